From an optimization exercise on the open Yosys and OpenROAD flow, aimed at a short achievable clock period and few clock cycles; shortcuts taken in it are not production practice.
Function was checked by simulation only, so behaviour that the tests miss may differ from the original.
Runs are listed by start time; runs that overlapped did not see each other's results, and the first one shown may already differ from the original design.
Not every run is shown, and edits may drop behaviour that the tests do not exercise.
Power is estimated from default activity; no workload was simulated.

$ cat flow/design.v
`timescale 1ns/1ps
`default_nettype none
package sodor_pkg;
    localparam int XLEN     = 32;
    localparam int NUM_REGS = 32;
    typedef logic [XLEN-1:0] word_t;
    typedef logic [31:0]     inst_t;
    typedef logic [4:0]      reg_addr_t;
    typedef logic [3:0]      alu_op_t;
    localparam logic [6:0] OP_ALU_I  = 7'b0010011;
    localparam logic [6:0] OP_ALU_R  = 7'b0110011;
    localparam logic [6:0] OP_BRANCH = 7'b1100011;
    localparam alu_op_t ALU_ADD  = 4'd0;
    localparam alu_op_t ALU_SUB  = 4'd1;
    localparam alu_op_t ALU_SLL  = 4'd2;
    localparam alu_op_t ALU_SRL  = 4'd3;
    localparam alu_op_t ALU_SRA  = 4'd4;
    localparam alu_op_t ALU_AND  = 4'd5;
    localparam alu_op_t ALU_OR   = 4'd6;
    localparam alu_op_t ALU_XOR  = 4'd7;
    localparam alu_op_t ALU_SLT  = 4'd8;
    localparam alu_op_t ALU_SLTU = 4'd9;
    localparam logic [2:0] F3_BEQ  = 3'b000;
    localparam logic [2:0] F3_BNE  = 3'b001;
    localparam logic [2:0] F3_BLT  = 3'b100;
    localparam logic [2:0] F3_BGE  = 3'b101;
    localparam logic [2:0] F3_BLTU = 3'b110;
    localparam logic [2:0] F3_BGEU = 3'b111;
    localparam inst_t NOP_INST = 32'h0000_0013;
    localparam word_t RESET_PC = '0;
    typedef struct packed {
        logic       valid;
        word_t      pc;
        logic [2:0] funct3;
        alu_op_t    alu_op;
        logic       is_alu;
        logic       is_branch;
        logic       use_imm;
        reg_addr_t  rd;
        word_t      rs1_data;
        word_t      rs2_data;
        word_t      imm;
        word_t      br_offset;
    } exe_t;
    typedef struct packed {
        logic      valid;
        reg_addr_t rd;
        word_t     data;
    } fwd_t;
    typedef struct packed {
        logic  taken;
        word_t target;
    } redirect_t;
    typedef struct packed {
        logic      valid;
        word_t     pc;
        logic      is_branch;
        logic      taken;
        logic      writes_rd;
        reg_addr_t rd;
        word_t     data;
    } retire_t;
endpackage
`default_nettype wire
`timescale 1ns/1ps
`default_nettype none
module regfile (
    input  logic                 clk,
    input  sodor_pkg::reg_addr_t rs1_addr_i,
    input  sodor_pkg::reg_addr_t rs2_addr_i,
    output sodor_pkg::word_t     rs1_data_o,
    output sodor_pkg::word_t     rs2_data_o,
    input  sodor_pkg::fwd_t      wr_i
);
    sodor_pkg::word_t regs [0:sodor_pkg::NUM_REGS-1];
    function automatic sodor_pkg::word_t read_port(input sodor_pkg::reg_addr_t addr,
                                                   input sodor_pkg::word_t stored,
                                                   input logic wr_valid,
                                                   input sodor_pkg::reg_addr_t wr_rd,
                                                   input sodor_pkg::word_t wr_data);
        sodor_pkg::word_t value;
        if (addr == '0) begin
            value = '0;
        end else if (wr_valid && (wr_rd == addr)) begin
            value = wr_data;
        end else begin
            value = stored;
        end
        read_port = value;
    endfunction
    always_ff @(posedge clk) begin
        if (wr_i.valid && (wr_i.rd != '0)) begin
            regs[wr_i.rd] <= wr_i.data;
        end
    end
    assign rs1_data_o = read_port(rs1_addr_i, regs[rs1_addr_i], wr_i.valid, wr_i.rd, wr_i.data);
    assign rs2_data_o = read_port(rs2_addr_i, regs[rs2_addr_i], wr_i.valid, wr_i.rd, wr_i.data);
endmodule
`default_nettype wire
`timescale 1ns/1ps
`default_nettype none
module front_end (
    input  logic                 clk,
    input  logic                 reset,
    input  sodor_pkg::inst_t     imem_data_i,
    output sodor_pkg::word_t     pc_o,
    input  sodor_pkg::redirect_t redirect_i,
    input  sodor_pkg::fwd_t      exe_fwd_i,
    input  sodor_pkg::fwd_t      mem_fwd_i,
    input  sodor_pkg::fwd_t      wr_i,
    output sodor_pkg::exe_t      exe_o
);
    sodor_pkg::word_t      pc_q;
    logic       if_valid_q;
    sodor_pkg::inst_t      if_inst_q;
    sodor_pkg::word_t      if_pc_q;
    sodor_pkg::exe_t       exe_d;
    sodor_pkg::exe_t       exe_q;
    logic [6:0] opcode;
    logic [6:0] funct7;
    sodor_pkg::reg_addr_t  rs1_addr;
    sodor_pkg::reg_addr_t  rs2_addr;
    sodor_pkg::word_t      rf_rs1;
    sodor_pkg::word_t      rf_rs2;
    logic       is_alu_i;
    logic       is_alu_r;
    sodor_pkg::alu_op_t    alu_op;
    function automatic sodor_pkg::word_t bypass(input sodor_pkg::reg_addr_t addr, input sodor_pkg::word_t rf_data);
        sodor_pkg::word_t value;
        if (exe_fwd_i.valid && (exe_fwd_i.rd == addr)) begin
            value = exe_fwd_i.data;
        end else if (mem_fwd_i.valid && (mem_fwd_i.rd == addr)) begin
            value = mem_fwd_i.data;
        end else begin
            value = rf_data;
        end
        bypass = value;
    endfunction
    always_ff @(posedge clk) begin
        if (reset) begin
            pc_q <= sodor_pkg::RESET_PC;
        end else if (redirect_i.taken) begin
            pc_q <= redirect_i.target;
        end else begin
            pc_q <= pc_q + 32'd4;
        end
    end
    always_ff @(posedge clk) begin
        if_valid_q <= !(reset || redirect_i.taken);
        if_inst_q  <= redirect_i.taken ? sodor_pkg::NOP_INST : imem_data_i;
        if_pc_q    <= pc_q;
    end
    assign opcode   = if_inst_q[6:0];
    assign funct7   = if_inst_q[31:25];
    assign rs1_addr = if_inst_q[19:15];
    assign rs2_addr = if_inst_q[24:20];
    assign is_alu_i = (opcode == sodor_pkg::OP_ALU_I);
    assign is_alu_r = (opcode == sodor_pkg::OP_ALU_R);
    regfile u_regfile (
        .clk        (clk),
        .rs1_addr_i (rs1_addr),
        .rs2_addr_i (rs2_addr),
        .rs1_data_o (rf_rs1),
        .rs2_data_o (rf_rs2),
        .wr_i       (wr_i)
    );
    always_comb begin
        case (if_inst_q[14:12])
            3'b000:  alu_op = (is_alu_r && funct7[5]) ? sodor_pkg::ALU_SUB : sodor_pkg::ALU_ADD;
            3'b001:  alu_op = sodor_pkg::ALU_SLL;
            3'b010:  alu_op = sodor_pkg::ALU_SLT;
            3'b011:  alu_op = sodor_pkg::ALU_SLTU;
            3'b100:  alu_op = sodor_pkg::ALU_XOR;
            3'b101:  alu_op = funct7[5] ? sodor_pkg::ALU_SRA : sodor_pkg::ALU_SRL;
            3'b110:  alu_op = sodor_pkg::ALU_OR;
            default: alu_op = sodor_pkg::ALU_AND;
        endcase
    end
    always_comb begin
        exe_d.valid     = if_valid_q;
        exe_d.pc        = if_pc_q;
        exe_d.funct3    = if_inst_q[14:12];
        exe_d.alu_op    = alu_op;
        exe_d.is_alu    = is_alu_i || is_alu_r;
        exe_d.is_branch = (opcode == sodor_pkg::OP_BRANCH);
        exe_d.use_imm   = is_alu_i;
        exe_d.rd        = if_inst_q[11:7];
        exe_d.rs1_data  = bypass(rs1_addr, rf_rs1);
        exe_d.rs2_data  = bypass(rs2_addr, rf_rs2);
        exe_d.imm       = {{20{if_inst_q[31]}}, if_inst_q[31:20]};
        exe_d.br_offset = {{19{if_inst_q[31]}}, if_inst_q[31], if_inst_q[7],
                           if_inst_q[30:25], if_inst_q[11:8], 1'b0};
    end
    always_ff @(posedge clk) begin
        exe_q <= exe_d;
        if (reset || redirect_i.taken) begin
            exe_q.valid <= 1'b0;
        end
    end
    assign pc_o  = pc_q;
    assign exe_o = exe_q;
endmodule
`default_nettype wire
`timescale 1ns/1ps
`default_nettype none
module alu_unit (
    input  sodor_pkg::exe_t exe_i,
    output sodor_pkg::fwd_t result_o
);
    sodor_pkg::word_t      op_a;
    sodor_pkg::word_t      op_b;
    sodor_pkg::word_t      result;
    logic [4:0] shamt;
    assign op_a  = exe_i.rs1_data;
    assign op_b  = exe_i.use_imm ? exe_i.imm : exe_i.rs2_data;
    assign shamt = op_b[4:0];
    always_comb begin
        case (exe_i.alu_op)
            sodor_pkg::ALU_ADD:  result = op_a + op_b;
            sodor_pkg::ALU_SUB:  result = op_a - op_b;
            sodor_pkg::ALU_SLL:  result = op_a << shamt;
            sodor_pkg::ALU_SRL:  result = op_a >> shamt;
            sodor_pkg::ALU_SRA:  result = sodor_pkg::word_t'($signed(op_a) >>> shamt);
            sodor_pkg::ALU_AND:  result = op_a & op_b;
            sodor_pkg::ALU_OR:   result = op_a | op_b;
            sodor_pkg::ALU_XOR:  result = op_a ^ op_b;
            sodor_pkg::ALU_SLT:  result = {{(sodor_pkg::XLEN-1){1'b0}}, $signed(op_a) < $signed(op_b)};
            sodor_pkg::ALU_SLTU: result = {{(sodor_pkg::XLEN-1){1'b0}}, op_a < op_b};
            default:  result = '0;
        endcase
    end
    always_comb begin
        result_o.valid = exe_i.valid && exe_i.is_alu && (exe_i.rd != '0);
        result_o.rd    = exe_i.rd;
        result_o.data  = result;
    end
endmodule
`default_nettype wire
`timescale 1ns/1ps
`default_nettype none
module branch_unit (
    input  sodor_pkg::exe_t      exe_i,
    output sodor_pkg::redirect_t redirect_o
);
    sodor_pkg::word_t rs1;
    sodor_pkg::word_t rs2;
    logic  cond;
    assign rs1 = exe_i.rs1_data;
    assign rs2 = exe_i.rs2_data;
    always_comb begin
        case (exe_i.funct3)
            sodor_pkg::F3_BEQ:  cond = (rs1 == rs2);
            sodor_pkg::F3_BNE:  cond = (rs1 != rs2);
            sodor_pkg::F3_BLT:  cond = ($signed(rs1) < $signed(rs2));
            sodor_pkg::F3_BGE:  cond = ($signed(rs1) >= $signed(rs2));
            sodor_pkg::F3_BLTU: cond = (rs1 < rs2);
            sodor_pkg::F3_BGEU: cond = (rs1 >= rs2);
            default: cond = 1'b0;
        endcase
    end
    always_comb begin
        redirect_o.taken  = exe_i.valid && exe_i.is_branch && cond;
        redirect_o.target = exe_i.pc + exe_i.br_offset;
    end
endmodule
`default_nettype wire
`timescale 1ns/1ps
`default_nettype none
module writeback_stage (
    input  logic                 clk,
    input  logic                 reset,
    input  sodor_pkg::exe_t      exe_i,
    input  sodor_pkg::fwd_t      alu_i,
    input  sodor_pkg::redirect_t redirect_i,
    output sodor_pkg::fwd_t      mem_fwd_o,
    output sodor_pkg::fwd_t      wr_o,
    output sodor_pkg::retire_t   retire_o
);
    sodor_pkg::retire_t ret_d;
    sodor_pkg::retire_t mem_q;
    sodor_pkg::retire_t wb_q;
    always_comb begin
        ret_d.valid     = exe_i.valid;
        ret_d.pc        = exe_i.pc;
        ret_d.is_branch = exe_i.is_branch;
        ret_d.taken     = redirect_i.taken;
        ret_d.writes_rd = alu_i.valid;
        ret_d.rd        = exe_i.rd;
        ret_d.data      = alu_i.data;
    end
    always_ff @(posedge clk) begin
        mem_q <= ret_d;
        wb_q  <= mem_q;
        if (reset) begin
            mem_q.valid     <= 1'b0;
            mem_q.writes_rd <= 1'b0;
            wb_q.valid      <= 1'b0;
            wb_q.writes_rd  <= 1'b0;
        end
    end
    always_comb begin
        mem_fwd_o.valid = mem_q.valid && mem_q.writes_rd;
        mem_fwd_o.rd    = mem_q.rd;
        mem_fwd_o.data  = mem_q.data;
    end
    always_comb begin
        wr_o.valid = wb_q.valid && wb_q.writes_rd;
        wr_o.rd    = wb_q.rd;
        wr_o.data  = wb_q.data;
    end
    assign retire_o = wb_q;
endmodule
`default_nettype wire
`timescale 1ns/1ps
`default_nettype none
module sodor_core (
    input  logic               clk,
    input  logic               reset,
    input  logic [31:0]        imem_data_i,
    output logic [31:0]        pc_o,
    output logic               retire_valid_o,
    output logic [31:0]        retire_pc_o,
    output logic               retire_is_branch_o,
    output logic               retire_taken_o,
    output logic               retire_writes_rd_o,
    output logic [4:0]         retire_rd_o,
    output logic [31:0]        retire_data_o
);
    sodor_pkg::retire_t   retire;
    sodor_pkg::exe_t      exe;
    sodor_pkg::fwd_t      exe_fwd;
    sodor_pkg::redirect_t redirect;
    sodor_pkg::fwd_t      mem_fwd;
    sodor_pkg::fwd_t      wr;
    front_end u_front_end (
        .clk         (clk),
        .reset       (reset),
        .imem_data_i (imem_data_i),
        .pc_o        (pc_o),
        .redirect_i  (redirect),
        .exe_fwd_i   (exe_fwd),
        .mem_fwd_i   (mem_fwd),
        .wr_i        (wr),
        .exe_o       (exe)
    );
    alu_unit u_alu_unit (
        .exe_i    (exe),
        .result_o (exe_fwd)
    );
    branch_unit u_branch_unit (
        .exe_i      (exe),
        .redirect_o (redirect)
    );
    writeback_stage u_writeback_stage (
        .clk        (clk),
        .reset      (reset),
        .exe_i      (exe),
        .alu_i      (exe_fwd),
        .redirect_i (redirect),
        .mem_fwd_o  (mem_fwd),
        .wr_o       (wr),
        .retire_o   (retire)
    );
    assign retire_valid_o     = retire.valid;
    assign retire_pc_o        = retire.pc;
    assign retire_is_branch_o = retire.is_branch;
    assign retire_taken_o     = retire.taken;
    assign retire_writes_rd_o = retire.writes_rd;
    assign retire_rd_o        = retire.rd;
    assign retire_data_o      = retire.data;
endmodule
`default_nettype wire
$ cat flow/run.sh
#!/bin/bash
# synth_recipe.tcl (not shown) runs the flow's synth.tcl, then flattens the netlist and writes it again
# the make line also repeats each setting of config.mk as NAME=value (left out here)
make -C /OpenROAD-flow-scripts/flow DESIGN_CONFIG=/design/flow/config.mk WORK_HOME=/design/flow/orfs CLKGATE_MAP_FILE= SYNTH_SCRIPT=/design/flow/synth_recipe.tcl finish
$ cat flow/config.mk
export PLATFORM = sky130hd
export DESIGN_NAME = sodor_core
export DESIGN_NICKNAME = sodor_core
export VERILOG_FILES = /design/flow/design.v
export SDC_FILE = /design/flow/constraint.sdc
export NUM_CORES = 4
export LEC_CHECK = 0
export CAP_MARGIN = 20
export CORE_MARGIN = 2
export CORE_UTILIZATION = 40
export SLEW_MARGIN = 20
$ cat flow/constraint.sdc
create_clock -name core_clock -period 6.0 [get_ports {clk}]
set_input_delay 1.2000 -clock core_clock [delete_from_list [all_inputs] [get_ports {clk}]]
set_output_delay 1.2000 -clock core_clock [all_outputs]
set_load 0.01 [all_outputs]
==> flow_metrics.env, run 1 <==
export IMPL_antenna_left=0
export IMPL_wire_per_inst_um=31.3
export IMPL_clock_skew_ps=46.5
export IMPL_power_frac_clock=0.362
export IMPL_cp_max_fo=28
export IMPL_fin_cells=8023
export IMPL_use_met2=0.437
export IMPL_synth_cell_types=90
export IMPL_worstHoldPathType="reg2reg"
export IMPL_grt_use_met1=0.365
export IMPL_worstPathCellList="clkinv_1 -> buf_4 -> a21boi_0 -> ha_1 -> or3_4 -> nor4_1 -> o41ai_1 -> a2111oi_0 -> buf_4 -> and3_1 -> a21oi_1 -> xnor2_1 -> a2111oi_1 -> mux2i_1"
export IMPL_period_share=0.878
export IMPL_r2r_start="u_front_end.exe_q[133]$_DFF_P_"
export IMPL_critPathSlowestCell="a2111oi_1"
export IMPL_synth_edf_count=1024
export IMPL_seq_power_share=0.447
export IMPL_r2r_end="u_front_end.exe_q[113]$_DFF_P_"
export IMPL_hold_buffers=0
export IMPL_cp_required_ps=6620
export IMPL_power_total_uw=26000
export IMPL_hp_start="u_front_end.if_pc_q[31]$_DFF_P_"
export IMPL_vias_per_cell=6.34
export IMPL_syn_inst=5451
export IMPL_p_sw_uw=7710
export IMPL_clk_latency_ps=820
export IMPL_reg2reg_depth=14
export IMPL_endpoint_kind="flip-flop"
export IMPL_overflow=0
export IMPL_rrSetupSlack_ps=730
export IMPL_tritoncts="done"
export IMPL_clockRootBuffer="clkbuf_16"
export IMPL_die_area_mm2=0.179
export IMPL_seq_area_frac_synth=0.542
export IMPL_setup_tns_ps=0
export IMPL_cts_path_max_buffers=3
export IMPL_design_core_area_mm2=0.174
export IMPL_startpoint_type="flip-flop"
export IMPL_synth_area_leaders="edfxtp_1 44%, dfxtp_1 10%, mux4_2 10%, mux2i_1 8.7%, ha_1 3.0%"
export IMPL_p_leak_uw=0.0290
export IMPL_drtIter0Drc=6234
export IMPL_synth_commonest_cells="1024 x edfxtp_1, 613 x mux2i_1, 367 x dfxtp_1, 364 x a21oi_1, 349 x nor2_1"
export IMPL_ys_warn_count=5
export IMPL_setup_slack_ps=735
export IMPL_yosysMostFrequentCell="edfxtp_1"
export IMPL_synth_top_area_share=0.437
export IMPL_syn_to_final_growth_pct=14.1
export IMPL_grt_pass1_vias=50169
export IMPL_start_util=0.404
export IMPL_crit_arrival_ps=5880
export IMPL_nNetsFinal=5781
export IMPL_hold_worst_slack_ps=324
export IMPL_die_h_um=423
export IMPL_numPortBuffers=138
export IMPL_combinationalPowerShare=0.191
export IMPL_core_rowCount=153
export IMPL_track_usage=0.274
export IMPL_finalCriticalPeriod_ps=5270
export IMPL_cts_sinks=1391
export IMPL_yosys_most_used_dff="edfxtp_1"
export IMPL_busiest_layer="met2"
export IMPL_routed_wl_um=251000
export IMPL_grt_util_met3=0.0491
export IMPL_ys_ff_latch=1391
export IMPL_drc=0
export IMPL_avgSynthCellArea_um2=12.9
export IMPL_dr_pass1_iters=8
export IMPL_worstHoldPathCells=0
export IMPL_post_cts_resized=0
export IMPL_drive_gt1_frac=0.153
export IMPL_pre_cts_slack_ps=805
export IMPL_grt_pass1_wl_um=358000
export IMPL_cpPeakStageDelay_ps=800
export IMPL_max_freq_ghz=0.190
export IMPL_path_class="reg2reg"
export IMPL_yosysTopAreaCell="edfxtp_1"
export IMPL_slew_violations=0
export IMPL_antenna_found_initial=3
export IMPL_hpwl_um=159000
export IMPL_routabilityCongestion=0.975
export IMPL_syn_area_mm2=0.0703
export IMPL_holdPathEnd="u_front_end.exe_q[174]$_DFF_P_"
export IMPL_path_common_cell="buf_4"
export IMPL_io_pin_count=139
export IMPL_setup_viol=0
export IMPL_grt_max_degree=91
export IMPL_vias=50839
export IMPL_post_cts_setup_buffer_count=0
export IMPL_grt_setup_unrepaired="no"
export IMPL_maxCapViolCount=0
export IMPL_async_reset_ff_frac=0
export IMPL_p_int_uw=18200
export IMPL_switching_share=0.297
export IMPL_ir_drop_v=0.000382
export IMPL_path_clk_slew_ps=60
export IMPL_tightest_slew_ps=1160
export IMPL_die_w_um=423
export IMPL_dpl_cell_count=7746
export IMPL_status="timing/DRC/antenna clean"
export IMPL_hold_viol_final=0
export IMPL_numCtsBuffers=153
export IMPL_cts_max_level=4
export IMPL_p_per_area_mw_per_mm2=323
export IMPL_relSlewSlack=0.223
[cell usage in the layout, fill, tap and decap left out, drive strengths merged, types with 189 or more instances in the layout]
cell type  count
clkbuf       207
buf          189
a221oi       192
nor2         349
edfxtp      1024
mux4         312
mux2i        615
o21ai        231
a21oi        364
dfxtp        367
nand2        237
[power groups by stage]
stage	Sequential, uW	Clock (uW)	Combinational, uW
2_1_floorplan	11900	0	2690
3_3_place_gp	11800	0	4830
3_5_place_dp	11800	0	4850
4_1_cts	11600	9500	4870
5_1_grt	11600	9890	5270
6_report	11600	9380	4960
[worst max-delay path, delay by kind of cell (launching register included)]
kind / cells / cell delay, ps
compound gates: 5 / 2100
flops: 1 / 470
simple gates: 3 / 1220
fa+ha+maj: 1 / 430
mux: 1 / 140
buf+inv: 3 / 590
xor+xnor: 1 / 130
[sequential cells by signal, indices dropped and copies added, names as in the netlist]
register and cells:
u_front_end.pc_q 32, u_front_end.if_pc_q 32, u_writeback_stage.mem_q 73, u_front_end.exe_q 124, u_front_end.u_regfile.regs 1024, u_front_end.if_inst_q 32
u_front_end.if_valid_q 1, u_writeback_stage.wb_q 73
[per-layer routing]
metal	vias to the layer above	routed length [um]
li1	21631	-
met1	26070	102000
met2	2570	117000
met3	568	20900
met4	0	11800
met5	-	0
[cell type report]
cell class	instances	area, um2
diodes	1	2.50
clock buffers	207	4150
clock inverters	67	825
fillers	15553	94000
inverters	171	643
multi-input cells	3534	30500
flip-flops and latches	1391	38100
well taps	2325	2910
repair buffers	327	3090
[cell families after synthesis]
group | after synthesis | synth area share
compound gates | 1370 | 0.130
mux | 989 | 0.198
other cells | 1 | 0.0000533
simple gates | 867 | 0.0552
buf+inv | 557 | 0.0313
fa+ha+maj | 169 | 0.0304
xor+xnor | 107 | 0.0133
flops | 1391 | 0.542
[worst max path at each step]
stage / start / endpoint / cells past startpoint
floorplan: u_front_end.exe_q[133]$_DFF_P_ / u_front_end.exe_q[126]$_DFF_P_ / 18
global placement: u_front_end.exe_q[133]$_DFF_P_ / u_front_end.exe_q[81]$_DFF_P_ / 14
detailed placement: u_front_end.exe_q[133]$_DFF_P_ / u_front_end.exe_q[113]$_DFF_P_ / 14
CTS: u_front_end.exe_q[133]$_DFF_P_ / u_front_end.exe_q[113]$_DFF_P_ / 14
global route: u_front_end.exe_q[133]$_DFF_P_ / u_front_end.exe_q[113]$_DFF_P_ / 14
finish: u_front_end.exe_q[133]$_DFF_P_ / u_front_end.exe_q[113]$_DFF_P_ / 14
[per-stage QoR]
| stage | util | cell area, um2 |
|---|---|---|
| 2_1_floorplan | - | 70400 |
| 5_1_grt | 0.461 | 80200 |
| 6_report | 0.461 | 80200 |
| 3_3_place_gp | 0.431 | 75200 |
| 3_5_place_dp | 0.432 | 75200 |
| 4_1_cts | 0.460 | 80200 |
Testbench counts, summed over its fixed seeds: cycles 39,964.
==> run 2: changes to the inputs <==
==> flow/design.v (replaced) <==
`timescale 1ns/1ps
`default_nettype none
package sodor_pkg;
    localparam int XLEN     = 32;
    localparam int NUM_REGS = 32;
    typedef logic [XLEN-1:0] word_t;
    typedef logic [31:0]     inst_t;
    typedef logic [4:0]      reg_addr_t;
    localparam logic [6:0] OP_ALU_I  = 7'b0010011;
    localparam logic [6:0] OP_ALU_R  = 7'b0110011;
    localparam logic [6:0] OP_BRANCH = 7'b1100011;
    localparam word_t RESET_PC = '0;
    typedef struct packed {
        logic add;
        logic sll;
        logic slt;
        logic sltu;
        logic xor_;
        logic sr;
        logic or_;
        logic and_;
    } alu_sel_t;
endpackage
`default_nettype wire
`timescale 1ns/1ps
`default_nettype none
module regfile (
    input  logic                 clk,
    input  sodor_pkg::reg_addr_t rs1_addr_i,
    input  sodor_pkg::reg_addr_t rs2_addr_i,
    output sodor_pkg::word_t     rs1_data_o,
    output sodor_pkg::word_t     rs2_data_o,
    input  logic                 we_i,
    input  sodor_pkg::reg_addr_t wr_addr_i,
    input  sodor_pkg::word_t     wr_data_i
);
    sodor_pkg::word_t regs [1:sodor_pkg::NUM_REGS-1];
    always_ff @(posedge clk) begin
        if (we_i && (wr_addr_i != '0)) begin
            regs[wr_addr_i] <= wr_data_i;
        end
    end
    assign rs1_data_o = (rs1_addr_i == '0) ? '0 : regs[rs1_addr_i];
    assign rs2_data_o = (rs2_addr_i == '0) ? '0 : regs[rs2_addr_i];
endmodule
`default_nettype wire
`timescale 1ns/1ps
`default_nettype none
module front_end (
    input  logic                 clk,
    input  logic                 reset,
    input  sodor_pkg::inst_t     imem_data_i,
    output sodor_pkg::word_t     pc_o,
    input  logic                 mispredict_i,
    input  sodor_pkg::word_t     redirect_pc_i,
    input  sodor_pkg::word_t     alu_result_i,
    input  logic                 w_wr_i,
    input  sodor_pkg::reg_addr_t w_rd_i,
    input  sodor_pkg::word_t     w_data_i,
    output logic                 x_valid_o,
    output sodor_pkg::word_t     x_pc_o,
    output sodor_pkg::word_t     x_alt_pc_o,
    output logic                 x_pred_o,
    output logic                 x_is_branch_o,
    output logic                 x_wr_o,
    output sodor_pkg::reg_addr_t x_rd_o,
    output logic [2:0]           x_funct3_o,
    output logic                 x_sub_o,
    output logic                 x_sra_o,
    output sodor_pkg::alu_sel_t  x_sel_o,
    output sodor_pkg::word_t     x_op_a_o,
    output sodor_pkg::word_t     x_op_b_o
);
    sodor_pkg::word_t     pc_q;
    sodor_pkg::inst_t     inst;
    logic [6:0]           opcode;
    logic [2:0]           funct3;
    sodor_pkg::reg_addr_t rs1_addr;
    sodor_pkg::reg_addr_t rs2_addr;
    sodor_pkg::reg_addr_t rd_addr;
    logic                 is_alu_i;
    logic                 is_alu_r;
    logic                 is_alu;
    logic                 is_branch;
    logic                 pred_taken;
    logic                 f_wr;
    logic                 kill;
    sodor_pkg::word_t     imm;
    logic [12:0]          br_off;
    sodor_pkg::word_t     pc_plus4;
    sodor_pkg::word_t     br_target;
    logic [13:0]          tgt_lo;
    logic [18:0]          pc_hi_inc;
    logic [18:0]          pc_hi_dec;
    logic [18:0]          tgt_hi;
    sodor_pkg::word_t     next_pc;
    sodor_pkg::word_t     rf_rs1;
    sodor_pkg::word_t     rf_rs2;
    sodor_pkg::word_t     early_rs1;
    sodor_pkg::word_t     early_rs2;
    sodor_pkg::word_t     op_a;
    sodor_pkg::word_t     op_b;
    logic                 x_hit1;
    logic                 x_hit2;
    sodor_pkg::alu_sel_t  sel;
    logic                 x_valid_q;
    sodor_pkg::word_t     x_pc_q;
    sodor_pkg::word_t     x_alt_pc_q;
    logic                 x_pred_q;
    logic                 x_is_branch_q;
    logic                 x_wr_q;
    sodor_pkg::reg_addr_t x_rd_q;
    logic [2:0]           x_funct3_q;
    logic                 x_sub_q;
    logic                 x_sra_q;
    sodor_pkg::alu_sel_t  x_sel_q;
    sodor_pkg::word_t     x_op_a_q;
    sodor_pkg::word_t     x_op_b_q;
    assign inst      = imem_data_i;
    assign opcode    = inst[6:0];
    assign funct3    = inst[14:12];
    assign rs1_addr  = inst[19:15];
    assign rs2_addr  = inst[24:20];
    assign rd_addr   = inst[11:7];
    assign is_alu_i  = (opcode == sodor_pkg::OP_ALU_I);
    assign is_alu_r  = (opcode == sodor_pkg::OP_ALU_R);
    assign is_alu    = is_alu_i || is_alu_r;
    assign is_branch = (opcode == sodor_pkg::OP_BRANCH);
    assign f_wr      = is_alu && (rd_addr != '0);
    assign imm       = {{20{inst[31]}}, inst[31:20]};
    assign br_off    = {inst[31], inst[7], inst[30:25], inst[11:8], 1'b0};
    assign pred_taken = is_branch && inst[31] && (funct3[2:1] != 2'b01);
    assign pc_plus4  = pc_q + 32'd4;
    assign tgt_lo    = {1'b0, pc_q[12:0]} + {1'b0, br_off};
    assign pc_hi_inc = pc_q[31:13] + 19'd1;
    assign pc_hi_dec = pc_q[31:13] - 19'd1;
    always_comb begin
        case ({br_off[12], tgt_lo[13]})
            2'b01:   tgt_hi = pc_hi_inc;
            2'b10:   tgt_hi = pc_hi_dec;
            default: tgt_hi = pc_q[31:13];
        endcase
    end
    assign br_target = {tgt_hi, tgt_lo[12:0]};
    assign next_pc   = pred_taken ? br_target : pc_plus4;
    assign kill = reset || mispredict_i;
    always_ff @(posedge clk) begin
        if (reset) begin
            pc_q <= sodor_pkg::RESET_PC;
        end else if (mispredict_i) begin
            pc_q <= redirect_pc_i;
        end else begin
            pc_q <= next_pc;
        end
    end
    regfile u_regfile (
        .clk        (clk),
        .rs1_addr_i (rs1_addr),
        .rs2_addr_i (rs2_addr),
        .rs1_data_o (rf_rs1),
        .rs2_data_o (rf_rs2),
        .we_i       (w_wr_i),
        .wr_addr_i  (w_rd_i),
        .wr_data_i  (w_data_i)
    );
    assign early_rs1 = (w_wr_i && (w_rd_i == rs1_addr)) ? w_data_i : rf_rs1;
    assign early_rs2 = (w_wr_i && (w_rd_i == rs2_addr)) ? w_data_i : rf_rs2;
    assign x_hit1    = x_wr_q && (x_rd_q == rs1_addr);
    assign x_hit2    = x_wr_q && (x_rd_q == rs2_addr);
    assign op_a      = x_hit1 ? alu_result_i : early_rs1;
    assign op_b      = is_alu_i ? imm : (x_hit2 ? alu_result_i : early_rs2);
    always_comb begin
        sel      = '0;
        sel.add  = (funct3 == 3'b000);
        sel.sll  = (funct3 == 3'b001);
        sel.slt  = (funct3 == 3'b010);
        sel.sltu = (funct3 == 3'b011);
        sel.xor_ = (funct3 == 3'b100);
        sel.sr   = (funct3 == 3'b101);
        sel.or_  = (funct3 == 3'b110);
        sel.and_ = (funct3 == 3'b111);
    end
    always_ff @(posedge clk) begin
        x_valid_q     <= !kill;
        x_wr_q        <= f_wr && !kill;
        x_pc_q        <= pc_q;
        x_alt_pc_q    <= pred_taken ? pc_plus4 : br_target;
        x_pred_q      <= pred_taken;
        x_is_branch_q <= is_branch;
        x_rd_q        <= rd_addr;
        x_funct3_q    <= funct3;
        x_sub_q       <= is_branch || (funct3[2:1] == 2'b01) ||
                         (is_alu_r && (funct3 == 3'b000) && inst[30]);
        x_sra_q       <= inst[30];
        x_sel_q       <= sel;
        x_op_a_q      <= op_a;
        x_op_b_q      <= op_b;
    end
    assign pc_o          = pc_q;
    assign x_valid_o     = x_valid_q;
    assign x_pc_o        = x_pc_q;
    assign x_alt_pc_o    = x_alt_pc_q;
    assign x_pred_o      = x_pred_q;
    assign x_is_branch_o = x_is_branch_q;
    assign x_wr_o        = x_wr_q;
    assign x_rd_o        = x_rd_q;
    assign x_funct3_o    = x_funct3_q;
    assign x_sub_o       = x_sub_q;
    assign x_sra_o       = x_sra_q;
    assign x_sel_o       = x_sel_q;
    assign x_op_a_o      = x_op_a_q;
    assign x_op_b_o      = x_op_b_q;
endmodule
`default_nettype wire
`timescale 1ns/1ps
`default_nettype none
module alu_unit (
    input  sodor_pkg::word_t    op_a_i,
    input  sodor_pkg::word_t    op_b_i,
    input  logic                sub_i,     
    input  logic                sra_i,
    input  sodor_pkg::alu_sel_t sel_i,
    output sodor_pkg::word_t    result_o,
    output logic                eq_o,
    output logic                lt_o,
    output logic                ltu_o
);
    sodor_pkg::word_t b_eff;
    sodor_pkg::word_t sum;
    logic             carry;
    sodor_pkg::word_t sll_res;
    sodor_pkg::word_t sr_res;
    logic [4:0]       shamt;
    assign b_eff        = sub_i ? ~op_b_i : op_b_i;
    assign {carry, sum} = {1'b0, op_a_i} + {1'b0, b_eff} + {32'd0, sub_i};
    assign eq_o  = (op_a_i == op_b_i);
    assign ltu_o = !carry;
    assign lt_o  = (op_a_i[31] ^ op_b_i[31]) ? op_a_i[31] : sum[31];
    assign shamt   = op_b_i[4:0];
    assign sll_res = op_a_i << shamt;
    assign sr_res  = sodor_pkg::word_t'($signed({sra_i & op_a_i[31], op_a_i}) >>> shamt);
    assign result_o = ({32{sel_i.add}}  & sum)
                    | ({32{sel_i.sll}}  & sll_res)
                    | ({32{sel_i.slt}}  & {31'd0, lt_o})
                    | ({32{sel_i.sltu}} & {31'd0, ltu_o})
                    | ({32{sel_i.xor_}} & (op_a_i ^ op_b_i))
                    | ({32{sel_i.sr}}   & sr_res)
                    | ({32{sel_i.or_}}  & (op_a_i | op_b_i))
                    | ({32{sel_i.and_}} & (op_a_i & op_b_i));
endmodule
`default_nettype wire
`timescale 1ns/1ps
`default_nettype none
module branch_unit (
    input  logic [2:0] funct3_i,
    input  logic       eq_i,
    input  logic       lt_i,
    input  logic       ltu_i,
    output logic       cond_o
);
    always_comb begin
        case (funct3_i)
            3'b000:  cond_o = eq_i;
            3'b001:  cond_o = !eq_i;
            3'b100:  cond_o = lt_i;
            3'b101:  cond_o = !lt_i;
            3'b110:  cond_o = ltu_i;
            3'b111:  cond_o = !ltu_i;
            default: cond_o = 1'b0;
        endcase
    end
endmodule
`default_nettype wire
`timescale 1ns/1ps
`default_nettype none
module writeback_stage (
    input  logic                 clk,
    input  logic                 reset,
    input  logic                 x_valid_i,
    input  sodor_pkg::word_t     x_pc_i,
    input  logic                 x_is_branch_i,
    input  logic                 x_taken_i,
    input  logic                 x_wr_i,
    input  sodor_pkg::reg_addr_t x_rd_i,
    input  sodor_pkg::word_t     x_data_i,
    output logic                 w_valid_o,
    output sodor_pkg::word_t     w_pc_o,
    output logic                 w_is_branch_o,
    output logic                 w_taken_o,
    output logic                 w_wr_o,
    output sodor_pkg::reg_addr_t w_rd_o,
    output sodor_pkg::word_t     w_data_o
);
    logic                 valid_q;
    sodor_pkg::word_t     pc_q;
    logic                 is_branch_q;
    logic                 taken_q;
    logic                 wr_q;
    sodor_pkg::reg_addr_t rd_q;
    sodor_pkg::word_t     data_q;
    always_ff @(posedge clk) begin
        valid_q     <= x_valid_i && !reset;
        wr_q        <= x_wr_i && !reset;
        pc_q        <= x_pc_i;
        is_branch_q <= x_is_branch_i;
        taken_q     <= x_taken_i;
        rd_q        <= x_rd_i;
        data_q      <= x_data_i;
    end
    assign w_valid_o     = valid_q;
    assign w_pc_o        = pc_q;
    assign w_is_branch_o = is_branch_q;
    assign w_taken_o     = taken_q;
    assign w_wr_o        = wr_q;
    assign w_rd_o        = rd_q;
    assign w_data_o      = data_q;
endmodule
`default_nettype wire
`timescale 1ns/1ps
`default_nettype none
module sodor_core (
    input  logic               clk,
    input  logic               reset,
    input  logic [31:0]        imem_data_i,
    output logic [31:0]        pc_o,
    output logic               retire_valid_o,
    output logic [31:0]        retire_pc_o,
    output logic               retire_is_branch_o,
    output logic               retire_taken_o,
    output logic               retire_writes_rd_o,
    output logic [4:0]         retire_rd_o,
    output logic [31:0]        retire_data_o
);
    logic                 x_valid;
    sodor_pkg::word_t     x_pc;
    sodor_pkg::word_t     x_alt_pc;
    logic                 x_pred;
    logic                 x_is_branch;
    logic                 x_wr;
    sodor_pkg::reg_addr_t x_rd;
    logic [2:0]           x_funct3;
    logic                 x_sub;
    logic                 x_sra;
    sodor_pkg::alu_sel_t  x_sel;
    sodor_pkg::word_t     x_op_a;
    sodor_pkg::word_t     x_op_b;
    sodor_pkg::word_t     alu_result;
    logic                 eq;
    logic                 lt;
    logic                 ltu;
    logic                 cond;
    logic                 taken;
    logic                 mispredict;
    logic                 w_valid;
    sodor_pkg::word_t     w_pc;
    logic                 w_is_branch;
    logic                 w_taken;
    logic                 w_wr;
    sodor_pkg::reg_addr_t w_rd;
    sodor_pkg::word_t     w_data;
    front_end u_front_end (
        .clk           (clk),
        .reset         (reset),
        .imem_data_i   (imem_data_i),
        .pc_o          (pc_o),
        .mispredict_i  (mispredict),
        .redirect_pc_i (x_alt_pc),
        .alu_result_i  (alu_result),
        .w_wr_i        (w_wr),
        .w_rd_i        (w_rd),
        .w_data_i      (w_data),
        .x_valid_o     (x_valid),
        .x_pc_o        (x_pc),
        .x_alt_pc_o    (x_alt_pc),
        .x_pred_o      (x_pred),
        .x_is_branch_o (x_is_branch),
        .x_wr_o        (x_wr),
        .x_rd_o        (x_rd),
        .x_funct3_o    (x_funct3),
        .x_sub_o       (x_sub),
        .x_sra_o       (x_sra),
        .x_sel_o       (x_sel),
        .x_op_a_o      (x_op_a),
        .x_op_b_o      (x_op_b)
    );
    alu_unit u_alu_unit (
        .op_a_i   (x_op_a),
        .op_b_i   (x_op_b),
        .sub_i    (x_sub),
        .sra_i    (x_sra),
        .sel_i    (x_sel),
        .result_o (alu_result),
        .eq_o     (eq),
        .lt_o     (lt),
        .ltu_o    (ltu)
    );
    branch_unit u_branch_unit (
        .funct3_i (x_funct3),
        .eq_i     (eq),
        .lt_i     (lt),
        .ltu_i    (ltu),
        .cond_o   (cond)
    );
    assign taken      = x_valid && x_is_branch && cond;
    assign mispredict = x_valid && x_is_branch && (cond != x_pred);
    writeback_stage u_writeback_stage (
        .clk           (clk),
        .reset         (reset),
        .x_valid_i     (x_valid),
        .x_pc_i        (x_pc),
        .x_is_branch_i (x_is_branch),
        .x_taken_i     (taken),
        .x_wr_i        (x_wr),
        .x_rd_i        (x_rd),
        .x_data_i      (alu_result),
        .w_valid_o     (w_valid),
        .w_pc_o        (w_pc),
        .w_is_branch_o (w_is_branch),
        .w_taken_o     (w_taken),
        .w_wr_o        (w_wr),
        .w_rd_o        (w_rd),
        .w_data_o      (w_data)
    );
    assign retire_valid_o     = w_valid;
    assign retire_pc_o        = w_pc;
    assign retire_is_branch_o = w_is_branch;
    assign retire_taken_o     = w_taken;
    assign retire_writes_rd_o = w_wr;
    assign retire_rd_o        = w_rd;
    assign retire_data_o      = w_data;
endmodule
`default_nettype wire
==> flow_metrics.env, run 2 <==
export IMPL_drc=0
export IMPL_regMostFlops="u_front_end.u_regfile.regs"
export IMPL_routed_wl_met2_um=103000
export IMPL_cpPeakStageDelay_ps=440
export IMPL_numCtsBuffers=139
export IMPL_synth_cell_types=84
export IMPL_routabilityCongestion=0.945
export IMPL_max_freq_ghz=0.179
export IMPL_n_fill_cell=13906
export IMPL_drtIter0Drc=5836
export IMPL_met1Wirelength_um=86100
export IMPL_ys_ff_latch=1246
export IMPL_yosysMostFrequentCell="edfxtp_1"
export IMPL_multi_input_area_mm2=0.0275
export IMPL_ir_drop_v=0.000308
export IMPL_setup_tns_ps=0
export IMPL_synth_edf_count=992
export IMPL_route_met3_wl_um=20600
export IMPL_start_util=0.403
export IMPL_relSlewSlack=0.198
export IMPL_post_cts_setup_buffer_count=0
export IMPL_vias_per_cell=6.42
export IMPL_antenna_left=0
export IMPL_worstPathCellList="clkdlybuf4s50_1 -> ha_1 -> fa_1 -> a21o_1 -> a21oi_2 -> o21bai_1 -> a2111o_1 -> a41oi_1 -> o21bai_1 -> a21oi_2 -> ha_4 -> buf_4 -> ha_1 -> a21oi_1 -> o21ai_0 -> nor2_1 -> nor4_1 -> o311a_1 -> o41ai_1 -> buf_4 -> xor2_1 -> or3_1 -> a31oi_1"
export IMPL_startpoint="imem_data_i[8]"
export IMPL_core_rowCount=146
export IMPL_crit_arrival_ps=6330
export IMPL_syn_inst=4621
export IMPL_design_core_area_mm2=0.159
export IMPL_slew_violations=0
export IMPL_p_leak_uw=0.0252
export IMPL_final_common_cell="edfxtp_1"
export IMPL_cp_max_fo=5
export IMPL_maxCapViolCount=0
export IMPL_clk_latency_ps=800
export IMPL_finalCriticalPeriod_ps=5600
export IMPL_vias=44686
export IMPL_tightest_slew_ps=1200
export IMPL_tritoncts="done"
export IMPL_clock_skew_ps=43.6
export IMPL_numPortBuffers=138
export IMPL_grt_pass1_vias=43487
export IMPL_topRoutingLayerUsed="met5"
export IMPL_setup_viol=0
export IMPL_worstHoldPathType="reg2reg"
export IMPL_finish_utilization=0.461
export IMPL_track_usage=0.265
export IMPL_yosysTopAreaCell="edfxtp_1"
export IMPL_die_h_um=404
export IMPL_path_clk_slew_ps=60
export IMPL_largest_register_ffs=992
export IMPL_startpoint_type="primary input"
export IMPL_overflow=0
export IMPL_fin_area_mm2=0.0731
export IMPL_cts_path_max_buffers=3
export IMPL_syn_area_mm2=0.0639
export IMPL_worstHoldPathCells=0
export IMPL_seq_area_frac_synth=0.545
export IMPL_layout_common_cells="992 x edfxtp_1, 460 x mux4_2, 291 x a21oi_1, 280 x mux2i_1, 272 x nor2_1"
export IMPL_routed_wl_um=219000
export IMPL_die_w_um=404
export IMPL_avgSynthCellArea_um2=13.8
export IMPL_synth_top_area_share=0.466
export IMPL_grt_pass1_wl_um=313000
export IMPL_hpwl_um=139000
export IMPL_holdPathEnd="u_writeback_stage.pc_q[3]$_DFF_P_"
export IMPL_nNetsFinal=4933
export IMPL_r2r_start="u_front_end.pc_q[1]$_SDFFE_PP0P_"
export IMPL_rrSetupSlack_ps=930
export IMPL_yosys_most_used_dff="edfxtp_1"
export IMPL_grt_setup_unrepaired="no"
export IMPL_reg2reg_depth=22
export IMPL_antenna_found_initial=7
export IMPL_cp_required_ps=6730
export IMPL_io_pin_count=139
export IMPL_synth_commonest_cells="992 x edfxtp_1, 460 x mux4_2, 308 x nor2_1, 294 x a21oi_1, 280 x mux2i_1"
export IMPL_period_share=0.933
export IMPL_endpoint_kind="flip-flop"
export IMPL_wire_per_inst_um=31.4
export IMPL_placed_area_mm2=0.0686
export IMPL_r2r_end="u_front_end.x_alt_pc_q[31]$_DFF_P_"
export IMPL_dr_pass1_iters=7
export IMPL_hold_worst_slack_ps=299
export IMPL_synth_area_leaders="edfxtp_1 47%, mux4_2 16%, dfxtp_1 8.0%, mux2i_1 4.4%, ha_1 2.5%"
export IMPL_clockRootBuffer="clkbuf_16"
export IMPL_syn_to_final_growth_pct=14.3
export IMPL_status="timing/DRC/antenna clean"
export IMPL_async_reset_ff_frac=0
export IMPL_hold_viol_final=0
export IMPL_grt_max_degree=119
export IMPL_path_class="in2reg"
export IMPL_cts_max_level=4
export IMPL_cts_sinks=1246
export IMPL_regArea_mm2=0.0349
export IMPL_p_per_area_mw_per_mm2=308
export IMPL_drive_gt1_frac=0.208
export IMPL_critPathSlowestCell="a2111o_1"
export IMPL_ys_warn_count=4
export IMPL_hp_start="u_front_end.x_pc_q[3]$_DFF_P_"
export IMPL_die_area_mm2=0.163
## run 2: changes by cell type after synthesis, moves of 55 or more
cell      change
dfxtp_1     -113
o211ai_1     -81
inv_1        -55
a221oi_1    -120
mux4_2      +148
a21oi_1      -70
mux2i_1     -333
a211oi_1     +72
## run 2: final cells by class
| cell class | instances | share of cell area |
|---|---|---|
| inverters | 117 | 0.00603 |
| clock buffers | 191 | 0.0528 |
| well taps | 2072 | 0.0355 |
| repair buffers | 349 | 0.0431 |
| flip-flops and latches | 1246 | 0.477 |
| clock inverters | 66 | 0.00844 |
| diodes | 3 | 0.000103 |
| multi-input cells | 2916 | 0.377 |
## run 2: critical path, delay by kind of cell
kind | cells | cell delay (ps)
AO/OA/AOI/OAI | 12 | 2710
buffers and inverters | 3 | 760
AND/OR/NAND/NOR | 3 | 550
adder cells (fa/ha/maj) | 4 | 1050
XOR/XNOR | 1 | 70
## run 2: worst max path at each step
stage / to / slack [ps] / depth (start not counted)
finish: u_front_end.x_alt_pc_q[31]$_DFF_P_ / 400 / 23
global route: u_front_end.x_alt_pc_q[31]$_DFF_P_ / 70 / 23
CTS: u_front_end.x_alt_pc_q[31]$_DFF_P_ / 230 / 23
detailed placement: u_front_end.x_alt_pc_q[31]$_DFF_P_ / -570 / 23
global placement: u_front_end.x_alt_pc_q[31]$_DFF_P_ / -570 / 23
floorplan: u_front_end.x_alt_pc_q[31]$_DFF_P_ / 60 / 20
## run 2: cells by family (layout without fill, tap and decap cells)
group / Yosys count / count (layout) / synth area share
buf+inv: 459 / 723 / 0.0294
fa+ha+maj: 130 / 130 / 0.0258
other cells: 0 / 3 / 0
flops: 1246 / 1246 / 0.545
compound gates: 1034 / 1034 / 0.107
mux: 794 / 794 / 0.216
simple gates: 838 / 838 / 0.0599
xor+xnor: 120 / 120 / 0.0164
## run 2: timing repair
action,CTS,global route
gates resized for setup,0,2
hold buffers,0,0
setup endpoints to repair,0,6
## run 2: through the flow
stage	setup WS, ps	power [uW]	cells
floorplan	62.0	12600	4621
global placement	-570	14200	6698
finish	401	22500	6960
CTS	234	22500	6956
detailed placement	-572	14200	6699
global route	67.2	23300	6958
## run 2: metal layers
| metal | track usage | vias up |
|---|---|---|
| li1 | - | 18700 |
| met1 | 0.356 | 22997 |
| met2 | 0.422 | 2492 |
| met3 | 0.0539 | 491 |
| met4 | 0.102 | 6 |
| met5 | 0 | - |
## run 2: power breakdown
| part | switching [uW] | internal [uW] |
|---|---|---|
| clock | 3580 | 4840 |
| combinational | 2560 | 1440 |
| sequential | 247 | 9870 |
| total | 6380 | 16100 |
Testbench counts for the RTL of run 2, summed over its fixed seeds: cycles 33,888.
==> run 3: changes to the inputs <==
--- a/flow/design.v
+++ b/flow/design.v
@@ -53,6 +53,7 @@
     output sodor_pkg::word_t     pc_o,
     input  logic                 mispredict_i,
     input  sodor_pkg::word_t     redirect_pc_i,
+    input  logic                 x_taken_i,
     input  sodor_pkg::word_t     alu_result_i,
     input  logic                 w_wr_i,
     input  sodor_pkg::reg_addr_t w_rd_i,
@@ -61,6 +62,7 @@
     output sodor_pkg::word_t     x_pc_o,
     output sodor_pkg::word_t     x_alt_pc_o,
     output logic                 x_pred_o,
+    output logic                 x_bwd_o,
     output logic                 x_is_branch_o,
     output logic                 x_wr_o,
     output sodor_pkg::reg_addr_t x_rd_o,
@@ -82,6 +84,8 @@
     logic                 is_alu_r;
     logic                 is_alu;
     logic                 is_branch;
+    logic                 bwd_branch;
+    logic                 loop_exit;
     logic                 pred_taken;
     logic                 f_wr;
     logic                 kill;
@@ -107,6 +111,7 @@
     sodor_pkg::word_t     x_pc_q;
     sodor_pkg::word_t     x_alt_pc_q;
     logic                 x_pred_q;
+    logic                 x_bwd_q;
     logic                 x_is_branch_q;
     logic                 x_wr_q;
     sodor_pkg::reg_addr_t x_rd_q;
@@ -129,7 +134,17 @@
     assign f_wr      = is_alu && (rd_addr != '0);
     assign imm       = {{20{inst[31]}}, inst[31:20]};
     assign br_off    = {inst[31], inst[7], inst[30:25], inst[11:8], 1'b0};
-    assign pred_taken = is_branch && inst[31] && (funct3[2:1] != 2'b01);
+    assign bwd_branch = is_branch && inst[31] && (funct3[2:1] != 2'b01);
+    assign pred_taken = bwd_branch && !loop_exit;
+    loop_predictor u_loop_predictor (
+        .clk         (clk),
+        .reset       (reset),
+        .f_pc_i      (pc_q),
+        .exit_o      (loop_exit),
+        .x_update_i  (x_valid_q && x_bwd_q),
+        .x_pc_i      (x_pc_q),
+        .x_taken_i   (x_taken_i)
+    );
     assign pc_plus4  = pc_q + 32'd4;
     assign tgt_lo    = {1'b0, pc_q[12:0]} + {1'b0, br_off};
     assign pc_hi_inc = pc_q[31:13] + 19'd1;
@@ -186,6 +201,7 @@
         x_pc_q        <= pc_q;
         x_alt_pc_q    <= pred_taken ? pc_plus4 : br_target;
         x_pred_q      <= pred_taken;
+        x_bwd_q       <= bwd_branch;
         x_is_branch_q <= is_branch;
         x_rd_q        <= rd_addr;
         x_funct3_q    <= funct3;
@@ -201,6 +217,7 @@
     assign x_pc_o        = x_pc_q;
     assign x_alt_pc_o    = x_alt_pc_q;
     assign x_pred_o      = x_pred_q;
+    assign x_bwd_o       = x_bwd_q;
     assign x_is_branch_o = x_is_branch_q;
     assign x_wr_o        = x_wr_q;
     assign x_rd_o        = x_rd_q;
@@ -212,6 +229,74 @@
     assign x_op_b_o      = x_op_b_q;
 endmodule
 `default_nettype wire
+`default_nettype none
+module loop_predictor #(
+    parameter int ENTRIES = 8,
+    parameter int TAG_W   = 16,
+    parameter int CNT_W   = 6
+) (
+    input  logic             clk,
+    input  logic             reset,
+    input  sodor_pkg::word_t f_pc_i,
+    output logic             exit_o,
+    input  logic             x_update_i,
+    input  sodor_pkg::word_t x_pc_i,
+    input  logic             x_taken_i
+);
+    logic             valid_q [ENTRIES];
+    logic             conf_q  [ENTRIES];
+    logic [TAG_W-1:0] tag_q   [ENTRIES];
+    logic [CNT_W-1:0] cnt_q   [ENTRIES];
+    logic [CNT_W-1:0] trip_q  [ENTRIES];
+    logic [2:0] victim_q;
+    logic [TAG_W-1:0] f_tag;
+    logic [TAG_W-1:0] x_tag;
+    logic [ENTRIES-1:0] f_exit;
+    logic [ENTRIES-1:0] x_hit;
+    assign f_tag = f_pc_i[TAG_W+1:2];
+    assign x_tag = x_pc_i[TAG_W+1:2];
+    always_comb begin
+        for (int i = 0; i < ENTRIES; i++) begin
+            f_exit[i] = valid_q[i] && conf_q[i] && (tag_q[i] == f_tag) &&
+                        (cnt_q[i] == trip_q[i]);
+            x_hit[i]  = valid_q[i] && (tag_q[i] == x_tag);
+        end
+    end
+    assign exit_o = |f_exit;
+    always_ff @(posedge clk) begin
+        if (reset) begin
+            for (int i = 0; i < ENTRIES; i++) begin
+                valid_q[i] <= 1'b0;
+            end
+            victim_q <= '0;
+        end else if (x_update_i) begin
+            if (|x_hit) begin
+                for (int i = 0; i < ENTRIES; i++) begin
+                    if (x_hit[i]) begin
+                        if (x_taken_i) begin
+                            if (cnt_q[i] == '1) begin
+                                conf_q[i] <= 1'b0;
+                            end else begin
+                                cnt_q[i] <= cnt_q[i] + 1'b1;
+                            end
+                        end else begin
+                            trip_q[i] <= cnt_q[i];
+                            conf_q[i] <= (cnt_q[i] != '1);
+                            cnt_q[i]  <= '0;
+                        end
+                    end
+                end
+            end else if (x_taken_i) begin
+                valid_q[victim_q] <= 1'b1;
+                conf_q[victim_q]  <= 1'b0;
+                tag_q[victim_q]   <= x_tag;
+                cnt_q[victim_q]   <= 1;
+                victim_q          <= victim_q + 1'b1;
+            end
+        end
+    end
+endmodule
+`default_nettype wire
 `timescale 1ns/1ps
 `default_nettype none
 module alu_unit (
@@ -365,6 +450,7 @@
         .pc_o          (pc_o),
         .mispredict_i  (mispredict),
         .redirect_pc_i (x_alt_pc),
+        .x_taken_i     (cond),
         .alu_result_i  (alu_result),
         .w_wr_i        (w_wr),
         .w_rd_i        (w_rd),
@@ -373,6 +459,7 @@
         .x_pc_o        (x_pc),
         .x_alt_pc_o    (x_alt_pc),
         .x_pred_o      (x_pred),
+        .x_bwd_o       (),
         .x_is_branch_o (x_is_branch),
         .x_wr_o        (x_wr),
         .x_rd_o        (x_rd),
--- a/flow/config.mk
+++ b/flow/config.mk
@@ -5,7 +5,10 @@
 export SDC_FILE = /design/flow/constraint.sdc
 export NUM_CORES = 4
 export LEC_CHECK = 0
+export ABC_CLOCK_PERIOD_IN_PS = 2500
 export CAP_MARGIN = 20
 export CORE_MARGIN = 2
 export CORE_UTILIZATION = 40
+export GPL_TIMING_DRIVEN = 1
+export SETUP_SLACK_MARGIN = 3.3
 export SLEW_MARGIN = 20
==> flow_metrics.env, run 3 <==
export IMPL_yosysTopAreaCell="edfxtp_1"
export IMPL_dr_pass1_iters=6
export IMPL_drive_gt1_frac=0.356
export IMPL_yosysMostFrequentCell="edfxtp_1"
export IMPL_grt_pass1_wl_um=410000
export IMPL_path_clk_slew_ps=60
export IMPL_core_rowCount=161
export IMPL_ir_drop_v=0.000269
export IMPL_status="timing/DRC/antenna clean"
export IMPL_antenna_left=0
export IMPL_numPortBuffers=138
export IMPL_die_h_um=443
export IMPL_async_reset_ff_frac=0
export IMPL_startpoint_type="primary input"
export IMPL_antenna_found_initial=22
export IMPL_tritoncts="done"
export IMPL_critPathSlowestCell="or3_4"
export IMPL_setup_slack_ps=761
export IMPL_clock_skew_ps=66.1
export IMPL_io_pin_count=139
export IMPL_grt_util_met3=0.0668
export IMPL_fin_area_mm2=0.0997
export IMPL_ys_warn_count=6
export IMPL_maxCapViolCount=0
export IMPL_avgSynthCellArea_um2=13.6
export IMPL_routabilityCongestion=0.937
export IMPL_yosys_area_share_simple=0.0802
export IMPL_path_class="in2reg"
export IMPL_finalCriticalPeriod_ps=5240
export IMPL_synth_xor_area_frac=0.0479
export IMPL_worstHoldPathType="reg2reg"
export IMPL_pre_cts_slack_ps=-517
export IMPL_crit_arrival_ps=5970
export IMPL_busiest_layer="met2"
export IMPL_path_common_cell="a21o_1"
export IMPL_nNetsFinal=6592
export IMPL_syn_to_final_growth_pct=29.1
export IMPL_relSlewSlack=0.165
export IMPL_hp_start="u_front_end.x_pc_q[31]$_DFF_P_"
export IMPL_largest_register_ffs=992
export IMPL_numCtsBuffers=166
export IMPL_clockRootBuffer="clkbuf_16"
export IMPL_syn_area_mm2=0.0772
export IMPL_muxShareOfSynthArea=0.192
export IMPL_p_per_area_mw_per_mm2=295
export IMPL_layout_common_cells="1168 x edfxtp_1, 502 x mux4_2, 451 x buf_4, 269 x nor2_1, 265 x xor2_1"
export IMPL_drtIter0Drc=7485
export IMPL_synth_area_leaders="edfxtp_1 45%, mux4_2 15%, dfxtp_1 8.3%, mux2i_1 3.4%, xor2_1 3.2%"
export IMPL_clk_latency_ps=840
export IMPL_vias=58089
export IMPL_cts_max_level=4
export IMPL_routed_wl_um=293000
export IMPL_hpwl_um=167000
export IMPL_synth_edf_count=1168
export IMPL_synth_cell_types=99
export IMPL_vias_per_cell=6.39
export IMPL_grt_max_degree=66
export IMPL_final_common_cell="edfxtp_1"
export IMPL_startpoint="imem_data_i[8]"
export IMPL_synth_top_area_share=0.454
export IMPL_synth_comb_area_leader="multiplexers"
export IMPL_grt_use_met1=0.380
export IMPL_cp_max_fo=3
export IMPL_reg_top3="u_front_end.u_regfile.regs (992), u_front_end.u_loop_predictor.tag_q (128)"
export IMPL_drc=0
export IMPL_endpoint_kind="flip-flop"
export IMPL_r2r_start="u_front_end.pc_q[1]$_SDFFE_PP0P_"
export IMPL_setup_viol=0
export IMPL_hold_buffers=0
export IMPL_p_leak_uw=0.0356
export IMPL_syn_inst=5694
export IMPL_cts_path_max_buffers=3
export IMPL_start_util=0.402
export IMPL_use_met2=0.447
export IMPL_grt_pass1_vias=56013
export IMPL_regMostFlops="u_front_end.u_regfile.regs"
export IMPL_track_usage=0.289
export IMPL_hold_viol_final=0
export IMPL_wire_per_inst_um=32.2
export IMPL_max_freq_ghz=0.191
export IMPL_cpPeakStageDelay_ps=400
export IMPL_die_area_mm2=0.197
export IMPL_cts_sinks=1490
export IMPL_seq_area_frac_synth=0.538
export IMPL_yosys_most_used_dff="edfxtp_1"
export IMPL_synth_compound_area_share=0.0932
export IMPL_grt_setup_unrepaired="yes"
export IMPL_placed_area_mm2=0.0832
export IMPL_synth_commonest_cells="1168 x edfxtp_1, 502 x mux4_2, 322 x dfxtp_1, 322 x nor2_1, 320 x a21oi_1"
export IMPL_die_w_um=443
export IMPL_synth_fa_ha_area_frac=0.0228
export IMPL_design_core_area_mm2=0.192
export IMPL_ys_ff_latch=1490
export IMPL_slew_violations=0
export IMPL_overflow=0
export IMPL_cp_required_ps=6730
export IMPL_period_share=0.873
export IMPL_tightest_slew_ps=1250
run 3: cells by family (layout without fill, tap and decap cells):
| kind of cell | after synthesis | in the layout |
|---|---|---|
| mux | 842 | 842 |
| buf+inv | 502 | 1367 |
| simple gates | 1209 | 1212 |
| fa+ha+maj | 139 | 139 |
| other cells | 0 | 8 |
| xor+xnor | 422 | 422 |
| compound gates | 1090 | 1090 |
| flops | 1490 | 1490 |
run 3: report_power, final:
part,switching (uW),internal (uW)
Sequential,321,11700
Clock,4480,5970
Combinational,3720,3300
Total,8520,20900
run 3: what timing repair did:
action                                  in CTS  in global routing
pin swaps                                  236                154
gates resized for setup                   1298                270
setup buffers                              361                 86
endpoints found under the setup margin     948                501
cloned                                      78                  7
run 3: per-layer routing:
| metal | up-vias | part of all wire |
|---|---|---|
| met5 | - | 0.00028 |
| met4 | 14 | 0.058 |
| met1 | 29655 | 0.38 |
| li1 | 24011 | - |
| met2 | 3626 | 0.46 |
| met3 | 783 | 0.11 |
run 3: cell type report:
type                       instances  area (um2)
fill                           15904       92500
sequential                      1490       41800
multi-input combinational       3705       37200
timing repair buffer             957       11600
clock buffer                     217        4590
tap                             2526        3160
clock inverter                    94         988
inverter                          99         384
antenna                            8        20.0
run 3: worst max-delay path: cells and delay by family:
kind                       cells  cell delay (ps)
muxes                          1              160
and+or+nand+nor                2              700
adders and majority gates      4              870
xor gates and xnor gates       1              160
AOI/OAI and AO/OA             13             2420
buffers and inverters          4              450
run 3: metrics by stage:
stage	setup TNS (ps)	utilization	instances	hold WS [ps]	power, uW
2_1_floorplan	0	-	5694	310	14800
3_3_place_gp	-7640	0.432	8243	310	16400
3_5_place_dp	-7840	0.433	8245	312	16400
4_1_cts	0	0.508	8995	326	28900
5_1_grt	0	0.519	9092	328	30200
6_report	0	0.519	9096	326	29500
run 3: final timing paths:
path | slack [ps] | cells past startpoint | endpoint
min reg2reg | 330 | 0 | u_writeback_stage.pc_q[31]$_DFF_P_
min | 330 | 0 | u_writeback_stage.pc_q[31]$_DFF_P_
max reg2reg | 870 | 24 | u_front_end.pc_q[29]$_SDFF_PP0_
max | 760 | 25 | u_front_end.pc_q[29]$_SDFF_PP0_
Testbench counts for the RTL of run 3, summed over its fixed seeds: cycles 33,106.
==> run 4: changes to the inputs <==
--- a/flow/design.v
+++ b/flow/design.v
@@ -54,15 +54,16 @@
     input  logic                 mispredict_i,
     input  sodor_pkg::word_t     redirect_pc_i,
     input  logic                 x_taken_i,
+    input  sodor_pkg::word_t     x_target_i,
     input  sodor_pkg::word_t     alu_result_i,
     input  logic                 w_wr_i,
     input  sodor_pkg::reg_addr_t w_rd_i,
     input  sodor_pkg::word_t     w_data_i,
     output logic                 x_valid_o,
     output sodor_pkg::word_t     x_pc_o,
-    output sodor_pkg::word_t     x_alt_pc_o,
+    output sodor_pkg::word_t     x_pc4_o,
+    output logic [12:0]          x_br_off_o,
     output logic                 x_pred_o,
-    output logic                 x_bwd_o,
     output logic                 x_is_branch_o,
     output logic                 x_wr_o,
     output sodor_pkg::reg_addr_t x_rd_o,
@@ -85,18 +86,12 @@
     logic                 is_alu;
     logic                 is_branch;
     logic                 bwd_branch;
-    logic                 loop_exit;
     logic                 pred_taken;
+    sodor_pkg::word_t     pred_target;
     logic                 f_wr;
     logic                 kill;
     sodor_pkg::word_t     imm;
-    logic [12:0]          br_off;
     sodor_pkg::word_t     pc_plus4;
-    sodor_pkg::word_t     br_target;
-    logic [13:0]          tgt_lo;
-    logic [18:0]          pc_hi_inc;
-    logic [18:0]          pc_hi_dec;
-    logic [18:0]          tgt_hi;
     sodor_pkg::word_t     next_pc;
     sodor_pkg::word_t     rf_rs1;
     sodor_pkg::word_t     rf_rs2;
@@ -109,7 +104,8 @@
     sodor_pkg::alu_sel_t  sel;
     logic                 x_valid_q;
     sodor_pkg::word_t     x_pc_q;
-    sodor_pkg::word_t     x_alt_pc_q;
+    sodor_pkg::word_t     x_pc4_q;
+    logic [12:0]          x_br_off_q;
     logic                 x_pred_q;
     logic                 x_bwd_q;
     logic                 x_is_branch_q;
@@ -121,6 +117,13 @@
     sodor_pkg::alu_sel_t  x_sel_q;
     sodor_pkg::word_t     x_op_a_q;
     sodor_pkg::word_t     x_op_b_q;
+    function automatic logic [29:0] inc30(input logic [29:0] a);
+        logic [29:0] r;
+        for (int i = 0; i < 30; i++) begin
+            r[i] = a[i] ^ ((i == 0) ? 1'b1 : &(a | ~((30'd1 << i) - 30'd1)));
+        end
+        inc30 = r;
+    endfunction
     assign inst      = imem_data_i;
     assign opcode    = inst[6:0];
     assign funct3    = inst[14:12];
@@ -133,32 +136,21 @@
     assign is_branch = (opcode == sodor_pkg::OP_BRANCH);
     assign f_wr      = is_alu && (rd_addr != '0);
     assign imm       = {{20{inst[31]}}, inst[31:20]};
-    assign br_off    = {inst[31], inst[7], inst[30:25], inst[11:8], 1'b0};
     assign bwd_branch = is_branch && inst[31] && (funct3[2:1] != 2'b01);
-    assign pred_taken = bwd_branch && !loop_exit;
-    loop_predictor u_loop_predictor (
-        .clk         (clk),
-        .reset       (reset),
-        .f_pc_i      (pc_q),
-        .exit_o      (loop_exit),
-        .x_update_i  (x_valid_q && x_bwd_q),
-        .x_pc_i      (x_pc_q),
-        .x_taken_i   (x_taken_i)
+    loop_btb u_loop_btb (
+        .clk        (clk),
+        .reset      (reset),
+        .f_pc_i     (pc_q),
+        .taken_o    (pred_taken),
+        .target_o   (pred_target),
+        .x_update_i (x_valid_q && x_bwd_q),
+        .x_pc_i     (x_pc_q),
+        .x_taken_i  (x_taken_i),
+        .x_target_i (x_target_i)
     );
-    assign pc_plus4  = pc_q + 32'd4;
-    assign tgt_lo    = {1'b0, pc_q[12:0]} + {1'b0, br_off};
-    assign pc_hi_inc = pc_q[31:13] + 19'd1;
-    assign pc_hi_dec = pc_q[31:13] - 19'd1;
-    always_comb begin
-        case ({br_off[12], tgt_lo[13]})
-            2'b01:   tgt_hi = pc_hi_inc;
-            2'b10:   tgt_hi = pc_hi_dec;
-            default: tgt_hi = pc_q[31:13];
-        endcase
-    end
-    assign br_target = {tgt_hi, tgt_lo[12:0]};
-    assign next_pc   = pred_taken ? br_target : pc_plus4;
-    assign kill = reset || mispredict_i;
+    assign pc_plus4 = {inc30(pc_q[31:2]), pc_q[1:0]};
+    assign next_pc  = pred_taken ? pred_target : pc_plus4;
+    assign kill     = reset || mispredict_i;
     always_ff @(posedge clk) begin
         if (reset) begin
             pc_q <= sodor_pkg::RESET_PC;
@@ -199,7 +191,8 @@
         x_valid_q     <= !kill;
         x_wr_q        <= f_wr && !kill;
         x_pc_q        <= pc_q;
-        x_alt_pc_q    <= pred_taken ? pc_plus4 : br_target;
+        x_pc4_q       <= pc_plus4;
+        x_br_off_q    <= {inst[31], inst[7], inst[30:25], inst[11:8], 1'b0};
         x_pred_q      <= pred_taken;
         x_bwd_q       <= bwd_branch;
         x_is_branch_q <= is_branch;
@@ -215,9 +208,9 @@
     assign pc_o          = pc_q;
     assign x_valid_o     = x_valid_q;
     assign x_pc_o        = x_pc_q;
-    assign x_alt_pc_o    = x_alt_pc_q;
+    assign x_pc4_o       = x_pc4_q;
+    assign x_br_off_o    = x_br_off_q;
     assign x_pred_o      = x_pred_q;
-    assign x_bwd_o       = x_bwd_q;
     assign x_is_branch_o = x_is_branch_q;
     assign x_wr_o        = x_wr_q;
     assign x_rd_o        = x_rd_q;
@@ -230,50 +223,66 @@
 endmodule
 `default_nettype wire
 `default_nettype none
-module loop_predictor #(
+module loop_btb #(
     parameter int ENTRIES = 8,
-    parameter int TAG_W   = 16,
     parameter int CNT_W   = 6
 ) (
     input  logic             clk,
     input  logic             reset,
     input  sodor_pkg::word_t f_pc_i,
-    output logic             exit_o,
+    output logic             taken_o,
+    output sodor_pkg::word_t target_o,
     input  logic             x_update_i,
     input  sodor_pkg::word_t x_pc_i,
-    input  logic             x_taken_i
+    input  logic             x_taken_i,
+    input  sodor_pkg::word_t x_target_i
 );
-    logic             valid_q [ENTRIES];
-    logic             conf_q  [ENTRIES];
-    logic [TAG_W-1:0] tag_q   [ENTRIES];
-    logic [CNT_W-1:0] cnt_q   [ENTRIES];
-    logic [CNT_W-1:0] trip_q  [ENTRIES];
-    logic [2:0] victim_q;
-    logic [TAG_W-1:0] f_tag;
-    logic [TAG_W-1:0] x_tag;
+    logic             valid_q  [ENTRIES];
+    logic             conf_q   [ENTRIES];
+    logic [31:1]      tag_q    [ENTRIES];
+    sodor_pkg::word_t target_q [ENTRIES];
+    logic [CNT_W-1:0] cnt_q    [ENTRIES];
+    logic [CNT_W-1:0] trip_q   [ENTRIES];
+    logic [2:0]       victim_q;
+    logic             u_update_q;
+    logic             u_taken_q;
+    logic [31:1]      u_pc_q;
+    sodor_pkg::word_t u_target_q;
+    logic [ENTRIES-1:0] u_hit;
+    logic [ENTRIES-1:0] f_hit;
     logic [ENTRIES-1:0] f_exit;
-    logic [ENTRIES-1:0] x_hit;
-    assign f_tag = f_pc_i[TAG_W+1:2];
-    assign x_tag = x_pc_i[TAG_W+1:2];
     always_comb begin
+        taken_o  = 1'b0;
+        target_o = '0;
         for (int i = 0; i < ENTRIES; i++) begin
-            f_exit[i] = valid_q[i] && conf_q[i] && (tag_q[i] == f_tag) &&
-                        (cnt_q[i] == trip_q[i]);
-            x_hit[i]  = valid_q[i] && (tag_q[i] == x_tag);
+            f_hit[i]  = valid_q[i] && (tag_q[i] == f_pc_i[31:1]);
+            f_exit[i] = conf_q[i] && (cnt_q[i] == trip_q[i]);
+            taken_o   = taken_o | (f_hit[i] & !f_exit[i]);
+            target_o  = target_o | ({32{f_hit[i]}} & target_q[i]);
+        end
+    end
+    always_ff @(posedge clk) begin
+        u_update_q <= x_update_i && !reset;
+        u_taken_q  <= x_taken_i;
+        u_pc_q     <= x_pc_i[31:1];
+        u_target_q <= x_target_i;
+    end
+    always_comb begin
+        for (int i = 0; i < ENTRIES; i++) begin
+            u_hit[i] = valid_q[i] && (tag_q[i] == u_pc_q);
         end
     end
-    assign exit_o = |f_exit;
     always_ff @(posedge clk) begin
         if (reset) begin
             for (int i = 0; i < ENTRIES; i++) begin
                 valid_q[i] <= 1'b0;
             end
             victim_q <= '0;
-        end else if (x_update_i) begin
-            if (|x_hit) begin
+        end else if (u_update_q) begin
+            if (|u_hit) begin
                 for (int i = 0; i < ENTRIES; i++) begin
-                    if (x_hit[i]) begin
-                        if (x_taken_i) begin
+                    if (u_hit[i]) begin
+                        if (u_taken_q) begin
                             if (cnt_q[i] == '1) begin
                                 conf_q[i] <= 1'b0;
                             end else begin
@@ -286,12 +295,13 @@
                         end
                     end
                 end
-            end else if (x_taken_i) begin
-                valid_q[victim_q] <= 1'b1;
-                conf_q[victim_q]  <= 1'b0;
-                tag_q[victim_q]   <= x_tag;
-                cnt_q[victim_q]   <= 1;
-                victim_q          <= victim_q + 1'b1;
+            end else if (u_taken_q) begin
+                valid_q[victim_q]  <= 1'b1;
+                conf_q[victim_q]   <= 1'b0;
+                tag_q[victim_q]    <= u_pc_q;
+                target_q[victim_q] <= u_target_q;
+                cnt_q[victim_q]    <= 1;
+                victim_q           <= victim_q + 1'b1;
             end
         end
     end
@@ -337,23 +347,82 @@
 `timescale 1ns/1ps
 `default_nettype none
 module branch_unit (
-    input  logic [2:0] funct3_i,
-    input  logic       eq_i,
-    input  logic       lt_i,
-    input  logic       ltu_i,
-    output logic       cond_o
+    input  logic             valid_i,
+    input  logic             is_branch_i,
+    input  logic             pred_i,
+    input  logic [2:0]       funct3_i,
+    input  logic             eq_i,
+    input  logic             lt_i,
+    input  logic             ltu_i,
+    input  sodor_pkg::word_t pc_i,
+    input  sodor_pkg::word_t pc4_i,
+    input  logic [12:0]      br_off_i,
+    output logic             taken_o,
+    output sodor_pkg::word_t target_o,
+    output logic             mispredict_o,
+    output sodor_pkg::word_t redirect_pc_o
 );
+    logic        cond;
+    logic [13:0] tgt_lo;
+    logic [18:0] tgt_hi;
+    function automatic logic [13:0] add13(input logic [12:0] a, input logic [12:0] b);
+        logic [12:0] p0;
+        logic [12:0] g;
+        logic [12:0] p;
+        logic [13:0] s;
+        p0 = a ^ b;
+        g  = a & b;
+        p  = p0;
+        for (int d = 1; d < 13; d = d * 2) begin
+            for (int i = 12; i >= d; i--) begin
+                g[i] = g[i] | (p[i] & g[i-d]);
+                p[i] = p[i] & p[i-d];
+            end
+        end
+        s[0] = p0[0];
+        for (int i = 1; i < 13; i++) begin
+            s[i] = p0[i] ^ g[i-1];
+        end
+        s[13] = g[12];
+        add13 = s;
+    endfunction
+    function automatic logic [18:0] inc19(input logic [18:0] a);
+        logic [18:0] r;
+        for (int i = 0; i < 19; i++) begin
+            r[i] = a[i] ^ ((i == 0) ? 1'b1 : &(a | ~((19'd1 << i) - 19'd1)));
+        end
+        inc19 = r;
+    endfunction
+    function automatic logic [18:0] dec19(input logic [18:0] a);
+        logic [18:0] r;
+        for (int i = 0; i < 19; i++) begin
+            r[i] = a[i] ^ ((i == 0) ? 1'b1 : &(~a | ~((19'd1 << i) - 19'd1)));
+        end
+        dec19 = r;
+    endfunction
     always_comb begin
         case (funct3_i)
-            3'b000:  cond_o = eq_i;
-            3'b001:  cond_o = !eq_i;
-            3'b100:  cond_o = lt_i;
-            3'b101:  cond_o = !lt_i;
-            3'b110:  cond_o = ltu_i;
-            3'b111:  cond_o = !ltu_i;
-            default: cond_o = 1'b0;
+            3'b000:  cond = eq_i;
+            3'b001:  cond = !eq_i;
+            3'b100:  cond = lt_i;
+            3'b101:  cond = !lt_i;
+            3'b110:  cond = ltu_i;
+            3'b111:  cond = !ltu_i;
+            default: cond = 1'b0;
+        endcase
+    end
+    assign tgt_lo = add13(pc_i[12:0], br_off_i);
+    always_comb begin
+        case ({br_off_i[12], tgt_lo[13]})
+            2'b01:   tgt_hi = inc19(pc_i[31:13]);
+            2'b10:   tgt_hi = dec19(pc_i[31:13]);
+            default: tgt_hi = pc_i[31:13];
         endcase
     end
+    assign target_o = {tgt_hi, tgt_lo[12:0]};
+    assign taken_o       = valid_i && is_branch_i && cond;
+    assign mispredict_o  = valid_i && (is_branch_i ? (cond != pred_i) : pred_i);
+    assign redirect_pc_o = pred_i ? pc4_i : target_o;
 endmodule
 `default_nettype wire
 `timescale 1ns/1ps
@@ -418,7 +487,8 @@
 );
     logic                 x_valid;
     sodor_pkg::word_t     x_pc;
-    sodor_pkg::word_t     x_alt_pc;
+    sodor_pkg::word_t     x_pc4;
+    logic [12:0]          x_br_off;
     logic                 x_pred;
     logic                 x_is_branch;
     logic                 x_wr;
@@ -433,9 +503,10 @@
     logic                 eq;
     logic                 lt;
     logic                 ltu;
-    logic                 cond;
     logic                 taken;
+    sodor_pkg::word_t     target;
     logic                 mispredict;
+    sodor_pkg::word_t     redirect_pc;
     logic                 w_valid;
     sodor_pkg::word_t     w_pc;
     logic                 w_is_branch;
@@ -449,17 +520,18 @@
         .imem_data_i   (imem_data_i),
         .pc_o          (pc_o),
         .mispredict_i  (mispredict),
-        .redirect_pc_i (x_alt_pc),
-        .x_taken_i     (cond),
+        .redirect_pc_i (redirect_pc),
+        .x_taken_i     (taken),
+        .x_target_i    (target),
         .alu_result_i  (alu_result),
         .w_wr_i        (w_wr),
         .w_rd_i        (w_rd),
         .w_data_i      (w_data),
         .x_valid_o     (x_valid),
         .x_pc_o        (x_pc),
-        .x_alt_pc_o    (x_alt_pc),
+        .x_pc4_o       (x_pc4),
+        .x_br_off_o    (x_br_off),
         .x_pred_o      (x_pred),
-        .x_bwd_o       (),
         .x_is_branch_o (x_is_branch),
         .x_wr_o        (x_wr),
         .x_rd_o        (x_rd),
@@ -482,14 +554,21 @@
         .ltu_o    (ltu)
     );
     branch_unit u_branch_unit (
-        .funct3_i (x_funct3),
-        .eq_i     (eq),
-        .lt_i     (lt),
-        .ltu_i    (ltu),
-        .cond_o   (cond)
+        .valid_i       (x_valid),
+        .is_branch_i   (x_is_branch),
+        .pred_i        (x_pred),
+        .funct3_i      (x_funct3),
+        .eq_i          (eq),
+        .lt_i          (lt),
+        .ltu_i         (ltu),
+        .pc_i          (x_pc),
+        .pc4_i         (x_pc4),
+        .br_off_i      (x_br_off),
+        .taken_o       (taken),
+        .target_o      (target),
+        .mispredict_o  (mispredict),
+        .redirect_pc_o (redirect_pc)
     );
-    assign taken      = x_valid && x_is_branch && cond;
-    assign mispredict = x_valid && x_is_branch && (cond != x_pred);
     writeback_stage u_writeback_stage (
         .clk           (clk),
         .reset         (reset),
==> flow_metrics.env, run 4 <==
export IMPL_syn_to_final_growth_pct=32.1
export IMPL_yosysMostFrequentCell="edfxtp_1"
export IMPL_cts_path_max_buffers=3
export IMPL_largest_register_ffs=992
export IMPL_track_usage=0.306
export IMPL_antenna_found_initial=9
export IMPL_finish_utilization=0.531
export IMPL_tightest_slew_ps=1070
export IMPL_numCtsBuffers=202
export IMPL_core_rowCount=175
export IMPL_io_pin_count=139
export IMPL_path_common_cell="buf_6"
export IMPL_synth_top_area_share=0.508
export IMPL_reg_top3="u_front_end.u_regfile.regs (992), u_front_end.u_loop_btb.target_q (256), u_front_end.u_loop_btb.tag_q (248)"
export IMPL_nNetsFinal=7597
export IMPL_wire_per_inst_um=34.6
export IMPL_drc=0
export IMPL_hold_buffers=0
export IMPL_setup_viol=0
export IMPL_synth_commonest_cells="1544 x edfxtp_1, 468 x mux4_2, 413 x nor2_1, 390 x xnor2_1, 359 x dfxtp_1"
export IMPL_fin_area_mm2=0.120
export IMPL_tritoncts="done"
export IMPL_path_clk_slew_ps=60
export IMPL_final_common_cell="edfxtp_1"
export IMPL_fin_cells=10629
export IMPL_placed_area_mm2=0.0983
export IMPL_die_h_um=481
export IMPL_status="timing/DRC/antenna clean"
export IMPL_cts_max_level=4
export IMPL_finalCriticalPeriod_ps=5010
export IMPL_cpPeakStageDelay_ps=350
export IMPL_vias_per_cell=6.36
export IMPL_critPathSlowestCell="dfxtp_4"
export IMPL_syn_inst=6395
export IMPL_regMostFlops="u_front_end.u_regfile.regs"
export IMPL_clock_skew_ps=72.5
export IMPL_cp_required_ps=6740
export IMPL_routabilityCongestion=0.999
export IMPL_avgSynthCellArea_um2=14.3
export IMPL_cp_max_fo=2
export IMPL_synth_area_leaders="edfxtp_1 51%, mux4_2 12%, dfxtp_1 7.9%, xnor2_1 3.7%, mux2i_1 3.4%"
export IMPL_endpoint_kind="flip-flop"
export IMPL_crit_family="buffers and inverters"
export IMPL_layout_common_cells="1544 x edfxtp_1, 557 x buf_4, 468 x mux4_2, 344 x nor2_1, 327 x buf_6"
export IMPL_maxCapViolCount=0
export IMPL_seq_area_frac_synth=0.587
export IMPL_yosysTopAreaCell="edfxtp_1"
export IMPL_clk_latency_ps=890
export IMPL_drive_gt1_frac=0.368
export IMPL_routed_wl_um=368000
export IMPL_startpoint_type="flip-flop"
export IMPL_design_core_area_mm2=0.227
export IMPL_synth_edf_count=1544
export IMPL_overflow=0
export IMPL_hold_viol_final=0
export IMPL_ir_drop_v=0.000298
export IMPL_antenna_left=0
export IMPL_setup_tns_ps=0
export IMPL_dpl_cell_count=9366
export IMPL_relSlewSlack=0.289
export IMPL_worstHoldPathType="reg2reg"
export IMPL_clockRootBuffer="clkbuf_16"
export IMPL_drtIter0Drc=8993
export IMPL_max_freq_ghz=0.200
export IMPL_die_w_um=481
export IMPL_slew_violations=0
export IMPL_vias=67608
export IMPL_p_leak_uw=0.0433
export IMPL_synth_cell_types=84
export IMPL_p_per_area_mw_per_mm2=286
export IMPL_numPortBuffers=138
export IMPL_grt_pass1_wl_um=503000
export IMPL_n_fill_cell=17998
export IMPL_die_area_mm2=0.232
export IMPL_ys_ff_latch=1903
export IMPL_async_reset_ff_frac=0
export IMPL_crit_arrival_ps=5750
export IMPL_period_share=0.835
export IMPL_cts_sinks=1903
export IMPL_crit_buf_inv=32
export IMPL_grt_max_degree=55
export IMPL_grt_pass1_vias=66024
export IMPL_ys_warn_count=6
export IMPL_rrSetupSlack_ps=990
export IMPL_yosys_most_used_dff="edfxtp_1"
export IMPL_syn_area_mm2=0.0912
export IMPL_path_class="reg2reg"
export IMPL_power_total_uw=34400
export IMPL_hpwl_um=199000
export IMPL_start_util=0.402
export IMPL_dr_pass1_iters=9
export IMPL_grt_setup_unrepaired="yes"
## run 4: cell count changes after synthesis, moves of 34 or more
| cell | before | now |
|---|---|---|
| a21oi_1 | 320 | 251 |
| a221oi_1 | 45 | 144 |
| a22o_1 | 2 | 52 |
| clkbuf_1 | 239 | 288 |
| dfxtp_1 | 322 | 359 |
| edfxtp_1 | 1168 | 1544 |
| mux2i_1 | 259 | 306 |
| mux4_2 | 502 | 468 |
| nand2_1 | 264 | 210 |
| nand3_1 | 107 | 45 |
| nand4_1 | 70 | 169 |
| nor2_1 | 322 | 413 |
| xnor2_1 | 139 | 390 |
## run 4: layout make-up
| class | instances | area (um2) | share of cell area |
|---|---|---|---|
| flip-flops and latches | 1903 | 54000 | 0.448 |
| multi-input cells | 3939 | 39900 | 0.331 |
| repair buffers | 1258 | 15500 | 0.129 |
| clock buffers | 271 | 5610 | 0.0466 |
| well taps | 3009 | 3760 | 0.0312 |
| clock inverters | 110 | 1160 | 0.00959 |
| inverters | 126 | 510 | 0.00424 |
| repair inverters | 8 | 60.1 | 0.000498 |
| diodes | 5 | 12.5 | 0.000104 |
## run 4: worst reg2reg max path, delay by kind of cell (launching register included)
kind | cells | cell delay, ps
buffers and inverters | 32 | 3350
AO/OA/AOI/OAI | 4 | 420
adder cells (fa/ha/maj) | 2 | 390
flip-flops | 1 | 350
AND/OR/NAND/NOR | 3 | 290
multiplexers | 1 | 80
## run 4: worst paths after layout
path / startpoint / endpoint / cells past startpoint
max: u_front_end.x_pc4_q[1]$_DFF_P_ / u_front_end.pc_q[5]$_SDFF_PP0_ / 42
min: u_front_end.x_pc4_q[0]$_DFF_P_ / u_writeback_stage.pc_q[0]$_DFF_P_ / 0
max reg2reg: u_front_end.x_pc4_q[1]$_DFF_P_ / u_front_end.pc_q[5]$_SDFF_PP0_ / 42
min reg2reg: u_front_end.x_pc4_q[0]$_DFF_P_ / u_writeback_stage.pc_q[0]$_DFF_P_ / 0
## run 4: cells by family (layout without fill, tap and decap cells)
family                     Yosys count  count (layout)  synth area share
muxes                              824             824             0.155
xor gates and xnor gates           696             696            0.0669
DFF                               1903            1903             0.587
buffers and inverters              563            1773            0.0246
and+or+nand+nor                   1155            1165            0.0617
other                                0               5                 0
adders and majority gates          125             125            0.0173
AOI/OAI and AO/OA                 1129            1129            0.0869
## run 4: power breakdown
| part | leakage, uW | internal (uW) | switching [uW] |
|---|---|---|---|
| Clock | 0.00330 | 7150 | 5590 |
| Sequential | 0.0172 | 14800 | 307 |
| Combinational | 0.0229 | 3020 | 3570 |
## run 4: timing repair
action | CTS | global route
gates cloned | 85 | 22
setup buffers | 630 | 140
endpoints found under the setup margin | 1569 | 847
pin swaps | 165 | 179
resized for setup | 1428 | 389
## run 4: routing by layer
metal / up-vias / GRT usage / routed length [um]
li1: 27338 / - / -
met2: 4510 / 0.484 / 170000
met3: 1219 / 0.0593 / 36100
met4: 2 / 0.213 / 30900
met5: - / 0 / 15
met1: 34539 / 0.379 / 131000
## run 4: per-stage QoR
step | hold WS (ps) | setup WS [ps]
2_1_floorplan | 325 | 1530
3_3_place_gp | 334 | 921
3_5_place_dp | 341 | 870
4_1_cts | 341 | 1090
5_1_grt | 349 | 800
6_report | 352 | 992
Testbench counts for the RTL of run 4, summed over its fixed seeds: cycles 33,514.
==> run 5: changes to the inputs <==
--- a/flow/design.v
+++ b/flow/design.v
@@ -351,9 +351,8 @@
     input  logic             is_branch_i,
     input  logic             pred_i,
     input  logic [2:0]       funct3_i,
-    input  logic             eq_i,
-    input  logic             lt_i,
-    input  logic             ltu_i,
+    input  sodor_pkg::word_t op_a_i,
+    input  sodor_pkg::word_t op_b_i,
     input  sodor_pkg::word_t pc_i,
     input  sodor_pkg::word_t pc4_i,
     input  logic [12:0]      br_off_i,
@@ -363,68 +362,42 @@
     output sodor_pkg::word_t redirect_pc_o
 );
     logic        cond;
-    logic [13:0] tgt_lo;
-    logic [18:0] tgt_hi;
-    function automatic logic [13:0] add13(input logic [12:0] a, input logic [12:0] b);
-        logic [12:0] p0;
-        logic [12:0] g;
-        logic [12:0] p;
-        logic [13:0] s;
-        p0 = a ^ b;
-        g  = a & b;
-        p  = p0;
-        for (int d = 1; d < 13; d = d * 2) begin
-            for (int i = 12; i >= d; i--) begin
-                g[i] = g[i] | (p[i] & g[i-d]);
-                p[i] = p[i] & p[i-d];
-            end
-        end
-        s[0] = p0[0];
-        for (int i = 1; i < 13; i++) begin
-            s[i] = p0[i] ^ g[i-1];
-        end
-        s[13] = g[12];
-        add13 = s;
-    endfunction
-    function automatic logic [18:0] inc19(input logic [18:0] a);
-        logic [18:0] r;
-        for (int i = 0; i < 19; i++) begin
-            r[i] = a[i] ^ ((i == 0) ? 1'b1 : &(a | ~((19'd1 << i) - 19'd1)));
-        end
-        inc19 = r;
-    endfunction
-    function automatic logic [18:0] dec19(input logic [18:0] a);
-        logic [18:0] r;
-        for (int i = 0; i < 19; i++) begin
-            r[i] = a[i] ^ ((i == 0) ? 1'b1 : &(~a | ~((19'd1 << i) - 19'd1)));
-        end
-        dec19 = r;
-    endfunction
+    logic        eq;
+    logic        lt;
+    logic        ltu;
+    assign eq  = (op_a_i == op_b_i);
+    assign ltu = (op_a_i < op_b_i);
+    assign lt  = ($signed(op_a_i) < $signed(op_b_i));
     always_comb begin
         case (funct3_i)
-            3'b000:  cond = eq_i;
-            3'b001:  cond = !eq_i;
-            3'b100:  cond = lt_i;
-            3'b101:  cond = !lt_i;
-            3'b110:  cond = ltu_i;
-            3'b111:  cond = !ltu_i;
+            3'b000:  cond = eq;
+            3'b001:  cond = !eq;
+            3'b100:  cond = lt;
+            3'b101:  cond = !lt;
+            3'b110:  cond = ltu;
+            3'b111:  cond = !ltu;
             default: cond = 1'b0;
         endcase
     end
-    assign tgt_lo = add13(pc_i[12:0], br_off_i);
-    always_comb begin
-        case ({br_off_i[12], tgt_lo[13]})
-            2'b01:   tgt_hi = inc19(pc_i[31:13]);
-            2'b10:   tgt_hi = dec19(pc_i[31:13]);
-            default: tgt_hi = pc_i[31:13];
-        endcase
-    end
-    assign target_o = {tgt_hi, tgt_lo[12:0]};
+    pc_adder u_pc_adder (
+        .pc_i     (pc_i),
+        .off_i    (br_off_i),
+        .target_o (target_o)
+    );
     assign taken_o       = valid_i && is_branch_i && cond;
     assign mispredict_o  = valid_i && (is_branch_i ? (cond != pred_i) : pred_i);
     assign redirect_pc_o = pred_i ? pc4_i : target_o;
 endmodule
 `default_nettype wire
+`default_nettype none
+module pc_adder (
+    input  sodor_pkg::word_t pc_i,
+    input  logic [12:0]      off_i,
+    output sodor_pkg::word_t target_o
+);
+    assign target_o = pc_i + {{19{off_i[12]}}, off_i};
+endmodule
+`default_nettype wire
 `timescale 1ns/1ps
 `default_nettype none
 module writeback_stage (
@@ -558,9 +531,8 @@
         .is_branch_i   (x_is_branch),
         .pred_i        (x_pred),
         .funct3_i      (x_funct3),
-        .eq_i          (eq),
-        .lt_i          (lt),
-        .ltu_i         (ltu),
+        .op_a_i        (x_op_a),
+        .op_b_i        (x_op_b),
         .pc_i          (x_pc),
         .pc4_i         (x_pc4),
         .br_off_i      (x_br_off),
--- a/flow/config.mk
+++ b/flow/config.mk
@@ -12,3 +12,4 @@
 export GPL_TIMING_DRIVEN = 1
 export SETUP_SLACK_MARGIN = 3.3
 export SLEW_MARGIN = 20
+export SYNTH_HIERARCHICAL = 1
==> flow_metrics.env, run 5 <==
export IMPL_crit_arrival_ps=4290
export IMPL_status="timing/DRC/antenna clean"
export IMPL_power_frac_clock=0.373
export IMPL_period_share=0.588
export IMPL_routed_wl_um=373000
export IMPL_p_leak_uw=0.0436
export IMPL_numCtsBuffers=205
export IMPL_layout_common_cells="1544 x edfxtp_1, 573 x buf_4, 403 x mux4_2, 390 x mux2i_1, 317 x xnor2_1"
export IMPL_nNetsFinal=7949
export IMPL_cp_max_fo=13
export IMPL_ys_warn_count=12
export IMPL_die_area_mm2=0.242
export IMPL_vias_per_cell=6.35
export IMPL_cts_sinks=1936
export IMPL_fin_area_mm2=0.121
export IMPL_hpwl_um=219000
export IMPL_antenna_left=0
export IMPL_relSlewSlack=0.253
export IMPL_grt_pass1_wl_um=506000
export IMPL_track_usage=0.292
export IMPL_path_class="reg2reg"
export IMPL_dpl_cell_count=10021
export IMPL_grt_setup_unrepaired="yes"
export IMPL_design_core_area_mm2=0.237
export IMPL_drtIter0Drc=9828
export IMPL_tritoncts="done"
export IMPL_avgSynthCellArea_um2=13.9
export IMPL_numPortBuffers=138
export IMPL_setup_viol=0
export IMPL_ir_drop_v=0.000286
export IMPL_die_h_um=492
export IMPL_routabilityCongestion=1.00
export IMPL_die_w_um=492
export IMPL_clk_latency_ps=900
export IMPL_seq_power_share=0.452
export IMPL_hold_viol_final=0
export IMPL_drc=0
export IMPL_r2r_start="u_front_end.x_op_a_q[15]$_DFF_P_"
export IMPL_max_freq_ghz=0.283
export IMPL_holdPathEnd="u_front_end.x_pc4_q[0]$_DFF_P_"
export IMPL_setup_tns_ps=0
export IMPL_slew_violations=0
export IMPL_reg_top3="u_front_end.u_regfile.regs (992), u_front_end.u_loop_btb.target_q (256), u_front_end.u_loop_btb.tag_q (248)"
export IMPL_antenna_found_initial=24
export IMPL_clockRootBuffer="clkbuf_16"
export IMPL_clock_skew_ps=92.9
export IMPL_hp_start="u_front_end.pc_q[0]$_SDFFE_PP0P_"
export IMPL_largest_register_ffs=992
export IMPL_drive_gt1_frac=0.322
export IMPL_p_sw_uw=9340
export IMPL_overflow=0
export IMPL_endpoint_kind="flip-flop"
export IMPL_hold_buffers=0
export IMPL_syn_to_final_growth_pct=26.8
export IMPL_start_util=0.401
export IMPL_reg2reg_depth=15
export IMPL_finalCriticalPeriod_ps=3530
export IMPL_cp_required_ps=6760
export IMPL_p_per_area_mw_per_mm2=281
export IMPL_p_int_uw=24600
export IMPL_grt_pass1_vias=66795
export IMPL_fin_cells=11089
export IMPL_combinationalPowerShare=0.174
export IMPL_regMostFlops="u_front_end.u_regfile.regs"
export IMPL_final_common_cell="edfxtp_1"
export IMPL_core_rowCount=179
export IMPL_grt_max_degree=72
export IMPL_cts_max_level=4
export IMPL_vias=70435
export IMPL_syn_area_mm2=0.0953
export IMPL_path_clk_slew_ps=70
export IMPL_syn_inst=6851
export IMPL_tightest_slew_ps=1120
export IMPL_rrSetupSlack_ps=2470
export IMPL_cts_path_max_buffers=3
export IMPL_worstHoldPathType="reg2reg"
export IMPL_dr_pass1_iters=6
export IMPL_startpoint_type="flip-flop"
export IMPL_r2r_end="u_front_end.x_wr_q$_DFF_P_"
export IMPL_wire_per_inst_um=33.7
export IMPL_maxCapViolCount=0
export IMPL_worstHoldPathCells=0
export IMPL_placed_area_mm2=0.101
export IMPL_switching_share=0.275
export IMPL_io_pin_count=139
-- run 5: power by group through the flow --
stage                     sequential, uW  clock (uW)  combinational, uW
final                              15300       12700               5910
after global routing               15300       13300               6110
after CTS                          15300       12800               5390
after detailed placement           15600           0               3920
after global placement             15600           0               3900
after floorplan                    15700           0               2250
-- run 5: worst max path at each step --
| stage | startpoint | to | slack [ps] | depth (start not counted) |
|---|---|---|---|---|
| floorplan | reset | u_front_end.u_loop_btb.tag_q[7][0]$_DFFE_PP_ | 1670 | 5 |
| global placement | u_front_end.x_op_a_q[13]$_DFF_P_ | u_front_end.x_wr_q$_DFF_P_ | 1170 | 12 |
| detailed placement | u_front_end.x_op_a_q[21]$_DFF_P_ | u_front_end.x_wr_q$_DFF_P_ | 1120 | 12 |
| CTS | u_front_end.x_op_b_q[16]$_DFF_P_ | u_front_end.pc_q[14]$_SDFF_PP0_ | 2450 | 15 |
| global route | u_front_end.x_op_b_q[25]$_DFF_P_ | u_front_end.pc_q[22]$_SDFF_PP0_ | 2430 | 15 |
| finish | u_front_end.x_op_a_q[15]$_DFF_P_ | u_front_end.x_wr_q$_DFF_P_ | 2470 | 15 |
-- run 5: cell type report --
class | count | area, um2
Antenna cell | 8 | 20.0
Clock buffer | 276 | 5640
Clock inverter | 105 | 1010
Fill cell | 19702 | 117000
Inverter | 153 | 603
Multi-Input combinational cell | 4329 | 41300
Sequential cell | 1936 | 54700
Tap cell | 3167 | 3960
Timing Repair Buffer | 1114 | 13400
Timing Repair inverter | 1 | 11.3
-- run 5: repair_timing --
action	4_1_cts	5_1_grt
endpoints found under the setup margin	1482	770
gates resized for setup	1317	396
pin swaps	164	150
setup buffers	439	139
gates cloned	63	38
-- run 5: worst max-delay path: stages (launching register included) --
cell and delay, ps:
dfxtp_4 430, ha_4 310, nand4_1 200, nor4_4 390, nand3_1 130, xor2_1 170
nor4b_2 400, a2111oi_4 100, buf_6 160, mux2i_4 190, buf_12 150, buf_12 130
buf_16 140, nor2_4 180, o21ai_4 150, nor2_2 140
-- run 5: per-stage QoR --
step | setup WS (ps) | total power (uW) | utilization | hold slack (ps)
CTS | 2450 | 33500 | 0.493 | 377
detailed placement | 1120 | 19600 | 0.426 | 369
finish | 2470 | 33900 | 0.509 | 377
floorplan | 1670 | 17900 | - | 347
global route | 2430 | 34700 | 0.509 | 388
global placement | 1170 | 19500 | 0.426 | 360
-- run 5: routing by layer --
metal	vias up	wire (um)	GRT usage
met2	4803	164000	0.440
met4	18	23100	0.145
met3	1065	47200	0.0813
met1	35978	139000	0.388
met5	-	109	0
li1	28571	-	-
Testbench counts for the RTL of run 5, summed over its fixed seeds: cycles 33,514.
==> run 6: changes to the inputs <==
--- a/flow/design.v
+++ b/flow/design.v
@@ -54,8 +54,9 @@
     input  logic                 mispredict_i,
     input  sodor_pkg::word_t     redirect_pc_i,
     input  logic                 x_taken_i,
-    input  sodor_pkg::word_t     x_target_i,
-    input  sodor_pkg::word_t     alu_result_i,
+    input  sodor_pkg::word_t     alu_sum_i,
+    input  sodor_pkg::word_t     alu_diff_i,
+    input  sodor_pkg::word_t     alu_other_i,
     input  logic                 w_wr_i,
     input  sodor_pkg::reg_addr_t w_rd_i,
     input  sodor_pkg::word_t     w_data_i,
@@ -67,7 +68,12 @@
     output logic                 x_is_branch_o,
     output logic                 x_wr_o,
     output sodor_pkg::reg_addr_t x_rd_o,
-    output logic [2:0]           x_funct3_o,
+    output logic                 x_k_eq_o,
+    output logic                 x_k_lt_o,
+    output logic                 x_k_ltu_o,
+    output logic                 x_inv_o,
+    output logic                 x_flip_o,
+    output logic                 x_pred_never_o,
     output logic                 x_sub_o,
     output logic                 x_sra_o,
     output sodor_pkg::alu_sel_t  x_sel_o,
@@ -75,6 +81,10 @@
     output sodor_pkg::word_t     x_op_b_o
 );
     sodor_pkg::word_t     pc_q;
+    sodor_pkg::word_t     pc_pred_q;
+    sodor_pkg::word_t     pc_redir_q;
+    logic                 redir_q;
+    sodor_pkg::word_t     pc_out_q;
     sodor_pkg::inst_t     inst;
     logic [6:0]           opcode;
     logic [2:0]           funct3;
@@ -87,7 +97,10 @@
     logic                 is_branch;
     logic                 bwd_branch;
     logic                 pred_taken;
+    logic                 loop_exit;
     sodor_pkg::word_t     pred_target;
+    sodor_pkg::word_t     pred_target_a;
+    sodor_pkg::word_t     pred_target_b;
     logic                 f_wr;
     logic                 kill;
     sodor_pkg::word_t     imm;
@@ -100,6 +113,11 @@
     sodor_pkg::word_t     op_a;
     sodor_pkg::word_t     op_b;
     logic                 x_hit1;
+    logic                 byp_add;
+    logic                 byp_sub;
+    logic                 byp_oth;
+    sodor_pkg::word_t     rest_a;
+    sodor_pkg::word_t     rest_b;
     logic                 x_hit2;
     sodor_pkg::alu_sel_t  sel;
     logic                 x_valid_q;
@@ -111,7 +129,12 @@
     logic                 x_is_branch_q;
     logic                 x_wr_q;
     sodor_pkg::reg_addr_t x_rd_q;
-    logic [2:0]           x_funct3_q;
+    logic                 x_k_eq_q;
+    logic                 x_k_lt_q;
+    logic                 x_k_ltu_q;
+    logic                 x_inv_q;
+    logic                 x_flip_q;
+    logic                 x_pred_never_q;
     logic                 x_sub_q;
     logic                 x_sra_q;
     sodor_pkg::alu_sel_t  x_sel_q;
@@ -137,27 +160,49 @@
     assign f_wr      = is_alu && (rd_addr != '0);
     assign imm       = {{20{inst[31]}}, inst[31:20]};
     assign bwd_branch = is_branch && inst[31] && (funct3[2:1] != 2'b01);
-    loop_btb u_loop_btb (
+    loop_predictor u_loop_predictor (
         .clk        (clk),
         .reset      (reset),
-        .f_pc_i     (pc_q),
-        .taken_o    (pred_taken),
-        .target_o   (pred_target),
+        .f_pc_a_i   (pc_pred_q),
+        .f_pc_b_i   (pc_redir_q),
+        .f_sel_b_i  (redir_q),
+        .exit_o     (loop_exit),
         .x_update_i (x_valid_q && x_bwd_q),
         .x_pc_i     (x_pc_q),
-        .x_taken_i  (x_taken_i),
-        .x_target_i (x_target_i)
+        .x_taken_i  (x_taken_i)
     );
-    assign pc_plus4 = {inc30(pc_q[31:2]), pc_q[1:0]};
+    assign pred_taken = bwd_branch && !loop_exit;
+    fetch_target_adder u_fetch_target_a (
+        .pc_i     (pc_pred_q),
+        .off_i    ({inst[31], inst[7], inst[30:25], inst[11:8], 1'b0}),
+        .target_o (pred_target_a)
+    );
+    fetch_target_adder u_fetch_target_b (
+        .pc_i     (pc_redir_q),
+        .off_i    ({inst[31], inst[7], inst[30:25], inst[11:8], 1'b0}),
+        .target_o (pred_target_b)
+    );
+    assign pred_target = redir_q ? pred_target_b : pred_target_a;
+    assign pc_plus4 = redir_q ? {inc30(pc_redir_q[31:2]), pc_redir_q[1:0]}
+                              : {inc30(pc_pred_q[31:2]), pc_pred_q[1:0]};
     assign next_pc  = pred_taken ? pred_target : pc_plus4;
     assign kill     = reset || mispredict_i;
     always_ff @(posedge clk) begin
         if (reset) begin
-            pc_q <= sodor_pkg::RESET_PC;
-        end else if (mispredict_i) begin
-            pc_q <= redirect_pc_i;
+            pc_pred_q <= sodor_pkg::RESET_PC;
+            redir_q   <= 1'b0;
+        end else begin
+            pc_pred_q <= next_pc;
+            redir_q   <= mispredict_i;
+        end
+        pc_redir_q <= redirect_pc_i;
+    end
+    assign pc_q = redir_q ? pc_redir_q : pc_pred_q;
+    always_ff @(posedge clk) begin
+        if (reset) begin
+            pc_out_q <= sodor_pkg::RESET_PC;
         end else begin
-            pc_q <= next_pc;
+            pc_out_q <= mispredict_i ? redirect_pc_i : next_pc;
         end
     end
     regfile u_regfile (
@@ -174,8 +219,30 @@
     assign early_rs2 = (w_wr_i && (w_rd_i == rs2_addr)) ? w_data_i : rf_rs2;
     assign x_hit1    = x_wr_q && (x_rd_q == rs1_addr);
     assign x_hit2    = x_wr_q && (x_rd_q == rs2_addr);
-    assign op_a      = x_hit1 ? alu_result_i : early_rs1;
-    assign op_b      = is_alu_i ? imm : (x_hit2 ? alu_result_i : early_rs2);
+    assign byp_add   = x_sel_q.add && !x_sub_q;
+    assign byp_sub   = x_sel_q.add && x_sub_q;
+    assign byp_oth   = !x_sel_q.add;
+    assign rest_a    = ({32{x_hit1 && byp_oth}} & alu_other_i)
+                     | ({32{!x_hit1}}           & early_rs1);
+    assign rest_b    = ({32{is_alu_i}}                         & imm)
+                     | ({32{!is_alu_i && x_hit2 && byp_oth}}   & alu_other_i)
+                     | ({32{!is_alu_i && !x_hit2}}             & early_rs2);
+    bypass_mux u_bypass_a (
+        .sel_sum_i  (x_hit1 && byp_add),
+        .sel_diff_i (x_hit1 && byp_sub),
+        .sum_i      (alu_sum_i),
+        .diff_i     (alu_diff_i),
+        .rest_i     (rest_a),
+        .y_o        (op_a)
+    );
+    bypass_mux u_bypass_b (
+        .sel_sum_i  (!is_alu_i && x_hit2 && byp_add),
+        .sel_diff_i (!is_alu_i && x_hit2 && byp_sub),
+        .sum_i      (alu_sum_i),
+        .diff_i     (alu_diff_i),
+        .rest_i     (rest_b),
+        .y_o        (op_b)
+    );
     always_comb begin
         sel      = '0;
         sel.add  = (funct3 == 3'b000);
@@ -197,15 +264,19 @@
         x_bwd_q       <= bwd_branch;
         x_is_branch_q <= is_branch;
         x_rd_q        <= rd_addr;
-        x_funct3_q    <= funct3;
-        x_sub_q       <= is_branch || (funct3[2:1] == 2'b01) ||
-                         (is_alu_r && (funct3 == 3'b000) && inst[30]);
+        x_k_eq_q      <= is_branch && (funct3[2:1] == 2'b00);
+        x_k_lt_q      <= is_branch && (funct3[2:1] == 2'b10);
+        x_k_ltu_q     <= is_branch && (funct3[2:1] == 2'b11);
+        x_inv_q       <= funct3[0];
+        x_flip_q      <= funct3[0] ^ pred_taken;
+        x_pred_never_q <= pred_taken && !(is_branch && (funct3[2:1] != 2'b01));
+        x_sub_q       <= is_alu_r && inst[30];
         x_sra_q       <= inst[30];
         x_sel_q       <= sel;
         x_op_a_q      <= op_a;
         x_op_b_q      <= op_b;
     end
-    assign pc_o          = pc_q;
+    assign pc_o          = pc_out_q;
     assign x_valid_o     = x_valid_q;
     assign x_pc_o        = x_pc_q;
     assign x_pc4_o       = x_pc4_q;
@@ -214,7 +285,12 @@
     assign x_is_branch_o = x_is_branch_q;
     assign x_wr_o        = x_wr_q;
     assign x_rd_o        = x_rd_q;
-    assign x_funct3_o    = x_funct3_q;
+    assign x_k_eq_o      = x_k_eq_q;
+    assign x_k_lt_o      = x_k_lt_q;
+    assign x_k_ltu_o     = x_k_ltu_q;
+    assign x_inv_o       = x_inv_q;
+    assign x_flip_o      = x_flip_q;
+    assign x_pred_never_o = x_pred_never_q;
     assign x_sub_o       = x_sub_q;
     assign x_sra_o       = x_sra_q;
     assign x_sel_o       = x_sel_q;
@@ -223,49 +299,47 @@
 endmodule
 `default_nettype wire
 `default_nettype none
-module loop_btb #(
+module loop_predictor #(
     parameter int ENTRIES = 8,
     parameter int CNT_W   = 6
 ) (
     input  logic             clk,
     input  logic             reset,
-    input  sodor_pkg::word_t f_pc_i,
-    output logic             taken_o,
-    output sodor_pkg::word_t target_o,
+    input  sodor_pkg::word_t f_pc_a_i,
+    input  sodor_pkg::word_t f_pc_b_i,
+    input  logic             f_sel_b_i,
+    output logic             exit_o,
     input  logic             x_update_i,
     input  sodor_pkg::word_t x_pc_i,
-    input  logic             x_taken_i,
-    input  sodor_pkg::word_t x_target_i
+    input  logic             x_taken_i
 );
     logic             valid_q  [ENTRIES];
     logic             conf_q   [ENTRIES];
     logic [31:1]      tag_q    [ENTRIES];
-    sodor_pkg::word_t target_q [ENTRIES];
     logic [CNT_W-1:0] cnt_q    [ENTRIES];
     logic [CNT_W-1:0] trip_q   [ENTRIES];
     logic [2:0]       victim_q;
     logic             u_update_q;
     logic             u_taken_q;
     logic [31:1]      u_pc_q;
-    sodor_pkg::word_t u_target_q;
-    logic [ENTRIES-1:0] u_hit;
-    logic [ENTRIES-1:0] f_hit;
     logic [ENTRIES-1:0] f_exit;
+    logic [ENTRIES-1:0] u_hit;
+    logic             exit_a;
+    logic             exit_b;
     always_comb begin
-        taken_o  = 1'b0;
-        target_o = '0;
+        exit_a = 1'b0;
+        exit_b = 1'b0;
         for (int i = 0; i < ENTRIES; i++) begin
-            f_hit[i]  = valid_q[i] && (tag_q[i] == f_pc_i[31:1]);
-            f_exit[i] = conf_q[i] && (cnt_q[i] == trip_q[i]);
-            taken_o   = taken_o | (f_hit[i] & !f_exit[i]);
-            target_o  = target_o | ({32{f_hit[i]}} & target_q[i]);
+            f_exit[i] = valid_q[i] && conf_q[i] && (cnt_q[i] == trip_q[i]);
+            exit_a    = exit_a | (f_exit[i] & (tag_q[i] == f_pc_a_i[31:1]));
+            exit_b    = exit_b | (f_exit[i] & (tag_q[i] == f_pc_b_i[31:1]));
         end
     end
+    assign exit_o = f_sel_b_i ? exit_b : exit_a;
     always_ff @(posedge clk) begin
         u_update_q <= x_update_i && !reset;
         u_taken_q  <= x_taken_i;
         u_pc_q     <= x_pc_i[31:1];
-        u_target_q <= x_target_i;
     end
     always_comb begin
         for (int i = 0; i < ENTRIES; i++) begin
@@ -296,15 +370,80 @@
                     end
                 end
             end else if (u_taken_q) begin
-                valid_q[victim_q]  <= 1'b1;
-                conf_q[victim_q]   <= 1'b0;
-                tag_q[victim_q]    <= u_pc_q;
-                target_q[victim_q] <= u_target_q;
-                cnt_q[victim_q]    <= 1;
-                victim_q           <= victim_q + 1'b1;
+                valid_q[victim_q] <= 1'b1;
+                conf_q[victim_q]  <= 1'b0;
+                tag_q[victim_q]   <= u_pc_q;
+                cnt_q[victim_q]   <= 1;
+                victim_q          <= victim_q + 1'b1;
+            end
+        end
+    end
+endmodule
+`default_nettype wire
+`default_nettype none
+module fetch_target_adder (
+    input  sodor_pkg::word_t pc_i,
+    input  logic [12:0]      off_i,
+    output sodor_pkg::word_t target_o
+);
+    logic [12:0] p0;
+    logic [12:0] g;
+    logic [12:0] p;
+    logic [13:0] lo;
+    logic [18:0] hi;
+    logic [18:0] hi_inc;
+    logic [18:0] hi_dec;
+    always_comb begin
+        p0 = pc_i[12:0] ^ off_i;
+        g  = pc_i[12:0] & off_i;
+        p  = p0;
+        for (int d = 1; d < 13; d = d * 2) begin
+            for (int i = 12; i >= d; i--) begin
+                g[i] = g[i] | (p[i] & g[i-d]);
+                p[i] = p[i] & p[i-d];
             end
         end
+        lo[0] = p0[0];
+        for (int i = 1; i < 13; i++) begin
+            lo[i] = p0[i] ^ g[i-1];
+        end
+        lo[13] = g[12];
     end
+    pc_hi_incdec u_incdec (
+        .hi_i  (pc_i[31:13]),
+        .inc_o (hi_inc),
+        .dec_o (hi_dec)
+    );
+    always_comb begin
+        case ({off_i[12], lo[13]})
+            2'b01:   hi = hi_inc;
+            2'b10:   hi = hi_dec;
+            default: hi = pc_i[31:13];
+        endcase
+    end
+    assign target_o = {hi, lo[12:0]};
+endmodule
+`default_nettype wire
+`default_nettype none
+module bypass_mux (
+    input  logic             sel_sum_i,
+    input  logic             sel_diff_i,
+    input  sodor_pkg::word_t sum_i,
+    input  sodor_pkg::word_t diff_i,
+    input  sodor_pkg::word_t rest_i,
+    output sodor_pkg::word_t y_o
+);
+    assign y_o = ({32{sel_sum_i}} & sum_i) | ({32{sel_diff_i}} & diff_i) | rest_i;
+endmodule
+`default_nettype wire
+`default_nettype none
+module pc_hi_incdec (
+    input  logic [18:0] hi_i,
+    output logic [18:0] inc_o,
+    output logic [18:0] dec_o
+);
+    assign inc_o = hi_i + 19'd1;
+    assign dec_o = hi_i - 19'd1;
 endmodule
 `default_nettype wire
 `timescale 1ns/1ps
@@ -315,44 +454,94 @@
     input  logic                sub_i,     
     input  logic                sra_i,
     input  sodor_pkg::alu_sel_t sel_i,
-    output sodor_pkg::word_t    result_o,
-    output logic                eq_o,
-    output logic                lt_o,
-    output logic                ltu_o
+    input  logic                lt_i,      
+    input  logic                ltu_i,
+    output sodor_pkg::word_t    sum_o,      
+    output sodor_pkg::word_t    diff_o,     
+    output sodor_pkg::word_t    other_o,    
+    output sodor_pkg::word_t    result_o
 );
-    sodor_pkg::word_t b_eff;
+    sodor_pkg::word_t other;
     sodor_pkg::word_t sum;
-    logic             carry;
+    sodor_pkg::word_t diff;
     sodor_pkg::word_t sll_res;
     sodor_pkg::word_t sr_res;
-    logic [4:0]       shamt;
-    assign b_eff        = sub_i ? ~op_b_i : op_b_i;
-    assign {carry, sum} = {1'b0, op_a_i} + {1'b0, b_eff} + {32'd0, sub_i};
-    assign eq_o  = (op_a_i == op_b_i);
-    assign ltu_o = !carry;
-    assign lt_o  = (op_a_i[31] ^ op_b_i[31]) ? op_a_i[31] : sum[31];
-    assign shamt   = op_b_i[4:0];
-    assign sll_res = op_a_i << shamt;
-    assign sr_res  = sodor_pkg::word_t'($signed({sra_i & op_a_i[31], op_a_i}) >>> shamt);
-    assign result_o = ({32{sel_i.add}}  & sum)
-                    | ({32{sel_i.sll}}  & sll_res)
-                    | ({32{sel_i.slt}}  & {31'd0, lt_o})
-                    | ({32{sel_i.sltu}} & {31'd0, ltu_o})
+    alu_adder u_add (
+        .a_i (op_a_i),
+        .b_i (op_b_i),
+        .y_o (sum)
+    );
+    alu_subtractor u_sub (
+        .a_i (op_a_i),
+        .b_i (op_b_i),
+        .y_o (diff)
+    );
+    alu_shifter u_shift (
+        .a_i     (op_a_i),
+        .shamt_i (op_b_i[4:0]),
+        .sra_i   (sra_i),
+        .sll_o   (sll_res),
+        .sr_o    (sr_res)
+    );
+    assign other    = ({32{sel_i.sll}}  & sll_res)
+                    | ({32{sel_i.slt}}  & {31'd0, lt_i})
+                    | ({32{sel_i.sltu}} & {31'd0, ltu_i})
                     | ({32{sel_i.xor_}} & (op_a_i ^ op_b_i))
                     | ({32{sel_i.sr}}   & sr_res)
                     | ({32{sel_i.or_}}  & (op_a_i | op_b_i))
                     | ({32{sel_i.and_}} & (op_a_i & op_b_i));
+    assign result_o = ({32{sel_i.add & !sub_i}} & sum)
+                    | ({32{sel_i.add &  sub_i}} & diff)
+                    | other;
+    assign sum_o    = sum;
+    assign diff_o   = diff;
+    assign other_o  = other;
+endmodule
+`default_nettype wire
+`default_nettype none
+module alu_adder (
+    input  sodor_pkg::word_t a_i,
+    input  sodor_pkg::word_t b_i,
+    output sodor_pkg::word_t y_o
+);
+    assign y_o = a_i + b_i;
+endmodule
+`default_nettype wire
+`default_nettype none
+module alu_subtractor (
+    input  sodor_pkg::word_t a_i,
+    input  sodor_pkg::word_t b_i,
+    output sodor_pkg::word_t y_o
+);
+    assign y_o = a_i - b_i;
+endmodule
+`default_nettype wire
+`default_nettype none
+module alu_shifter (
+    input  sodor_pkg::word_t a_i,
+    input  logic [4:0]       shamt_i,
+    input  logic             sra_i,
+    output sodor_pkg::word_t sll_o,
+    output sodor_pkg::word_t sr_o
+);
+    assign sll_o = a_i << shamt_i;
+    assign sr_o  = sodor_pkg::word_t'($signed({sra_i & a_i[31], a_i}) >>> shamt_i);
 endmodule
 `default_nettype wire
 `timescale 1ns/1ps
 `default_nettype none
 module branch_unit (
     input  logic             valid_i,
-    input  logic             is_branch_i,
     input  logic             pred_i,
-    input  logic [2:0]       funct3_i,
-    input  sodor_pkg::word_t op_a_i,
-    input  sodor_pkg::word_t op_b_i,
+    input  logic             k_eq_i,
+    input  logic             k_lt_i,
+    input  logic             k_ltu_i,
+    input  logic             inv_i,
+    input  logic             flip_i,
+    input  logic             pred_never_i,
+    input  logic             eq_i,
+    input  logic             lt_i,
+    input  logic             ltu_i,
     input  sodor_pkg::word_t pc_i,
     input  sodor_pkg::word_t pc4_i,
     input  logic [12:0]      br_off_i,
@@ -361,31 +550,18 @@
     output logic             mispredict_o,
     output sodor_pkg::word_t redirect_pc_o
 );
-    logic        cond;
-    logic        eq;
-    logic        lt;
-    logic        ltu;
-    assign eq  = (op_a_i == op_b_i);
-    assign ltu = (op_a_i < op_b_i);
-    assign lt  = ($signed(op_a_i) < $signed(op_b_i));
-    always_comb begin
-        case (funct3_i)
-            3'b000:  cond = eq;
-            3'b001:  cond = !eq;
-            3'b100:  cond = lt;
-            3'b101:  cond = !lt;
-            3'b110:  cond = ltu;
-            3'b111:  cond = !ltu;
-            default: cond = 1'b0;
-        endcase
-    end
     pc_adder u_pc_adder (
         .pc_i     (pc_i),
         .off_i    (br_off_i),
         .target_o (target_o)
     );
-    assign taken_o       = valid_i && is_branch_i && cond;
-    assign mispredict_o  = valid_i && (is_branch_i ? (cond != pred_i) : pred_i);
+    assign taken_o = valid_i && ((k_eq_i  && (eq_i  ^ inv_i)) ||
+                                 (k_lt_i  && (lt_i  ^ inv_i)) ||
+                                 (k_ltu_i && (ltu_i ^ inv_i)));
+    assign mispredict_o = valid_i && ((k_eq_i  && (eq_i  ^ flip_i)) ||
+                                      (k_lt_i  && (lt_i  ^ flip_i)) ||
+                                      (k_ltu_i && (ltu_i ^ flip_i)) ||
+                                      pred_never_i);
     assign redirect_pc_o = pred_i ? pc4_i : target_o;
 endmodule
 `default_nettype wire
@@ -398,6 +574,19 @@
     assign target_o = pc_i + {{19{off_i[12]}}, off_i};
 endmodule
 `default_nettype wire
+`default_nettype none
+module compare_unit (
+    input  sodor_pkg::word_t a_i,
+    input  sodor_pkg::word_t b_i,
+    output logic             eq_o,
+    output logic             lt_o,
+    output logic             ltu_o
+);
+    assign eq_o  = (a_i == b_i);
+    assign ltu_o = (a_i < b_i);
+    assign lt_o  = ($signed(a_i) < $signed(b_i));
+endmodule
+`default_nettype wire
 `timescale 1ns/1ps
 `default_nettype none
 module writeback_stage (
@@ -466,13 +655,21 @@
     logic                 x_is_branch;
     logic                 x_wr;
     sodor_pkg::reg_addr_t x_rd;
-    logic [2:0]           x_funct3;
+    logic                 x_k_eq;
+    logic                 x_k_lt;
+    logic                 x_k_ltu;
+    logic                 x_inv;
+    logic                 x_flip;
+    logic                 x_pred_never;
     logic                 x_sub;
     logic                 x_sra;
     sodor_pkg::alu_sel_t  x_sel;
     sodor_pkg::word_t     x_op_a;
     sodor_pkg::word_t     x_op_b;
     sodor_pkg::word_t     alu_result;
+    sodor_pkg::word_t     alu_sum;
+    sodor_pkg::word_t     alu_diff;
+    sodor_pkg::word_t     alu_other;
     logic                 eq;
     logic                 lt;
     logic                 ltu;
@@ -495,8 +692,9 @@
         .mispredict_i  (mispredict),
         .redirect_pc_i (redirect_pc),
         .x_taken_i     (taken),
-        .x_target_i    (target),
-        .alu_result_i  (alu_result),
+        .alu_sum_i     (alu_sum),
+        .alu_diff_i    (alu_diff),
+        .alu_other_i   (alu_other),
         .w_wr_i        (w_wr),
         .w_rd_i        (w_rd),
         .w_data_i      (w_data),
@@ -508,7 +706,12 @@
         .x_is_branch_o (x_is_branch),
         .x_wr_o        (x_wr),
         .x_rd_o        (x_rd),
-        .x_funct3_o    (x_funct3),
+        .x_k_eq_o      (x_k_eq),
+        .x_k_lt_o      (x_k_lt),
+        .x_k_ltu_o     (x_k_ltu),
+        .x_inv_o       (x_inv),
+        .x_flip_o      (x_flip),
+        .x_pred_never_o (x_pred_never),
         .x_sub_o       (x_sub),
         .x_sra_o       (x_sra),
         .x_sel_o       (x_sel),
@@ -521,18 +724,32 @@
         .sub_i    (x_sub),
         .sra_i    (x_sra),
         .sel_i    (x_sel),
-        .result_o (alu_result),
-        .eq_o     (eq),
-        .lt_o     (lt),
-        .ltu_o    (ltu)
+        .lt_i     (lt),
+        .ltu_i    (ltu),
+        .sum_o    (alu_sum),
+        .diff_o   (alu_diff),
+        .other_o  (alu_other),
+        .result_o (alu_result)
+    );
+    compare_unit u_compare_unit (
+        .a_i   (x_op_a),
+        .b_i   (x_op_b),
+        .eq_o  (eq),
+        .lt_o  (lt),
+        .ltu_o (ltu)
     );
     branch_unit u_branch_unit (
         .valid_i       (x_valid),
-        .is_branch_i   (x_is_branch),
         .pred_i        (x_pred),
-        .funct3_i      (x_funct3),
-        .op_a_i        (x_op_a),
-        .op_b_i        (x_op_b),
+        .k_eq_i        (x_k_eq),
+        .k_lt_i        (x_k_lt),
+        .k_ltu_i       (x_k_ltu),
+        .inv_i         (x_inv),
+        .flip_i        (x_flip),
+        .pred_never_i  (x_pred_never),
+        .eq_i          (eq),
+        .lt_i          (lt),
+        .ltu_i         (ltu),
         .pc_i          (x_pc),
         .pc4_i         (x_pc4),
         .br_off_i      (x_br_off),
--- a/flow/config.mk
+++ b/flow/config.mk
@@ -8,8 +8,8 @@
 export ABC_CLOCK_PERIOD_IN_PS = 2500
 export CAP_MARGIN = 20
 export CORE_MARGIN = 2
-export CORE_UTILIZATION = 40
+export CORE_UTILIZATION = 50
 export GPL_TIMING_DRIVEN = 1
-export SETUP_SLACK_MARGIN = 3.3
+export SETUP_SLACK_MARGIN = 3.5
 export SLEW_MARGIN = 20
 export SYNTH_HIERARCHICAL = 1
==> flow_metrics.env, run 6 <==
export IMPL_die_w_um=448
export IMPL_slew_violations=0
export IMPL_layout_common_cells="1288 x edfxtp_1, 666 x buf_4, 570 x xnor2_1, 426 x xor2_1, 413 x mux2i_1"
export IMPL_drive_gt1_frac=0.353
export IMPL_yosys_most_used_dff="edfxtp_1"
export IMPL_synth_top_area_share=0.392
export IMPL_drc=0
export IMPL_numPortBuffers=138
export IMPL_endpoint_kind="flip-flop"
export IMPL_yosysMostFrequentCell="edfxtp_1"
export IMPL_worstHoldPathCells=0
export IMPL_avgSynthCellArea_um2=12.5
export IMPL_crit_buf_inv=4
export IMPL_relSlewSlack=0.217
export IMPL_hp_start="u_front_end.x_is_branch_q$_DFF_P_"
export IMPL_grt_setup_unrepaired="yes"
export IMPL_cp_required_ps=6750
export IMPL_setup_tns_ps=0
export IMPL_synth_area_leaders="edfxtp_1 39%, mux4_2 9.3%, dfxtp_1 8.7%, xnor2_1 5.4%, mux2i_1 4.4%"
export IMPL_max_freq_ghz=0.275
export IMPL_grt_pass1_vias=76029
export IMPL_critPathSlowestCell="dfxtp_1"
export IMPL_worstPathCellList="buf_12 -> xnor2_1 -> nand4_1 -> nor4_2 -> nand4_1 -> o32ai_4 -> nor4_2 -> a22oi_2 -> nor2b_2 -> nand4_1 -> buf_4 -> buf_6 -> inv_4 -> a211oi_1 -> a21oi_2 -> nor2_4"
export IMPL_path_common_cell="nand4_1"
export IMPL_p_leak_uw=0.0468
export IMPL_yosysTopAreaCell="edfxtp_1"
export IMPL_clk_latency_ps=890
export IMPL_syn_area_mm2=0.0986
export IMPL_clockRootBuffer="clkbuf_16"
export IMPL_vias_per_cell=6.80
export IMPL_grt_pass1_wl_um=570000
export IMPL_die_area_mm2=0.201
export IMPL_maxCapViolCount=0
export IMPL_final_common_cell="edfxtp_1"
export IMPL_async_reset_ff_frac=0
export IMPL_hold_worst_slack_ps=326
export IMPL_overflow=0
export IMPL_syn_inst=7892
export IMPL_wire_per_inst_um=35.6
export IMPL_die_h_um=448
export IMPL_reg2reg_depth=16
export IMPL_cts_path_max_buffers=3
export IMPL_drtIter0Drc=10479
export IMPL_status="timing/DRC/antenna clean"
export IMPL_synth_commonest_cells="1288 x edfxtp_1, 612 x xnor2_1, 448 x xor2_1, 434 x mux2i_1, 428 x dfxtp_1"
export IMPL_crit_arrival_ps=4380
export IMPL_finish_utilization=0.644
export IMPL_tritoncts="done"
export IMPL_worstHoldPathType="reg2reg"
export IMPL_hpwl_um=251000
export IMPL_antenna_left=0
export IMPL_clock_skew_ps=69.9
export IMPL_period_share=0.606
export IMPL_seq_area_frac_synth=0.479
export IMPL_setup_viol=0
export IMPL_cp_max_fo=21
export IMPL_rrSetupSlack_ps=2360
export IMPL_r2r_end="u_front_end.pc_out_q[2]$_SDFF_PP0_"
export IMPL_synth_cell_types=129
export IMPL_syn_to_final_growth_pct=28.4
export IMPL_largest_register_ffs=992
export IMPL_io_pin_count=139
export IMPL_reg_top3="u_front_end.u_regfile.regs (992), u_front_end.u_loop_predictor.tag_q (248)"
export IMPL_ys_warn_count=12
export IMPL_hold_viol_final=0
export IMPL_path_class="reg2reg"
export IMPL_crit_family="simple AND/OR/NAND/NOR gates"
export IMPL_dr_pass1_iters=8
export IMPL_startpoint_type="flip-flop"
export IMPL_hold_buffers=0
export IMPL_track_usage=0.399
export IMPL_setup_slack_ps=2360
export IMPL_vias=79308
export IMPL_ys_ff_latch=1716
export IMPL_path_clk_slew_ps=60
export IMPL_finalCriticalPeriod_ps=3640
export IMPL_pre_cts_slack_ps=841
export IMPL_antenna_found_initial=28
export IMPL_nNetsFinal=9119
export IMPL_start_util=0.502
export IMPL_power_total_uw=37400
export IMPL_grt_max_degree=70
export IMPL_numCtsBuffers=188
export IMPL_ir_drop_v=0.000289
export IMPL_p_per_area_mw_per_mm2=295
export IMPL_core_rowCount=163
export IMPL_cts_max_level=4
export IMPL_r2r_start="u_front_end.pc_redir_q[20]$_DFF_P_"
export IMPL_cts_sinks=1716
export IMPL_synth_edf_count=1288
export IMPL_cpPeakStageDelay_ps=360
export IMPL_regMostFlops="u_front_end.u_regfile.regs"
export IMPL_design_core_area_mm2=0.197
export IMPL_routabilityCongestion=1.00
export IMPL_tightest_slew_ps=1170
export IMPL_holdPathEnd="u_writeback_stage.is_branch_q$_DFF_P_"
export IMPL_routed_wl_um=415000
[run 6: changes by cell type in the layout (fill, tap and decap cells not counted), moves of 58 or more]
cell	delta
edfxtp_1	-256
xnor2_1	+253
xor2_1	+161
mux2_4	+100
buf_4	+93
a21o_1	+76
nand2_1	+59
a221o_1	+58
[run 6: metrics by stage]
stage / cells / instance area [um2]
after floorplan: 7895 / 100000
after global routing: 11649 / 127000
after global placement: 10430 / 104000
after detailed placement: 10431 / 104000
after CTS: 11393 / 122000
final: 11655 / 127000
[run 6: power by group]
| part | internal (uW) | switching, uW | total [uW] |
|---|---|---|---|
| clock | 6850 | 5110 | 12000 |
| combinational | 4980 | 6190 | 11200 |
| sequential | 13500 | 798 | 14300 |
| total | 25300 | 12100 | 37400 |
[run 6: layer usage]
| layer | vias up | track usage | wire [um] |
|---|---|---|---|
| met5 | - | 0 | 223 |
| met4 | 32 | 0.280 | 37700 |
| met3 | 1582 | 0.0947 | 44500 |
| met2 | 5391 | 0.626 | 187000 |
| met1 | 39993 | 0.488 | 146000 |
| li1 | 32310 | - | - |
[run 6: worst max-delay path by stage]
stage | start | endpoint | slack [ps] | depth (start not counted)
floorplan | imem_data_i[26] | u_front_end.pc_out_q[23]$_SDFF_PP0_ | 2480 | 14
global placement | imem_data_i[28] | u_front_end.pc_out_q[17]$_SDFF_PP0_ | 850 | 14
detailed placement | imem_data_i[26] | u_front_end.pc_out_q[30]$_SDFF_PP0_ | 840 | 12
CTS | imem_data_i[19] | u_front_end.x_op_a_q[29]$_DFF_P_ | 2460 | 9
global route | u_front_end.x_op_b_q[25]$_DFF_P_ | u_front_end.pc_out_q[30]$_SDFF_PP0_ | 2310 | 14
finish | u_front_end.pc_redir_q[20]$_DFF_P_ | u_front_end.pc_out_q[2]$_SDFF_PP0_ | 2360 | 16
[run 6: cells by family (layout without fill, tap and decap cells)]
group	after synthesis	after routing	synth area share
simple gates	1758	1762	0.0956
flops	1716	1716	0.479
compound gates	1317	1317	0.0959
xor+xnor	1065	1065	0.0950
mux	1041	1041	0.164
buf+inv	747	1848	0.0393
fa+ha+maj	247	247	0.0317
other cells	1	19	0.0000380
[run 6: worst register-to-register path: stages (launching register included)]
cell	delay, ps
dfxtp_1	360
buf_12	220
xnor2_1	190
nand4_1	160
nor4_2	330
nand4_1	360
o32ai_4	270
nor4_2	90
a22oi_2	300
nor2b_2	90
nand4_1	180
buf_4	150
buf_6	110
inv_4	60
a211oi_1	260
a21oi_2	90
nor2_4	300
[run 6: Yosys stat by module (local to each module, per instance), a selection]
module	cells inside	copies in the design	area [um2]	flops+latches
front_end	1023	1	10500	255
pc_hi_incdec	103	2	716	0
branch_unit	49	1	641	0
pc_adder	237	1	1690	0
regfile	2601	1	46500	992
fetch_target_adder	147	2	957	0
[run 6: what timing repair did]
action | in CTS | in global routing
cloned | 103 | 24
setup endpoints to repair | 1453 | 749
resized for setup | 1832 | 427
pin swaps | 283 | 215
setup buffers | 507 | 223
[run 6: area by class of cell]
cell class,instances,area [um2]
Inverter,207,826
Antenna cell,15,37.5
Clock inverter,95,1040
Timing Repair Buffer,1283,15600
Multi-Input combinational cell,5436,52500
Fill cell,14657,69900
Tap cell,2640,3300
Timing Repair inverter,6,42.5
Clock buffer,257,5280
Sequential cell,1716,48000
Testbench counts for the RTL of run 6, summed over its fixed seeds: cycles 33,106.
==> run 7: changes to the inputs <==
--- a/flow/design.v
+++ b/flow/design.v
@@ -57,6 +57,8 @@
     input  sodor_pkg::word_t     alu_sum_i,
     input  sodor_pkg::word_t     alu_diff_i,
     input  sodor_pkg::word_t     alu_other_i,
+    input  logic                 alu_lt_i,
+    input  logic                 alu_ltu_i,
     input  logic                 w_wr_i,
     input  sodor_pkg::reg_addr_t w_rd_i,
     input  sodor_pkg::word_t     w_data_i,
@@ -84,7 +86,6 @@
     sodor_pkg::word_t     pc_pred_q;
     sodor_pkg::word_t     pc_redir_q;
     logic                 redir_q;
-    sodor_pkg::word_t     pc_out_q;
     sodor_pkg::inst_t     inst;
     logic [6:0]           opcode;
     logic [2:0]           funct3;
@@ -198,13 +199,6 @@
         pc_redir_q <= redirect_pc_i;
     end
     assign pc_q = redir_q ? pc_redir_q : pc_pred_q;
-    always_ff @(posedge clk) begin
-        if (reset) begin
-            pc_out_q <= sodor_pkg::RESET_PC;
-        end else begin
-            pc_out_q <= mispredict_i ? redirect_pc_i : next_pc;
-        end
-    end
     regfile u_regfile (
         .clk        (clk),
         .rs1_addr_i (rs1_addr),
@@ -221,7 +215,7 @@
     assign x_hit2    = x_wr_q && (x_rd_q == rs2_addr);
     assign byp_add   = x_sel_q.add && !x_sub_q;
     assign byp_sub   = x_sel_q.add && x_sub_q;
-    assign byp_oth   = !x_sel_q.add;
+    assign byp_oth   = !x_sel_q.add && !x_sel_q.slt && !x_sel_q.sltu;
     assign rest_a    = ({32{x_hit1 && byp_oth}} & alu_other_i)
                      | ({32{!x_hit1}}           & early_rs1);
     assign rest_b    = ({32{is_alu_i}}                         & imm)
@@ -230,6 +224,10 @@
     bypass_mux u_bypass_a (
         .sel_sum_i  (x_hit1 && byp_add),
         .sel_diff_i (x_hit1 && byp_sub),
+        .sel_lt_i   (x_hit1 && x_sel_q.slt),
+        .sel_ltu_i  (x_hit1 && x_sel_q.sltu),
+        .lt_i       (alu_lt_i),
+        .ltu_i      (alu_ltu_i),
         .sum_i      (alu_sum_i),
         .diff_i     (alu_diff_i),
         .rest_i     (rest_a),
@@ -238,6 +236,10 @@
     bypass_mux u_bypass_b (
         .sel_sum_i  (!is_alu_i && x_hit2 && byp_add),
         .sel_diff_i (!is_alu_i && x_hit2 && byp_sub),
+        .sel_lt_i   (!is_alu_i && x_hit2 && x_sel_q.slt),
+        .sel_ltu_i  (!is_alu_i && x_hit2 && x_sel_q.sltu),
+        .lt_i       (alu_lt_i),
+        .ltu_i      (alu_ltu_i),
         .sum_i      (alu_sum_i),
         .diff_i     (alu_diff_i),
         .rest_i     (rest_b),
@@ -276,7 +278,7 @@
         x_op_a_q      <= op_a;
         x_op_b_q      <= op_b;
     end
-    assign pc_o          = pc_out_q;
+    assign pc_o          = pc_q;
     assign x_valid_o     = x_valid_q;
     assign x_pc_o        = x_pc_q;
     assign x_pc4_o       = x_pc4_q;
@@ -301,7 +303,8 @@
 `default_nettype none
 module loop_predictor #(
     parameter int ENTRIES = 8,
-    parameter int CNT_W   = 6
+    parameter int CNT_W   = 6,
+    parameter int TAG_W   = 12
 ) (
     input  logic             clk,
     input  logic             reset,
@@ -315,13 +318,13 @@
 );
     logic             valid_q  [ENTRIES];
     logic             conf_q   [ENTRIES];
-    logic [31:1]      tag_q    [ENTRIES];
+    logic [TAG_W:1]   tag_q    [ENTRIES];
     logic [CNT_W-1:0] cnt_q    [ENTRIES];
     logic [CNT_W-1:0] trip_q   [ENTRIES];
     logic [2:0]       victim_q;
     logic             u_update_q;
     logic             u_taken_q;
-    logic [31:1]      u_pc_q;
+    logic [TAG_W:1]   u_pc_q;
     logic [ENTRIES-1:0] f_exit;
     logic [ENTRIES-1:0] u_hit;
     logic             exit_a;
@@ -331,15 +334,15 @@
         exit_b = 1'b0;
         for (int i = 0; i < ENTRIES; i++) begin
             f_exit[i] = valid_q[i] && conf_q[i] && (cnt_q[i] == trip_q[i]);
-            exit_a    = exit_a | (f_exit[i] & (tag_q[i] == f_pc_a_i[31:1]));
-            exit_b    = exit_b | (f_exit[i] & (tag_q[i] == f_pc_b_i[31:1]));
+            exit_a    = exit_a | (f_exit[i] & (tag_q[i] == f_pc_a_i[TAG_W:1]));
+            exit_b    = exit_b | (f_exit[i] & (tag_q[i] == f_pc_b_i[TAG_W:1]));
         end
     end
     assign exit_o = f_sel_b_i ? exit_b : exit_a;
     always_ff @(posedge clk) begin
         u_update_q <= x_update_i && !reset;
         u_taken_q  <= x_taken_i;
-        u_pc_q     <= x_pc_i[31:1];
+        u_pc_q     <= x_pc_i[TAG_W:1];
     end
     always_comb begin
         for (int i = 0; i < ENTRIES; i++) begin
@@ -428,12 +431,17 @@
 module bypass_mux (
     input  logic             sel_sum_i,
     input  logic             sel_diff_i,
+    input  logic             sel_lt_i,
+    input  logic             sel_ltu_i,
+    input  logic             lt_i,
+    input  logic             ltu_i,
     input  sodor_pkg::word_t sum_i,
     input  sodor_pkg::word_t diff_i,
     input  sodor_pkg::word_t rest_i,
     output sodor_pkg::word_t y_o
 );
-    assign y_o = ({32{sel_sum_i}} & sum_i) | ({32{sel_diff_i}} & diff_i) | rest_i;
+    assign y_o = ({32{sel_sum_i}} & sum_i) | ({32{sel_diff_i}} & diff_i) | rest_i
+               | {31'd0, (sel_lt_i & lt_i) | (sel_ltu_i & ltu_i)};
 endmodule
 `default_nettype wire
 `default_nettype none
@@ -484,14 +492,14 @@
         .sr_o    (sr_res)
     );
     assign other    = ({32{sel_i.sll}}  & sll_res)
-                    | ({32{sel_i.slt}}  & {31'd0, lt_i})
-                    | ({32{sel_i.sltu}} & {31'd0, ltu_i})
                     | ({32{sel_i.xor_}} & (op_a_i ^ op_b_i))
                     | ({32{sel_i.sr}}   & sr_res)
                     | ({32{sel_i.or_}}  & (op_a_i | op_b_i))
                     | ({32{sel_i.and_}} & (op_a_i & op_b_i));
     assign result_o = ({32{sel_i.add & !sub_i}} & sum)
                     | ({32{sel_i.add &  sub_i}} & diff)
+                    | ({32{sel_i.slt}}  & {31'd0, lt_i})
+                    | ({32{sel_i.sltu}} & {31'd0, ltu_i})
                     | other;
     assign sum_o    = sum;
     assign diff_o   = diff;
@@ -599,37 +607,53 @@
     input  logic                 x_wr_i,
     input  sodor_pkg::reg_addr_t x_rd_i,
     input  sodor_pkg::word_t     x_data_i,
-    output logic                 w_valid_o,
-    output sodor_pkg::word_t     w_pc_o,
-    output logic                 w_is_branch_o,
-    output logic                 w_taken_o,
     output logic                 w_wr_o,
     output sodor_pkg::reg_addr_t w_rd_o,
-    output sodor_pkg::word_t     w_data_o
+    output sodor_pkg::word_t     w_data_o,
+    output logic                 r_valid_o,
+    output sodor_pkg::word_t     r_pc_o,
+    output logic                 r_is_branch_o,
+    output logic                 r_taken_o,
+    output logic                 r_writes_rd_o,
+    output sodor_pkg::reg_addr_t r_rd_o,
+    output sodor_pkg::word_t     r_data_o
 );
+    logic                 wr_q;
+    sodor_pkg::reg_addr_t rd_q;
+    sodor_pkg::word_t     data_q;
     logic                 valid_q;
     sodor_pkg::word_t     pc_q;
     logic                 is_branch_q;
     logic                 taken_q;
-    logic                 wr_q;
-    sodor_pkg::reg_addr_t rd_q;
-    sodor_pkg::word_t     data_q;
+    logic                 writes_rd_q;
+    sodor_pkg::reg_addr_t ret_rd_q;
+    sodor_pkg::word_t     ret_data_q;
+    always_ff @(posedge clk) begin
+        wr_q   <= x_wr_i && !reset;
+        rd_q   <= x_rd_i;
+        data_q <= x_data_i;
+    end
     always_ff @(posedge clk) begin
-        valid_q     <= x_valid_i && !reset;
-        wr_q        <= x_wr_i && !reset;
-        pc_q        <= x_pc_i;
-        is_branch_q <= x_is_branch_i;
-        taken_q     <= x_taken_i;
-        rd_q        <= x_rd_i;
-        data_q      <= x_data_i;
-    end
-    assign w_valid_o     = valid_q;
-    assign w_pc_o        = pc_q;
-    assign w_is_branch_o = is_branch_q;
-    assign w_taken_o     = taken_q;
+        valid_q <= x_valid_i && !reset;
+        if (x_valid_i) begin
+            pc_q        <= x_pc_i;
+            is_branch_q <= x_is_branch_i;
+            taken_q     <= x_taken_i;
+            writes_rd_q <= x_wr_i;
+            ret_rd_q    <= x_rd_i;
+            ret_data_q  <= x_data_i;
+        end
+    end
     assign w_wr_o        = wr_q;
     assign w_rd_o        = rd_q;
     assign w_data_o      = data_q;
+    assign r_valid_o     = valid_q;
+    assign r_pc_o        = pc_q;
+    assign r_is_branch_o = is_branch_q;
+    assign r_taken_o     = taken_q;
+    assign r_writes_rd_o = writes_rd_q;
+    assign r_rd_o        = ret_rd_q;
+    assign r_data_o      = ret_data_q;
 endmodule
 `default_nettype wire
 `timescale 1ns/1ps
@@ -677,10 +701,6 @@
     sodor_pkg::word_t     target;
     logic                 mispredict;
     sodor_pkg::word_t     redirect_pc;
-    logic                 w_valid;
-    sodor_pkg::word_t     w_pc;
-    logic                 w_is_branch;
-    logic                 w_taken;
     logic                 w_wr;
     sodor_pkg::reg_addr_t w_rd;
     sodor_pkg::word_t     w_data;
@@ -695,6 +715,8 @@
         .alu_sum_i     (alu_sum),
         .alu_diff_i    (alu_diff),
         .alu_other_i   (alu_other),
+        .alu_lt_i      (lt),
+        .alu_ltu_i     (ltu),
         .w_wr_i        (w_wr),
         .w_rd_i        (w_rd),
         .w_data_i      (w_data),
@@ -768,20 +790,16 @@
         .x_wr_i        (x_wr),
         .x_rd_i        (x_rd),
         .x_data_i      (alu_result),
-        .w_valid_o     (w_valid),
-        .w_pc_o        (w_pc),
-        .w_is_branch_o (w_is_branch),
-        .w_taken_o     (w_taken),
         .w_wr_o        (w_wr),
         .w_rd_o        (w_rd),
-        .w_data_o      (w_data)
+        .w_data_o      (w_data),
+        .r_valid_o     (retire_valid_o),
+        .r_pc_o        (retire_pc_o),
+        .r_is_branch_o (retire_is_branch_o),
+        .r_taken_o     (retire_taken_o),
+        .r_writes_rd_o (retire_writes_rd_o),
+        .r_rd_o        (retire_rd_o),
+        .r_data_o      (retire_data_o)
     );
-    assign retire_valid_o     = w_valid;
-    assign retire_pc_o        = w_pc;
-    assign retire_is_branch_o = w_is_branch;
-    assign retire_taken_o     = w_taken;
-    assign retire_writes_rd_o = w_wr;
-    assign retire_rd_o        = w_rd;
-    assign retire_data_o      = w_data;
 endmodule
 `default_nettype wire
==> flow_metrics.env, run 7 <==
export IMPL_reg_top3="u_front_end.u_regfile.regs (992), u_front_end.u_loop_predictor.tag_q (96)"
export IMPL_cp_required_ps=6690
export IMPL_grt_setup_unrepaired="yes"
export IMPL_max_freq_ghz=0.297
export IMPL_largest_register_ffs=992
export IMPL_fin_area_mm2=0.110
export IMPL_path_class="reg2reg"
export IMPL_tritoncts="done"
export IMPL_finalCriticalPeriod_ps=3370
export IMPL_hold_viol_final=0
export IMPL_regArea_mm2=0.0436
export IMPL_maxCapViolCount=0
export IMPL_worstHoldPathType="reg2reg"
export IMPL_drc=0
export IMPL_avgSynthCellArea_um2=12.8
export IMPL_track_usage=0.351
export IMPL_numCtsBuffers=170
export IMPL_synth_area_leaders="edfxtp_1 41%, mux4_2 10%, dfxtp_1 7.8%, mux2i_1 5.3%, xnor2_1 3.5%"
export IMPL_r2r_end="u_front_end.x_op_b_q[8]$_DFF_P_"
export IMPL_setup_viol=0
export IMPL_cpPeakStageDelay_ps=570
export IMPL_cp_max_fo=6
export IMPL_die_h_um=424
export IMPL_hp_start="u_front_end.x_pc_q[8]$_DFF_P_"
export IMPL_vias=67486
export IMPL_synth_commonest_cells="1208 x edfxtp_1, 463 x mux2i_1, 407 x mux4_2, 350 x xnor2_1, 343 x dfxtp_1"
export IMPL_grt_pass1_wl_um=460000
export IMPL_clk_latency_ps=830
export IMPL_critPathSlowestCell="mux4_2"
export IMPL_yosys_most_used_dff="edfxtp_1"
export IMPL_hold_worst_slack_ps=393
export IMPL_endpoint_kind="flip-flop"
export IMPL_routed_wl_um=325000
export IMPL_ys_ff_latch=1551
export IMPL_ys_warn_count=12
export IMPL_n_fill_cell=13212
export IMPL_synth_edf_count=1208
export IMPL_path_clk_slew_ps=60
export IMPL_antenna_left=0
export IMPL_multi_input_area_mm2=0.0465
export IMPL_yosysTopAreaCell="edfxtp_1"
export IMPL_dr_pass1_iters=8
export IMPL_routabilityCongestion=0.943
export IMPL_synth_cell_types=121
export IMPL_regMostFlops="u_front_end.u_regfile.regs"
export IMPL_fin_cells=10106
export IMPL_worstPathCellList="buf_6 -> buf_12 -> buf_16 -> buf_12 -> mux4_2 -> a21oi_2 -> o22ai_2 -> a311o_1 -> a22oi_1 -> o211ai_1 -> buf_4 -> a32oi_4 -> o21ai_2 -> a221o_1"
export IMPL_syn_area_mm2=0.0882
export IMPL_dpl_cell_count=9094
export IMPL_crit_arrival_ps=4050
export IMPL_syn_to_final_growth_pct=24.7
export IMPL_seq_area_frac_synth=0.489
export IMPL_drive_gt1_frac=0.349
export IMPL_die_w_um=424
export IMPL_worstHoldPathCells=0
export IMPL_rrSetupSlack_ps=2630
export IMPL_async_reset_ff_frac=0
export IMPL_r2r_start="u_front_end.x_op_b_q[0]$_DFF_P_"
export IMPL_numPortBuffers=138
export IMPL_start_util=0.502
export IMPL_wire_per_inst_um=32.2
export IMPL_layout_common_cells="1208 x edfxtp_1, 558 x buf_4, 450 x mux2i_1, 407 x mux4_2, 333 x xnor2_1"
export IMPL_p_per_area_mw_per_mm2=294
export IMPL_reg2reg_depth=14
export IMPL_p_leak_uw=0.0403
export IMPL_design_core_area_mm2=0.176
export IMPL_path_common_cell="buf_12"
export IMPL_overflow=0
export IMPL_finish_utilization=0.626
export IMPL_cts_path_max_buffers=3
export IMPL_hold_buffers=0
export IMPL_tightest_slew_ps=1140
export IMPL_grt_pass1_vias=64926
export IMPL_vias_per_cell=6.68
export IMPL_cts_sinks=1551
export IMPL_startpoint_type="flip-flop"
export IMPL_yosysMostFrequentCell="edfxtp_1"
export IMPL_final_common_cell="edfxtp_1"
export IMPL_die_area_mm2=0.180
export IMPL_holdPathEnd="u_front_end.u_loop_predictor.u_pc_q[8]$_DFF_P_"
export IMPL_syn_inst=6904
export IMPL_core_rowCount=154
export IMPL_ir_drop_v=0.000311
export IMPL_synth_top_area_share=0.411
export IMPL_clockRootBuffer="clkbuf_16"
export IMPL_antenna_found_initial=12
export IMPL_clock_skew_ps=46.5
export IMPL_io_pin_count=139
export IMPL_placed_area_mm2=0.0928
export IMPL_slew_violations=0
export IMPL_nNetsFinal=7901
export IMPL_period_share=0.561
export IMPL_relSlewSlack=0.237
export IMPL_setup_tns_ps=0
export IMPL_status="timing/DRC/antenna clean"
export IMPL_grt_max_degree=65
export IMPL_cts_max_level=4
export IMPL_drtIter0Drc=8453
export IMPL_hpwl_um=195000
==> run 7: cell count changes in the layout (fill, tap and decap cells not counted), sizes merged, moves of 29 or more <==
cell | previous run | this run
mux2 | 190 | 157
clkbuf | 280 | 239
nand3 | 155 | 203
nand4 | 272 | 134
dfxtp | 428 | 343
nor2 | 361 | 311
xnor2 | 617 | 350
edfxtp | 1288 | 1208
buf | 1195 | 980
nor4 | 156 | 90
nand2 | 372 | 342
a211oi | 86 | 57
xor2 | 448 | 253
mux2i | 435 | 464
==> run 7: repair_timing <==
item	CTS	global route
endpoints found under the hold margin	0	0
resized for setup	1392	368
pin swaps	325	225
setup buffers	472	164
endpoints found under the setup margin	1212	709
cloned	48	9
==> run 7: layout make-up <==
cell class,count,area share
clock inverters,83,0.00752
clock buffers,229,0.0418
repair inverters,6,0.000728
diodes,6,0.000137
well taps,2340,0.0266
flip-flops and latches,1551,0.397
repair buffers,1021,0.0973
multi-input cells,4683,0.423
inverters,187,0.00664
==> run 7: worst max-delay path, delay by kind of cell, from the launching register on <==
family | cells | cell delay, ps
mux | 1 | 570
compound gates | 8 | 1580
buf+inv | 5 | 730
flops | 1 | 370
==> run 7: per-module statistics from Yosys (local to each module, per instance), a selection <==
| module | flops+latches | area [um2] |
|---|---|---|
| regfile | 992 | 46500 |
| front_end | 223 | 9470 |
| alu_shifter | 0 | 3920 |
| writeback_stage | 111 | 2960 |
| alu_unit | 0 | 2620 |
| alu_subtractor | 0 | 1840 |
| alu_adder | 0 | 1740 |
| pc_adder | 0 | 1690 |
| fetch_target_adder | 0 | 957 |
| compare_unit | 0 | 822 |
| pc_hi_incdec | 0 | 716 |
| bypass_mux | 0 | 398 |
==> run 7: metrics by stage <==
stage	power, uW	setup slack [ps]
3_5_place_dp	19900	1020
4_1_cts	31600	2600
3_3_place_gp	19800	982
5_1_grt	33300	2620
2_1_floorplan	17600	2410
6_report	32300	2630
==> run 7: routing by layer <==
metal,up-vias,track usage,share of wire
li1,28361,-,-
met1,34427,0.481,0.40
met2,3869,0.537,0.45
met3,819,0.0750,0.10
met4,10,0.160,0.054
met5,-,0,0.00020
==> run 7: how the worst max path moves through the flow <==
stage | from | end | slack (ps) | cells after the start
after floorplan | imem_data_i[26] | u_front_end.pc_pred_q[31]$_SDFF_PP0_ | 2410 | 15
after global placement | imem_data_i[28] | u_front_end.pc_pred_q[31]$_SDFF_PP0_ | 980 | 13
after detailed placement | imem_data_i[26] | u_front_end.pc_pred_q[31]$_SDFF_PP0_ | 1020 | 13
after global routing | u_front_end.redir_q$_SDFF_PP0_ | pc_o[31] | 2620 | 5
after CTS | u_front_end.redir_q$_SDFF_PP0_ | pc_o[31] | 2600 | 5
final | u_front_end.x_op_b_q[0]$_DFF_P_ | u_front_end.x_op_b_q[8]$_DFF_P_ | 2630 | 14
==> run 7: report_power, final <==
| part | total [uW] | switching, uW | internal, uW |
|---|---|---|---|
| clock network | 10300 | 4520 | 5810 |
| registers | 13100 | 777 | 12300 |
| logic | 8900 | 4900 | 4000 |
==> run 7: cells by family (layout without fill, tap and decap cells) <==
logic type               after synthesis  in the layout  share of synthesized area
other                                  1             10                  0.0000425
buffers and inverters                679           1526                     0.0389
AND/OR/NAND/NOR                     1488           1494                     0.0885
adder cells (fa/ha/maj)              247            247                     0.0355
flip-flops                          1551           1551                      0.489
AO/OA/AOI/OAI                       1298           1298                      0.106
multiplexers                        1037           1037                      0.182
XOR/XNOR                             603            603                     0.0599
Testbench counts for the RTL of run 7, summed over its fixed seeds: cycles 33,106.
==> run 8: changes to the inputs <==
--- a/flow/design.v
+++ b/flow/design.v
@@ -57,12 +57,16 @@
     input  sodor_pkg::word_t     alu_sum_i,
     input  sodor_pkg::word_t     alu_diff_i,
     input  sodor_pkg::word_t     alu_other_i,
+    input  sodor_pkg::word_t     alu_sll_i,
+    input  sodor_pkg::word_t     alu_sr_i,
     input  logic                 alu_lt_i,
     input  logic                 alu_ltu_i,
     input  logic                 w_wr_i,
     input  sodor_pkg::reg_addr_t w_rd_i,
     input  sodor_pkg::word_t     w_data_i,
     output logic                 x_valid_o,
+    output logic                 x_valid_raw_o,    
+    output logic                 x_squash_o,
     output sodor_pkg::word_t     x_pc_o,
     output sodor_pkg::word_t     x_pc4_o,
     output logic [12:0]          x_br_off_o,
@@ -80,7 +84,8 @@
     output logic                 x_sra_o,
     output sodor_pkg::alu_sel_t  x_sel_o,
     output sodor_pkg::word_t     x_op_a_o,
-    output sodor_pkg::word_t     x_op_b_o
+    output sodor_pkg::word_t     x_op_b_o,
+    output logic [4:0]           x_shamt_o
 );
     sodor_pkg::word_t     pc_q;
     sodor_pkg::word_t     pc_pred_q;
@@ -103,7 +108,8 @@
     sodor_pkg::word_t     pred_target_a;
     sodor_pkg::word_t     pred_target_b;
     logic                 f_wr;
-    logic                 kill;
+    logic                 x_valid;
+    logic                 x_wr;
     sodor_pkg::word_t     imm;
     sodor_pkg::word_t     pc_plus4;
     sodor_pkg::word_t     next_pc;
@@ -168,7 +174,7 @@
         .f_pc_b_i   (pc_redir_q),
         .f_sel_b_i  (redir_q),
         .exit_o     (loop_exit),
-        .x_update_i (x_valid_q && x_bwd_q),
+        .x_update_i (x_valid && x_bwd_q),
         .x_pc_i     (x_pc_q),
         .x_taken_i  (x_taken_i)
     );
@@ -187,16 +193,16 @@
     assign pc_plus4 = redir_q ? {inc30(pc_redir_q[31:2]), pc_redir_q[1:0]}
                               : {inc30(pc_pred_q[31:2]), pc_pred_q[1:0]};
     assign next_pc  = pred_taken ? pred_target : pc_plus4;
-    assign kill     = reset || mispredict_i;
+    assign x_valid  = x_valid_q && !redir_q;
+    assign x_wr     = x_wr_q && !redir_q;
     always_ff @(posedge clk) begin
+        pc_pred_q <= next_pc;
+        redir_q   <= reset || mispredict_i;
         if (reset) begin
-            pc_pred_q <= sodor_pkg::RESET_PC;
-            redir_q   <= 1'b0;
+            pc_redir_q <= sodor_pkg::RESET_PC;
         end else begin
-            pc_pred_q <= next_pc;
-            redir_q   <= mispredict_i;
+            pc_redir_q <= redirect_pc_i;
         end
-        pc_redir_q <= redirect_pc_i;
     end
     assign pc_q = redir_q ? pc_redir_q : pc_pred_q;
     regfile u_regfile (
@@ -211,11 +217,11 @@
     );
     assign early_rs1 = (w_wr_i && (w_rd_i == rs1_addr)) ? w_data_i : rf_rs1;
     assign early_rs2 = (w_wr_i && (w_rd_i == rs2_addr)) ? w_data_i : rf_rs2;
-    assign x_hit1    = x_wr_q && (x_rd_q == rs1_addr);
-    assign x_hit2    = x_wr_q && (x_rd_q == rs2_addr);
+    assign x_hit1    = x_wr && (x_rd_q == rs1_addr);
+    assign x_hit2    = x_wr && (x_rd_q == rs2_addr);
     assign byp_add   = x_sel_q.add && !x_sub_q;
     assign byp_sub   = x_sel_q.add && x_sub_q;
-    assign byp_oth   = !x_sel_q.add && !x_sel_q.slt && !x_sel_q.sltu;
+    assign byp_oth   = x_sel_q.xor_ || x_sel_q.or_ || x_sel_q.and_;
     assign rest_a    = ({32{x_hit1 && byp_oth}} & alu_other_i)
                      | ({32{!x_hit1}}           & early_rs1);
     assign rest_b    = ({32{is_alu_i}}                         & imm)
@@ -225,6 +231,10 @@
         .sel_sum_i  (x_hit1 && byp_add),
         .sel_diff_i (x_hit1 && byp_sub),
         .sel_lt_i   (x_hit1 && x_sel_q.slt),
+        .sel_sll_i  (x_hit1 && x_sel_q.sll),
+        .sel_sr_i   (x_hit1 && x_sel_q.sr),
+        .sll_i      (alu_sll_i),
+        .sr_i       (alu_sr_i),
         .sel_ltu_i  (x_hit1 && x_sel_q.sltu),
         .lt_i       (alu_lt_i),
         .ltu_i      (alu_ltu_i),
@@ -237,6 +247,10 @@
         .sel_sum_i  (!is_alu_i && x_hit2 && byp_add),
         .sel_diff_i (!is_alu_i && x_hit2 && byp_sub),
         .sel_lt_i   (!is_alu_i && x_hit2 && x_sel_q.slt),
+        .sel_sll_i  (!is_alu_i && x_hit2 && x_sel_q.sll),
+        .sel_sr_i   (!is_alu_i && x_hit2 && x_sel_q.sr),
+        .sll_i      (alu_sll_i),
+        .sr_i       (alu_sr_i),
         .sel_ltu_i  (!is_alu_i && x_hit2 && x_sel_q.sltu),
         .lt_i       (alu_lt_i),
         .ltu_i      (alu_ltu_i),
@@ -257,8 +271,8 @@
         sel.and_ = (funct3 == 3'b111);
     end
     always_ff @(posedge clk) begin
-        x_valid_q     <= !kill;
-        x_wr_q        <= f_wr && !kill;
+        x_valid_q     <= !reset;
+        x_wr_q        <= f_wr && !reset;
         x_pc_q        <= pc_q;
         x_pc4_q       <= pc_plus4;
         x_br_off_q    <= {inst[31], inst[7], inst[30:25], inst[11:8], 1'b0};
@@ -278,14 +292,28 @@
         x_op_a_q      <= op_a;
         x_op_b_q      <= op_b;
     end
-    assign pc_o          = pc_q;
-    assign x_valid_o     = x_valid_q;
+    pc_port u_pc_port (
+        .clk          (clk),
+        .reset        (reset),
+        .mispredict_i (mispredict_i),
+        .pc_redir_i   (pc_redir_q),
+        .pc_pred_i    (pc_pred_q),
+        .pc_o         (pc_o)
+    );
+    shamt_reg u_shamt_reg (
+        .clk     (clk),
+        .d_i     (op_b[4:0]),
+        .q_o     (x_shamt_o)
+    );
+    assign x_valid_o     = x_valid;
+    assign x_valid_raw_o = x_valid_q;
+    assign x_squash_o    = redir_q;
     assign x_pc_o        = x_pc_q;
     assign x_pc4_o       = x_pc4_q;
     assign x_br_off_o    = x_br_off_q;
     assign x_pred_o      = x_pred_q;
     assign x_is_branch_o = x_is_branch_q;
-    assign x_wr_o        = x_wr_q;
+    assign x_wr_o        = x_wr;
     assign x_rd_o        = x_rd_q;
     assign x_k_eq_o      = x_k_eq_q;
     assign x_k_lt_o      = x_k_lt_q;
@@ -433,6 +461,10 @@
     input  logic             sel_diff_i,
     input  logic             sel_lt_i,
     input  logic             sel_ltu_i,
+    input  logic             sel_sll_i,
+    input  logic             sel_sr_i,
+    input  sodor_pkg::word_t sll_i,
+    input  sodor_pkg::word_t sr_i,
     input  logic             lt_i,
     input  logic             ltu_i,
     input  sodor_pkg::word_t sum_i,
@@ -440,7 +472,8 @@
     input  sodor_pkg::word_t rest_i,
     output sodor_pkg::word_t y_o
 );
-    assign y_o = ({32{sel_sum_i}} & sum_i) | ({32{sel_diff_i}} & diff_i) | rest_i
+    assign y_o = ({32{sel_sum_i}} & sum_i) | ({32{sel_diff_i}} & diff_i)
+               | ({32{sel_sll_i}} & sll_i) | ({32{sel_sr_i}} & sr_i) | rest_i
                | {31'd0, (sel_lt_i & lt_i) | (sel_ltu_i & ltu_i)};
 endmodule
 `default_nettype wire
@@ -454,20 +487,48 @@
     assign dec_o = hi_i - 19'd1;
 endmodule
 `default_nettype wire
+`default_nettype none
+module shamt_reg (
+    input  logic       clk,
+    input  logic [4:0] d_i,
+    output logic [4:0] q_o
+);
+    logic [4:0] q;
+    always_ff @(posedge clk) begin
+        q <= d_i;
+    end
+    assign q_o = q;
+endmodule
+`default_nettype wire
+`default_nettype none
+module pc_port (
+    input  logic             clk,
+    input  logic             reset,
+    input  logic             mispredict_i,
+    input  sodor_pkg::word_t pc_redir_i,
+    input  sodor_pkg::word_t pc_pred_i,
+    output sodor_pkg::word_t pc_o
+);
+    logic sel_q;
+    always_ff @(posedge clk) begin
+        sel_q <= reset || mispredict_i;
+    end
+    assign pc_o = sel_q ? pc_redir_i : pc_pred_i;
+endmodule
+`default_nettype wire
 `timescale 1ns/1ps
 `default_nettype none
 module alu_unit (
     input  sodor_pkg::word_t    op_a_i,
     input  sodor_pkg::word_t    op_b_i,
-    input  logic                sub_i,     
+    input  logic [4:0]          shamt_i,   
     input  logic                sra_i,
     input  sodor_pkg::alu_sel_t sel_i,
-    input  logic                lt_i,      
-    input  logic                ltu_i,
-    output sodor_pkg::word_t    sum_o,      
-    output sodor_pkg::word_t    diff_o,     
-    output sodor_pkg::word_t    other_o,    
-    output sodor_pkg::word_t    result_o
+    output sodor_pkg::word_t    sum_o,
+    output sodor_pkg::word_t    diff_o,
+    output sodor_pkg::word_t    sll_o,
+    output sodor_pkg::word_t    sr_o,
+    output sodor_pkg::word_t    other_o     
 );
     sodor_pkg::word_t other;
     sodor_pkg::word_t sum;
@@ -486,24 +547,19 @@
     );
     alu_shifter u_shift (
         .a_i     (op_a_i),
-        .shamt_i (op_b_i[4:0]),
+        .shamt_i (shamt_i),
         .sra_i   (sra_i),
         .sll_o   (sll_res),
         .sr_o    (sr_res)
     );
-    assign other    = ({32{sel_i.sll}}  & sll_res)
-                    | ({32{sel_i.xor_}} & (op_a_i ^ op_b_i))
-                    | ({32{sel_i.sr}}   & sr_res)
+    assign other    = ({32{sel_i.xor_}} & (op_a_i ^ op_b_i))
                     | ({32{sel_i.or_}}  & (op_a_i | op_b_i))
                     | ({32{sel_i.and_}} & (op_a_i & op_b_i));
-    assign result_o = ({32{sel_i.add & !sub_i}} & sum)
-                    | ({32{sel_i.add &  sub_i}} & diff)
-                    | ({32{sel_i.slt}}  & {31'd0, lt_i})
-                    | ({32{sel_i.sltu}} & {31'd0, ltu_i})
-                    | other;
     assign sum_o    = sum;
     assign diff_o   = diff;
     assign other_o  = other;
+    assign sll_o    = sll_res;
+    assign sr_o     = sr_res;
 endmodule
 `default_nettype wire
 `default_nettype none
@@ -540,6 +596,7 @@
 `default_nettype none
 module branch_unit (
     input  logic             valid_i,
+    input  logic             squash_i,
     input  logic             pred_i,
     input  logic             k_eq_i,
     input  logic             k_lt_i,
@@ -563,10 +620,10 @@
         .off_i    (br_off_i),
         .target_o (target_o)
     );
-    assign taken_o = valid_i && ((k_eq_i  && (eq_i  ^ inv_i)) ||
+    assign taken_o = valid_i && !squash_i && ((k_eq_i  && (eq_i  ^ inv_i)) ||
                                  (k_lt_i  && (lt_i  ^ inv_i)) ||
                                  (k_ltu_i && (ltu_i ^ inv_i)));
-    assign mispredict_o = valid_i && ((k_eq_i  && (eq_i  ^ flip_i)) ||
+    assign mispredict_o = valid_i && !squash_i && ((k_eq_i  && (eq_i  ^ flip_i)) ||
                                       (k_lt_i  && (lt_i  ^ flip_i)) ||
                                       (k_ltu_i && (ltu_i ^ flip_i)) ||
                                       pred_never_i);
@@ -606,7 +663,15 @@
     input  logic                 x_taken_i,
     input  logic                 x_wr_i,
     input  sodor_pkg::reg_addr_t x_rd_i,
-    input  sodor_pkg::word_t     x_data_i,
+    input  sodor_pkg::alu_sel_t  x_sel_i,
+    input  logic                 x_sub_i,
+    input  sodor_pkg::word_t     x_sum_i,
+    input  sodor_pkg::word_t     x_diff_i,
+    input  sodor_pkg::word_t     x_sll_i,
+    input  sodor_pkg::word_t     x_sr_i,
+    input  sodor_pkg::word_t     x_other_i,
+    input  logic                 x_lt_i,
+    input  logic                 x_ltu_i,
     output logic                 w_wr_o,
     output sodor_pkg::reg_addr_t w_rd_o,
     output sodor_pkg::word_t     w_data_o,
@@ -618,42 +683,111 @@
     output sodor_pkg::reg_addr_t r_rd_o,
     output sodor_pkg::word_t     r_data_o
 );
+    logic                 valid_q;
+    sodor_pkg::word_t     pc_q;
+    logic                 is_branch_q;
+    logic                 taken_q;
     logic                 wr_q;
     sodor_pkg::reg_addr_t rd_q;
-    sodor_pkg::word_t     data_q;
+    sodor_pkg::alu_sel_t  sel_q;
+    logic                 sub_q;
+    sodor_pkg::word_t     sum_q;
+    sodor_pkg::word_t     diff_q;
+    sodor_pkg::word_t     sll_q;
+    sodor_pkg::word_t     sr_q;
+    sodor_pkg::word_t     other_q;
+    logic                 lt_q;
+    logic                 ltu_q;
+    sodor_pkg::word_t     data;
+    always_ff @(posedge clk) begin
+        valid_q     <= x_valid_i && !reset;
+        wr_q        <= x_wr_i && !reset;
+        pc_q        <= x_pc_i;
+        is_branch_q <= x_is_branch_i;
+        taken_q     <= x_taken_i;
+        rd_q        <= x_rd_i;
+        sel_q       <= x_sel_i;
+        sub_q       <= x_sub_i;
+        sum_q       <= x_sum_i;
+        diff_q      <= x_diff_i;
+        sll_q       <= x_sll_i;
+        sr_q        <= x_sr_i;
+        other_q     <= x_other_i;
+        lt_q        <= x_lt_i;
+        ltu_q       <= x_ltu_i;
+    end
+    assign data = ({32{sel_q.add & !sub_q}} & sum_q)
+                | ({32{sel_q.add &  sub_q}} & diff_q)
+                | ({32{sel_q.slt}}  & {31'd0, lt_q})
+                | ({32{sel_q.sltu}} & {31'd0, ltu_q})
+                | ({32{sel_q.sll}}  & sll_q)
+                | ({32{sel_q.sr}}   & sr_q)
+                | other_q;
+    retire_regs u_retire_regs (
+        .clk           (clk),
+        .reset         (reset),
+        .x_valid_i     (valid_q),
+        .x_pc_i        (pc_q),
+        .x_is_branch_i (is_branch_q),
+        .x_taken_i     (taken_q),
+        .x_wr_i        (wr_q),
+        .x_rd_i        (rd_q),
+        .x_data_i      (data),
+        .r_valid_o     (r_valid_o),
+        .r_pc_o        (r_pc_o),
+        .r_is_branch_o (r_is_branch_o),
+        .r_taken_o     (r_taken_o),
+        .r_writes_rd_o (r_writes_rd_o),
+        .r_rd_o        (r_rd_o),
+        .r_data_o      (r_data_o)
+    );
+    assign w_wr_o   = wr_q;
+    assign w_rd_o   = rd_q;
+    assign w_data_o = data;
+endmodule
+`default_nettype wire
+`default_nettype none
+module retire_regs (
+    input  logic                 clk,
+    input  logic                 reset,
+    input  logic                 x_valid_i,
+    input  sodor_pkg::word_t     x_pc_i,
+    input  logic                 x_is_branch_i,
+    input  logic                 x_taken_i,
+    input  logic                 x_wr_i,
+    input  sodor_pkg::reg_addr_t x_rd_i,
+    input  sodor_pkg::word_t     x_data_i,
+    output logic                 r_valid_o,
+    output sodor_pkg::word_t     r_pc_o,
+    output logic                 r_is_branch_o,
+    output logic                 r_taken_o,
+    output logic                 r_writes_rd_o,
+    output sodor_pkg::reg_addr_t r_rd_o,
+    output sodor_pkg::word_t     r_data_o
+);
     logic                 valid_q;
     sodor_pkg::word_t     pc_q;
     logic                 is_branch_q;
     logic                 taken_q;
     logic                 writes_rd_q;
-    sodor_pkg::reg_addr_t ret_rd_q;
-    sodor_pkg::word_t     ret_data_q;
-    always_ff @(posedge clk) begin
-        wr_q   <= x_wr_i && !reset;
-        rd_q   <= x_rd_i;
-        data_q <= x_data_i;
-    end
+    sodor_pkg::reg_addr_t rd_q;
+    sodor_pkg::word_t     data_q;
     always_ff @(posedge clk) begin
-        valid_q <= x_valid_i && !reset;
-        if (x_valid_i) begin
-            pc_q        <= x_pc_i;
-            is_branch_q <= x_is_branch_i;
-            taken_q     <= x_taken_i;
-            writes_rd_q <= x_wr_i;
-            ret_rd_q    <= x_rd_i;
-            ret_data_q  <= x_data_i;
-        end
+        valid_q     <= x_valid_i && !reset;
+        pc_q        <= x_pc_i;
+        is_branch_q <= x_is_branch_i;
+        taken_q     <= x_taken_i;
+        writes_rd_q <= x_wr_i;
+        rd_q        <= x_rd_i;
+        data_q      <= x_data_i;
     end
-    assign w_wr_o        = wr_q;
-    assign w_rd_o        = rd_q;
-    assign w_data_o      = data_q;
     assign r_valid_o     = valid_q;
     assign r_pc_o        = pc_q;
     assign r_is_branch_o = is_branch_q;
     assign r_taken_o     = taken_q;
     assign r_writes_rd_o = writes_rd_q;
-    assign r_rd_o        = ret_rd_q;
-    assign r_data_o      = ret_data_q;
+    assign r_rd_o        = rd_q;
+    assign r_data_o      = data_q;
 endmodule
 `default_nettype wire
 `timescale 1ns/1ps
@@ -672,6 +806,8 @@
     output logic [31:0]        retire_data_o
 );
     logic                 x_valid;
+    logic                 x_valid_raw;
+    logic                 x_squash;
     sodor_pkg::word_t     x_pc;
     sodor_pkg::word_t     x_pc4;
     logic [12:0]          x_br_off;
@@ -690,10 +826,12 @@
     sodor_pkg::alu_sel_t  x_sel;
     sodor_pkg::word_t     x_op_a;
     sodor_pkg::word_t     x_op_b;
-    sodor_pkg::word_t     alu_result;
     sodor_pkg::word_t     alu_sum;
     sodor_pkg::word_t     alu_diff;
     sodor_pkg::word_t     alu_other;
+    sodor_pkg::word_t     alu_sll;
+    sodor_pkg::word_t     alu_sr;
+    logic [4:0]           x_shamt;
     logic                 eq;
     logic                 lt;
     logic                 ltu;
@@ -715,12 +853,16 @@
         .alu_sum_i     (alu_sum),
         .alu_diff_i    (alu_diff),
         .alu_other_i   (alu_other),
+        .alu_sll_i     (alu_sll),
+        .alu_sr_i      (alu_sr),
         .alu_lt_i      (lt),
         .alu_ltu_i     (ltu),
         .w_wr_i        (w_wr),
         .w_rd_i        (w_rd),
         .w_data_i      (w_data),
         .x_valid_o     (x_valid),
+        .x_valid_raw_o (x_valid_raw),
+        .x_squash_o    (x_squash),
         .x_pc_o        (x_pc),
         .x_pc4_o       (x_pc4),
         .x_br_off_o    (x_br_off),
@@ -738,20 +880,20 @@
         .x_sra_o       (x_sra),
         .x_sel_o       (x_sel),
         .x_op_a_o      (x_op_a),
-        .x_op_b_o      (x_op_b)
+        .x_op_b_o      (x_op_b),
+        .x_shamt_o     (x_shamt)
     );
     alu_unit u_alu_unit (
         .op_a_i   (x_op_a),
         .op_b_i   (x_op_b),
-        .sub_i    (x_sub),
+        .shamt_i  (x_shamt),
         .sra_i    (x_sra),
         .sel_i    (x_sel),
-        .lt_i     (lt),
-        .ltu_i    (ltu),
         .sum_o    (alu_sum),
         .diff_o   (alu_diff),
-        .other_o  (alu_other),
-        .result_o (alu_result)
+        .sll_o    (alu_sll),
+        .sr_o     (alu_sr),
+        .other_o  (alu_other)
     );
     compare_unit u_compare_unit (
         .a_i   (x_op_a),
@@ -761,7 +903,8 @@
         .ltu_o (ltu)
     );
     branch_unit u_branch_unit (
-        .valid_i       (x_valid),
+        .valid_i       (x_valid_raw),
+        .squash_i      (x_squash),
         .pred_i        (x_pred),
         .k_eq_i        (x_k_eq),
         .k_lt_i        (x_k_lt),
@@ -789,7 +932,15 @@
         .x_taken_i     (taken),
         .x_wr_i        (x_wr),
         .x_rd_i        (x_rd),
-        .x_data_i      (alu_result),
+        .x_sel_i       (x_sel),
+        .x_sub_i       (x_sub),
+        .x_sum_i       (alu_sum),
+        .x_diff_i      (alu_diff),
+        .x_sll_i       (alu_sll),
+        .x_sr_i        (alu_sr),
+        .x_other_i     (alu_other),
+        .x_lt_i        (lt),
+        .x_ltu_i       (ltu),
         .w_wr_o        (w_wr),
         .w_rd_o        (w_rd),
         .w_data_o      (w_data),
==> flow_metrics.env, run 8 <==
export IMPL_crit_buf_inv=4
export IMPL_yosysMostFrequentCell="edfxtp_1"
export IMPL_antenna_found_initial=14
export IMPL_syn_area_mm2=0.0925
export IMPL_regArea_mm2=0.0465
export IMPL_start_util=0.504
export IMPL_cts_sinks=1728
export IMPL_drive_gt1_frac=0.373
export IMPL_vias_per_cell=6.63
export IMPL_crit_family="buffers and inverters"
export IMPL_period_share=0.550
export IMPL_cts_path_max_buffers=3
export IMPL_grt_max_degree=65
export IMPL_yosys_most_used_dff="edfxtp_1"
export IMPL_max_freq_ghz=0.303
export IMPL_design_core_area_mm2=0.183
export IMPL_die_area_mm2=0.188
export IMPL_multi_input_area_mm2=0.0481
export IMPL_seq_area_frac_synth=0.497
export IMPL_reg2reg_depth=9
export IMPL_numPortBuffers=138
export IMPL_crit_arrival_ps=2100
export IMPL_nNetsFinal=8555
export IMPL_rrSetupSlack_ps=2950
export IMPL_io_pin_count=139
export IMPL_yosysTopAreaCell="edfxtp_1"
export IMPL_die_w_um=434
export IMPL_avgSynthCellArea_um2=12.6
export IMPL_finish_utilization=0.648
export IMPL_hold_worst_slack_ps=325
export IMPL_numCtsBuffers=186
export IMPL_layout_common_cells="1136 x edfxtp_1, 636 x buf_4, 421 x mux2i_1, 409 x mux4_2, 407 x dfxtp_1"
export IMPL_track_usage=0.362
export IMPL_die_h_um=434
export IMPL_grt_setup_unrepaired="yes"
export IMPL_finalCriticalPeriod_ps=3300
export IMPL_regMostFlops="u_front_end.u_regfile.regs"
export IMPL_startpoint_type="flip-flop"
export IMPL_async_reset_ff_frac=0
export IMPL_n_fill_cell=13457
export IMPL_hpwl_um=206000
export IMPL_synth_area_leaders="edfxtp_1 37%, dfxtp_1 13%, mux4_2 9.9%, mux2i_1 4.9%, ha_1 3.3%"
export IMPL_reg_top3="u_front_end.u_regfile.regs (992), u_front_end.u_loop_predictor.tag_q (96)"
export IMPL_path_depth=5
export IMPL_p_leak_uw=0.0446
export IMPL_path_class="reg2out"
export IMPL_ys_warn_count=15
export IMPL_pre_cts_slack_ps=798
export IMPL_largest_register_ffs=992
export IMPL_path_clk_slew_ps=70
export IMPL_wire_per_inst_um=32.3
export IMPL_antenna_left=0
export IMPL_grt_pass1_vias=68592
export IMPL_path_common_cell="buf_6"
export IMPL_worstHoldPathCells=0
export IMPL_final_common_cell="edfxtp_1"
export IMPL_cts_max_level=4
export IMPL_synth_cell_types=123
export IMPL_tightest_slew_ps=1160
export IMPL_vias=72248
export IMPL_routed_wl_um=353000
export IMPL_overflow=0
export IMPL_syn_inst=7359
export IMPL_cp_required_ps=4800
export IMPL_clockRootBuffer="clkbuf_16"
export IMPL_r2r_start="u_front_end.pc_pred_q[16]$_DFF_P_"
export IMPL_dpl_cell_count=9707
export IMPL_setup_tns_ps=0
export IMPL_hp_start="u_writeback_stage.pc_q[20]$_DFF_P_"
export IMPL_tritoncts="done"
export IMPL_r2r_end="u_front_end.pc_pred_q[29]$_DFF_P_"
export IMPL_relSlewSlack=0.226
export IMPL_synth_commonest_cells="1136 x edfxtp_1, 592 x dfxtp_1, 455 x mux2i_1, 416 x nand2_1, 408 x mux4_2"
export IMPL_critPathSlowestCell="dfxtp_4"
export IMPL_ir_drop_v=0.000373
export IMPL_synth_edf_count=1136
export IMPL_core_rowCount=157
export IMPL_clk_latency_ps=860
export IMPL_cp_max_fo=5
export IMPL_hold_buffers=0
export IMPL_maxCapViolCount=0
export IMPL_grt_pass1_wl_um=491000
export IMPL_p_per_area_mw_per_mm2=354
export IMPL_clock_skew_ps=30.8
export IMPL_status="timing/DRC/antenna clean"
export IMPL_hold_viol_final=0
export IMPL_setup_slack_ps=2700
export IMPL_slew_violations=0
export IMPL_dr_pass1_iters=9
export IMPL_cpPeakStageDelay_ps=370
export IMPL_holdPathEnd="u_writeback_stage.u_retire_regs.pc_q[20]$_DFF_P_"
export IMPL_endpoint_kind="output pin"
export IMPL_synth_top_area_share=0.369
export IMPL_drc=0
export IMPL_worstPathCellList="buf_4 -> buf_6 -> buf_8 -> mux2_4 -> buf_6"
export IMPL_fin_cells=10902
export IMPL_ys_ff_latch=1728
export IMPL_routabilityCongestion=0.963
export IMPL_worstHoldPathType="reg2reg"
export IMPL_drtIter0Drc=9345
export IMPL_setup_viol=0
export IMPL_syn_to_final_growth_pct=28.5
==> run 8: cell count changes in the layout (fill, tap and decap cells not counted), sizes merged, moves of 36 or more <==
cell and delta:
dfxtp +249, buf +211, a221o -57, nor2b +36, edfxtp -72, nand2 +75, o211ai -48, a21oi +159
a222oi +62
==> run 8: repair_timing <==
action	in CTS	in global routing
setup buffers	589	187
setup endpoints to repair	1245	514
gates resized for setup	1720	556
endpoints found under the hold margin	0	0
pin swaps	382	300
gates cloned	58	9
==> run 8: how the worst max path moves through the flow <==
stage / slack (ps) / from / endpoint
floorplan: 2180 / imem_data_i[26] / u_front_end.pc_pred_q[29]$_DFF_P_
global placement: 810 / imem_data_i[8] / u_front_end.pc_pred_q[29]$_DFF_P_
detailed placement: 800 / imem_data_i[8] / u_front_end.pc_pred_q[29]$_DFF_P_
CTS: 2680 / u_front_end.u_pc_port.sel_q$_DFF_P_ / pc_o[30]
global route: 2670 / u_front_end.u_pc_port.sel_q$_DFF_P_ / pc_o[27]
finish: 2700 / u_front_end.u_pc_port.sel_q$_DFF_P_ / pc_o[3]
==> run 8: worst reg2reg max path: stages (launching register included) <==
cell and delay (ps):
dfxtp_1 320, buf_4 250, nand4_1 250, nor4_1 770, nand3_1 180, xnor2_1 180
a22oi_2 160, o21ai_1 100, mux4_2 450, a221o_1 270
==> run 8: routing by layer <==
layer	part of all wire	track usage
met1	0.37	0.467
met2	0.45	0.558
met3	0.099	0.0716
met4	0.077	0.229
met5	0.00035	0
==> run 8: cell families after synthesis <==
| logic type | count (synthesis) | share of synthesized area |
|---|---|---|
| adder cells (fa/ha/maj) | 247 | 0.0338 |
| other | 1 | 0.0000405 |
| multiplexers | 1030 | 0.173 |
| buffers and inverters | 719 | 0.0398 |
| AND/OR/NAND/NOR | 1589 | 0.0889 |
| XOR/XNOR | 604 | 0.0572 |
| AO/OA/AOI/OAI | 1441 | 0.110 |
| flip-flops | 1728 | 0.497 |
==> run 8: per-stage QoR <==
step                      area (um2)  power, uW
after floorplan                93600      22400
after global placement         97100      26000
after detailed placement       97100      26100
after CTS                     115000      40500
after global routing          119000      43400
final                         119000      42100
==> run 8: final cells by class <==
cell class / count / area share
timing repair buffer: 1231 / 0.119
multi-input combinational: 4923 / 0.404
clock buffer: 235 / 0.0431
clock inverter: 114 / 0.00996
antenna: 3 / 0.0000631
tap: 2464 / 0.0259
sequential: 1728 / 0.391
inverter: 203 / 0.00669
timing repair inverter: 1 / 0.0000631
==> run 8: power by group <==
| part | internal, uW | leakage, uW | total, uW | switching [uW] |
|---|---|---|---|---|
| clock | 6760 | 0.00309 | 11900 | 5130 |
| sequential | 14300 | 0.0154 | 15500 | 1220 |
| combinational | 6900 | 0.0261 | 14700 | 7810 |
| total | 27900 | 0.0446 | 42100 | 14200 |
==> run 8: per-module statistics from Yosys, one instance, submodules excluded, a selection <==
module,cells,flip-flops and latches
regfile,2601,992
writeback_stage,322,209
retire_regs,74,73
fetch_target_adder,153,0
compare_unit,115,0
pc_port,38,1
Testbench counts for the RTL of run 8, summed over its fixed seeds: cycles 33,114.
==> run 9: changes to the inputs <==
--- a/flow/design.v
+++ b/flow/design.v
@@ -85,7 +85,9 @@
     output sodor_pkg::alu_sel_t  x_sel_o,
     output sodor_pkg::word_t     x_op_a_o,
     output sodor_pkg::word_t     x_op_b_o,
-    output logic [4:0]           x_shamt_o
+    output logic [4:0]           x_shamt_o,
+    output sodor_pkg::word_t     x_cmp_a_o,
+    output sodor_pkg::word_t     x_cmp_b_o
 );
     sodor_pkg::word_t     pc_q;
     sodor_pkg::word_t     pc_pred_q;
@@ -292,13 +294,44 @@
         x_op_a_q      <= op_a;
         x_op_b_q      <= op_b;
     end
-    pc_port u_pc_port (
+    pc_port u_pc_port0 (
         .clk          (clk),
         .reset        (reset),
         .mispredict_i (mispredict_i),
-        .pc_redir_i   (pc_redir_q),
-        .pc_pred_i    (pc_pred_q),
-        .pc_o         (pc_o)
+        .pc_redir_i   (pc_redir_q[7:0]),
+        .pc_pred_i    (pc_pred_q[7:0]),
+        .pc_o         (pc_o[7:0])
+    );
+    pc_port u_pc_port1 (
+        .clk          (clk),
+        .reset        (reset),
+        .mispredict_i (mispredict_i),
+        .pc_redir_i   (pc_redir_q[15:8]),
+        .pc_pred_i    (pc_pred_q[15:8]),
+        .pc_o         (pc_o[15:8])
+    );
+    pc_port u_pc_port2 (
+        .clk          (clk),
+        .reset        (reset),
+        .mispredict_i (mispredict_i),
+        .pc_redir_i   (pc_redir_q[23:16]),
+        .pc_pred_i    (pc_pred_q[23:16]),
+        .pc_o         (pc_o[23:16])
+    );
+    pc_port u_pc_port3 (
+        .clk          (clk),
+        .reset        (reset),
+        .mispredict_i (mispredict_i),
+        .pc_redir_i   (pc_redir_q[31:24]),
+        .pc_pred_i    (pc_pred_q[31:24]),
+        .pc_o         (pc_o[31:24])
+    );
+    operand_copy u_cmp_copy (
+        .clk (clk),
+        .a_i (op_a),
+        .b_i (op_b),
+        .a_o (x_cmp_a_o),
+        .b_o (x_cmp_b_o)
     );
     shamt_reg u_shamt_reg (
         .clk     (clk),
@@ -349,6 +382,7 @@
     logic [TAG_W:1]   tag_q    [ENTRIES];
     logic [CNT_W-1:0] cnt_q    [ENTRIES];
     logic [CNT_W-1:0] trip_q   [ENTRIES];
+    logic             exit_q   [ENTRIES];
     logic [2:0]       victim_q;
     logic             u_update_q;
     logic             u_taken_q;
@@ -361,7 +395,7 @@
         exit_a = 1'b0;
         exit_b = 1'b0;
         for (int i = 0; i < ENTRIES; i++) begin
-            f_exit[i] = valid_q[i] && conf_q[i] && (cnt_q[i] == trip_q[i]);
+            f_exit[i] = exit_q[i];
             exit_a    = exit_a | (f_exit[i] & (tag_q[i] == f_pc_a_i[TAG_W:1]));
             exit_b    = exit_b | (f_exit[i] & (tag_q[i] == f_pc_b_i[TAG_W:1]));
         end
@@ -381,6 +415,7 @@
         if (reset) begin
             for (int i = 0; i < ENTRIES; i++) begin
                 valid_q[i] <= 1'b0;
+                exit_q[i]  <= 1'b0;
             end
             victim_q <= '0;
         end else if (u_update_q) begin
@@ -390,19 +425,23 @@
                         if (u_taken_q) begin
                             if (cnt_q[i] == '1) begin
                                 conf_q[i] <= 1'b0;
+                                exit_q[i] <= 1'b0;
                             end else begin
-                                cnt_q[i] <= cnt_q[i] + 1'b1;
+                                cnt_q[i]  <= cnt_q[i] + 1'b1;
+                                exit_q[i] <= conf_q[i] && (cnt_q[i] + 1'b1 == trip_q[i]);
                             end
                         end else begin
                             trip_q[i] <= cnt_q[i];
                             conf_q[i] <= (cnt_q[i] != '1);
                             cnt_q[i]  <= '0;
+                            exit_q[i] <= (cnt_q[i] == '0);
                         end
                     end
                 end
             end else if (u_taken_q) begin
                 valid_q[victim_q] <= 1'b1;
                 conf_q[victim_q]  <= 1'b0;
+                exit_q[victim_q]  <= 1'b0;
                 tag_q[victim_q]   <= u_pc_q;
                 cnt_q[victim_q]   <= 1;
                 victim_q          <= victim_q + 1'b1;
@@ -505,9 +544,9 @@
     input  logic             clk,
     input  logic             reset,
     input  logic             mispredict_i,
-    input  sodor_pkg::word_t pc_redir_i,
-    input  sodor_pkg::word_t pc_pred_i,
-    output sodor_pkg::word_t pc_o
+    input  logic [7:0]       pc_redir_i,
+    input  logic [7:0]       pc_pred_i,
+    output logic [7:0]       pc_o
 );
     logic sel_q;
     always_ff @(posedge clk) begin
@@ -516,6 +555,24 @@
     assign pc_o = sel_q ? pc_redir_i : pc_pred_i;
 endmodule
 `default_nettype wire
+`default_nettype none
+module operand_copy (
+    input  logic             clk,
+    input  sodor_pkg::word_t a_i,
+    input  sodor_pkg::word_t b_i,
+    output sodor_pkg::word_t a_o,
+    output sodor_pkg::word_t b_o
+);
+    sodor_pkg::word_t a_q;
+    sodor_pkg::word_t b_q;
+    always_ff @(posedge clk) begin
+        a_q <= a_i;
+        b_q <= b_i;
+    end
+    assign a_o = a_q;
+    assign b_o = b_q;
+endmodule
+`default_nettype wire
 `timescale 1ns/1ps
 `default_nettype none
 module alu_unit (
@@ -832,6 +889,8 @@
     sodor_pkg::word_t     alu_sll;
     sodor_pkg::word_t     alu_sr;
     logic [4:0]           x_shamt;
+    sodor_pkg::word_t     x_cmp_a;
+    sodor_pkg::word_t     x_cmp_b;
     logic                 eq;
     logic                 lt;
     logic                 ltu;
@@ -881,7 +940,9 @@
         .x_sel_o       (x_sel),
         .x_op_a_o      (x_op_a),
         .x_op_b_o      (x_op_b),
-        .x_shamt_o     (x_shamt)
+        .x_shamt_o     (x_shamt),
+        .x_cmp_a_o     (x_cmp_a),
+        .x_cmp_b_o     (x_cmp_b)
     );
     alu_unit u_alu_unit (
         .op_a_i   (x_op_a),
@@ -896,8 +957,8 @@
         .other_o  (alu_other)
     );
     compare_unit u_compare_unit (
-        .a_i   (x_op_a),
-        .b_i   (x_op_b),
+        .a_i   (x_cmp_a),
+        .b_i   (x_cmp_b),
         .eq_o  (eq),
         .lt_o  (lt),
         .ltu_o (ltu)
==> flow_metrics.env, run 9 <==
export IMPL_tightest_slew_ps=1040
export IMPL_cp_max_fo=7
export IMPL_ys_ff_latch=1803
export IMPL_async_reset_ff_frac=0
export IMPL_synth_commonest_cells="1136 x edfxtp_1, 667 x dfxtp_1, 467 x mux2i_1, 441 x nand2_1, 394 x xnor2_1"
export IMPL_worstHoldPathType="reg2reg"
export IMPL_syn_area_mm2=0.0951
export IMPL_largest_register_ffs=992
export IMPL_start_util=0.502
export IMPL_busiest_layer="met2"
export IMPL_grt_pass1_vias=72240
export IMPL_period_share=0.521
export IMPL_syn_inst=7651
export IMPL_grt_pass1_wl_um=521000
export IMPL_maxCapViolCount=0
export IMPL_grt_setup_unrepaired="yes"
export IMPL_critPathSlowestCell="dfxtp_4"
export IMPL_overflow=0
export IMPL_dr_pass1_iters=9
export IMPL_synth_top_area_share=0.359
export IMPL_p_sw_uw=14500
export IMPL_clock_skew_ps=84.1
export IMPL_crit_buf_inv=2
export IMPL_clk_latency_ps=890
export IMPL_power_total_uw=43400
export IMPL_setup_slack_ps=2870
export IMPL_routed_wl_um=374000
export IMPL_cts_sinks=1803
export IMPL_setup_tns_ps=0
export IMPL_setup_viol=0
export IMPL_die_h_um=440
export IMPL_finish_utilization=0.643
export IMPL_hold_buffers=0
export IMPL_cp_required_ps=4800
export IMPL_synth_cell_types=128
export IMPL_p_per_area_mw_per_mm2=356
export IMPL_ir_drop_v=0.000298
export IMPL_cpPeakStageDelay_ps=460
export IMPL_core_rowCount=160
export IMPL_cts_max_level=4
export IMPL_regMostFlops="u_front_end.u_regfile.regs"
export IMPL_ys_warn_count=16
export IMPL_seq_power_share=0.377
export IMPL_yosysMostFrequentCell="edfxtp_1"
export IMPL_vias_per_cell=6.67
export IMPL_rrSetupSlack_ps=2880
export IMPL_path_clk_slew_ps=70
export IMPL_hold_viol_final=0
export IMPL_drive_gt1_frac=0.357
export IMPL_p_leak_uw=0.0454
export IMPL_track_usage=0.374
export IMPL_hpwl_um=218000
export IMPL_path_common_cell="buf_6"
export IMPL_use_met2=0.585
export IMPL_grt_max_degree=62
export IMPL_numCtsBuffers=194
export IMPL_power_frac_clock=0.293
export IMPL_cts_path_max_buffers=3
export IMPL_tritoncts="done"
export IMPL_yosys_most_used_dff="edfxtp_1"
export IMPL_max_freq_ghz=0.320
export IMPL_slew_violations=0
export IMPL_p_int_uw=28800
export IMPL_path_class="reg2out"
export IMPL_clockRootBuffer="clkbuf_16"
export IMPL_syn_to_final_growth_pct=28.1
export IMPL_crit_family="flip-flops"
export IMPL_antenna_left=0
export IMPL_startpoint_type="flip-flop"
export IMPL_combinationalPowerShare=0.330
export IMPL_design_core_area_mm2=0.190
export IMPL_nNetsFinal=8790
export IMPL_yosysTopAreaCell="edfxtp_1"
export IMPL_vias=74660
export IMPL_layout_common_cells="1136 x edfxtp_1, 572 x buf_4, 470 x dfxtp_1, 431 x mux2i_1, 394 x mux4_2"
export IMPL_routabilityCongestion=0.996
export IMPL_final_common_cell="edfxtp_1"
export IMPL_switching_share=0.335
export IMPL_status="timing/DRC/antenna clean"
export IMPL_relSlewSlack=0.307
export IMPL_numPortBuffers=138
export IMPL_die_w_um=440
export IMPL_worstPathCellList="buf_6 -> mux2_4 -> buf_6"
export IMPL_seq_area_frac_synth=0.499
export IMPL_grt_util_met3=0.0840
export IMPL_synth_edf_count=1136
export IMPL_drtIter0Drc=9292
export IMPL_antenna_found_initial=17
export IMPL_grt_use_met1=0.469
export IMPL_crit_arrival_ps=1930
export IMPL_endpoint_kind="output pin"
export IMPL_reg_top3="u_front_end.u_regfile.regs (992), u_front_end.u_loop_predictor.tag_q (96)"
export IMPL_wire_per_inst_um=33.4
export IMPL_avgSynthCellArea_um2=12.4
export IMPL_io_pin_count=139
export IMPL_drc=0
export IMPL_finalCriticalPeriod_ps=3130
export IMPL_pre_cts_slack_ps=1080
export IMPL_synth_area_leaders="edfxtp_1 36%, dfxtp_1 14%, mux4_2 9.2%, mux2i_1 4.9%, xnor2_1 3.6%"
export IMPL_die_area_mm2=0.194
## run 9: worst reg2reg max path: stages (launching register included)
cell,delay [ps]
dfxtp_2,580
buf_4,520
nor2_4,270
a222oi_1,900
inv_1,220
a222oi_1,390
nand2_1,130
## run 9: Yosys stat by module (local to each module, per instance), excerpt
module              area, um2  cells  flip-flops and latches  times used
regfile                 46500   2601                     992           1
front_end                9720   1028                     223           1
writeback_stage          5300    322                     209           1
alu_shifter              3890    456                       0           1
alu_adder                1860    271                       0           1
alu_subtractor           1840    279                       0           1
pc_adder                 1710    237                       0           1
alu_unit                 1530    202                       0           1
retire_regs              1480     74                      73           1
fetch_target_adder       1020    153                       0           2
compare_unit              822    115                       0           1
pc_hi_incdec              749    105                       0           2
bypass_mux                699    109                       0           2
pc_port                   158     11                       1           4
shamt_reg                 100      5                       5           1
## run 9: logic make-up after synthesis
family	count (synthesis)	share of synthesized area
AOI/OAI and AO/OA	1521	0.113
xor gates and xnor gates	610	0.0563
adders and majority gates	255	0.0339
buffers and inverters	748	0.0392
DFF	1803	0.499
muxes	1029	0.166
other	1	0.0000394
and+or+nand+nor	1684	0.0925
## run 9: through the flow
step	cell area, um2	instances	hold WS [ps]
2_1_floorplan	96300	7654	310
3_3_place_gp	99500	10010	310
3_5_place_dp	99600	10011	312
4_1_cts	118000	11015	251
5_1_grt	122000	11187	265
6_report	122000	11191	260
## run 9: what timing repair did
item	4_1_cts	5_1_grt
resized for setup	1785	450
endpoints found under the setup margin	1593	533
setup buffers	561	155
gates cloned	76	13
pin swaps	352	276
## run 9: area by class of cell
cell class / count / area [um2]
fillers: 13838 / 67700
inverters: 233 / 905
repair inverters: 1 / 5.00
flip-flops and latches: 1803 / 48000
diodes: 8 / 20.0
clock inverters: 117 / 1470
clock buffers: 250 / 5320
repair buffers: 1158 / 13700
multi-input cells: 5110 / 49300
well taps: 2511 / 3140
## run 9: final timing paths
kind                                        startpoint                                              end  depth (start not counted)
hold / removal       u_writeback_stage.pc_q[4]$_DFF_P_  u_writeback_stage.u_retire_regs.pc_q[4]$_DFF_P_                          0
setup / recovery  u_front_end.u_pc_port0.sel_q$_DFF_P_                                          pc_o[0]                          3
hold reg to reg      u_writeback_stage.pc_q[4]$_DFF_P_  u_writeback_stage.u_retire_regs.pc_q[4]$_DFF_P_                          0
setup reg to reg  u_front_end.u_shamt_reg.q[4]$_DFF_P_                 u_front_end.x_op_b_q[14]$_DFF_P_                          6
## run 9: layer usage
| metal | share of wire | routed length [um] | vias to the layer above |
|---|---|---|---|
| li1 | - | - | 31176 |
| met1 | 0.37 | 137000 | 37510 |
| met2 | 0.45 | 169000 | 4642 |
| met3 | 0.10 | 37700 | 1314 |
| met4 | 0.080 | 30000 | 18 |
| met5 | 0.00035 | 130 | - |
## run 9: power by group through the flow
| stage | sequential [uW] | clock [uW] | combinational (uW) |
|---|---|---|---|
| floorplan | 15800 | 0 | 7290 |
| global placement | 16800 | 0 | 9860 |
| detailed placement | 16800 | 0 | 9900 |
| CTS | 16300 | 12800 | 13000 |
| global route | 16400 | 13300 | 15000 |
| finish | 16300 | 12700 | 14300 |
Testbench counts for the RTL of run 9, summed over its fixed seeds: cycles 33,114.
==> run 10: changes to the inputs <==
--- a/flow/design.v
+++ b/flow/design.v
@@ -87,7 +87,9 @@
     output sodor_pkg::word_t     x_op_b_o,
     output logic [4:0]           x_shamt_o,
     output sodor_pkg::word_t     x_cmp_a_o,
-    output sodor_pkg::word_t     x_cmp_b_o
+    output sodor_pkg::word_t     x_cmp_b_o,
+    output sodor_pkg::word_t     x_add_a_o,
+    output sodor_pkg::word_t     x_add_b_o
 );
     sodor_pkg::word_t     pc_q;
     sodor_pkg::word_t     pc_pred_q;
@@ -333,6 +335,13 @@
         .a_o (x_cmp_a_o),
         .b_o (x_cmp_b_o)
     );
+    operand_copy u_add_copy (
+        .clk (clk),
+        .a_i (op_a),
+        .b_i (op_b),
+        .a_o (x_add_a_o),
+        .b_o (x_add_b_o)
+    );
     shamt_reg u_shamt_reg (
         .clk     (clk),
         .d_i     (op_b[4:0]),
@@ -578,6 +587,8 @@
 module alu_unit (
     input  sodor_pkg::word_t    op_a_i,
     input  sodor_pkg::word_t    op_b_i,
+    input  sodor_pkg::word_t    add_a_i,   
+    input  sodor_pkg::word_t    add_b_i,   
     input  logic [4:0]          shamt_i,   
     input  logic                sra_i,
     input  sodor_pkg::alu_sel_t sel_i,
@@ -593,13 +604,13 @@
     sodor_pkg::word_t sll_res;
     sodor_pkg::word_t sr_res;
     alu_adder u_add (
-        .a_i (op_a_i),
-        .b_i (op_b_i),
+        .a_i (add_a_i),
+        .b_i (add_b_i),
         .y_o (sum)
     );
     alu_subtractor u_sub (
-        .a_i (op_a_i),
-        .b_i (op_b_i),
+        .a_i (add_a_i),
+        .b_i (add_b_i),
         .y_o (diff)
     );
     alu_shifter u_shift (
@@ -891,6 +902,8 @@
     logic [4:0]           x_shamt;
     sodor_pkg::word_t     x_cmp_a;
     sodor_pkg::word_t     x_cmp_b;
+    sodor_pkg::word_t     x_add_a;
+    sodor_pkg::word_t     x_add_b;
     logic                 eq;
     logic                 lt;
     logic                 ltu;
@@ -942,11 +955,15 @@
         .x_op_b_o      (x_op_b),
         .x_shamt_o     (x_shamt),
         .x_cmp_a_o     (x_cmp_a),
-        .x_cmp_b_o     (x_cmp_b)
+        .x_cmp_b_o     (x_cmp_b),
+        .x_add_a_o     (x_add_a),
+        .x_add_b_o     (x_add_b)
     );
     alu_unit u_alu_unit (
         .op_a_i   (x_op_a),
         .op_b_i   (x_op_b),
+        .add_a_i  (x_add_a),
+        .add_b_i  (x_add_b),
         .shamt_i  (x_shamt),
         .sra_i    (x_sra),
         .sel_i    (x_sel),
==> flow_metrics.env, run 10 <==
export IMPL_critPathSlowestCell="dfxtp_4"
export IMPL_cp_max_fo=7
export IMPL_relSlewSlack=0.298
export IMPL_period_share=0.529
export IMPL_yosys_most_used_dff="edfxtp_1"
export IMPL_clk_latency_ps=880
export IMPL_io_pin_count=139
export IMPL_dr_pass1_iters=9
export IMPL_seq_power_share=0.377
export IMPL_maxCapViolCount=0
export IMPL_fin_cells=11395
export IMPL_hold_viol_final=0
export IMPL_grt_util_met3=0.0805
export IMPL_synth_commonest_cells="1136 x edfxtp_1, 731 x dfxtp_1, 467 x mux2i_1, 441 x nand2_1, 394 x xnor2_1"
export IMPL_yosysTopAreaCell="edfxtp_1"
export IMPL_cpPeakStageDelay_ps=480
export IMPL_antenna_found_initial=13
export IMPL_synth_edf_count=1136
export IMPL_path_clk_slew_ps=60
export IMPL_slew_violations=0
export IMPL_regMostFlops="u_front_end.u_regfile.regs"
export IMPL_crit_buf_inv=3
export IMPL_syn_area_mm2=0.0964
export IMPL_cts_max_level=4
export IMPL_numCtsBuffers=200
export IMPL_ys_warn_count=16
export IMPL_reg_top3="u_front_end.u_regfile.regs (992), u_front_end.u_loop_predictor.tag_q (96)"
export IMPL_regArea_mm2=0.0492
export IMPL_grt_pass1_vias=72641
export IMPL_ir_drop_v=0.000275
export IMPL_numPortBuffers=138
export IMPL_grt_use_met1=0.498
export IMPL_antenna_left=0
export IMPL_cts_sinks=1867
export IMPL_synth_top_area_share=0.354
export IMPL_max_freq_ghz=0.315
export IMPL_grt_setup_unrepaired="yes"
export IMPL_multi_input_area_mm2=0.0497
export IMPL_worstHoldPathType="reg2reg"
export IMPL_crit_family="flip-flops"
export IMPL_ys_ff_latch=1867
export IMPL_syn_to_final_growth_pct=29.1
export IMPL_drive_gt1_frac=0.363
export IMPL_p_sw_uw=14800
export IMPL_drc=0
export IMPL_die_w_um=443
export IMPL_clock_skew_ps=39.6
export IMPL_setup_tns_ps=0
export IMPL_setup_viol=0
export IMPL_synth_cell_types=128
export IMPL_die_h_um=443
export IMPL_core_rowCount=161
export IMPL_p_per_area_mw_per_mm2=357
export IMPL_start_util=0.502
export IMPL_yosysMostFrequentCell="edfxtp_1"
export IMPL_track_usage=0.370
export IMPL_use_met2=0.559
export IMPL_busiest_layer="met2"
export IMPL_r2r_start="u_front_end.u_cmp_copy.b_q[14]$_DFF_P_"
export IMPL_overflow=0
export IMPL_p_leak_uw=0.0466
export IMPL_hp_start="u_writeback_stage.pc_q[15]$_DFF_P_"
export IMPL_status="timing/DRC/antenna clean"
export IMPL_hold_buffers=0
export IMPL_power_frac_clock=0.285
export IMPL_grt_pass1_wl_um=526000
export IMPL_crit_arrival_ps=1970
export IMPL_vias=76934
export IMPL_worstPathCellList="buf_6 -> buf_6 -> mux2_4 -> buf_6"
export IMPL_synth_area_leaders="edfxtp_1 35%, dfxtp_1 15%, mux4_2 9.1%, mux2i_1 4.8%, xnor2_1 3.6%"
export IMPL_n_fill_cell=14135
export IMPL_grt_max_degree=75
export IMPL_wire_per_inst_um=33.4
export IMPL_tightest_slew_ps=1050
export IMPL_clockRootBuffer="clkbuf_16"
export IMPL_startpoint="u_front_end.u_pc_port3.sel_q$_DFF_P_"
export IMPL_routabilityCongestion=0.962
export IMPL_layout_common_cells="1136 x edfxtp_1, 624 x buf_4, 562 x dfxtp_1, 435 x mux2i_1, 402 x nand2_1"
export IMPL_path_common_cell="buf_6"
export IMPL_p_int_uw=29600
export IMPL_hpwl_um=218000
export IMPL_path_class="reg2out"
export IMPL_cp_required_ps=4800
export IMPL_tritoncts="done"
export IMPL_vias_per_cell=6.75
export IMPL_finalCriticalPeriod_ps=3170
export IMPL_switching_share=0.334
export IMPL_design_core_area_mm2=0.192
export IMPL_async_reset_ff_frac=0
export IMPL_cts_path_max_buffers=3
export IMPL_combinationalPowerShare=0.339
export IMPL_avgSynthCellArea_um2=12.5
export IMPL_routed_wl_um=381000
export IMPL_final_common_cell="edfxtp_1"
export IMPL_syn_inst=7715
export IMPL_nNetsFinal=8975
export IMPL_seq_area_frac_synth=0.506
export IMPL_die_area_mm2=0.196
export IMPL_endpoint_kind="output pin"
export IMPL_dpl_cell_count=10101
export IMPL_drtIter0Drc=10226
export IMPL_startpoint_type="flip-flop"
export IMPL_largest_register_ffs=992
-- run 10: power groups by stage --
stage	registers [uW]	clock network, uW	logic [uW]
2_1_floorplan	16200	0	7300
6_report	16700	12700	15100
3_5_place_dp	17300	0	9830
4_1_cts	16700	12700	13400
5_1_grt	16800	13300	15700
3_3_place_gp	17300	0	9800
-- run 10: cell families (layout without fill, tap and decap cells) --
family / count (synthesis) / after routing / synth area share
flip-flops: 1867 / 1867 / 0.506
AND/OR/NAND/NOR: 1684 / 1693 / 0.0912
AO/OA/AOI/OAI: 1521 / 1521 / 0.111
multiplexers: 1029 / 1029 / 0.164
buffers and inverters: 748 / 1880 / 0.0386
XOR/XNOR: 610 / 610 / 0.0556
adder cells (fa/ha/maj): 255 / 255 / 0.0335
other: 1 / 14 / 0.0000389
-- run 10: final cells by class --
type / instances / share of cell area
repair inverters: 1 / 0.0000603
well taps: 2526 / 0.0254
repair buffers: 1271 / 0.119
multi-input cells: 5112 / 0.400
clock inverters: 101 / 0.00811
clock buffers: 274 / 0.0455
flip-flops and latches: 1867 / 0.395
inverters: 233 / 0.00730
diodes: 10 / 0.000201
-- run 10: final timing paths --
check,to,slack [ps],depth (start not counted)
max reg2reg,u_front_end.u_pc_port1.sel_q$_DFF_P_,2930,14
min,u_writeback_stage.u_retire_regs.pc_q[15]$_DFF_P_,320,0
min reg2reg,u_writeback_stage.u_retire_regs.pc_q[15]$_DFF_P_,320,0
max,pc_o[25],2830,4
-- run 10: per-stage QoR --
stage / total power [uW] / util / hold slack [ps] / area [um2] / worst slack (ps)
floorplan: 23500 / - / 310 / 97600 / 2180
global route: 45800 / 0.648 / 329 / 124000 / 2800
global placement: 27100 / 0.526 / 310 / 101000 / 1180
finish: 44500 / 0.648 / 325 / 124000 / 2830
CTS: 42800 / 0.624 / 326 / 120000 / 2760
detailed placement: 27100 / 0.526 / 312 / 101000 / 1110
-- run 10: what timing repair did --
action,CTS,global route
setup endpoints to repair,1387,769
gates resized for setup,1755,542
cloned,76,22
setup buffers,589,222
pin swaps,398,305
-- run 10: worst register-to-register path: stages, from the launching register on --
cell and delay, ps:
dfxtp_1 330, inv_1 50, ha_1 310, nand4_1 290, nor4_4 310, a21boi_4 270, o31a_1 260, buf_4 160
nor4_4 40, buf_6 160, xor2_2 150, a21oi_2 180, a21oi_4 80, buf_12 150, or2_4 230
-- run 10: modules after synthesis, one instance, submodules excluded, a selection --
module,cell area (um2),cells inside,flops+latches
front_end,9720,1028,223
fetch_target_adder,1020,153,0
alu_unit,1530,202,0
operand_copy,1280,64,64
compare_unit,822,115,0
alu_subtractor,1840,279,0
bypass_mux,699,109,0
alu_shifter,3890,456,0
shamt_reg,100,5,5
loop_predictor,12900,1169,233
branch_unit,642,50,0
alu_adder,1860,271,0
writeback_stage,5300,322,209
pc_port,158,11,1
-- run 10: routing by layer --
metal,vias to the layer above,wire length (um),share of wire
met1,38903,144000,0.38
met5,-,28,0.000074
met3,1132,43000,0.11
met4,4,26100,0.069
li1,31620,-,-
met2,5275,167000,0.44
Testbench counts for the RTL of run 10, summed over its fixed seeds: cycles 33,114.
==> run 11: changes to the inputs <==
--- a/flow/design.v
+++ b/flow/design.v
@@ -470,7 +470,6 @@
     logic [12:0] p;
     logic [13:0] lo;
     logic [18:0] hi;
-    logic [18:0] hi_inc;
     logic [18:0] hi_dec;
     always_comb begin
         p0 = pc_i[12:0] ^ off_i;
@@ -488,18 +487,11 @@
         end
         lo[13] = g[12];
     end
-    pc_hi_incdec u_incdec (
+    pc_hi_dec u_dec (
         .hi_i  (pc_i[31:13]),
-        .inc_o (hi_inc),
         .dec_o (hi_dec)
     );
-    always_comb begin
-        case ({off_i[12], lo[13]})
-            2'b01:   hi = hi_inc;
-            2'b10:   hi = hi_dec;
-            default: hi = pc_i[31:13];
-        endcase
-    end
+    assign hi = lo[13] ? pc_i[31:13] : hi_dec;
     assign target_o = {hi, lo[12:0]};
 endmodule
 `default_nettype wire
@@ -526,12 +518,10 @@
 endmodule
 `default_nettype wire
 `default_nettype none
-module pc_hi_incdec (
+module pc_hi_dec (
     input  logic [18:0] hi_i,
-    output logic [18:0] inc_o,
     output logic [18:0] dec_o
 );
-    assign inc_o = hi_i + 19'd1;
     assign dec_o = hi_i - 19'd1;
 endmodule
 `default_nettype wire
==> flow_metrics.env, run 11 <==
export IMPL_critPathSlowestCell="a222oi_1"
export IMPL_largest_register_ffs=992
export IMPL_seq_area_frac_synth=0.511
export IMPL_nNetsFinal=8665
export IMPL_ys_warn_count=16
export IMPL_n_fill_cell=13948
export IMPL_die_w_um=441
export IMPL_period_share=0.529
export IMPL_p_leak_uw=0.0458
export IMPL_yosys_most_used_dff="edfxtp_1"
export IMPL_max_freq_ghz=0.315
export IMPL_path_common_cell="a222oi_1"
export IMPL_startpoint_type="flip-flop"
export IMPL_synth_area_leaders="edfxtp_1 36%, dfxtp_1 15%, mux4_2 9.2%, mux2i_1 4.9%, ha_1 3.2%"
export IMPL_dr_pass1_iters=8
export IMPL_grt_setup_unrepaired="yes"
export IMPL_clockRootBuffer="clkbuf_16"
export IMPL_setup_viol=0
export IMPL_clock_skew_ps=45.6
export IMPL_regMostFlops="u_front_end.u_regfile.regs"
export IMPL_hold_viol_final=0
export IMPL_synth_edf_count=1136
export IMPL_slew_violations=0
export IMPL_placed_area_mm2=0.100
export IMPL_endpoint_kind="flip-flop"
export IMPL_worstHoldPathType="reg2reg"
export IMPL_synth_cell_types=128
export IMPL_path_depth=8
export IMPL_reg2reg_depth=8
export IMPL_cts_max_level=4
export IMPL_yosysMostFrequentCell="edfxtp_1"
export IMPL_finish_utilization=0.643
export IMPL_overflow=0
export IMPL_status="timing/DRC/antenna clean"
export IMPL_ys_ff_latch=1867
export IMPL_r2r_start="u_front_end.u_shamt_reg.q[0]$_DFF_P_"
export IMPL_path_class="reg2reg"
export IMPL_cpPeakStageDelay_ps=800
export IMPL_core_rowCount=160
export IMPL_ir_drop_v=0.000259
export IMPL_fin_area_mm2=0.122
export IMPL_setup_tns_ps=0
export IMPL_hold_buffers=0
export IMPL_grt_max_degree=83
export IMPL_cts_path_max_buffers=3
export IMPL_finalCriticalPeriod_ps=3170
export IMPL_crit_family="compound AO/OA/AOI/OAI gates"
export IMPL_start_util=0.502
export IMPL_cp_max_fo=7
export IMPL_design_core_area_mm2=0.190
export IMPL_cp_required_ps=6710
export IMPL_async_reset_ff_frac=0
export IMPL_die_area_mm2=0.194
export IMPL_synth_commonest_cells="1136 x edfxtp_1, 731 x dfxtp_1, 466 x mux2i_1, 400 x nand2_1, 392 x a21oi_1"
export IMPL_io_pin_count=139
export IMPL_crit_arrival_ps=3890
export IMPL_syn_area_mm2=0.0954
export IMPL_clk_latency_ps=870
export IMPL_drive_gt1_frac=0.364
export IMPL_startpoint="u_front_end.u_shamt_reg.q[0]$_DFF_P_"
export IMPL_numCtsBuffers=197
export IMPL_antenna_left=0
export IMPL_cts_sinks=1867
export IMPL_worstHoldPathCells=0
export IMPL_routabilityCongestion=0.997
export IMPL_layout_common_cells="1136 x edfxtp_1, 566 x dfxtp_1, 528 x buf_4, 422 x mux2i_1, 393 x mux4_2"
export IMPL_hp_start="u_writeback_stage.pc_q[18]$_DFF_P_"
export IMPL_drtIter0Drc=9300
export IMPL_relSlewSlack=0.258
export IMPL_vias_per_cell=6.68
export IMPL_path_clk_slew_ps=60
export IMPL_numPortBuffers=138
export IMPL_avgSynthCellArea_um2=12.7
export IMPL_final_common_cell="edfxtp_1"
export IMPL_yosysTopAreaCell="edfxtp_1"
export IMPL_worstPathCellList="buf_12 -> mux4_2 -> mux2_4 -> a222oi_1 -> inv_1 -> buf_6 -> a222oi_1 -> nand2_1"
export IMPL_synth_top_area_share=0.357
export IMPL_drc=0
export IMPL_die_h_um=441
export IMPL_tritoncts="done"
export IMPL_hpwl_um=217000
export IMPL_wire_per_inst_um=33.2
export IMPL_vias=73942
export IMPL_syn_inst=7541
export IMPL_maxCapViolCount=0
export IMPL_p_per_area_mw_per_mm2=356
export IMPL_antenna_found_initial=17
export IMPL_routed_wl_um=367000
export IMPL_grt_pass1_vias=70701
export IMPL_reg_top3="u_front_end.u_regfile.regs (992), u_front_end.u_loop_predictor.tag_q (96)"
export IMPL_crit_buf_inv=3
export IMPL_tightest_slew_ps=1110
export IMPL_syn_to_final_growth_pct=28.0
export IMPL_grt_pass1_wl_um=512000
export IMPL_track_usage=0.366
run 11: cell types whose count changed in the layout (fill, tap and decap cells not counted), moves of 31 or more:
cell,delta
xnor2_1,-64
buf_6,-60
a21oi_2,+38
nand2_1,-68
buf_4,-96
nor2_1,+31
run 11: report_power, final:
part | switching (uW) | internal (uW)
combinational | 7640 | 6770
sequential | 1260 | 15300
clock | 5220 | 7250
total | 14100 | 29400
run 11: path summary, 6_finish.rpt:
| check | endpoint | slack [ps] |
|---|---|---|
| hold reg to reg | u_writeback_stage.u_retire_regs.pc_q[18]$_DFF_P_ | 320 |
| setup reg to reg | u_front_end.u_cmp_copy.b_q[14]$_DFF_P_ | 2830 |
| setup / recovery | u_front_end.u_cmp_copy.b_q[14]$_DFF_P_ | 2830 |
| hold / removal | u_writeback_stage.u_retire_regs.pc_q[18]$_DFF_P_ | 320 |
run 11: worst register-to-register path, cell delays in order, from the launching register on:
cell and delay [ps]:
dfxtp_4 420, buf_12 160, mux4_2 530, mux2_4 300
a222oi_1 800, inv_1 140, buf_6 180, a222oi_1 330
nand2_1 150
run 11: cell families after synthesis:
| logic type | synth area share |
|---|---|
| flip-flops | 0.511 |
| other | 0.0000393 |
| XOR/XNOR | 0.0517 |
| adder cells (fa/ha/maj) | 0.0330 |
| multiplexers | 0.171 |
| buffers and inverters | 0.0385 |
| AND/OR/NAND/NOR | 0.0885 |
| AO/OA/AOI/OAI | 0.106 |
run 11: layout make-up:
cell class / instances / area, um2 / area share
clock buffers: 285 / 5770 / 0.0472
repair inverters: 1 / 7.51 / 0.0000614
well taps: 2511 / 3140 / 0.0257
inverters: 237 / 945 / 0.00773
flip-flops and latches: 1867 / 49200 / 0.402
repair buffers: 1113 / 13400 / 0.110
clock inverters: 79 / 813 / 0.00666
diodes: 4 / 10.0 / 0.0000819
multi-input cells: 4965 / 48900 / 0.400
run 11: per-stage QoR:
| step | cells | setup slack [ps] | hold slack (ps) | power, uW |
|---|---|---|---|---|
| final | 11062 | 2830 | 321 | 43500 |
| after global placement | 9929 | 1350 | 310 | 27000 |
| after CTS | 10863 | 2810 | 320 | 42100 |
| after global routing | 11061 | 2840 | 328 | 44800 |
| after floorplan | 7544 | 2400 | 310 | 23400 |
| after detailed placement | 9931 | 1290 | 312 | 27100 |
run 11: repair_timing:
action	CTS	global route
gates resized for setup	1688	546
setup buffers	490	183
pin swaps	335	290
setup endpoints to repair	1682	529
gates cloned	78	12
run 11: layer usage:
layer / track usage / share of wire
met1: 0.463 / 0.37
met2: 0.578 / 0.46
met3: 0.0691 / 0.096
met4: 0.233 / 0.076
met5: 0 / 0.00020
run 11: Yosys stat by module (local to each module, per instance), a selection:
module,cells inside,area [um2],times used,flops+latches
writeback_stage,322,5300,1,209
alu_shifter,456,3890,1,0
alu_subtractor,279,1840,1,0
pc_port,11,158,4,1
loop_predictor,1191,12900,1,233
pc_hi_dec,50,357,2,0
bypass_mux,109,699,2,0
operand_copy,64,1280,2,64
fetch_target_adder,110,913,2,0
front_end,1028,9720,1,223
pc_adder,237,1710,1,0
Testbench counts for the RTL of run 11, summed over its fixed seeds: cycles 33,114.
==> run 12: changes to the inputs <==
--- a/flow/config.mk
+++ b/flow/config.mk
@@ -8,7 +8,7 @@
 export ABC_CLOCK_PERIOD_IN_PS = 2500
 export CAP_MARGIN = 20
 export CORE_MARGIN = 2
-export CORE_UTILIZATION = 50
+export CORE_UTILIZATION = 60
 export GPL_TIMING_DRIVEN = 1
 export SETUP_SLACK_MARGIN = 3.5
 export SLEW_MARGIN = 20
==> flow_metrics.env, run 12 <==
export IMPL_worstHoldPathType="reg2reg"
export IMPL_antenna_left=0
export IMPL_drc=0
export IMPL_maxCapViolCount=0
export IMPL_cp_required_ps=6710
export IMPL_die_w_um=403
export IMPL_crit_family="simple AND/OR/NAND/NOR gates"
export IMPL_io_pin_count=139
export IMPL_ir_drop_v=0.000341
export IMPL_p_per_area_mw_per_mm2=357
export IMPL_path_class="in2reg"
export IMPL_pre_cts_slack_ps=1280
export IMPL_endpoint_kind="flip-flop"
export IMPL_hpwl_um=207000
export IMPL_cts_max_level=4
export IMPL_synth_commonest_cells="1136 x edfxtp_1, 731 x dfxtp_1, 466 x mux2i_1, 400 x nand2_1, 392 x a21oi_1"
export IMPL_cts_sinks=1867
export IMPL_die_area_mm2=0.162
export IMPL_largest_register_ffs=992
export IMPL_met1Wirelength_um=125000
export IMPL_p_leak_uw=0.0452
export IMPL_clock_skew_ps=59.4
export IMPL_crit_buf_inv=2
export IMPL_placed_area_mm2=0.0997
export IMPL_period_share=0.539
export IMPL_synth_edf_count=1136
export IMPL_die_h_um=403
export IMPL_cpPeakStageDelay_ps=580
export IMPL_setup_viol=0
export IMPL_syn_to_final_growth_pct=26.1
export IMPL_routabilityCongestion=0.991
export IMPL_cp_max_fo=35
export IMPL_yosysTopAreaCell="edfxtp_1"
export IMPL_seq_area_frac_synth=0.511
export IMPL_hold_buffers=0
export IMPL_status="timing/DRC/antenna clean"
export IMPL_drtIter0Drc=10964
export IMPL_setup_tns_ps=0
export IMPL_numCtsBuffers=192
export IMPL_max_freq_ghz=0.309
export IMPL_reg_top3="u_front_end.u_regfile.regs (992), u_front_end.u_loop_predictor.tag_q (96)"
export IMPL_layout_common_cells="1136 x edfxtp_1, 568 x dfxtp_1, 512 x buf_4, 427 x mux2i_1, 394 x mux4_2"
export IMPL_regMostFlops="u_front_end.u_regfile.regs"
export IMPL_start_util=0.603
export IMPL_worstPathCellList="buf_16 -> nor2b_4 -> buf_4 -> a22oi_1 -> nand3_1 -> nand4_1 -> a211oi_2 -> o31ai_1 -> a21oi_1 -> nand2_1"
export IMPL_wire_per_inst_um=33.8
export IMPL_grt_max_degree=74
export IMPL_grt_pass1_wl_um=497000
export IMPL_setup_slack_ps=2760
export IMPL_tightest_slew_ps=1010
export IMPL_routed_wl_um=356000
export IMPL_ys_ff_latch=1867
export IMPL_grt_pass1_vias=71298
export IMPL_finalCriticalPeriod_ps=3240
export IMPL_syn_area_mm2=0.0954
export IMPL_vias_per_cell=7.07
export IMPL_yosysMostFrequentCell="edfxtp_1"
export IMPL_crit_arrival_ps=3940
export IMPL_topRoutingLayerUsed="met5"
export IMPL_vias=74641
export IMPL_critPathSlowestCell="nand4_1"
export IMPL_ys_warn_count=16
export IMPL_numPortBuffers=138
export IMPL_yosys_most_used_dff="edfxtp_1"
export IMPL_startpoint_type="primary input"
export IMPL_synth_cell_types=128
export IMPL_finish_utilization=0.761
export IMPL_nNetsFinal=8597
export IMPL_final_common_cell="edfxtp_1"
export IMPL_cts_path_max_buffers=3
export IMPL_drive_gt1_frac=0.358
export IMPL_path_clk_slew_ps=60
export IMPL_track_usage=0.422
export IMPL_routed_wl_met2_um=157000
export IMPL_async_reset_ff_frac=0
export IMPL_avgSynthCellArea_um2=12.7
export IMPL_synth_top_area_share=0.357
export IMPL_design_core_area_mm2=0.158
export IMPL_tritoncts="done"
export IMPL_grt_setup_unrepaired="yes"
export IMPL_antenna_found_initial=11
export IMPL_power_total_uw=42900
export IMPL_relSlewSlack=0.327
export IMPL_slew_violations=0
export IMPL_fin_area_mm2=0.120
export IMPL_syn_inst=7541
export IMPL_hold_viol_final=0
export IMPL_core_rowCount=146
export IMPL_dr_pass1_iters=8
export IMPL_clk_latency_ps=890
export IMPL_route_met3_wl_um=45500
export IMPL_clockRootBuffer="clkbuf_16"
export IMPL_overflow=0
export IMPL_synth_area_leaders="edfxtp_1 36%, dfxtp_1 15%, mux4_2 9.2%, mux2i_1 4.9%, ha_1 3.2%"
==> run 12: cell counts after synthesis <==
Identical to the previous run, type by type.
==> run 12: stage by stage <==
step	hold slack, ps	std cells
floorplan	310	7544
global placement	310	9503
detailed placement	312	9504
CTS	325	10333
global route	330	10550
finish	324	10554
==> run 12: kinds of logic after synthesis <==
logic type,synth area share
AOI/OAI and AO/OA,0.106
xor gates and xnor gates,0.0517
adders and majority gates,0.0330
buffers and inverters,0.0385
DFF,0.511
muxes,0.171
other,0.0000393
and+or+nand+nor,0.0885
==> run 12: path summary, 6_finish.rpt <==
path / start / end / slack (ps) / cells past startpoint
hold / removal: u_writeback_stage.pc_q[26]$_DFF_P_ / u_writeback_stage.u_retire_regs.pc_q[26]$_DFF_P_ / 320 / 0
hold reg to reg: u_writeback_stage.pc_q[26]$_DFF_P_ / u_writeback_stage.u_retire_regs.pc_q[26]$_DFF_P_ / 320 / 0
setup reg to reg: u_front_end.pc_redir_q[7]$_SDFF_PP0_ / u_front_end.pc_pred_q[29]$_DFF_P_ / 2920 / 13
setup / recovery: imem_data_i[21] / u_front_end.u_add_copy.b_q[9]$_DFF_P_ / 2760 / 10
==> run 12: layout make-up <==
class	count	area, um2
multi-input cells	4961	48800
inverters	237	933
diodes	5	12.5
clock inverters	91	1090
fillers	9701	37800
clock buffers	266	5380
well taps	2072	2590
flip-flops and latches	1867	49100
repair buffers	1055	12400
==> run 12: per-layer routing <==
metal | global-route usage | up-vias
met5 | 0 | -
met4 | 0.286 | 10
met3 | 0.114 | 1454
met2 | 0.633 | 5810
met1 | 0.538 | 36870
li1 | - | 30497
==> run 12: power by group <==
| part | switching, uW | internal (uW) |
|---|---|---|
| clock | 5250 | 7070 |
| sequential | 1290 | 15300 |
| combinational | 7540 | 6450 |
| total | 14100 | 28900 |
==> run 12: modules after synthesis (local to each module, per instance), a selection <==
module | cells | area (um2) | copies in the design | flops+latches
fetch_target_adder | 110 | 913 | 2 | 0
front_end | 1028 | 9720 | 1 | 223
bypass_mux | 109 | 699 | 2 | 0
compare_unit | 115 | 822 | 1 | 0
writeback_stage | 322 | 5300 | 1 | 209
pc_adder | 237 | 1710 | 1 | 0
shamt_reg | 5 | 100 | 1 | 5
==> run 12: timing repair <==
| action | CTS | global route |
|---|---|---|
| gates resized for setup | 1584 | 579 |
| setup endpoints to repair | 1616 | 607 |
| pin swaps | 306 | 290 |
| setup buffers | 402 | 203 |
| cloned | 70 | 13 |
==> run 13: changes to the inputs <==
--- a/flow/design.v
+++ b/flow/design.v
@@ -51,7 +51,7 @@
     input  logic                 reset,
     input  sodor_pkg::inst_t     imem_data_i,
     output sodor_pkg::word_t     pc_o,
-    input  logic                 mispredict_i,
+    input  logic                 refetch_i,
     input  sodor_pkg::word_t     redirect_pc_i,
     input  logic                 x_taken_i,
     input  sodor_pkg::word_t     alu_sum_i,
@@ -201,7 +201,7 @@
     assign x_wr     = x_wr_q && !redir_q;
     always_ff @(posedge clk) begin
         pc_pred_q <= next_pc;
-        redir_q   <= reset || mispredict_i;
+        redir_q   <= refetch_i;
         if (reset) begin
             pc_redir_q <= sodor_pkg::RESET_PC;
         end else begin
@@ -298,32 +298,28 @@
     end
     pc_port u_pc_port0 (
         .clk          (clk),
-        .reset        (reset),
-        .mispredict_i (mispredict_i),
+        .refetch_i    (refetch_i),
         .pc_redir_i   (pc_redir_q[7:0]),
         .pc_pred_i    (pc_pred_q[7:0]),
         .pc_o         (pc_o[7:0])
     );
     pc_port u_pc_port1 (
         .clk          (clk),
-        .reset        (reset),
-        .mispredict_i (mispredict_i),
+        .refetch_i    (refetch_i),
         .pc_redir_i   (pc_redir_q[15:8]),
         .pc_pred_i    (pc_pred_q[15:8]),
         .pc_o         (pc_o[15:8])
     );
     pc_port u_pc_port2 (
         .clk          (clk),
-        .reset        (reset),
-        .mispredict_i (mispredict_i),
+        .refetch_i    (refetch_i),
         .pc_redir_i   (pc_redir_q[23:16]),
         .pc_pred_i    (pc_pred_q[23:16]),
         .pc_o         (pc_o[23:16])
     );
     pc_port u_pc_port3 (
         .clk          (clk),
-        .reset        (reset),
-        .mispredict_i (mispredict_i),
+        .refetch_i    (refetch_i),
         .pc_redir_i   (pc_redir_q[31:24]),
         .pc_pred_i    (pc_pred_q[31:24]),
         .pc_o         (pc_o[31:24])
@@ -541,15 +537,14 @@
 `default_nettype none
 module pc_port (
     input  logic             clk,
-    input  logic             reset,
-    input  logic             mispredict_i,
+    input  logic             refetch_i,
     input  logic [7:0]       pc_redir_i,
     input  logic [7:0]       pc_pred_i,
     output logic [7:0]       pc_o
 );
     logic sel_q;
     always_ff @(posedge clk) begin
-        sel_q <= reset || mispredict_i;
+        sel_q <= refetch_i;
     end
     assign pc_o = sel_q ? pc_redir_i : pc_pred_i;
 endmodule
@@ -670,7 +665,8 @@
     input  logic [12:0]      br_off_i,
     output logic             taken_o,
     output sodor_pkg::word_t target_o,
-    output logic             mispredict_o,
+    input  logic             reset,
+    output logic             refetch_o,
     output sodor_pkg::word_t redirect_pc_o
 );
     pc_adder u_pc_adder (
@@ -681,10 +677,11 @@
     assign taken_o = valid_i && !squash_i && ((k_eq_i  && (eq_i  ^ inv_i)) ||
                                  (k_lt_i  && (lt_i  ^ inv_i)) ||
                                  (k_ltu_i && (ltu_i ^ inv_i)));
-    assign mispredict_o = valid_i && !squash_i && ((k_eq_i  && (eq_i  ^ flip_i)) ||
-                                      (k_lt_i  && (lt_i  ^ flip_i)) ||
-                                      (k_ltu_i && (ltu_i ^ flip_i)) ||
-                                      pred_never_i);
+    assign refetch_o = reset || (valid_i && !squash_i &&
+                                 ((k_eq_i  && (eq_i  ^ flip_i)) ||
+                                  (k_lt_i  && (lt_i  ^ flip_i)) ||
+                                  (k_ltu_i && (ltu_i ^ flip_i)) ||
+                                  pred_never_i));
     assign redirect_pc_o = pred_i ? pc4_i : target_o;
 endmodule
 `default_nettype wire
@@ -899,7 +896,7 @@
     logic                 ltu;
     logic                 taken;
     sodor_pkg::word_t     target;
-    logic                 mispredict;
+    logic                 refetch;
     sodor_pkg::word_t     redirect_pc;
     logic                 w_wr;
     sodor_pkg::reg_addr_t w_rd;
@@ -909,7 +906,7 @@
         .reset         (reset),
         .imem_data_i   (imem_data_i),
         .pc_o          (pc_o),
-        .mispredict_i  (mispredict),
+        .refetch_i     (refetch),
         .redirect_pc_i (redirect_pc),
         .x_taken_i     (taken),
         .alu_sum_i     (alu_sum),
@@ -988,7 +985,8 @@
         .br_off_i      (x_br_off),
         .taken_o       (taken),
         .target_o      (target),
-        .mispredict_o  (mispredict),
+        .reset         (reset),
+        .refetch_o     (refetch),
         .redirect_pc_o (redirect_pc)
     );
     writeback_stage u_writeback_stage (
--- a/flow/config.mk
+++ b/flow/config.mk
@@ -8,7 +8,7 @@
 export ABC_CLOCK_PERIOD_IN_PS = 2500
 export CAP_MARGIN = 20
 export CORE_MARGIN = 2
-export CORE_UTILIZATION = 60
+export CORE_UTILIZATION = 50
 export GPL_TIMING_DRIVEN = 1
 export SETUP_SLACK_MARGIN = 3.5
 export SLEW_MARGIN = 20
==> flow_metrics.env, run 13 <==
export IMPL_drc=0
export IMPL_syn_to_final_growth_pct=27.8
export IMPL_regMostFlops="u_front_end.u_regfile.regs"
export IMPL_worstHoldPathType="reg2reg"
export IMPL_period_share=0.523
export IMPL_cp_max_fo=8
export IMPL_start_util=0.502
export IMPL_crit_arrival_ps=1940
export IMPL_r2r_end="u_front_end.u_add_copy.a_q[24]$_DFF_P_"
export IMPL_fin_cells=11079
export IMPL_drive_gt1_frac=0.366
export IMPL_syn_area_mm2=0.0954
export IMPL_final_common_cell="edfxtp_1"
export IMPL_maxCapViolCount=0
export IMPL_yosysMostFrequentCell="edfxtp_1"
export IMPL_ys_warn_count=16
export IMPL_grt_setup_unrepaired="yes"
export IMPL_syn_inst=7529
export IMPL_ys_ff_latch=1867
export IMPL_path_clk_slew_ps=70
export IMPL_core_rowCount=160
export IMPL_antenna_left=0
export IMPL_grt_pass1_wl_um=501000
export IMPL_hold_buffers=0
export IMPL_drtIter0Drc=9027
export IMPL_finalCriticalPeriod_ps=3140
export IMPL_grt_max_degree=70
export IMPL_vias=73125
export IMPL_die_w_um=441
export IMPL_slew_violations=0
export IMPL_relSlewSlack=0.245
export IMPL_clockRootBuffer="clkbuf_16"
export IMPL_dr_pass1_iters=8
export IMPL_design_core_area_mm2=0.190
export IMPL_tritoncts="done"
export IMPL_reg2reg_depth=7
export IMPL_vias_per_cell=6.60
export IMPL_routabilityCongestion=0.997
export IMPL_track_usage=0.358
export IMPL_hold_viol_final=0
export IMPL_die_h_um=441
export IMPL_synth_edf_count=1136
export IMPL_reg_top3="u_front_end.u_regfile.regs (992), u_front_end.u_loop_predictor.tag_q (96)"
export IMPL_status="timing/DRC/antenna clean"
export IMPL_numPortBuffers=138
export IMPL_nNetsFinal=8680
export IMPL_setup_viol=0
export IMPL_overflow=0
export IMPL_synth_commonest_cells="1136 x edfxtp_1, 731 x dfxtp_1, 464 x mux2i_1, 392 x nand2_1, 391 x mux4_2"
export IMPL_antenna_found_initial=8
export IMPL_clk_latency_ps=870
export IMPL_grt_pass1_vias=70038
export IMPL_cts_sinks=1867
export IMPL_p_per_area_mw_per_mm2=357
export IMPL_holdPathEnd="u_writeback_stage.u_retire_regs.pc_q[9]$_DFF_P_"
export IMPL_p_leak_uw=0.0458
export IMPL_yosys_most_used_dff="edfxtp_1"
export IMPL_largest_register_ffs=992
export IMPL_avgSynthCellArea_um2=12.7
export IMPL_routed_wl_um=361000
export IMPL_tightest_slew_ps=1130
export IMPL_synth_top_area_share=0.357
export IMPL_numCtsBuffers=197
export IMPL_async_reset_ff_frac=0
export IMPL_cts_max_level=4
export IMPL_clock_skew_ps=47.0
export IMPL_dpl_cell_count=9936
export IMPL_startpoint_type="flip-flop"
export IMPL_endpoint_kind="output pin"
export IMPL_layout_common_cells="1136 x edfxtp_1, 583 x buf_4, 566 x dfxtp_1, 424 x mux2i_1, 394 x mux4_2"
export IMPL_io_pin_count=139
export IMPL_cp_required_ps=4800
export IMPL_hpwl_um=214000
export IMPL_seq_area_frac_synth=0.511
export IMPL_r2r_start="u_front_end.u_shamt_reg.q[3]$_DFF_P_"
export IMPL_synth_area_leaders="edfxtp_1 36%, dfxtp_1 15%, mux4_2 9.2%, mux2i_1 4.9%, ha_1 3.2%"
export IMPL_worstHoldPathCells=0
export IMPL_yosysTopAreaCell="edfxtp_1"
export IMPL_rrSetupSlack_ps=2970
export IMPL_synth_cell_types=130
export IMPL_max_freq_ghz=0.319
export IMPL_wire_per_inst_um=32.6
export IMPL_hp_start="u_writeback_stage.pc_q[9]$_DFF_P_"
export IMPL_ir_drop_v=0.000334
export IMPL_setup_tns_ps=0
export IMPL_die_area_mm2=0.194
export IMPL_path_class="reg2out"
export IMPL_cts_path_max_buffers=3
run 13: logic make-up (layout without fill, tap and decap cells):
logic type                 count (synthesis)  after routing  share of synthesized area
and+or+nand+nor                         1617           1629                     0.0883
muxes                                   1069           1069                      0.172
other                                      1              5                  0.0000393
xor gates and xnor gates                 560            560                     0.0514
adders and majority gates                249            249                     0.0330
buffers and inverters                    727           1750                     0.0385
AOI/OAI and AO/OA                       1439           1439                      0.106
DFF                                     1867           1867                      0.511
run 13: per-layer routing:
| layer | part of all wire | wire length, um | vias up | track usage |
|---|---|---|---|---|
| li1 | - | - | 30671 | - |
| met1 | 0.37 | 135000 | 36947 | 0.462 |
| met2 | 0.45 | 164000 | 4531 | 0.557 |
| met3 | 0.10 | 37200 | 974 | 0.0786 |
| met4 | 0.070 | 25300 | 2 | 0.206 |
| met5 | 0.00015 | 53 | - | 0 |
run 13: worst max-delay path by stage:
stage | to | start | slack (ps) | cells after the start
after global placement | u_front_end.u_cmp_copy.b_q[10]$_DFF_P_ | imem_data_i[22] | 1420 | 10
after floorplan | u_front_end.pc_pred_q[25]$_DFF_P_ | imem_data_i[30] | 2640 | 9
after CTS | pc_o[1] | u_front_end.u_pc_port0.sel_q$_DFF_P_ | 2820 | 3
final | pc_o[1] | u_front_end.u_pc_port0.sel_q$_DFF_P_ | 2860 | 3
after global routing | pc_o[1] | u_front_end.u_pc_port0.sel_q$_DFF_P_ | 2840 | 3
after detailed placement | u_front_end.x_op_b_q[10]$_DFF_P_ | imem_data_i[22] | 1360 | 10
run 13: final cells by class:
cell class,count,area (um2)
clock buffer,262,5670
fill,13952,68000
inverter,237,942
antenna,1,2.50
clock inverter,107,1130
multi-input combinational,4950,48700
sequential,1867,49200
timing repair buffer,1144,13300
tap,2511,3140
run 13: per-module statistics from Yosys, one instance, submodules excluded, excerpt:
| module | cells | cell area (um2) | flops+latches |
|---|---|---|---|
| regfile | 2601 | 46500 | 992 |
| front_end | 1019 | 9720 | 223 |
| writeback_stage | 322 | 5300 | 209 |
| alu_shifter | 456 | 3890 | 0 |
| pc_adder | 237 | 1710 | 0 |
| alu_unit | 202 | 1530 | 0 |
| operand_copy | 64 | 1280 | 64 |
| shamt_reg | 5 | 100 | 5 |
run 13: what timing repair did:
item | 4_1_cts | 5_1_grt
setup buffers | 472 | 224
pin swaps | 351 | 340
cloned | 65 | 12
endpoints found under the setup margin | 1650 | 599
resized for setup | 1622 | 578
run 13: stage by stage:
step | setup slack (ps) | power [uW] | hold WS [ps] | util | area, um2
floorplan | 2640 | 23500 | 310 | - | 96700
finish | 2860 | 43600 | 324 | 0.642 | 122000
detailed placement | 1360 | 27100 | 312 | 0.528 | 100000
CTS | 2820 | 42000 | 325 | 0.617 | 117000
global route | 2840 | 44900 | 332 | 0.642 | 122000
global placement | 1420 | 27000 | 310 | 0.527 | 100000
run 13: power by group:
group          leakage (uW)  total [uW]  internal, uW  switching [uW]
Sequential           0.0165       16700         15400            1340
Combinational        0.0259       14100          6630            7500
Clock               0.00333       12700          7350            5380
Total                0.0458       43600         29300           14200
run 13: critical path: stages, from the launching register on:
cell and delay, ps:
dfxtp_4 460, buf_6 130, mux2_4 350, buf_6 140
Testbench counts for the RTL of run 13, summed over its fixed seeds: cycles 33,114.
==> run 14: changes to the inputs <==
--- a/flow/config.mk
+++ b/flow/config.mk
@@ -8,7 +8,7 @@
 export ABC_CLOCK_PERIOD_IN_PS = 2500
 export CAP_MARGIN = 20
 export CORE_MARGIN = 2
-export CORE_UTILIZATION = 50
+export CORE_UTILIZATION = 45
 export GPL_TIMING_DRIVEN = 1
 export SETUP_SLACK_MARGIN = 3.5
 export SLEW_MARGIN = 20
==> flow_metrics.env, run 14 <==
export IMPL_clockRootBuffer="clkbuf_16"
export IMPL_synth_commonest_cells="1136 x edfxtp_1, 731 x dfxtp_1, 464 x mux2i_1, 392 x nand2_1, 391 x mux4_2"
export IMPL_dr_pass1_iters=8
export IMPL_drtIter0Drc=9715
export IMPL_seq_power_share=0.378
export IMPL_track_usage=0.326
export IMPL_start_util=0.451
export IMPL_nNetsFinal=8628
export IMPL_slew_violations=0
export IMPL_syn_to_final_growth_pct=28.2
export IMPL_yosys_most_used_dff="edfxtp_1"
export IMPL_syn_inst=7529
export IMPL_path_class="reg2out"
export IMPL_relSlewSlack=0.239
export IMPL_drc=0
export IMPL_clk_latency_ps=860
export IMPL_grt_pass1_vias=70766
export IMPL_io_pin_count=139
export IMPL_clock_skew_ps=36.2
export IMPL_grt_setup_unrepaired="yes"
export IMPL_core_rowCount=169
export IMPL_tritoncts="done"
export IMPL_design_core_area_mm2=0.211
export IMPL_numPortBuffers=138
export IMPL_hp_start="u_writeback_stage.pc_q[16]$_DFF_P_"
export IMPL_synth_cell_types=130
export IMPL_largest_register_ffs=992
export IMPL_grt_pass1_wl_um=513000
export IMPL_rrSetupSlack_ps=2910
export IMPL_async_reset_ff_frac=0
export IMPL_grt_max_degree=80
export IMPL_p_per_area_mw_per_mm2=359
export IMPL_ir_drop_v=0.000373
export IMPL_max_freq_ghz=0.322
export IMPL_fin_area_mm2=0.122
export IMPL_seq_area_frac_synth=0.511
export IMPL_final_common_cell="edfxtp_1"
export IMPL_p_int_uw=29600
export IMPL_cts_max_level=4
export IMPL_cts_sinks=1867
export IMPL_reg_top3="u_front_end.u_regfile.regs (992), u_front_end.u_loop_predictor.tag_q (96)"
export IMPL_p_leak_uw=0.0457
export IMPL_die_h_um=465
export IMPL_die_area_mm2=0.216
export IMPL_r2r_end="u_front_end.u_shamt_reg.q[1]$_DFF_P_"
export IMPL_hpwl_um=214000
export IMPL_startpoint="u_front_end.u_pc_port2.sel_q$_DFF_P_"
export IMPL_cts_path_max_buffers=3
export IMPL_switching_share=0.327
export IMPL_yosysMostFrequentCell="edfxtp_1"
export IMPL_cp_required_ps=4800
export IMPL_synth_top_area_share=0.357
export IMPL_finalCriticalPeriod_ps=3110
export IMPL_overflow=0
export IMPL_yosysTopAreaCell="edfxtp_1"
export IMPL_power_frac_clock=0.295
export IMPL_holdPathEnd="u_writeback_stage.u_retire_regs.pc_q[16]$_DFF_P_"
export IMPL_wire_per_inst_um=32.2
export IMPL_layout_common_cells="1136 x edfxtp_1, 554 x dfxtp_1, 519 x buf_4, 426 x mux2i_1, 395 x mux4_2"
export IMPL_placed_area_mm2=0.100
export IMPL_vias_per_cell=6.48
export IMPL_hold_viol_final=0
export IMPL_drive_gt1_frac=0.366
export IMPL_combinationalPowerShare=0.327
export IMPL_worstHoldPathType="reg2reg"
export IMPL_vias=73566
export IMPL_ys_warn_count=16
export IMPL_synth_edf_count=1136
export IMPL_numCtsBuffers=200
export IMPL_r2r_start="u_front_end.u_shamt_reg.q[0]$_DFF_P_"
export IMPL_maxCapViolCount=0
export IMPL_setup_viol=0
export IMPL_antenna_found_initial=13
export IMPL_routabilityCongestion=0.944
export IMPL_crit_arrival_ps=1910
export IMPL_startpoint_type="flip-flop"
export IMPL_reg2reg_depth=8
export IMPL_endpoint_kind="output pin"
export IMPL_hold_buffers=0
export IMPL_tightest_slew_ps=1140
export IMPL_status="timing/DRC/antenna clean"
export IMPL_die_w_um=465
export IMPL_antenna_left=0
export IMPL_worstHoldPathCells=0
export IMPL_syn_area_mm2=0.0954
export IMPL_period_share=0.518
export IMPL_setup_tns_ps=0
export IMPL_synth_area_leaders="edfxtp_1 36%, dfxtp_1 15%, mux4_2 9.2%, mux2i_1 4.9%, ha_1 3.2%"
export IMPL_path_clk_slew_ps=70
export IMPL_avgSynthCellArea_um2=12.7
export IMPL_routed_wl_um=366000
export IMPL_p_sw_uw=14400
export IMPL_cp_max_fo=8
export IMPL_regMostFlops="u_front_end.u_regfile.regs"
export IMPL_ys_ff_latch=1867
run 14: cell counts after synthesis:
No cell type changed its count.
run 14: power by group through the flow:
stage / logic (uW) / registers [uW] / clock network, uW
finish: 14400 / 16600 / 13000
global route: 15000 / 16700 / 13600
CTS: 12900 / 16500 / 13100
detailed placement: 9990 / 17100 / 0
global placement: 9920 / 17100 / 0
floorplan: 7200 / 16300 / 0
run 14: worst max path at each step:
stage,endpoint,cells past startpoint
4_1_cts,pc_o[16],3
5_1_grt,pc_o[16],3
3_5_place_dp,u_front_end.pc_pred_q[29]$_DFF_P_,10
2_1_floorplan,u_front_end.pc_pred_q[25]$_DFF_P_,9
3_3_place_gp,u_front_end.pc_pred_q[29]$_DFF_P_,10
6_report,pc_o[16],3
run 14: what timing repair did:
| action | in CTS | in global routing |
|---|---|---|
| gates cloned | 75 | 7 |
| gates resized for setup | 1714 | 516 |
| pin swaps | 348 | 296 |
| setup buffers | 478 | 186 |
| setup endpoints to repair | 1616 | 673 |
run 14: logic make-up after synthesis:
| family | synth area share |
|---|---|
| other cells | 0.0000393 |
| buf+inv | 0.0385 |
| compound gates | 0.106 |
| fa+ha+maj | 0.0330 |
| xor+xnor | 0.0514 |
| mux | 0.172 |
| simple gates | 0.0883 |
| flops | 0.511 |
run 14: layout make-up:
class | count | area, um2
diodes | 6 | 15.0
clock buffers | 263 | 5570
clock inverters | 115 | 1310
fillers | 16576 | 89100
inverters | 237 | 941
multi-input cells | 4946 | 48900
flip-flops and latches | 1867 | 49200
well taps | 2821 | 3530
repair buffers | 1091 | 12900
repair inverters | 2 | 50.0
run 14: stage by stage:
step | instances | power (uW) | util | setup slack (ps) | hold WS, ps
2_1_floorplan | 7532 | 23500 | - | 2640 | 310
3_3_place_gp | 10218 | 27000 | 0.475 | 1250 | 310
3_5_place_dp | 10218 | 27100 | 0.475 | 1240 | 312
4_1_cts | 11149 | 42600 | 0.559 | 2860 | 306
5_1_grt | 11344 | 45300 | 0.578 | 2850 | 307
6_report | 11348 | 44000 | 0.579 | 2890 | 309
run 14: worst max-delay path, stage by stage (launching register included):
cell	delay, ps
dfxtp_4	460
buf_6	130
mux2_4	320
buf_6	130
run 14: routing by layer:
layer  up-vias  routed length, um  global-route usage
met5         -                 61                   0
met4         4              22300               0.162
met3      1077              38400              0.0669
met2      4653             163000               0.500
met1     37247             142000               0.439
li1      30585                  -                   -
run 14: per-module statistics from Yosys, one instance, submodules excluded, a selection:
module | flip-flops and latches | cell area, um2
retire_regs | 73 | 1480
writeback_stage | 209 | 5300
pc_adder | 0 | 1710
alu_subtractor | 0 | 1840
shamt_reg | 5 | 100
alu_adder | 0 | 1860
front_end | 223 | 9720
operand_copy | 64 | 1280
loop_predictor | 233 | 12900
fetch_target_adder | 0 | 913
==> run 15: changes to the inputs <==
--- a/flow/design.v
+++ b/flow/design.v
@@ -299,30 +299,58 @@
     pc_port u_pc_port0 (
         .clk          (clk),
         .refetch_i    (refetch_i),
-        .pc_redir_i   (pc_redir_q[7:0]),
-        .pc_pred_i    (pc_pred_q[7:0]),
-        .pc_o         (pc_o[7:0])
+        .pc_redir_i   (pc_redir_q[3:0]),
+        .pc_pred_i    (pc_pred_q[3:0]),
+        .pc_o         (pc_o[3:0])
     );
     pc_port u_pc_port1 (
         .clk          (clk),
         .refetch_i    (refetch_i),
-        .pc_redir_i   (pc_redir_q[15:8]),
-        .pc_pred_i    (pc_pred_q[15:8]),
-        .pc_o         (pc_o[15:8])
+        .pc_redir_i   (pc_redir_q[7:4]),
+        .pc_pred_i    (pc_pred_q[7:4]),
+        .pc_o         (pc_o[7:4])
     );
     pc_port u_pc_port2 (
         .clk          (clk),
         .refetch_i    (refetch_i),
-        .pc_redir_i   (pc_redir_q[23:16]),
-        .pc_pred_i    (pc_pred_q[23:16]),
-        .pc_o         (pc_o[23:16])
+        .pc_redir_i   (pc_redir_q[11:8]),
+        .pc_pred_i    (pc_pred_q[11:8]),
+        .pc_o         (pc_o[11:8])
     );
     pc_port u_pc_port3 (
         .clk          (clk),
         .refetch_i    (refetch_i),
-        .pc_redir_i   (pc_redir_q[31:24]),
-        .pc_pred_i    (pc_pred_q[31:24]),
-        .pc_o         (pc_o[31:24])
+        .pc_redir_i   (pc_redir_q[15:12]),
+        .pc_pred_i    (pc_pred_q[15:12]),
+        .pc_o         (pc_o[15:12])
+    );
+    pc_port u_pc_port4 (
+        .clk          (clk),
+        .refetch_i    (refetch_i),
+        .pc_redir_i   (pc_redir_q[19:16]),
+        .pc_pred_i    (pc_pred_q[19:16]),
+        .pc_o         (pc_o[19:16])
+    );
+    pc_port u_pc_port5 (
+        .clk          (clk),
+        .refetch_i    (refetch_i),
+        .pc_redir_i   (pc_redir_q[23:20]),
+        .pc_pred_i    (pc_pred_q[23:20]),
+        .pc_o         (pc_o[23:20])
+    );
+    pc_port u_pc_port6 (
+        .clk          (clk),
+        .refetch_i    (refetch_i),
+        .pc_redir_i   (pc_redir_q[27:24]),
+        .pc_pred_i    (pc_pred_q[27:24]),
+        .pc_o         (pc_o[27:24])
+    );
+    pc_port u_pc_port7 (
+        .clk          (clk),
+        .refetch_i    (refetch_i),
+        .pc_redir_i   (pc_redir_q[31:28]),
+        .pc_pred_i    (pc_pred_q[31:28]),
+        .pc_o         (pc_o[31:28])
     );
     operand_copy u_cmp_copy (
         .clk (clk),
@@ -538,9 +566,9 @@
 module pc_port (
     input  logic             clk,
     input  logic             refetch_i,
-    input  logic [7:0]       pc_redir_i,
-    input  logic [7:0]       pc_pred_i,
-    output logic [7:0]       pc_o
+    input  logic [3:0]       pc_redir_i,
+    input  logic [3:0]       pc_pred_i,
+    output logic [3:0]       pc_o
 );
     logic sel_q;
     always_ff @(posedge clk) begin
--- a/flow/config.mk
+++ b/flow/config.mk
@@ -8,7 +8,7 @@
 export ABC_CLOCK_PERIOD_IN_PS = 2500
 export CAP_MARGIN = 20
 export CORE_MARGIN = 2
-export CORE_UTILIZATION = 45
+export CORE_UTILIZATION = 50
 export GPL_TIMING_DRIVEN = 1
 export SETUP_SLACK_MARGIN = 3.5
 export SLEW_MARGIN = 20
==> flow_metrics.env, run 15 <==
export IMPL_status="timing/DRC/antenna clean"
export IMPL_synth_top_area_share=0.358
export IMPL_die_w_um=441
export IMPL_p_leak_uw=0.0455
export IMPL_design_core_area_mm2=0.190
export IMPL_grt_max_degree=75
export IMPL_setup_tns_ps=0
export IMPL_path_clk_slew_ps=60
export IMPL_cts_sinks=1871
export IMPL_nNetsFinal=8656
export IMPL_seq_area_frac_synth=0.512
export IMPL_worstPathCellList="buf_16 -> buf_12 -> buf_12 -> buf_16 -> buf_12 -> buf_6 -> buf_8 -> buf_4 -> mux4_2 -> mux2i_1 -> nor2_2 -> a311o_1 -> mux2i_4 -> a21oi_2 -> a21oi_2 -> nand2_1"
export IMPL_core_rowCount=160
export IMPL_grt_pass1_wl_um=498000
export IMPL_finalCriticalPeriod_ps=3170
export IMPL_synth_edf_count=1136
export IMPL_drtIter0Drc=8991
export IMPL_antenna_left=0
export IMPL_crit_buf_inv=8
export IMPL_crit_family="buffers and inverters"
export IMPL_regMostFlops="u_front_end.u_regfile.regs"
export IMPL_n_fill_cell=13982
export IMPL_p_per_area_mw_per_mm2=357
export IMPL_numCtsBuffers=197
export IMPL_clk_latency_ps=900
export IMPL_path_class="in2reg"
export IMPL_cpPeakStageDelay_ps=420
export IMPL_syn_area_mm2=0.0953
export IMPL_vias_per_cell=6.55
export IMPL_max_freq_ghz=0.316
export IMPL_hpwl_um=217000
export IMPL_numPortBuffers=138
export IMPL_routabilityCongestion=0.973
export IMPL_drc=0
export IMPL_setup_slack_ps=2830
export IMPL_crit_arrival_ps=3910
export IMPL_tightest_slew_ps=1080
export IMPL_io_pin_count=139
export IMPL_dpl_cell_count=9947
export IMPL_ys_ff_latch=1871
export IMPL_vias=72349
export IMPL_fin_cells=11054
export IMPL_synth_commonest_cells="1136 x edfxtp_1, 735 x dfxtp_1, 464 x mux2i_1, 392 x nand2_1, 391 x mux4_2"
export IMPL_dr_pass1_iters=10
export IMPL_avgSynthCellArea_um2=12.7
export IMPL_worstHoldPathType="reg2reg"
export IMPL_path_common_cell="buf_12"
export IMPL_die_h_um=441
export IMPL_hold_viol_final=0
export IMPL_largest_register_ffs=992
export IMPL_relSlewSlack=0.274
export IMPL_wire_per_inst_um=32.1
export IMPL_yosysTopAreaCell="edfxtp_1"
export IMPL_syn_to_final_growth_pct=27.3
export IMPL_slew_violations=0
export IMPL_cts_max_level=4
export IMPL_setup_viol=0
export IMPL_cp_max_fo=5
export IMPL_routed_wl_um=355000
export IMPL_grt_setup_unrepaired="yes"
export IMPL_yosysMostFrequentCell="edfxtp_1"
export IMPL_hold_worst_slack_ps=324
export IMPL_clock_skew_ps=51.8
export IMPL_drive_gt1_frac=0.366
export IMPL_clockRootBuffer="clkbuf_16"
export IMPL_ys_warn_count=16
export IMPL_start_util=0.502
export IMPL_maxCapViolCount=0
export IMPL_pre_cts_slack_ps=1310
export IMPL_cp_required_ps=6740
export IMPL_ir_drop_v=0.000291
export IMPL_async_reset_ff_frac=0
export IMPL_startpoint_type="primary input"
export IMPL_antenna_found_initial=9
export IMPL_layout_common_cells="1136 x edfxtp_1, 579 x buf_4, 561 x dfxtp_1, 422 x mux2i_1, 392 x mux4_2"
export IMPL_synth_cell_types=130
export IMPL_grt_pass1_vias=69810
export IMPL_syn_inst=7529
export IMPL_critPathSlowestCell="mux4_2"
export IMPL_synth_area_leaders="edfxtp_1 36%, dfxtp_1 15%, mux4_2 9.2%, mux2i_1 4.9%, ha_1 3.2%"
export IMPL_cts_path_max_buffers=3
export IMPL_hold_buffers=0
export IMPL_period_share=0.528
export IMPL_yosys_most_used_dff="edfxtp_1"
export IMPL_die_area_mm2=0.194
export IMPL_reg_top3="u_front_end.u_regfile.regs (992), u_front_end.u_loop_predictor.tag_q (96)"
export IMPL_endpoint_kind="flip-flop"
export IMPL_final_common_cell="edfxtp_1"
export IMPL_track_usage=0.355
export IMPL_overflow=0
export IMPL_tritoncts="done"
[run 15: final cells by class]
class | count | area [um2] | share of cell area
Clock buffer | 252 | 5400 | 0.0445
Multi-Input combinational cell | 4950 | 48700 | 0.401
Tap cell | 2511 | 3140 | 0.0259
Sequential cell | 1871 | 49300 | 0.406
Inverter | 237 | 953 | 0.00786
Timing Repair Buffer | 1116 | 12700 | 0.104
Antenna cell | 4 | 10.0 | 0.0000825
Clock inverter | 113 | 1240 | 0.0102
[run 15: per-module statistics from Yosys (local to each module, per instance), a selection]
module           cells  area (um2)  flip-flops and latches  copies in the design
front_end         1019        9720                     223                     1
alu_shifter        456        3890                       0                     1
alu_subtractor     279        1840                       0                     1
alu_unit           202        1530                       0                     1
writeback_stage    322        5300                     209                     1
operand_copy        64        1280                      64                     2
regfile           2601       46500                     992                     1
pc_port              5        65.1                       1                     8
alu_adder          271        1860                       0                     1
pc_hi_dec           50         357                       0                     2
bypass_mux         109         699                       0                     2
pc_adder           237        1710                       0                     1
compare_unit       115         822                       0                     1
branch_unit         51         651                       0                     1
[run 15: layer usage]
metal,track usage,wire [um]
met4,0.196,24200
met5,0,27
met1,0.467,136000
met2,0.551,160000
met3,0.0729,34800
[run 15: worst paths after layout]
path,startpoint,end,slack (ps),cells after the start
max,imem_data_i[15],u_front_end.u_cmp_copy.a_q[18]$_DFF_P_,2830,16
min,u_writeback_stage.pc_q[12]$_DFF_P_,u_writeback_stage.u_retire_regs.pc_q[12]$_DFF_P_,320,0
max reg2reg,u_front_end.pc_pred_q[9]$_DFF_P_,u_front_end.pc_pred_q[31]$_DFF_P_,2880,15
min reg2reg,u_writeback_stage.pc_q[12]$_DFF_P_,u_writeback_stage.u_retire_regs.pc_q[12]$_DFF_P_,320,0
[run 15: repair_timing]
action / in CTS / in global routing
setup endpoints to repair: 1649 / 581
resized for setup: 1716 / 513
pin swaps: 360 / 324
hold endpoints to repair: 0 / 0
setup buffers: 509 / 176
gates cloned: 45 / 8
[run 15: worst reg2reg max path: cells and delay by family, from the launching register on]
kind	cells	cell delay, ps
buffers and inverters	4	500
flip-flops	1	330
XOR/XNOR	1	120
AND/OR/NAND/NOR	8	1620
AO/OA/AOI/OAI	2	480
[run 15: power breakdown]
group | switching (uW) | internal [uW] | leakage, uW
Combinational | 7660 | 6550 | 0.0257
Clock | 5450 | 7110 | 0.00324
Sequential | 1130 | 15400 | 0.0165
Total | 14200 | 29100 | 0.0455
[run 15: kinds of logic after synthesis]
group | synth area share
DFF | 0.512
and+or+nand+nor | 0.0884
AOI/OAI and AO/OA | 0.106
muxes | 0.171
buffers and inverters | 0.0380
xor gates and xnor gates | 0.0514
adders and majority gates | 0.0331
other | 0.0000393
[run 15: metrics by stage]
step           instance area [um2]   util  power, uW
2_1_floorplan                96600      -      23400
3_3_place_gp                100000  0.528      27000
3_5_place_dp                100000  0.528      27100
4_1_cts                     117000  0.618      42000
5_1_grt                     121000  0.639      44700
6_report                    121000  0.639      43300
Testbench counts for the RTL of run 15, summed over its fixed seeds: cycles 33,114.

==> static timing again, ports no longer ideal <==
In the flow no input, the clock included, has a driving cell. The finished layouts below were timed again as built, in two steps. Step 1 (the two cells are an assumption about what drives the block):
set clk [get_ports {clk}]
set_driving_cell -lib_cell sky130_fd_sc_hd__clkbuf_16 $clk
set_driving_cell -lib_cell sky130_fd_sc_hd__buf_2 [delete_from_list [all_inputs] $clk]
Step 2 also shifts input and output timing later by t, the mid clock arrival at the registers, as if the neighbouring blocks saw the same clock. a / b / c = no drivers / after step 1 / after step 2; a / b = the first two.
run | shift t [ns] | setup WS [ns] | hold slack, ns | worst setup path at the end | worst data-port slew with drivers (ns)
run 1 | 0.873 | 0.735 / 0.735 / 0.735 | 0.324 / 0.324 / 0.324 | register to register | 0.11
run 2 | 0.859 | 0.401 / 0.466 / -0.394 | 0.299 / 0.299 / 0.299 | input to register | 0.11
run 3 | 0.901 | 0.761 / 0.817 / -0.085 | 0.326 / 0.326 / 0.326 | input to register | 0.28
run 4 | 0.950 | 0.992 / 0.992 / 0.992 | 0.352 / 0.352 / 0.352 | register to register | 0.35
run 5 | 0.956 | 2.471 / 2.471 / 1.768 | 0.377 / 0.377 / 0.377 | input to register | 0.52
run 6 | 0.955 | 2.364 / 2.364 / 1.586 | 0.326 / 0.326 / 0.326 | input to register | 0.37
run 7 | 0.891 | 2.632 / 2.518 / 1.628 | 0.393 / 0.393 / 0.393 | input to register | 0.31
run 8 | 0.929 | 2.698 / 2.584 / 1.655 | 0.325 / 0.325 / 0.325 | input to register | 0.58
run 9 | 0.939 | 2.872 / 2.712 / 1.773 | 0.260 / 0.260 / 0.260 | input to register | 0.54
run 10 | 0.948 | 2.829 / 2.621 / 1.673 | 0.325 / 0.325 / 0.325 | input to register | 0.65
run 11 | 0.936 | 2.826 / 2.529 / 1.593 | 0.321 / 0.321 / 0.321 | input to register | 0.76
run 12 | 0.951 | 2.765 / 2.370 / 1.419 | 0.324 / 0.324 / 0.324 | input to register | 0.64
run 13 | 0.933 | 2.863 / 2.595 / 1.662 | 0.324 / 0.324 / 0.324 | input to register | 0.59
run 14 | 0.949 | 2.890 / 2.643 / 1.694 | 0.309 / 0.309 / 0.309 | input to register | 0.53
run 15 | 0.958 | 2.832 / 2.623 / 1.666 | 0.324 / 0.324 / 0.324 | input to register | 0.47
With both steps, setup timing fails in run 2 and run 3, where it was met with ideal ports. For run 12, which loses most, drivers alone change the setup slack by -0.395 ns; drivers and shift together by -1.346 ns.
